This design comes from an exercise in tuning for small area on the open sky130 flow, not from production work.
RTL that was checked went through simulation tests only; none was proved equivalent to the original.
Order is by start time. A run may have started before the one above it ended, and the first run may already hold edits.
Not every run is shown, and edits may drop behaviour that the tests do not exercise.
The RTL of runs 3 to 5, 9 and 10 was laid out without a check of its function.

<file path="flow/config.mk">
export PLATFORM = sky130hd
export DESIGN_NAME = rms_power_monitor_overload_trip_unit
export DESIGN_NICKNAME = rms_power_monitor_overload_trip_unit
export VERILOG_FILES = /design/flow/design.v
export SDC_FILE = /design/flow/constraint.sdc
export NUM_CORES = 4
export LEC_CHECK = 0
export CAP_MARGIN = 20
export CORE_MARGIN = 2
export CORE_UTILIZATION = 40
export SLEW_MARGIN = 20
</file>
<file path="flow/design.v">
`timescale 1ns / 1ps
package rpm_pkg;
    localparam int SAMPLE_BITS = 12;
    localparam int MAX_WINDOW  = 1024;
    localparam int WIN_BITS    = 11;
    localparam int SUM_BITS    = 33;
    localparam int SQ_BITS     = 2 * SAMPLE_BITS;
    localparam int ROOT_BITS   = 17;
    localparam int GAIN_BITS   = 24;
    localparam int PROD_BITS   = ROOT_BITS + GAIN_BITS;
    localparam int CUR_BITS    = 16;
    localparam int VOLT_BITS   = 9;
    localparam int PWR_BITS    = 25;
    localparam int CFG_BITS    = 25;
    localparam int IDX_BITS    = 3;
    localparam logic [IDX_BITS-1:0] CFG_MIDPOINT = 3'd0;
    localparam logic [IDX_BITS-1:0] CFG_WINDOW   = 3'd1;
    localparam logic [IDX_BITS-1:0] CFG_GAIN     = 3'd2;
    localparam logic [IDX_BITS-1:0] CFG_FLOOR    = 3'd3;
    localparam logic [IDX_BITS-1:0] CFG_VOLTS    = 3'd4;
    localparam logic [IDX_BITS-1:0] CFG_LIMIT    = 3'd5;
    typedef enum logic [1:0] {
        KIND_SAMPLE  = 2'd0,
        KIND_BUTTON  = 2'd1,
        KIND_COMMAND = 2'd2,
        KIND_NONE    = 2'd3
    } kind_t;
    typedef struct packed {
        kind_t                kind;
        logic [SQ_BITS-1:0]   square;
        logic                 command_on;
    } entry_t;
    typedef struct packed {
        logic [SAMPLE_BITS-1:0] sample_midpoint;
        logic [WIN_BITS-1:0]    window_samples;
        logic [GAIN_BITS-1:0]   current_gain_q16;
        logic [CUR_BITS-1:0]    noise_floor_ma;
        logic [VOLT_BITS-1:0]   mains_volts;
        logic [PWR_BITS-1:0]    power_limit_mw;
    } cfg_t;
    typedef struct packed {
        logic                relay_on;
        logic                measure_valid;
        logic [CUR_BITS-1:0] current_ma;
        logic [PWR_BITS-1:0] power_mw;
        logic                overload_trip;
    } result_t;
    typedef struct packed {
        logic full;
        logic empty;
    } queue_status_t;
endpackage
`timescale 1ns / 1ps
module rpm_front (
    input  logic                               s_tvalid,
    output logic                               s_tready,
    input  logic [1:0]                         mode,
    input  logic [rpm_pkg::SAMPLE_BITS-1:0]    sample,
    input  logic                               command_on,
    input  logic [rpm_pkg::SAMPLE_BITS-1:0]    sample_midpoint,
    input  rpm_pkg::queue_status_t             queue_status,
    output logic                               push,
    output rpm_pkg::entry_t                    entry
);
    logic [rpm_pkg::SAMPLE_BITS-1:0] dev;
    always_comb
    begin
        if (sample >= sample_midpoint)
        begin
            dev = sample - sample_midpoint;
        end
        else
        begin
            dev = sample_midpoint - sample;
        end
        entry.kind       = rpm_pkg::kind_t'(mode);
        entry.square     = rpm_pkg::SQ_BITS'(dev) * rpm_pkg::SQ_BITS'(dev);
        entry.command_on = command_on;
    end
    assign s_tready = !queue_status.full;
    assign push     = s_tvalid && !queue_status.full;
endmodule
`timescale 1ns / 1ps
module rpm_queue (
    input  logic                   clk,
    input  logic                   rst_n,
    input  logic                   push,
    input  rpm_pkg::entry_t        push_entry,
    input  logic                   pop,
    output rpm_pkg::entry_t        pop_entry,
    output rpm_pkg::queue_status_t status
);
    rpm_pkg::entry_t slot0_reg;
    rpm_pkg::entry_t slot1_reg;
    logic            wr_ptr_reg;
    logic            wr_ptr_next;
    logic            rd_ptr_reg;
    logic            rd_ptr_next;
    logic [1:0]      count_reg;
    logic [1:0]      count_next;
    always_comb
    begin
        wr_ptr_next = wr_ptr_reg ^ push;
        rd_ptr_next = rd_ptr_reg ^ pop;
        count_next  = count_reg + 2'(push) - 2'(pop);
    end
    always_ff @(posedge clk or negedge rst_n)
    begin
        if (!rst_n)
        begin
            wr_ptr_reg <= 1'b0;
            rd_ptr_reg <= 1'b0;
            count_reg  <= 2'd0;
        end
        else
        begin
            wr_ptr_reg <= wr_ptr_next;
            rd_ptr_reg <= rd_ptr_next;
            count_reg  <= count_next;
        end
    end
    always_ff @(posedge clk)
    begin
        if (push && !wr_ptr_reg)
        begin
            slot0_reg <= push_entry;
        end
        if (push && wr_ptr_reg)
        begin
            slot1_reg <= push_entry;
        end
    end
    assign pop_entry    = rd_ptr_reg ? slot1_reg : slot0_reg;
    assign status.full  = count_reg[1];
    assign status.empty = (count_reg == 2'd0);
endmodule
`timescale 1ns / 1ps
module rpm_back (
    input  logic                   clk,
    input  logic                   rst_n,
    input  rpm_pkg::cfg_t          cfg,
    input  rpm_pkg::queue_status_t queue_status,
    input  rpm_pkg::entry_t        entry,
    output logic                   pop,
    output logic                   out_valid,
    input  logic                   out_ready,
    output rpm_pkg::result_t       result
);
    typedef enum logic [6:0] {
        ST_IDLE  = 7'b0000001,
        ST_DIV   = 7'b0000010,
        ST_SQRT  = 7'b0000100,
        ST_MUL   = 7'b0001000,
        ST_SCALE = 7'b0010000,
        ST_POW   = 7'b0100000,
        ST_FIN   = 7'b1000000
    } state_t;
    localparam int RAD_BITS  = 2 * rpm_pkg::ROOT_BITS;
    localparam int SREM_BITS = rpm_pkg::ROOT_BITS + 3;
    localparam logic [rpm_pkg::WIN_BITS-1:0] WIN_MAX =
        rpm_pkg::WIN_BITS'(rpm_pkg::MAX_WINDOW);
    state_t                           state_reg, state_next;
    logic                             out_valid_reg, out_valid_next;
    rpm_pkg::result_t                 result_reg, result_next;
    logic [rpm_pkg::SUM_BITS-1:0]     sum_reg, sum_next;
    logic [rpm_pkg::WIN_BITS-1:0]     cnt_reg, cnt_next;
    logic                             relay_reg, relay_next;
    logic [rpm_pkg::WIN_BITS-1:0]     win_reg, win_next;
    logic [rpm_pkg::SUM_BITS-1:0]     quo_reg, quo_next;
    logic [rpm_pkg::WIN_BITS:0]       rem_reg, rem_next;
    logic [5:0]                       step_reg, step_next;
    logic [RAD_BITS-1:0]              rad_reg, rad_next;
    logic [rpm_pkg::ROOT_BITS-1:0]    root_reg, root_next;
    logic [SREM_BITS-1:0]             srem_reg, srem_next;
    logic [rpm_pkg::PROD_BITS-1:0]    prod_reg, prod_next;
    logic [rpm_pkg::CUR_BITS-1:0]     cur_reg, cur_next;
    logic [rpm_pkg::PWR_BITS-1:0]     pwr_reg, pwr_next;
    logic                             out_free;
    logic [rpm_pkg::WIN_BITS-1:0]     win_eff;
    logic [rpm_pkg::WIN_BITS-1:0]     cnt_inc;
    logic [rpm_pkg::SUM_BITS:0]       sum_add;
    logic [rpm_pkg::SUM_BITS-1:0]     sum_sat;
    logic [rpm_pkg::WIN_BITS:0]       div_trial;
    logic [SREM_BITS-1:0]             sqrt_acc;
    logic [SREM_BITS-1:0]             sqrt_trial;
    logic [rpm_pkg::PWR_BITS-1:0]     cur_wide;
    logic [rpm_pkg::CUR_BITS-1:0]     cur_sat;
    logic                             trip;
    always_comb
    begin
        out_free = !out_valid_reg || out_ready;
        if (cfg.window_samples == '0)
        begin
            win_eff = rpm_pkg::WIN_BITS'(1);
        end
        else if (cfg.window_samples > WIN_MAX)
        begin
            win_eff = WIN_MAX;
        end
        else
        begin
            win_eff = cfg.window_samples;
        end
        cnt_inc = cnt_reg + rpm_pkg::WIN_BITS'(1);
        sum_add = {1'b0, sum_reg} + (rpm_pkg::SUM_BITS + 1)'(entry.square);
        sum_sat = sum_add[rpm_pkg::SUM_BITS] ? '1 : sum_add[rpm_pkg::SUM_BITS-1:0];
        div_trial  = {rem_reg[rpm_pkg::WIN_BITS-1:0], quo_reg[rpm_pkg::SUM_BITS-1]};
        sqrt_acc   = {srem_reg[SREM_BITS-3:0], rad_reg[RAD_BITS-1 -: 2]};
        sqrt_trial = {1'b0, root_reg, 2'b01};
        cur_wide = prod_reg[rpm_pkg::PROD_BITS-1:16];
        cur_sat  = (|cur_wide[rpm_pkg::PWR_BITS-1:rpm_pkg::CUR_BITS]) ? '1
                 : cur_wide[rpm_pkg::CUR_BITS-1:0];
        trip     = (pwr_reg > cfg.power_limit_mw) && relay_reg;
        state_next     = state_reg;
        out_valid_next = out_valid_reg && !out_ready;
        result_next    = result_reg;
        sum_next       = sum_reg;
        cnt_next       = cnt_reg;
        relay_next     = relay_reg;
        win_next       = win_reg;
        quo_next       = quo_reg;
        rem_next       = rem_reg;
        step_next      = step_reg;
        rad_next       = rad_reg;
        root_next      = root_reg;
        srem_next      = srem_reg;
        prod_next      = prod_reg;
        cur_next       = cur_reg;
        pwr_next       = pwr_reg;
        pop            = 1'b0;
        case (state_reg)
            ST_IDLE:
            begin
                if (!queue_status.empty && out_free)
                begin
                    pop = 1'b1;
                    result_next = '0;
                    case (entry.kind)
                        rpm_pkg::KIND_SAMPLE:
                        begin
                            if (cnt_inc >= win_eff)
                            begin
                                sum_next   = '0;
                                cnt_next   = '0;
                                win_next   = win_eff;
                                quo_next   = sum_sat;
                                rem_next   = '0;
                                step_next  = '0;
                                state_next = ST_DIV;
                            end
                            else
                            begin
                                sum_next       = sum_sat;
                                cnt_next       = cnt_inc;
                                out_valid_next = 1'b1;
                                result_next.relay_on = relay_reg;
                            end
                        end
                        rpm_pkg::KIND_BUTTON:
                        begin
                            relay_next           = !relay_reg;
                            out_valid_next       = 1'b1;
                            result_next.relay_on = !relay_reg;
                        end
                        rpm_pkg::KIND_COMMAND:
                        begin
                            relay_next           = entry.command_on;
                            out_valid_next       = 1'b1;
                            result_next.relay_on = entry.command_on;
                        end
                        default:
                        begin
                            out_valid_next       = 1'b1;
                            result_next.relay_on = relay_reg;
                        end
                    endcase
                end
            end
            ST_DIV:
            begin
                if (div_trial >= {1'b0, win_reg})
                begin
                    rem_next = div_trial - {1'b0, win_reg};
                    quo_next = {quo_reg[rpm_pkg::SUM_BITS-2:0], 1'b1};
                end
                else
                begin
                    rem_next = div_trial;
                    quo_next = {quo_reg[rpm_pkg::SUM_BITS-2:0], 1'b0};
                end
                step_next = step_reg + 6'd1;
                if (step_reg == 6'(rpm_pkg::SUM_BITS - 1))
                begin
                    rad_next   = {1'b0, quo_next};
                    root_next  = '0;
                    srem_next  = '0;
                    step_next  = '0;
                    state_next = ST_SQRT;
                end
            end
            ST_SQRT:
            begin
                if (sqrt_acc >= sqrt_trial)
                begin
                    srem_next = sqrt_acc - sqrt_trial;
                    root_next = {root_reg[rpm_pkg::ROOT_BITS-2:0], 1'b1};
                end
                else
                begin
                    srem_next = sqrt_acc;
                    root_next = {root_reg[rpm_pkg::ROOT_BITS-2:0], 1'b0};
                end
                rad_next  = {rad_reg[RAD_BITS-3:0], 2'b00};
                step_next = step_reg + 6'd1;
                if (step_reg == 6'(rpm_pkg::ROOT_BITS - 1))
                begin
                    state_next = ST_MUL;
                end
            end
            ST_MUL:
            begin
                prod_next  = rpm_pkg::PROD_BITS'(root_reg)
                           * rpm_pkg::PROD_BITS'(cfg.current_gain_q16);
                state_next = ST_SCALE;
            end
            ST_SCALE:
            begin
                cur_next   = (cur_sat < cfg.noise_floor_ma) ? '0 : cur_sat;
                state_next = ST_POW;
            end
            ST_POW:
            begin
                pwr_next   = rpm_pkg::PWR_BITS'(cfg.mains_volts)
                           * rpm_pkg::PWR_BITS'(cur_reg);
                state_next = ST_FIN;
            end
            ST_FIN:
            begin
                if (out_free)
                begin
                    relay_next                = relay_reg && !trip;
                    out_valid_next            = 1'b1;
                    result_next.relay_on      = relay_reg && !trip;
                    result_next.measure_valid = 1'b1;
                    result_next.current_ma    = cur_reg;
                    result_next.power_mw      = pwr_reg;
                    result_next.overload_trip = trip;
                    state_next                = ST_IDLE;
                end
            end
            default:
            begin
                state_next = ST_IDLE;
            end
        endcase
    end
    always_ff @(posedge clk or negedge rst_n)
    begin
        if (!rst_n)
        begin
            state_reg     <= ST_IDLE;
            out_valid_reg <= 1'b0;
            sum_reg       <= '0;
            cnt_reg       <= '0;
            relay_reg     <= 1'b0;
            step_reg      <= '0;
        end
        else
        begin
            state_reg     <= state_next;
            out_valid_reg <= out_valid_next;
            sum_reg       <= sum_next;
            cnt_reg       <= cnt_next;
            relay_reg     <= relay_next;
            step_reg      <= step_next;
        end
    end
    always_ff @(posedge clk)
    begin
        result_reg <= result_next;
        win_reg    <= win_next;
        quo_reg    <= quo_next;
        rem_reg    <= rem_next;
        rad_reg    <= rad_next;
        root_reg   <= root_next;
        srem_reg   <= srem_next;
        prod_reg   <= prod_next;
        cur_reg    <= cur_next;
        pwr_reg    <= pwr_next;
    end
    assign out_valid = out_valid_reg;
    assign result    = result_reg;
endmodule
`timescale 1ns / 1ps
module rms_power_monitor_overload_trip_unit (
    input  logic                           clk,
    input  logic                           rst_n,
    input  logic                           cfg_we,
    input  logic [rpm_pkg::IDX_BITS-1:0]   cfg_index,
    input  logic [rpm_pkg::CFG_BITS-1:0]   cfg_wdata,
    input  logic                           s_tvalid,
    output logic                           s_tready,
    input  logic [15:0]                    s_tdata,    
    input  logic [1:0]                     s_tuser,    
    output logic                           m_tvalid,
    input  logic                           m_tready,
    output logic [47:0]                    m_tdata,    
    output logic                           m_tuser     
);
    rpm_pkg::cfg_t          cfg_reg;
    rpm_pkg::cfg_t          cfg_next;
    rpm_pkg::queue_status_t queue_status;
    rpm_pkg::entry_t        push_entry;
    rpm_pkg::entry_t        pop_entry;
    rpm_pkg::result_t       result;
    logic                   push;
    logic                   pop;
    always_comb
    begin
        cfg_next = cfg_reg;
        if (cfg_we)
        begin
            case (cfg_index)
                rpm_pkg::CFG_MIDPOINT:
                    cfg_next.sample_midpoint  = cfg_wdata[rpm_pkg::SAMPLE_BITS-1:0];
                rpm_pkg::CFG_WINDOW:
                    cfg_next.window_samples   = cfg_wdata[rpm_pkg::WIN_BITS-1:0];
                rpm_pkg::CFG_GAIN:
                    cfg_next.current_gain_q16 = cfg_wdata[rpm_pkg::GAIN_BITS-1:0];
                rpm_pkg::CFG_FLOOR:
                    cfg_next.noise_floor_ma   = cfg_wdata[rpm_pkg::CUR_BITS-1:0];
                rpm_pkg::CFG_VOLTS:
                    cfg_next.mains_volts      = cfg_wdata[rpm_pkg::VOLT_BITS-1:0];
                rpm_pkg::CFG_LIMIT:
                    cfg_next.power_limit_mw   = cfg_wdata[rpm_pkg::PWR_BITS-1:0];
                default:
                    cfg_next = cfg_reg;
            endcase
        end
    end
    always_ff @(posedge clk or negedge rst_n)
    begin
        if (!rst_n)
        begin
            cfg_reg.sample_midpoint  <= 12'd2047;
            cfg_reg.window_samples   <= 11'd100;
            cfg_reg.current_gain_q16 <= 24'd570950;
            cfg_reg.noise_floor_ma   <= 16'd50;
            cfg_reg.mains_volts      <= 9'd230;
            cfg_reg.power_limit_mw   <= 25'd2500000;
        end
        else
        begin
            cfg_reg <= cfg_next;
        end
    end
    rpm_front u_front (
        .s_tvalid        (s_tvalid),
        .s_tready        (s_tready),
        .mode            (s_tuser),
        .sample          (s_tdata[rpm_pkg::SAMPLE_BITS-1:0]),
        .command_on      (s_tdata[rpm_pkg::SAMPLE_BITS]),
        .sample_midpoint (cfg_reg.sample_midpoint),
        .queue_status    (queue_status),
        .push            (push),
        .entry           (push_entry)
    );
    rpm_queue u_queue (
        .clk        (clk),
        .rst_n      (rst_n),
        .push       (push),
        .push_entry (push_entry),
        .pop        (pop),
        .pop_entry  (pop_entry),
        .status     (queue_status)
    );
    rpm_back u_back (
        .clk          (clk),
        .rst_n        (rst_n),
        .cfg          (cfg_reg),
        .queue_status (queue_status),
        .entry        (pop_entry),
        .pop          (pop),
        .out_valid    (m_tvalid),
        .out_ready    (m_tready),
        .result       (result)
    );
    assign m_tdata = {5'd0, result.overload_trip, result.power_mw,
                      result.current_ma, result.relay_on};
    assign m_tuser = result.measure_valid;
endmodule
</file>
<file path="flow/run.sh">
#!/bin/bash
# synth_recipe.tcl (not shown) runs the flow's synth.tcl, then flattens the netlist and writes it again
# the make line also repeats each setting of config.mk as NAME=value (left out here)
make -C /OpenROAD-flow-scripts/flow DESIGN_CONFIG=/design/flow/config.mk WORK_HOME=/design/flow/orfs CLKGATE_MAP_FILE= SYNTH_SCRIPT=/design/flow/synth_recipe.tcl finish
</file>
<file path="flow/constraint.sdc">
create_clock -name core_clock -period 10.0 [get_ports {clk}]
set_input_delay 2.0000 -clock core_clock [delete_from_list [all_inputs] [get_ports {clk}]]
set_output_delay 2.0000 -clock core_clock [all_outputs]
set_load 0.01 [all_outputs]
</file>
==> summary.md, run 1 <==
| Metric | Value |
|---|---|
| Setup Fix Bufs, Post-CTS | `0` |
| Post-synth EDFFs | `about 290` |
| Via count | `approximately 30,000` |
| H-tree depth | `2` |
| Pre-antenna DRT Iters | `6` |
| Clk_skew | `30.3 ps` |
| # Max-Cap Violations | `0` |
| First-pass GRT wire length | `approximately 170,000 um` |
| Total track usage | `0.191` |
| Overall die height | `331 um` |
| Pin count of the biggest net entering global routing | `between 70 and 80` |
| Synth cell types | `just under 90` |
| CTS tree | `done` |
| Vias in the first global route | `30,500` |
| Port buffer count | `slightly above 90` |
| Share of the synthesized area in the top cell type | `0.237` |
| Initial antenna violation count | `12` |
| Final min period | `~9500 ps` |
| Num CTS Buffers | `51` |
| Clock buffer depth | `3` |
| Crit. End Element | `register` |
| Synth Warn # | `4` |
| Crit path kind | `in -> reg` |
| ANT nets after route | `0` |
| Cell Area, Synth | `42,900 um^2` |
| Share of layout cells above drive strength 1 | `0.0855` |
| Worst slew pin tran | `1110 ps` |
| Slew headroom | `0.261` |
| Routability cong. | `~0.86` |
| Syn_area_per_cell | `around 10 um^2` |
| Share of flip-flops with an asynchronous set or reset | `0.359` |
| Worst Path Arrival | `slightly below 10,000 ps` |
| Cts hold-fix bufs | `0` |
| Area Overhead vs Synth | `9.81%` |
| GR Overflow Total | `0` |
| Inst Count DP | `5,707` |
| CORE AREA | `107,000 um^2` |
| Post-cts resize count | `0` |
| Max frequency | `106 MHz` |
| Final cell count without fillers | `5,801` |
| Hold Crit Class | `reg -> reg` |
| Area leader, netlist | `fa_1` |
| Total number of placement rows | `120` |
| Final Max Slew Viols | `0` |
| CP Max Fanout | `10` |
| Iter 0 DRT Violations | `between 1,500 and 2,000` |
| Worst skew pair latency | `about 600 ps` |
| DR vias/cell | `5.13` |
| Final worst-path cycle share | `0.946` |
| DRC | `0` |
| Final worst slack | `540 ps` |
| Cell mode on critical path | `fa_1` |
| Post-Place Worst Slack | `-30.3 ps` |
| CP required | `~10,000 ps` |
| N_diodes | `0` |
| Wire per inst | `between 15 and 20 um` |
| Die area | `between 100,000 and 150,000 um^2` |
| Root Buffer | `clkbuf_16` |
| Kind of start point of the critical path | `input port` |
| FF+latch count, synth | `about 450` |
| Final core utilization | `0.441` |
| Final setup fails | `0` |
| Crit-path max cell delay | `roughly 520 ps` |
| Cells after Synth | `between 4,000 and 5,000` |
| Slowest CP cell | `fa_1` |
| Max reg flops | `between 90 and 100` |
| Reg clk slew, reported paths | `around 60 ps` |
| Number of hold violations in the final report | `0` |
| WL final | `between 100,000 and 150,000 um` |
| Status | `finished clean` |
| Ys flop type | `edfxtp_1` |
| Starting Density | `0.402` |
| RSZ-0062 raised after global routing | `false` |
| Clock Sink Count | `446` |
| Synth area leaders | `fa_1 24%, edfxtp_1 20%, ha_1 10%` |
| DP HPWL | `about 78,000 um` |
| Sequential area share after synthesis | `0.295` |
| Total Nets Final | `roughly 5,300` |
| Die X-Extent | `~330 um` |
| Top Ports | `102` |
cell families (layout without fill, tap and decap cells):
logic type               count (synthesis)  count (layout)  share of synthesized area
AND/OR/NAND/NOR                       1329            1329                      0.144
buffers and inverters                  906             970                     0.0808
adder cells (fa/ha/maj)                860             860                      0.340
AO/OA/AOI/OAI                          523             523                     0.0788
flip-flops                             446             446                      0.295
XOR/XNOR                               138             138                     0.0287
multiplexers                           127             127                     0.0329
other                                    1               5                  0.0000875
final timing paths:
check | startpoint | to | slack [ps] | depth (start not counted)
max | s_tdata[0] | u_queue.slot1_reg[23] | 540 | 30
min | cfg_reg[84] | u_back.win_reg[10] | 480 | 0
max reg2reg | cfg_reg[85] | u_queue.slot1_reg[23] | 2040 | 28
min reg2reg | cfg_reg[84] | u_back.win_reg[10] | 480 | 0
max in group asynchronous | rst_n | cfg_reg[50] | 7350 | 2
min in group asynchronous | rst_n | u_back.sum_reg[8] | 1350 | 1
critical path: cells and delay by family:
kind                       cells  cell delay [ps]
buffers and inverters          9             1490
AOI/OAI and AO/OA             10             2240
xor gates and xnor gates       2              550
adders and majority gates      8             3350
and+or+nand+nor                1              130
synthesized netlist by cell type (17+ instances only):
cell type    n
nand3_1     61
nand2b_1    23
inv_1      695
o21a_1      26
dfrtp_1    120
dfstp_2     40
nor2_1     206
o21ai_0    121
nand2_1    630
clkbuf_1   174
nand4_1     25
xnor2_1     92
fa_1       507
a31oi_1     21
mux2i_1     17
nor3_1      31
ha_1       353
edfxtp_1   286
a21o_1      79
xor2_1      43
and2_1     224
or2_2       26
mux2_2     110
nor2b_1     29
a21oi_1    149
cell type report:
cell class	count	area, um^2
Multi-Input combinational cell	2982	26800
Clock buffer	76	1490
Sequential cell	446	12600
Clock inverter	18	188
Timing Repair Buffer	173	1550
Inverter	703	2640
Tap cell	1403	1760
Fill cell	10200	59700
through the flow:
step | TNS (ps) | cell area [um^2] | hold WS (ps)
3_5_place_dp | -60.6 | 45400 | 464
2_1_floorplan | 0 | 42900 | 445
5_1_grt | 0 | 47100 | 495
4_1_cts | 0 | 47100 | 477
6_report | 0 | 47100 | 481
3_3_place_gp | -17.0 | 45400 | 456
cells in the final DEF, fill, tap and decap left out, drive strengths merged, types with 11 or more instances in the layout:
cell type      instances
ha                   353
clkbuf                76
a21oi                150
nand2                630
a31oi                 24
nand4                 25
mux2                 110
mux2i                 17
o31ai                 11
xnor2                 94
a21o                  79
clkdlybuf4s50         92
edfxtp               286
buf                   81
inv                  708
nor4                  11
o21ai                126
dfrtp                120
o21a                  26
or2                   31
nor3                  33
nor2                 210
nor2b                 30
o21bai                14
dfstp                 40
fa                   507
nand2b                23
and3                  15
and2                 225
xor2                  44
nand3                 61
routing by layer:
layer,share of wire,GRT usage,vias to the layer above
met4,0.030,0.0580,12
met2,0.45,0.307,763
met1,0.45,0.263,14800
met5,0.00073,0,-
li1,-,-,13900
met3,0.063,0.0331,190
Power of run 1 is left out: the tool's default activity adds up to more than one toggle a clock period on the data nets, which glitch-free logic cannot reach.
==> run 2, diff against run 1 <==
==> flow/design.v (replaced) <==
`timescale 1ns / 1ps
package rpm_pkg;
    localparam int SAMPLE_BITS = 12;
    localparam int MAX_WINDOW  = 1024;
    localparam int WIN_BITS    = 11;
    localparam int SUM_BITS    = 33;
    localparam int SQ_BITS     = 2 * SAMPLE_BITS;
    localparam int ROOT_BITS   = 17;
    localparam int GAIN_BITS   = 24;
    localparam int PROD_BITS   = ROOT_BITS + GAIN_BITS;
    localparam int CUR_BITS    = 16;
    localparam int VOLT_BITS   = 9;
    localparam int PWR_BITS    = 25;
    localparam int CFG_BITS    = 25;
    localparam int IDX_BITS    = 3;
    localparam logic [IDX_BITS-1:0] CFG_MIDPOINT = 3'd0;
    localparam logic [IDX_BITS-1:0] CFG_WINDOW   = 3'd1;
    localparam logic [IDX_BITS-1:0] CFG_GAIN     = 3'd2;
    localparam logic [IDX_BITS-1:0] CFG_FLOOR    = 3'd3;
    localparam logic [IDX_BITS-1:0] CFG_VOLTS    = 3'd4;
    localparam logic [IDX_BITS-1:0] CFG_LIMIT    = 3'd5;
    typedef enum logic [1:0] {
        KIND_SAMPLE  = 2'd0,
        KIND_BUTTON  = 2'd1,
        KIND_COMMAND = 2'd2,
        KIND_NONE    = 2'd3
    } kind_t;
    typedef struct packed {
        kind_t                kind;
        logic [SQ_BITS-1:0]   square;
        logic                 command_on;
    } entry_t;
    typedef struct packed {
        logic [SAMPLE_BITS-1:0] sample_midpoint;
        logic [WIN_BITS-1:0]    window_samples;
        logic [GAIN_BITS-1:0]   current_gain_q16;
        logic [CUR_BITS-1:0]    noise_floor_ma;
        logic [VOLT_BITS-1:0]   mains_volts;
        logic [PWR_BITS-1:0]    power_limit_mw;
    } cfg_t;
    typedef struct packed {
        logic                relay_on;
        logic                measure_valid;
        logic [CUR_BITS-1:0] current_ma;
        logic [PWR_BITS-1:0] power_mw;
        logic                overload_trip;
    } result_t;
    typedef struct packed {
        logic full;
        logic empty;
    } queue_status_t;
endpackage
`timescale 1ns / 1ps
module rms_power_monitor_overload_trip_unit (
    input  logic        clk,
    input  logic        rst_n,
    input  logic        cfg_we,
    input  logic [2:0]  cfg_index,
    input  logic [24:0] cfg_wdata,
    input  logic        s_tvalid,
    output logic        s_tready,
    input  logic [15:0] s_tdata,
    input  logic [1:0]  s_tuser,
    output logic        m_tvalid,
    input  logic        m_tready,
    output logic [47:0] m_tdata,
    output logic        m_tuser
);
    localparam logic [3:0] ST_RCLR = 4'd0;
    localparam logic [3:0] ST_IDLE = 4'd1;
    localparam logic [3:0] ST_P0   = 4'd2;
    localparam logic [3:0] ST_MUL  = 4'd3;
    localparam logic [3:0] ST_DIV  = 4'd4;
    localparam logic [3:0] ST_MULG = 4'd5;
    localparam logic [3:0] ST_FIX  = 4'd6;
    localparam logic [3:0] ST_POW  = 4'd7;
    localparam logic [3:0] ST_FIN  = 4'd8;
    logic [11:0] mid;
    logic [10:0] wsm;
    logic [23:0] gain;
    logic [15:0] flr;
    logic [8:0]  volts;
    logic [24:0] lim;
    always_ff @(posedge clk or negedge rst_n)
    begin
        if (!rst_n)
        begin
            mid   <= 12'd2047;
            wsm   <= 11'd100;
            gain  <= 24'd570950;
            flr   <= 16'd50;
            volts <= 9'd230;
            lim   <= 25'd2500000;
        end
        else if (cfg_we)
        begin
            case (cfg_index)
                3'd0: mid   <= cfg_wdata[11:0];
                3'd1: wsm   <= cfg_wdata[10:0];
                3'd2: gain  <= cfg_wdata[23:0];
                3'd3: flr   <= cfg_wdata[15:0];
                3'd4: volts <= cfg_wdata[8:0];
                3'd5: lim   <= cfg_wdata[24:0];
                default: ;
            endcase
        end
    end
    logic [3:0]  state;
    logic [5:0]  ph;
    logic [5:0]  st;
    logic        relay;
    logic        mtv;
    logic        trip_r;
    logic        mv_r;
    logic [43:0] lp;
    logic [40:0] oc;
    logic dl, cy, bw, ds, a1, a2, neg, cls, ic, bc, wbd, ssat;
    logic dsub, ssub, hi, lo, pend, rd1, rd2, zd1, mb, csat, fl, pdl;
    logic        lp0;
    logic        c43;
    logic [4:0]  kk;
    logic        win;
    logic        sbit, mbit, sw, aop, bop, dv, bout;
    logic        hit, addend;
    logic        wb;
    logic        w_zero, w_big;
    logic        ic_e, incb, ic_n, bc_e, bc_n, inc10, fbor;
    logic        gb, vb, cb;
    logic        fa_a, fa_b, fa_c, fa_s, fa_co;
    logic        sq_act, dv_act;
    logic        xd, xs, zs, ys, px;
    logic        lin;
    logic        d_first, d_last;
    logic        lt_flr, gt_lim;
    assign lp0 = lp[0];
    assign c43 = (ph == 6'd43);
    assign kk   = ph[4:0] - st[4:0];
    assign win  = (ph < 6'd32) && (ph[4:0] >= st[4:0]) && (kk < 5'd12);
    always_comb
    begin
        sbit = 1'b0;
        mbit = 1'b0;
        case (kk[3:0])
            4'd0:  begin sbit = s_tdata[0];  mbit = mid[0];  end
            4'd1:  begin sbit = s_tdata[1];  mbit = mid[1];  end
            4'd2:  begin sbit = s_tdata[2];  mbit = mid[2];  end
            4'd3:  begin sbit = s_tdata[3];  mbit = mid[3];  end
            4'd4:  begin sbit = s_tdata[4];  mbit = mid[4];  end
            4'd5:  begin sbit = s_tdata[5];  mbit = mid[5];  end
            4'd6:  begin sbit = s_tdata[6];  mbit = mid[6];  end
            4'd7:  begin sbit = s_tdata[7];  mbit = mid[7];  end
            4'd8:  begin sbit = s_tdata[8];  mbit = mid[8];  end
            4'd9:  begin sbit = s_tdata[9];  mbit = mid[9];  end
            4'd10: begin sbit = s_tdata[10]; mbit = mid[10]; end
            4'd11: begin sbit = s_tdata[11]; mbit = mid[11]; end
            default: ;
        endcase
    end
    assign sw   = (state == ST_MUL) && neg;
    assign aop  = sw ? mbit : sbit;
    assign bop  = sw ? sbit : mbit;
    assign dv   = aop ^ bop ^ bw;
    assign bout = (~aop & bop) | (~(aop ^ bop) & bw);
    assign hit  = win && (kk[3:0] == st[3:0]);
    assign addend = hit ? dv : (a2 & ds);
    assign w_zero = (wsm == 11'd0);
    assign w_big  = wsm[10] && (wsm[9:0] != 10'd0);
    always_comb
    begin
        case (ph)
            6'd33: wb = w_zero | (wsm[0] & ~w_big);
            6'd34: wb = wsm[1] & ~w_big;
            6'd35: wb = wsm[2] & ~w_big;
            6'd36: wb = wsm[3] & ~w_big;
            6'd37: wb = wsm[4] & ~w_big;
            6'd38: wb = wsm[5] & ~w_big;
            6'd39: wb = wsm[6] & ~w_big;
            6'd40: wb = wsm[7] & ~w_big;
            6'd41: wb = wsm[8] & ~w_big;
            6'd42: wb = wsm[9] & ~w_big;
            6'd43: wb = wsm[10];
            default: wb = 1'b0;
        endcase
    end
    assign ic_e  = (ph == 6'd34) ? 1'b1 : ic;
    assign incb  = lp0 ^ ic_e;
    assign ic_n  = lp0 & ic_e;
    assign bc_e  = (ph == 6'd34) ? 1'b0 : bc;
    assign bc_n  = (~incb & wbd) | (~(incb ^ wbd) & bc_e);
    assign inc10 = ic_n;
    assign fbor  = (~inc10 & wb) | (~(inc10 ^ wb) & bc_n);
    assign gb = (ph < 6'd24) ? gain[ph[4:0]] : 1'b0;
    always_comb
    begin
        case (st[3:0])
            4'd0:    vb = volts[8];
            4'd1:    vb = volts[7];
            4'd2:    vb = volts[6];
            4'd3:    vb = volts[5];
            4'd4:    vb = volts[4];
            4'd5:    vb = volts[3];
            4'd6:    vb = volts[2];
            4'd7:    vb = volts[1];
            default: vb = volts[0];
        endcase
    end
    assign cb = (ph < 6'd16) ? oc[0] : 1'b0;
    assign d_first = (st == 6'd0);
    assign d_last  = (st == 6'd32);
    assign dv_act  = (state == ST_DIV) && (st != 6'd33) && (ph >= 6'd33);
    assign sq_act  = (state == ST_DIV) && (st[0] || st == 6'd33) && (ph < 6'd19);
    assign xd = (ph <= 6'd33) ? ((d_first & ssat) | dl) : (d_first ? 1'b0 : dl);
    assign xs = (ph == 6'd0) ? lo : ((ph == 6'd1) ? hi : rd2);
    assign zs = (ph == 6'd2) ? pend : ((ph < 6'd18) ? zd1 : 1'b0);
    assign ys = (ph == 6'd0) ? ~ssub : ((ph == 6'd1) ? 1'b1 : (zs ^ ssub));
    assign px = (d_first || ph == 6'd0) ? 1'b0 : pdl;
    always_comb
    begin
        fa_a = 1'b0;
        fa_b = 1'b0;
        fa_c = cy;
        case (state)
            ST_MUL:
            begin
                fa_a = lp0;
                fa_b = addend;
                if (ph == 6'd0) fa_c = 1'b0;
            end
            ST_DIV:
            begin
                if (ph >= 6'd33)
                begin
                    fa_a = xd;
                    fa_b = wb ^ dsub;
                    if (ph == 6'd33) fa_c = dsub;
                end
                else
                begin
                    fa_a = xs;
                    fa_b = ys;
                    if (ph == 6'd0) fa_c = ssub;
                end
            end
            ST_MULG:
            begin
                fa_a = dl;
                fa_b = mb & gb;
                if (ph == 6'd0) fa_c = 1'b0;
            end
            ST_POW:
            begin
                fa_a = px;
                fa_b = vb & cb;
                if (ph == 6'd0) fa_c = 1'b0;
            end
            default: ;
        endcase
        fa_s  = fa_a ^ fa_b ^ fa_c;
        fa_co = (fa_a & fa_b) | (fa_c & (fa_a ^ fa_b));
    end
    always_comb
    begin
        lin = lp0;
        case (state)
            ST_RCLR: lin = 1'b0;
            ST_MUL:
            begin
                if (ph <= 6'd33)       lin = fa_s;
                else if (st == 6'd0)   lin = cls ? 1'b0 : incb;
            end
            ST_DIV:
            begin
                if (st != 6'd33)
                begin
                    if (ph == 6'd0)        lin = 1'b0;
                    else if (ph <= 6'd32)  lin = xd;
                    else                   lin = d_last ? 1'b0 : fa_s;
                end
            end
            ST_MULG: lin = (st == 6'd17) ? 1'b0 : fa_s;
            default: ;
        endcase
    end
    assign lt_flr = (oc[15:0] < flr);
    assign gt_lim = (oc[40:16] > lim);
    always_ff @(posedge clk or negedge rst_n)
    begin
        if (!rst_n)
        begin
            state  <= ST_RCLR;
            ph     <= 6'd0;
            st     <= 6'd0;
            relay  <= 1'b0;
            mtv    <= 1'b0;
        end
        else
        begin
            ph <= c43 ? 6'd0 : ph + 6'd1;
            if (mtv && m_tready) mtv <= 1'b0;
            case (state)
                ST_RCLR:
                    if (c43) state <= ST_IDLE;
                ST_IDLE:
                    if (c43 && s_tvalid && !mtv)
                    begin
                        state <= ST_P0;
                        st    <= 6'd0;
                    end
                ST_P0:
                    if (c43) state <= (s_tuser == 2'd0) ? ST_MUL : ST_FIN;
                ST_MUL:
                    if (c43)
                    begin
                        st <= st + 6'd1;
                        if (st == 6'd11)
                        begin
                            st    <= 6'd0;
                            state <= cls ? ST_DIV : ST_FIN;
                        end
                    end
                ST_DIV:
                    if (c43)
                    begin
                        st <= st + 6'd1;
                        if (st == 6'd33)
                        begin
                            st    <= 6'd0;
                            state <= ST_MULG;
                        end
                    end
                ST_MULG:
                    if (c43)
                    begin
                        st <= st + 6'd1;
                        if (st == 6'd17)
                        begin
                            st    <= 6'd0;
                            state <= ST_FIX;
                        end
                    end
                ST_FIX:
                    if (c43) state <= ST_POW;
                ST_POW:
                    if (c43)
                    begin
                        st <= st + 6'd1;
                        if (st == 6'd8)
                        begin
                            st    <= 6'd0;
                            state <= ST_FIN;
                        end
                    end
                ST_FIN:
                begin
                    state <= ST_IDLE;
                    mtv   <= 1'b1;
                    case (s_tuser)
                        2'd0:    if (cls) relay <= relay & ~gt_lim;
                        2'd1:    relay <= ~relay;
                        2'd2:    relay <= s_tdata[12];
                        default: ;
                    endcase
                end
                default: state <= ST_IDLE;
            endcase
        end
    end
    always_ff @(posedge clk)
    begin
        lp  <= {lin, lp[43:1]};
        dl  <= lp0;
        wbd <= wb;
        cy  <= fa_co;
        bw  <= win ? bout : 1'b0;
        ds  <= win ? dv : 1'b0;
        a1  <= hit & dv;
        a2  <= c43 ? 1'b0 : (a2 | a1);
        ic  <= ic_n;
        bc  <= bc_n;
        rd1 <= oc[18];
        rd2 <= rd1;
        zd1 <= oc[0];
        pdl <= oc[16];
        if (state == ST_P0 && ph == 6'd11) neg <= bout;
        if (state == ST_P0 && c43)         cls <= ~fbor;
        if (state == ST_MUL && ph == 6'd33) ssat <= fa_s;
        if (state == ST_MUL)
        begin
            dsub <= 1'b1;
            ssub <= 1'b1;
            lo   <= 1'b0;
            pend <= 1'b0;
        end
        if (dv_act && c43)
        begin
            dsub <= ~fa_s;
            lo   <= ~fa_s;
            hi   <= lo;
        end
        if (sq_act && ph == 6'd18)
        begin
            ssub <= ~fa_s;
            pend <= ~fa_s;
        end
        if (c43) mb <= (state == ST_MULG && st == 6'd16) ? pend : oc[0];
        if (state == ST_MULG && st == 6'd17)
        begin
            if (ph == 6'd32)      csat <= fa_s;
            else if (ph > 6'd32)  csat <= csat | fa_s;
            if (c43)              fl   <= csat | lt_flr;
        end
        case (state)
            ST_P0:
                if (ph <= 6'd40) oc <= {1'b0, oc[40:1]};
            ST_DIV:
                if (sq_act)
                begin
                    if (ph < 6'd18) oc[17:0]  <= {zs, oc[17:1]};
                    oc[36:18] <= {fa_s, oc[36:19]};
                end
            ST_MULG:
                if (st == 6'd17)
                begin
                    if (ph >= 6'd16 && ph < 6'd32) oc[15:0] <= {fa_s, oc[15:1]};
                end
                else if (ph < 6'd17)
                begin
                    oc[17:0] <= {oc[0], oc[17:1]};
                end
            ST_FIX:
                if (ph < 6'd16 && fl) oc[15:0] <= {csat, oc[15:1]};
            ST_POW:
            begin
                if (ph < 6'd16) oc[15:0] <= {oc[0], oc[15:1]};
                if (ph < 6'd25) oc[40:16] <= {fa_s, oc[40:17]};
            end
            default: ;
        endcase
        if (state == ST_FIN)
        begin
            trip_r <= (s_tuser == 2'd0) && cls && relay && gt_lim;
            mv_r   <= (s_tuser == 2'd0) && cls;
        end
    end
    assign s_tready = (state == ST_FIN);
    assign m_tvalid = mtv;
    assign m_tdata  = {5'd0, trip_r, oc[40:16], oc[15:0], relay};
    assign m_tuser  = mv_r;
endmodule
==> run 2 against run 1 <==
Effect of this change: synthesized area fell by 75%; global-route usage fell by 1.5 points; clock skew fell by 15 ps; critical path depth fell by 8; cell count fell by 77%; critical path type is now reg -> reg.
==> summary.md, run 2 <==
| Metric | Value |
|---|---|
| CORE AREA | `26,100 um^2 (was 107,000 um^2)` |
| Slowest CP cell | `fa_1 (unchanged)` |
| Total number of placement rows | `59 (was 120)` |
| Port buffer count | `93 (unchanged)` |
| First-pass GRT wire length | `39,200 um (was 167,000 um)` |
| Hold path depth | `0 (unchanged)` |
| Status | `finished clean (unchanged)` |
| R2R cell count | `22 (was 28)` |
| Top Ports | `102 (unchanged)` |
| Crit. End Element | `register (unchanged)` |
| Met1 usage | `0.265 (was 0.263)` |
| Initial antenna violation count | `0 (was 12)` |
| Pre-antenna DRT Iters | `5 (was 6)` |
| Worst skew pair latency | `520 ps (was 610 ps)` |
| Clock Sink Count | `226 (was 446)` |
| Root Buffer | `clkbuf_16 (unchanged)` |
| Pin count of the biggest net entering global routing | `79 (was 73)` |
| Cts hold-fix bufs | `0 (unchanged)` |
| Worst path bufs/invs | `3 (was 9)` |
| Crit path kind | `reg -> reg (was in -> reg)` |
| Area Overhead vs Synth | `19.8% (was 9.81%)` |
| FF+latch count, synth | `226 (was 446)` |
| Share of layout cells above drive strength 1 | `0.218 (was 0.0855)` |
| Clock buffer depth | `3 (unchanged)` |
| Final setup fails | `0 (unchanged)` |
| Stages on worst setup path | `22 (was 30)` |
| Synth top cells by count | `103 x mux2_2, 76 x dfrtp_1, 69 x inv_1 (was 695 x inv_1, 630 x nand2_1, 507 x fa_1)` |
| Worst Path Arrival | `6390 ps (was 9800 ps)` |
| Area leader, netlist | `dfrtp_1 (was fa_1)` |
| Ys flop type | `dfrtp_1 (was edfxtp_1)` |
| CP required | `10,460 ps (was 10,340 ps)` |
| Crit-path max cell delay | `870 ps (was 520 ps)` |
| DP HPWL | `17,400 um (was 77,700 um)` |
| Setup Fix Bufs, Post-CTS | `0 (unchanged)` |
| Final Max Slew Viols | `0 (unchanged)` |
| Synth area leaders | `dfrtp_1 18%, edfxtp_1 15%, mux2_2 11% (was fa_1 24%, edfxtp_1 20%, ha_1 10%)` |
| Slew headroom | `0.309 (was 0.261)` |
| Final min period | `5930 ps (was 9460 ps)` |
| Number of hold violations in the final report | `0 (unchanged)` |
| Die X-Extent | `167 um (was 331 um)` |
| Post-cts resize count | `0 (unchanged)` |
| Cells after Synth | `889 (was 4,330)` |
| Wire per inst | `18.4 um (was 17.8 um)` |
| CP Max Fanout | `13 (was 10)` |
| RSZ-0062 raised after global routing | `false (unchanged)` |
| Syn_area_per_cell | `12.0 um^2 (was 9.90 um^2)` |
| DR vias/cell | `5.30 (was 5.13)` |
| Delay-heaviest family, CP | `adder cells (unchanged)` |
| N_diodes | `0 (unchanged)` |
| Final worst-path cycle share | `0.593 (was 0.946)` |
| ANT nets after route | `0 (unchanged)` |
| Hold Crit Class | `reg -> reg (unchanged)` |
| CTS tree | `done (unchanged)` |
| Hold slack final | `322 ps (was 481 ps)` |
| Total Nets Final | `1,100 (was 5,268)` |
| GR Util met3 | `0.0238 (was 0.0331)` |
| Post-synth EDFFs | `54 (was 286)` |
| H-tree depth | `1 (was 2)` |
| Kind of start point of the critical path | `register (was input port)` |
| Synth cell types | `76 (was 89)` |
| Most common cell in the synthesized netlist | `mux2_2 (was inv_1)` |
| Share of flip-flops with an asynchronous set or reset | `0.509 (was 0.359)` |
| Iter 0 DRT Violations | `416 (was 1,836)` |
| WL final | `24,600 um (was 103,000 um)` |
| CP Cell Sequence | `buf_4 > inv_1 > ha_1 > inv_1 > fa_1 > xnor2_1 > mux2_2 > a21oi_1 > o211ai_1 > o21ai_0 > o41ai_1 > mux2_2 > fa_1 > nand2_1 > mux2i_1 > a311o_1 > fa_1 > nand2_1 > a21boi_0 > o32ai_1 > a211oi_1 > o21a_1` |
| GR Overflow Total | `0 (unchanged)` |
| # Max-Cap Violations | `0 (unchanged)` |
| Leading cell type in the layout, fill and taps excluded | `mux2_2 (was inv_1)` |
| Reg clk slew, reported paths | `60 ps (about the same)` |
| Cell mode on critical path | `fa_1 (unchanged)` |
| Die area | `27,900 um^2 (was 110,000 um^2)` |
| Cell Area, Synth | `10,600 um^2 (was 42,900 um^2)` |
| Setup TNS | `0 ps (unchanged)` |
| Synth Warn # | `1 (was 4)` |
| Clk_skew | `15.4 ps (was 30.3 ps)` |
| Overall die height | `167 um (was 331 um)` |
| Vias in the first global route | `7,035 (was 30,500)` |
| Via count | `7,092 (was 29,700)` |
| GRT busiest layer | `met2 (unchanged)` |
| Num CTS Buffers | `25 (was 51)` |
| DRC | `0 (unchanged)` |
| Starting Density | `0.408 (was 0.402)` |
| Worst slew pin tran | `1030 ps (was 1110 ps)` |
| Share of the synthesized area in the top cell type | `0.179 (was 0.237)` |
| Commonest cells after routing, fill and taps aside | `103 x mux2_2, 92 x clkdlybuf4s50_1, 76 x dfrtp_1 (was 695 x inv_1, 629 x nand2_1, 507 x fa_1)` |
| Sequential area share after synthesis | `0.535 (was 0.295)` |
| Max reg flops | `44 (was 97)` |
| Total track usage | `0.176 (was 0.191)` |
| Routability cong. | `0.879 (was 0.855)` |
| Max frequency | `169 MHz (was 106 MHz)` |
| Met2 GRT Util | `0.268 (was 0.307)` |
run 2: changes by cell type in the layout (fill, tap and decap cells not counted), moves of 119 or more:
cell / previous run / this run
inv_1: 695 / 69
edfxtp_1: 286 / 54
ha_1: 353 / 62
fa_1: 507 / 3
nand2_1: 629 / 43
and2_1: 224 / 5
nor2_1: 205 / 44
a21oi_1: 149 / 30
run 2: kinds of logic after synthesis:
kind of cell / share of synthesized area
multiplexers: 0.135
adder cells (fa/ha/maj): 0.0786
flip-flops: 0.535
buffers and inverters: 0.0436
AND/OR/NAND/NOR: 0.0999
AO/OA/AOI/OAI: 0.0944
other: 0.000353
XOR/XNOR: 0.0124
run 2: path summary, 6_finish.rpt:
kind                              from      end  slack, ps
worst max-delay path             ph[0]   lp[43]       4070
worst min-delay path            lp[10]    lp[9]        320
worst max register to register   ph[0]   lp[43]       4070
worst min register to register  lp[10]    lp[9]        320
max in group asynchronous        rst_n   flr[7]       7470
min in group asynchronous        rst_n  lim[22]       1460
run 2: routing by layer:
metal	vias to the layer above	wire length, um
li1	3387	-
met1	3533	12100
met2	138	11100
met3	34	870
met4	0	558
met5	-	0
run 2: layout make-up:
class,count,area [um^2]
clock inverter,6,33.8
multi-input combinational,558,4530
tap,335,419
clock buffer,39,791
inverter,69,259
sequential,226,5690
timing repair buffer,104,1010
fill,2364,13300
run 2: worst register-to-register path: stages (launching register included):
cell and delay (ps):
dfrtp_1 370, buf_4 220, inv_1 220, ha_1 180, inv_1 50, fa_1 430
xnor2_1 650, mux2_2 410, a21oi_1 150, o211ai_1 90, o21ai_0 110, o41ai_1 120
mux2_2 320, fa_1 470, nand2_1 70, mux2i_1 90, a311o_1 310, fa_1 870
nand2_1 90, a21boi_0 190, o32ai_1 110, a211oi_1 220, o21a_1 150
run 2: through the flow:
| stage | utilization | worst slack [ps] | std cells | instance area, um^2 |
|---|---|---|---|---|
| 3_5_place_dp | 0.457 | 3790 | 1292 | 11900 |
| 6_report | 0.489 | 4070 | 1337 | 12700 |
| 4_1_cts | 0.489 | 4050 | 1337 | 12700 |
| 2_1_floorplan | - | 4670 | 893 | 10600 |
| 3_3_place_gp | 0.457 | 3820 | 1292 | 11900 |
| 5_1_grt | 0.489 | 3670 | 1337 | 12700 |
Power of run 2 is not shown: the default activity estimate is doubtful for this run.
==> run 3, diff against run 2 <==
--- a/flow/design.v
+++ b/flow/design.v
@@ -134,6 +134,7 @@
     logic        lt_flr, gt_lim;
+    logic        fb, lb, lt_n, gt_n;
     assign lp0 = lp[0];
     assign c43 = (ph == 6'd43);
-    assign kk   = ph[4:0] - st[4:0];
-    assign win  = (ph < 6'd32) && (ph[4:0] >= st[4:0]) && (kk < 5'd12);
+    assign kk   = ph[4:0] - {1'b0, st[3:0]};
+    assign win  = !ph[5] && !kk[4];
     always_comb
@@ -142,3 +143,3 @@
         mbit = 1'b0;
-        case (kk[3:0])
+        if (win) case (kk[3:0])
             4'd0:  begin sbit = s_tdata[0];  mbit = mid[0];  end
@@ -283,4 +284,6 @@
     end
-    assign lt_flr = (oc[15:0] < flr);
-    assign gt_lim = (oc[40:16] > lim);
+    assign fb = flr[ph[3:0]];
+    assign lb = (ph < 6'd25) ? lim[ph[4:0]] : 1'b0;
+    assign lt_n = (~fa_s & fb) | (~(fa_s ^ fb) & lt_flr & (ph != 6'd16));
+    assign gt_n = (~lb & fa_s) | (~(lb ^ fa_s) & gt_lim & (ph != 6'd0));
     always_ff @(posedge clk or negedge rst_n)
@@ -373,4 +376,4 @@
         cy  <= fa_co;
-        bw  <= win ? bout : 1'b0;
-        ds  <= win ? dv : 1'b0;
+        bw  <= c43 ? 1'b0 : bout;
+        ds  <= dv;
         a1  <= hit & dv;
@@ -409,2 +412,3 @@
             else if (ph > 6'd32)  csat <= csat | fa_s;
+            if (ph >= 6'd16 && ph < 6'd32) lt_flr <= lt_n;
             if (c43)              fl   <= csat | lt_flr;
@@ -438,2 +442,3 @@
         endcase
+        if (state == ST_POW && st == 6'd8 && ph < 6'd25) gt_lim <= gt_n;
         if (state == ST_FIN)
--- a/flow/config.mk
+++ b/flow/config.mk
@@ -10,2 +10,3 @@
 export CORE_UTILIZATION = 40
+export CTS_BUF_LIST = sky130_fd_sc_hd__clkbuf_4
 export SLEW_MARGIN = 20
==> run 3 against run 2 <==
Effect of this change: fmax grew 1.4%; register-to-register slack better by 80 ps; sequential share of layout area up 2.8 points; utilization shrank 0.26 points; sequential cell count is 2 higher; synthesized cell count fell by 12%; cell count down 3.6%; count of clock-buffer cells in the layout grew 55; critical path depth down 2; non-clock buffer count grew 1; worst setup slack improved by 83 ps; critical endpoint unchanged.
==> summary.md, run 3 <==
| Metric | Value |
|---|---|
| CP required | `10,490 ps (was 10,460 ps)` |
| Top Ports | `102 (unchanged)` |
| Worst skew pair latency | `700 ps (was 520 ps)` |
| Crit Reg-Reg Startpoint | `ph[0] (unchanged)` |
| Worst Path Arrival | `6340 ps (was 6390 ps)` |
| Post-Place Worst Slack | `3670 ps (was 3790 ps)` |
| Hold Crit Class | `reg -> reg (unchanged)` |
| Clock Sink Count | `228 (was 226)` |
| Area Overhead vs Synth | `20.4% (was 19.8%)` |
| Final Max Slew Viols | `0 (unchanged)` |
| Leading cell type in the layout, fill and taps excluded | `mux2_2 (unchanged)` |
| Kind of start point of the critical path | `register (unchanged)` |
| Pre-antenna DRT Iters | `5 (unchanged)` |
| RSZ-0062 raised after global routing | `false (unchanged)` |
| Via count | `6,721 (was 7,092)` |
| DP HPWL | `15,700 um (was 17,400 um)` |
| Final min period | `5850 ps (was 5930 ps)` |
| Total Nets Final | `985 (was 1,100)` |
| Setup Fix Bufs, Post-CTS | `0 (unchanged)` |
| Port buffer count | `93 (unchanged)` |
| CTS tree | `done (unchanged)` |
| DRC | `0 (unchanged)` |
| Share of layout cells above drive strength 1 | `0.307 (was 0.218)` |
| Crit path kind | `reg -> reg (unchanged)` |
| Num CTS Buffers | `59 (was 25)` |
| Clk_skew | `48.5 ps (was 15.4 ps)` |
| ANT nets after route | `0 (unchanged)` |
| Clock buffer depth | `3 (unchanged)` |
| Routability cong. | `0.853 (was 0.879)` |
| Ys flop type | `dfrtp_1 (unchanged)` |
| Post-cts resize count | `0 (unchanged)` |
| Hold slack final | `319 ps (was 322 ps)` |
| CP Max Fanout | `9 (was 13)` |
| CP Cell Sequence | `inv_1 > ha_1 > inv_1 > fa_1 > xnor2_2 > mux2i_1 > mux4_2 > nor2_1 > a311oi_1 > a21o_1 > fa_1 > nor4b_1 > o21ai_0 > o311ai_1 > fa_1 > inv_1 > a31oi_1 > mux2_2 > nand3_1 > o2111ai_1 (was buf_4 > inv_1 > ha_1 > inv_1 > fa_1 > xnor2_1 > mux2_2 > a21oi_1 > o211ai_1 > o21ai_0 > o41ai_1 > mux2_2 > fa_1 > nand2_1 > mux2i_1 > a311o_1 > fa_1 > nand2_1 > a21boi_0 > o32ai_1 > a211oi_1 > o21a_1)` |
| Sequential area share after synthesis | `0.572 (was 0.535)` |
| Synth cell types | `79 (was 76)` |
| Most common cell in the synthesized netlist | `mux2_2 (unchanged)` |
| Synth Warn # | `1 (unchanged)` |
| Max reg flops | `44 (unchanged)` |
| H-tree depth | `2 (was 1)` |
| DR vias/cell | `5.21 (was 5.30)` |
| Final worst slack | `4150 ps (was 4070 ps)` |
| Cells after Synth | `780 (was 889)` |
| Share of the synthesized area in the top cell type | `0.189 (was 0.179)` |
| Die X-Extent | `163 um (was 167 um)` |
| Overall die height | `163 um (was 167 um)` |
| Iter 0 DRT Violations | `473 (was 416)` |
| Worst slew pin tran | `980 ps (was 1030 ps)` |
| GR Overflow Total | `0 (unchanged)` |
| Synth area leaders | `dfrtp_1 19%, edfxtp_1 17%, dfxtp_1 11% (was dfrtp_1 18%, edfxtp_1 15%, mux2_2 11%)` |
| Setup TNS | `0 ps (unchanged)` |
| Syn_area_per_cell | `12.9 um^2 (was 12.0 um^2)` |
| Wire per inst | `17.8 um (was 18.4 um)` |
| Pin count of the biggest net entering global routing | `80 (was 79)` |
| Share of flip-flops with an asynchronous set or reset | `0.504 (was 0.509)` |
| Initial antenna violation count | `1 (was 0)` |
| First-pass GRT wire length | `36,800 um (was 39,200 um)` |
| Area leader, netlist | `dfrtp_1 (unchanged)` |
| # Max-Cap Violations | `0 (unchanged)` |
| Total track usage | `0.179 (was 0.176)` |
| Max frequency | `171 MHz (was 169 MHz)` |
| Starting Density | `0.404 (was 0.408)` |
| Vias in the first global route | `6,730 (was 7,035)` |
| Slowest CP cell | `fa_1 (unchanged)` |
| Root Buffer | `clkbuf_4 (was clkbuf_16)` |
| Synth top cells by count | `100 x mux2_2, 76 x dfrtp_1, 57 x dfxtp_1 (was 103 x mux2_2, 76 x dfrtp_1, 69 x inv_1)` |
| FF+latch count, synth | `228 (was 226)` |
| WL final | `23,000 um (was 24,600 um)` |
| Crit. End Element | `register (unchanged)` |
| Total number of placement rows | `58 (was 59)` |
| Slew headroom | `0.347 (was 0.309)` |
| Die area | `26,400 um^2 (was 27,900 um^2)` |
| Crit-path max cell delay | `630 ps (was 870 ps)` |
| Crit path launch | `ph[0] (unchanged)` |
| Worst path bufs/invs | `3 (unchanged)` |
| Hold_sp | `lp[26] (was lp[10])` |
| Status | `finished clean (unchanged)` |
| Final cell count without fillers | `1,289 (was 1,337)` |
| Cts hold-fix bufs | `0 (unchanged)` |
| Cell Area, Synth | `10,100 um^2 (was 10,600 um^2)` |
| Inst Count DP | `1,178 (was 1,292)` |
| Reg clk slew, reported paths | `70 ps (was 60 ps)` |
| Delay-heaviest family, CP | `adder cells (unchanged)` |
| Final setup fails | `0 (unchanged)` |
| Final worst-path cycle share | `0.585 (was 0.593)` |
| Post-synth EDFFs | `56 (was 54)` |
| CORE AREA | `24,900 um^2 (was 26,100 um^2)` |
| Number of hold violations in the final report | `0 (unchanged)` |
| Commonest cells after routing, fill and taps aside | `100 x mux2_2, 94 x clkbuf_4, 92 x clkdlybuf4s50_1 (was 103 x mux2_2, 92 x clkdlybuf4s50_1, 76 x dfrtp_1)` |
-- run 3: changes by cell type after synthesis, sizes merged, moves of 7 or more --
cell,change
mux2i,+11
nand4,-7
a21o,-14
inv,-45
ha,-40
buf,+10
mux4,+9
o21ai,-8
nand2,+7
a21oi,-8
clkbuf,-9
nand2b,+8
-- run 3: final timing paths --
path,endpoint,slack [ps],cells past startpoint
worst max-delay path,lp[43],4150,20
worst min-delay path,lp[25],320,0
worst max register to register,lp[43],4150,20
worst min register to register,lp[25],320,0
max in group asynchronous,mid[11],7290,2
min in group asynchronous,volts[4],1320,1
-- run 3: per-layer routing --
metal | up-vias | wire (um) | global-route usage
met5 | - | 0 | 0
met4 | 0 | 742 | 0.0704
met3 | 65 | 1350 | 0.0377
met2 | 223 | 10200 | 0.276
met1 | 3286 | 10600 | 0.248
li1 | 3147 | - | -
-- run 3: through the flow --
step	area, um^2	util
3_5_place_dp	11300	0.454
5_1_grt	12100	0.486
2_1_floorplan	10100	-
3_3_place_gp	11300	0.454
6_report	12100	0.486
4_1_cts	12100	0.486
-- run 3: cell type report --
class	instances	area, um^2
antenna	1	2.50
clock buffer	94	706
clock inverter	16	72.6
fill	2291	12800
inverter	24	92.6
multi-input combinational	491	4050
sequential	228	5750
tap	330	413
timing repair buffer	105	1020
-- run 3: logic make-up after synthesis --
kind of cell / Yosys count / share of synthesized area
fa+ha+maj: 25 / 0.0334
simple gates: 195 / 0.103
compound gates: 118 / 0.0805
mux: 138 / 0.171
other cells: 1 / 0.000373
buf+inv: 65 / 0.0294
xor+xnor: 10 / 0.0108
flops: 228 / 0.572
Power of run 3 is not shown: the default activity estimate is doubtful for this run.
==> run 4, diff against run 3 <==
--- a/flow/config.mk
+++ b/flow/config.mk
@@ -9,4 +9,4 @@
 export CORE_MARGIN = 2
-export CORE_UTILIZATION = 40
-export CTS_BUF_LIST = sky130_fd_sc_hd__clkbuf_4
+export CORE_UTILIZATION = 70
+export CTS_BUF_LIST = sky130_fd_sc_hd__clkbuf_2
 export SLEW_MARGIN = 20
==> run 4 against run 3 <==
Effect of this change: critical path depth fell by 1; utilization is 35 points higher; die area shrank 42%; synthesized area stayed put; routed wire length rose by 1.4%; highest routed layer unchanged; worst hold slack got worse by 2.0 ps; sequential share of layout area is 1.9 points higher; count of clock-buffer cells in the layout is 14 lower.
==> summary.md, run 4 <==
| Metric | Value |
|---|---|
| Share of layout cells above drive strength 1 | `0.293 (was 0.307)` |
| CP Max Fanout | `24 (was 9)` |
| Hold slack final | `317 ps (was 319 ps)` |
| Clock buffer depth | `3 (unchanged)` |
| First-pass GRT wire length | `37,000 um (was 36,800 um)` |
| Pre-antenna DRT Iters | `5 (unchanged)` |
| Worst Path Arrival | `6780 ps (was 6340 ps)` |
| Overall die height | `124 um (was 163 um)` |
| Reg clk slew, reported paths | `120 ps (was 70 ps)` |
| Setup Fix Bufs, Post-CTS | `0 (unchanged)` |
| ANT nets after route | `0 (unchanged)` |
| FF+latch count, synth | `228 (unchanged)` |
| CORE AREA | `13,900 um^2 (was 24,900 um^2)` |
| Status | `finished clean (unchanged)` |
| Commonest cells after routing, fill and taps aside | `100 x mux2_2, 92 x clkdlybuf4s50_1, 80 x clkbuf_2 (was 100 x mux2_2, 94 x clkbuf_4, 92 x clkdlybuf4s50_1)` |
| DRC | `0 (unchanged)` |
| Crit. End Element | `register (unchanged)` |
| Total number of placement rows | `43 (was 58)` |
| Final min period | `6190 ps (was 5850 ps)` |
| Placed Area | `11,100 um^2 (was 11,300 um^2)` |
| Post-synth EDFFs | `56 (unchanged)` |
| Worst skew pair latency | `840 ps (was 700 ps)` |
| Final worst-path cycle share | `0.619 (was 0.585)` |
| DP HPWL | `16,400 um (was 15,700 um)` |
| Synth top cells by count | `100 x mux2_2, 76 x dfrtp_1, 57 x dfxtp_1 (unchanged)` |
| Clk_skew | `41.5 ps (was 48.5 ps)` |
| Kind of start point of the critical path | `register (unchanged)` |
| Most common cell in the synthesized netlist | `mux2_2 (unchanged)` |
| Pin count of the biggest net entering global routing | `63 (was 80)` |
| Max reg flops | `44 (unchanged)` |
| Post-cts resize count | `0 (unchanged)` |
| Setup TNS | `0 ps (unchanged)` |
| Sequential area share after synthesis | `0.572 (unchanged)` |
| H-tree depth | `2 (unchanged)` |
| Cts hold-fix bufs | `0 (unchanged)` |
| Number of hold violations in the final report | `0 (unchanged)` |
| Ys flop type | `dfrtp_1 (unchanged)` |
| Synth Warn # | `1 (unchanged)` |
| DR vias/cell | `6.17 (was 5.21)` |
| Finished Cell Area | `11,600 um^2 (was 12,100 um^2)` |
| Final setup fails | `0 (unchanged)` |
| Wire per inst | `20.8 um (was 17.8 um)` |
| Final Max Slew Viols | `0 (unchanged)` |
| Total track usage | `0.321 (was 0.179)` |
| Final cell count without fillers | `1,120 (was 1,289)` |
| Root Buffer | `clkbuf_2 (was clkbuf_4)` |
| Inst Count DP | `1,024 (was 1,178)` |
| Port buffer count | `93 (unchanged)` |
| Share of flip-flops with an asynchronous set or reset | `0.504 (unchanged)` |
| Synth cell types | `79 (unchanged)` |
| Die area | `15,300 um^2 (was 26,400 um^2)` |
| Area Overhead vs Synth | `15.7% (was 20.4%)` |
| Syn_area_per_cell | `12.9 um^2 (unchanged)` |
| Total Nets Final | `976 (was 985)` |
| Top Ports | `102 (unchanged)` |
| Max frequency | `161 MHz (was 171 MHz)` |
| # Max-Cap Violations | `0 (unchanged)` |
| Hold Crit Class | `reg -> reg (unchanged)` |
| Routability cong. | `0.935 (was 0.853)` |
| Worst slew pin tran | `1000 ps (was 980 ps)` |
| Initial antenna violation count | `0 (was 1)` |
| CP required | `10,580 ps (was 10,490 ps)` |
| Leading cell type in the layout, fill and taps excluded | `mux2_2 (unchanged)` |
| Cell Area, Synth | `10,100 um^2 (unchanged)` |
| Cells after Synth | `780 (unchanged)` |
| Via count | `6,913 (was 6,721)` |
| Share of the synthesized area in the top cell type | `0.189 (unchanged)` |
| Num CTS Buffers | `54 (was 59)` |
| Starting Density | `0.721 (was 0.404)` |
| CTS tree | `done (unchanged)` |
| Synth area leaders | `dfrtp_1 19%, edfxtp_1 17%, dfxtp_1 11% (unchanged)` |
| N_diodes | `0 (was 1)` |
| GR Overflow Total | `0 (unchanged)` |
| WL final | `23,300 um (was 23,000 um)` |
| Area leader, netlist | `dfrtp_1 (unchanged)` |
| Clock Sink Count | `228 (unchanged)` |
| Die X-Extent | `124 um (was 163 um)` |
| Crit path kind | `reg -> reg (unchanged)` |
| Vias in the first global route | `7,091 (was 6,730)` |
| RSZ-0062 raised after global routing | `false (unchanged)` |
| Iter 0 DRT Violations | `642 (was 473)` |
| Slew headroom | `0.332 (was 0.347)` |
[run 4: cell families after synthesis]
group | synth area share
multiplexers | 0.171
other | 0.000373
XOR/XNOR | 0.0108
AND/OR/NAND/NOR | 0.103
AO/OA/AOI/OAI | 0.0805
buffers and inverters | 0.0294
adder cells (fa/ha/maj) | 0.0334
flip-flops | 0.572
[run 4: stage by stage]
stage	util	setup slack, ps
floorplan	-	4770
global placement	0.796	3740
detailed placement	0.796	3640
CTS	0.833	3850
global route	0.835	3430
finish	0.835	3810
[run 4: worst paths after layout]
path | start | to | slack (ps) | cells past startpoint
worst min register to register | lp[10] | lp[9] | 320 | 0
worst max-delay path | ph[0] | lt_flr | 3810 | 19
max in group asynchronous | rst_n | lim[4] | 7550 | 2
worst max register to register | ph[0] | lt_flr | 3810 | 19
min in group asynchronous | rst_n | relay | 1200 | 1
worst min-delay path | lp[10] | lp[9] | 320 | 0
[run 4: critical path, cell delays in order, from the launching register on]
cell and delay (ps):
dfrtp_1 390, buf_4 260, inv_1 280, ha_1 230, inv_1 60, fa_1 460
xnor2_2 520, mux2i_1 160, mux4_2 480, nor2_1 110, a311oi_1 70, a21oi_1 250
fa_1 480, nor4b_1 180, o21ai_0 250, o311ai_1 180, fa_1 780, inv_1 250
ha_1 350, a31o_2 200
[run 4: per-layer routing]
metal	vias up	GRT usage	share of wire
met5	-	0	0
met3	60	0.0591	0.069
met1	3397	0.416	0.41
met2	324	0.532	0.49
met4	0	0.141	0.031
li1	3132	-	-
[run 4: area by class of cell]
type | instances | area [um^2]
multi-input combinational | 491 | 4060
clock inverter | 16 | 114
timing repair buffer | 101 | 988
fill | 743 | 2310
tap | 180 | 225
inverter | 24 | 92.6
sequential | 228 | 5750
clock buffer | 80 | 400
Power of run 4 is not shown: the default activity estimate is doubtful for this run.
==> run 5, diff against run 4 <==
--- a/flow/design.v
+++ b/flow/design.v
@@ -83,25 +83,19 @@
     logic [24:0] lim;
-    always_ff @(posedge clk or negedge rst_n)
+    logic [24:0] wd0, wd1;
+    assign wd0 = cfg_wdata & {25{rst_n}};
+    assign wd1 = cfg_wdata | {25{~rst_n}};
+    always_ff @(posedge clk)
     begin
-        if (!rst_n)
-        begin
-            mid   <= 12'd2047;
-            wsm   <= 11'd100;
-            gain  <= 24'd570950;
-            flr   <= 16'd50;
-            volts <= 9'd230;
-            lim   <= 25'd2500000;
-        end
-        else if (cfg_we)
-        begin
-            case (cfg_index)
-                3'd0: mid   <= cfg_wdata[11:0];
-                3'd1: wsm   <= cfg_wdata[10:0];
-                3'd2: gain  <= cfg_wdata[23:0];
-                3'd3: flr   <= cfg_wdata[15:0];
-                3'd4: volts <= cfg_wdata[8:0];
-                3'd5: lim   <= cfg_wdata[24:0];
-                default: ;
-            endcase
-        end
+        if (!rst_n || (cfg_we && cfg_index == 3'd0))
+            mid   <= {wd0[11], wd1[10:0]};
+        if (!rst_n || (cfg_we && cfg_index == 3'd1))
+            wsm   <= {wd0[10:7], wd1[6:5], wd0[4:3], wd1[2], wd0[1:0]};
+        if (!rst_n || (cfg_we && cfg_index == 3'd2))
+            gain  <= (cfg_wdata[23:0] & {24{rst_n}}) | (24'd570950 & {24{~rst_n}});
+        if (!rst_n || (cfg_we && cfg_index == 3'd3))
+            flr   <= (cfg_wdata[15:0] & {16{rst_n}}) | (16'd50 & {16{~rst_n}});
+        if (!rst_n || (cfg_we && cfg_index == 3'd4))
+            volts <= (cfg_wdata[8:0] & {9{rst_n}}) | (9'd230 & {9{~rst_n}});
+        if (!rst_n || (cfg_we && cfg_index == 3'd5))
+            lim   <= (cfg_wdata[24:0] & {25{rst_n}}) | (25'd2500000 & {25{~rst_n}});
     end
@@ -136,2 +130,15 @@
     assign lp0 = lp[0];
+    logic [5:0] st_inc;
+    assign st_inc = st + 6'd1;
+    logic p_lt16, p_lt17, p_lt18, p_lt19, p_lt24, p_lt25, p_le32, p_le33, p_le40, p_16_31;
+    assign p_lt16  = ~ph[5] & ~ph[4];
+    assign p_lt17  = p_lt16 | (ph == 6'd16);
+    assign p_lt18  = p_lt16 | (ph[5:1] == 5'b01000);
+    assign p_lt19  = p_lt18 | (ph == 6'd18);
+    assign p_lt24  = ~ph[5] & ~(ph[4] & ph[3]);
+    assign p_lt25  = p_lt24 | (ph == 6'd24);
+    assign p_le32  = ~ph[5] | (ph == 6'd32);
+    assign p_le33  = ~ph[5] | (ph[5:1] == 5'b10000);
+    assign p_le40  = ~(ph[5] & ph[3] & (ph[2] | ph[1] | ph[0]));
+    assign p_16_31 = ~ph[5] & ph[4];
     assign c43 = (ph == 6'd43);
@@ -192,3 +199,3 @@
     assign fbor  = (~inc10 & wb) | (~(inc10 ^ wb) & bc_n);
-    assign gb = (ph < 6'd24) ? gain[ph[4:0]] : 1'b0;
+    assign gb = p_lt24 ? gain[ph[4:0]] : 1'b0;
     always_comb
@@ -207,10 +214,10 @@
     end
-    assign cb = (ph < 6'd16) ? oc[0] : 1'b0;
+    assign cb = p_lt16 ? oc[0] : 1'b0;
     assign d_first = (st == 6'd0);
     assign d_last  = (st == 6'd32);
-    assign dv_act  = (state == ST_DIV) && (st != 6'd33) && (ph >= 6'd33);
-    assign sq_act  = (state == ST_DIV) && (st[0] || st == 6'd33) && (ph < 6'd19);
-    assign xd = (ph <= 6'd33) ? ((d_first & ssat) | dl) : (d_first ? 1'b0 : dl);
+    assign dv_act  = (state == ST_DIV) && (st != 6'd33) && !p_le32;
+    assign sq_act  = (state == ST_DIV) && (st[0] || st == 6'd33) && p_lt19;
+    assign xd = p_le33 ? ((d_first & ssat) | dl) : (d_first ? 1'b0 : dl);
     assign xs = (ph == 6'd0) ? lo : ((ph == 6'd1) ? hi : rd2);
-    assign zs = (ph == 6'd2) ? pend : ((ph < 6'd18) ? zd1 : 1'b0);
+    assign zs = (ph == 6'd2) ? pend : (p_lt18 ? zd1 : 1'b0);
     assign ys = (ph == 6'd0) ? ~ssub : ((ph == 6'd1) ? 1'b1 : (zs ^ ssub));
@@ -231,3 +238,3 @@
             begin
-                if (ph >= 6'd33)
+                if (!p_le32)
                 begin
@@ -268,3 +275,3 @@
             begin
-                if (ph <= 6'd33)       lin = fa_s;
+                if (p_le33)       lin = fa_s;
                 else if (st == 6'd0)   lin = cls ? 1'b0 : incb;
@@ -276,3 +283,3 @@
                     if (ph == 6'd0)        lin = 1'b0;
-                    else if (ph <= 6'd32)  lin = xd;
+                    else if (p_le32)  lin = xd;
                     else                   lin = d_last ? 1'b0 : fa_s;
@@ -285,3 +292,3 @@
     assign fb = flr[ph[3:0]];
-    assign lb = (ph < 6'd25) ? lim[ph[4:0]] : 1'b0;
+    assign lb = p_lt25 ? lim[ph[4:0]] : 1'b0;
     assign lt_n = (~fa_s & fb) | (~(fa_s ^ fb) & lt_flr & (ph != 6'd16));
@@ -316,3 +323,3 @@
                     begin
-                        st <= st + 6'd1;
+                        st <= st_inc;
                         if (st == 6'd11)
@@ -326,3 +333,3 @@
                     begin
-                        st <= st + 6'd1;
+                        st <= st_inc;
                         if (st == 6'd33)
@@ -336,3 +343,3 @@
                     begin
-                        st <= st + 6'd1;
+                        st <= st_inc;
                         if (st == 6'd17)
@@ -348,3 +355,3 @@
                     begin
-                        st <= st + 6'd1;
+                        st <= st_inc;
                         if (st == 6'd8)
@@ -411,4 +418,4 @@
             if (ph == 6'd32)      csat <= fa_s;
-            else if (ph > 6'd32)  csat <= csat | fa_s;
-            if (ph >= 6'd16 && ph < 6'd32) lt_flr <= lt_n;
+            else if (!p_le32)  csat <= csat | fa_s;
+            if (p_16_31) lt_flr <= lt_n;
             if (c43)              fl   <= csat | lt_flr;
@@ -417,3 +424,3 @@
             ST_P0:
-                if (ph <= 6'd40) oc <= {1'b0, oc[40:1]};
+                if (p_le40) oc <= {1'b0, oc[40:1]};
             ST_DIV:
@@ -421,3 +428,3 @@
                 begin
-                    if (ph < 6'd18) oc[17:0]  <= {zs, oc[17:1]};
+                    if (p_lt18) oc[17:0]  <= {zs, oc[17:1]};
                     oc[36:18] <= {fa_s, oc[36:19]};
@@ -427,5 +434,5 @@
                 begin
-                    if (ph >= 6'd16 && ph < 6'd32) oc[15:0] <= {fa_s, oc[15:1]};
+                    if (p_16_31) oc[15:0] <= {fa_s, oc[15:1]};
                 end
-                else if (ph < 6'd17)
+                else if (p_lt17)
                 begin
@@ -434,7 +441,7 @@
             ST_FIX:
-                if (ph < 6'd16 && fl) oc[15:0] <= {csat, oc[15:1]};
+                if (p_lt16 && fl) oc[15:0] <= {csat, oc[15:1]};
             ST_POW:
             begin
-                if (ph < 6'd16) oc[15:0] <= {oc[0], oc[15:1]};
-                if (ph < 6'd25) oc[40:16] <= {fa_s, oc[40:17]};
+                if (p_lt16) oc[15:0] <= {oc[0], oc[15:1]};
+                if (p_lt25) oc[40:16] <= {fa_s, oc[40:17]};
             end
@@ -442,3 +449,3 @@
         endcase
-        if (state == ST_POW && st == 6'd8 && ph < 6'd25) gt_lim <= gt_n;
+        if (state == ST_POW && st == 6'd8 && p_lt25) gt_lim <= gt_n;
         if (state == ST_FIN)
==> flow/flow/run.sh (new file) <==
#!/bin/bash
# Standard ORFS layout (standard.sh) with smaller port buffers and a clock
# tree without dummy loads. Each tool's output goes to its own log here.
export BUFFER_PORTS_ARGS="-buffer_cell sky130_fd_sc_hd__buf_1"
export CTS_ARGS="-sink_clustering_enable -repair_clock_nets -dont_use_dummy_load"
bash standard.sh > standard.log 2>&1
==> flow/standard.sh (new file) <==
#!/bin/bash
# synth_recipe.tcl (not shown) runs the flow's synth.tcl, then flattens the netlist and writes it again
# the make line also repeats each setting of config.mk as NAME=value (left out here)
make -C /OpenROAD-flow-scripts/flow DESIGN_CONFIG=/design/flow/config.mk WORK_HOME=/design/flow/orfs CLKGATE_MAP_FILE= SYNTH_SCRIPT=/design/flow/synth_recipe.tcl "${@:-finish}"
--- a/flow/config.mk
+++ b/flow/config.mk
@@ -9,4 +9,3 @@
 export CORE_MARGIN = 2
-export CORE_UTILIZATION = 70
-export CTS_BUF_LIST = sky130_fd_sc_hd__clkbuf_2
+export CORE_UTILIZATION = 40
 export SLEW_MARGIN = 20
removed: flow/run.sh
==> run 5 against run 4 <==
Effect of this change: utilization shrank 38 points; count of clock-buffer cells in the layout shrank 55; worst setup slack gained 360 ps; synthesized area shrank 3.0%; sequential cell count is the same; critical path type unchanged; critical path depth is the same; still clean; cell count grew 3.1%; clock skew shrank 10 ps.
==> summary.md, run 5 <==
| Metric | Value |
|---|---|
| Status | `finished clean (unchanged)` |
| Final min period | `5830 ps (was 6190 ps)` |
| Synth area leaders | `edfxtp_1 47%, dfxtp_1 12%, dfrtp_1 4.6% (was dfrtp_1 19%, edfxtp_1 17%, dfxtp_1 11%)` |
| Sequential area share after synthesis | `0.635 (was 0.572)` |
| Area leader, netlist | `edfxtp_1 (was dfrtp_1)` |
| Syn_area_per_cell | `13.2 um^2 (was 12.9 um^2)` |
| Root Buffer | `clkbuf_16 (was clkbuf_2)` |
| Mux cell area share after synthesis | `0.0632 (was 0.171)` |
| Synth Warn # | `1 (unchanged)` |
| Total track usage | `0.158 (was 0.321)` |
| WL final | `20,500 um (was 23,300 um)` |
| GR Overflow Total | `0 (unchanged)` |
| Largest family of logic cells by synthesized area | `simple AND/OR/NAND/NOR gates (was multiplexers)` |
| Share of flip-flops with an asynchronous set or reset | `0.0789 (was 0.504)` |
| Area Overhead vs Synth | `13.6% (was 15.7%)` |
| CORE AREA | `24,100 um^2 (was 13,900 um^2)` |
| Adder-Cell Fraction of Synth Area | `0.0331 (was 0.0334)` |
| Most common cell in the synthesized netlist | `edfxtp_1 (was mux2_2)` |
| Die X-Extent | `160 um (was 124 um)` |
| H-tree depth | `1 (was 2)` |
| Initial antenna violation count | `0 (unchanged)` |
| Number of hold violations in the final report | `0 (unchanged)` |
| Leading cell type in the layout, fill and taps excluded | `edfxtp_1 (was mux2_2)` |
| R2R cell count | `19 (unchanged)` |
| Commonest cells after routing, fill and taps aside | `153 x edfxtp_1, 92 x buf_1, 57 x dfxtp_1 (was 100 x mux2_2, 92 x clkdlybuf4s50_1, 80 x clkbuf_2)` |
| Ys flop type | `edfxtp_1 (was dfrtp_1)` |
| Crit. End Element | `register (unchanged)` |
| CTS tree | `done (unchanged)` |
| Crit-path max cell delay | `780 ps (about the same)` |
| Hold path depth | `0 (unchanged)` |
| Delay-heaviest family, CP | `adder cells (unchanged)` |
| Complex-gate fraction of the synthesized area | `0.100 (was 0.0805)` |
| Area share of and/or/nand/nor cells after synthesis | `0.130 (was 0.103)` |
| Stages on worst setup path | `19 (unchanged)` |
| Setup Fix Bufs, Post-CTS | `0 (unchanged)` |
| Cell Area, Synth | `9750 um^2 (was 10,100 um^2)` |
| Num CTS Buffers | `25 (was 54)` |
| Crit path kind | `reg -> reg (unchanged)` |
| Total number of placement rows | `57 (was 43)` |
| Hold Crit Class | `reg -> reg (unchanged)` |
| DR vias/cell | `5.32 (was 6.17)` |
| Worst Path Arrival | `6090 ps (was 6780 ps)` |
| Clock Sink Count | `228 (unchanged)` |
| Vias in the first global route | `5,850 (was 7,091)` |
| XOR/XNOR share of the synthesized area | `0.00809 (was 0.0108)` |
| Post-Place Worst Slack | `3830 ps (was 3640 ps)` |
| DRC | `0 (unchanged)` |
| Worst slew pin tran | `1020 ps (was 1000 ps)` |
| Cells after Synth | `737 (was 780)` |
| Top Ports | `102 (unchanged)` |
| Final cell count without fillers | `1,155 (was 1,120)` |
| First-pass GRT wire length | `32,300 um (was 37,000 um)` |
| Synth top cells by count | `153 x edfxtp_1, 57 x dfxtp_1, 45 x o21ai_0 (was 100 x mux2_2, 76 x dfrtp_1, 57 x dfxtp_1)` |
| Slew headroom | `0.320 (was 0.332)` |
| Iter 0 DRT Violations | `624 (was 642)` |
| Cts hold-fix bufs | `0 (unchanged)` |
| Total Nets Final | `908 (was 976)` |
| Worst path bufs/invs | `4 (unchanged)` |
| Final worst slack | `4170 ps (was 3810 ps)` |
| DP HPWL | `14,300 um (was 16,400 um)` |
| Inst Count DP | `1,130 (was 1,024)` |
| Post-synth EDFFs | `153 (was 56)` |
| Final Max Slew Viols | `0 (unchanged)` |
| Final worst-path cycle share | `0.583 (was 0.619)` |
| Clk_skew | `31.2 ps (was 41.5 ps)` |
| # Max-Cap Violations | `0 (unchanged)` |
| Via count | `6,150 (was 6,913)` |
| CP required | `10,260 ps (was 10,580 ps)` |
| Final core utilization | `0.459 (was 0.835)` |
| Overall die height | `160 um (was 124 um)` |
| Setup TNS | `0 ps (unchanged)` |
| Routability cong. | `0.861 (was 0.935)` |
| Kind of start point of the critical path | `register (unchanged)` |
| Pin count of the biggest net entering global routing | `68 (was 63)` |
| Clock buffer depth | `3 (unchanged)` |
| FF+latch count, synth | `228 (unchanged)` |
| Reg clk slew, reported paths | `50 ps (was 120 ps)` |
| Worst skew pair latency | `510 ps (was 840 ps)` |
| Share of layout cells above drive strength 1 | `0.0878 (was 0.293)` |
| N_diodes | `0 (unchanged)` |
| Wire per inst | `17.7 um (was 20.8 um)` |
| CP Cell Sequence | `buf_4 > inv_1 > ha_1 > inv_1 > fa_1 > xnor2_2 > mux2i_1 > nor3b_1 > o41ai_1 > nand3_1 > o211a_1 > fa_1 > nand2_1 > mux2i_1 > a211o_1 > fa_1 > inv_1 > ha_1 > a31o_2 (was buf_4 > inv_1 > ha_1 > inv_1 > fa_1 > xnor2_2 > mux2i_1 > mux4_2 > nor2_1 > a311oi_1 > a21oi_1 > fa_1 > nor4b_1 > o21ai_0 > o311ai_1 > fa_1 > inv_1 > ha_1 > a31o_2)` |
| ANT nets after route | `0 (unchanged)` |
| Starting Density | `0.404 (was 0.721)` |
| Die area | `25,600 um^2 (was 15,300 um^2)` |
| Share of the synthesized area in the top cell type | `0.471 (was 0.189)` |
| RSZ-0062 raised after global routing | `false (unchanged)` |
| Final setup fails | `0 (unchanged)` |
| CP Max Fanout | `22 (was 24)` |
| Post-cts resize count | `0 (unchanged)` |
| Slowest CP cell | `fa_1 (unchanged)` |
| Synth cell types | `76 (was 79)` |
| Max reg flops | `44 (unchanged)` |
| Max frequency | `171 MHz (was 161 MHz)` |
| Pre-antenna DRT Iters | `5 (unchanged)` |
| Port buffer count | `93 (unchanged)` |
==> run 5: changes by cell type in the layout (fill, tap and decap cells not counted), sizes merged, moves of 27 or more <==
cell and delta:
dfstp -39, dfrtp -58, clkdlybuf4s50 -92, edfxtp +97
buf +95, clkbuf -54, mux2 -97, and2 +27
==> run 5: worst register-to-register path, cell delays in order, from the launching register on <==
cell     delay (ps)
dfrtp_1         350
buf_4           240
inv_1           190
ha_1            180
inv_1            50
fa_1            450
xnor2_2         590
mux2i_1         250
nor3b_1          60
o41ai_1         500
nand3_1         130
o211a_1         150
fa_1            480
nand2_1          70
mux2i_1          90
a211o_1         320
fa_1            780
inv_1           210
ha_1            310
a31o_2          190
==> run 5: worst paths after layout <==
check	end	start	slack (ps)
hold / removal	lp[29]	lp[30]	310
hold reg to reg	lp[29]	lp[30]	310
min in group asynchronous	state[1]	rst_n	1600
max in group asynchronous	ph[2]	rst_n	7890
setup / recovery	lt_flr	ph[0]	4170
setup reg to reg	lt_flr	ph[0]	4170
==> run 5: cell families after synthesis <==
kind of cell             count (synthesis)
AO/OA/AOI/OAI                          146
XOR/XNOR                                 9
other                                    1
adder cells (fa/ha/maj)                 24
AND/OR/NAND/NOR                        230
buffers and inverters                   65
flip-flops                             228
multiplexers                            34
==> run 5: area by class of cell <==
cell class | instances | area [um^2]
Timing Repair Buffer | 105 | 440
Clock buffer | 25 | 626
Sequential cell | 228 | 6190
Multi-Input combinational cell | 448 | 3320
Fill cell | 2285 | 13000
Inverter | 25 | 93.8
Tap cell | 324 | 405
==> run 5: stage by stage <==
stage	hold slack (ps)	cell area (um^2)
floorplan	310	9760
global placement	312	10400
detailed placement	312	10400
CTS	320	11100
global route	322	11100
finish	314	11100
==> run 5: per-layer routing <==
metal | share of wire | vias up | GRT usage
met1 | 0.47 | 2959 | 0.229
met3 | 0.052 | 40 | 0.0255
met4 | 0.026 | 0 | 0.0463
met2 | 0.45 | 210 | 0.247
met5 | 0 | - | 0
li1 | - | 2941 | -
Power of run 5 is not shown: the default activity estimate is doubtful for this run.
==> run 6, diff against run 5 <==
--- a/flow/design.v
+++ b/flow/design.v
@@ -110,4 +110,5 @@
     logic [40:0] oc;
-    logic dl, cy, bw, ds, a1, a2, neg, cls, ic, bc, wbd, ssat;
-    logic dsub, ssub, hi, lo, pend, rd1, rd2, zd1, mb, csat, fl, pdl;
+    logic dl, cy, bw, a1, a2, cls, cmp, wbd, ssat;
+    logic hi, lo, pend, rd1, rd2, zd1;
+    logic dsub, ssub;
     logic        lp0;
@@ -127,3 +128,2 @@
     logic        d_first, d_last;
-    logic        lt_flr, gt_lim;
     logic        fb, lb, lt_n, gt_n;
@@ -166,3 +166,3 @@
     end
-    assign sw   = (state == ST_MUL) && neg;
+    assign sw   = (state == ST_MUL) && hi;
     assign aop  = sw ? mbit : sbit;
@@ -172,3 +172,3 @@
     assign hit  = win && (kk[3:0] == st[3:0]);
-    assign addend = hit ? dv : (a2 & ds);
+    assign addend = hit ? dv : (a2 & dl);
     assign w_zero = (wsm == 11'd0);
@@ -192,6 +192,6 @@
     end
-    assign ic_e  = (ph == 6'd34) ? 1'b1 : ic;
+    assign ic_e  = (ph == 6'd34) ? 1'b1 : bw;
     assign incb  = lp0 ^ ic_e;
     assign ic_n  = lp0 & ic_e;
-    assign bc_e  = (ph == 6'd34) ? 1'b0 : bc;
+    assign bc_e  = (ph == 6'd34) ? 1'b0 : cmp;
     assign bc_n  = (~incb & wbd) | (~(incb ^ wbd) & bc_e);
@@ -217,2 +217,4 @@
     assign d_last  = (st == 6'd32);
+    assign dsub    = lo | d_first;
+    assign ssub    = pend | (st == 6'd1);
     assign dv_act  = (state == ST_DIV) && (st != 6'd33) && !p_le32;
@@ -223,3 +225,3 @@
     assign ys = (ph == 6'd0) ? ~ssub : ((ph == 6'd1) ? 1'b1 : (zs ^ ssub));
-    assign px = (d_first || ph == 6'd0) ? 1'b0 : pdl;
+    assign px = (d_first || ph == 6'd0) ? 1'b0 : zd1;
     always_comb
@@ -254,3 +256,3 @@
                 fa_a = dl;
-                fa_b = mb & gb;
+                fa_b = hi & gb;
                 if (ph == 6'd0) fa_c = 1'b0;
@@ -293,4 +295,4 @@
     assign lb = p_lt25 ? lim[ph[4:0]] : 1'b0;
-    assign lt_n = (~fa_s & fb) | (~(fa_s ^ fb) & lt_flr & (ph != 6'd16));
-    assign gt_n = (~lb & fa_s) | (~(lb ^ fa_s) & gt_lim & (ph != 6'd0));
+    assign lt_n = (~fa_s & fb) | (~(fa_s ^ fb) & cmp & (ph != 6'd16));
+    assign gt_n = (~lb & fa_s) | (~(lb ^ fa_s) & cmp & (ph != 6'd0));
     always_ff @(posedge clk or negedge rst_n)
@@ -367,3 +369,3 @@
                     case (s_tuser)
-                        2'd0:    if (cls) relay <= relay & ~gt_lim;
+                        2'd0:    if (cls) relay <= relay & ~cmp;
                         2'd1:    relay <= ~relay;
@@ -380,16 +382,18 @@
         lp  <= {lin, lp[43:1]};
-        dl  <= lp0;
+        dl  <= (state == ST_MUL) ? dv : lp0;
         wbd <= wb;
         cy  <= fa_co;
-        bw  <= c43 ? 1'b0 : bout;
-        ds  <= dv;
+        bw  <= c43 ? 1'b0 : (p_le32 ? bout : ic_n);
         a1  <= hit & dv;
         a2  <= c43 ? 1'b0 : (a2 | a1);
-        ic  <= ic_n;
-        bc  <= bc_n;
         rd1 <= oc[18];
         rd2 <= rd1;
-        zd1 <= oc[0];
-        pdl <= oc[16];
-        if (state == ST_P0 && ph == 6'd11) neg <= bout;
+        zd1 <= (state == ST_POW) ? oc[16] : oc[0];
+        if (state == ST_P0)
+            cmp <= bc_n;
+        else if (state == ST_MULG && st == 6'd17 && p_16_31)
+            cmp <= lt_n;
+        else if (state == ST_POW && st == 6'd8 && p_lt25)
+            cmp <= gt_n;
+        if (state == ST_P0 && ph == 6'd11) hi <= bout;
         if (state == ST_P0 && c43)         cls <= ~fbor;
@@ -398,4 +402,2 @@
         begin
-            dsub <= 1'b1;
-            ssub <= 1'b1;
             lo   <= 1'b0;
@@ -405,3 +407,2 @@
         begin
-            dsub <= ~fa_s;
             lo   <= ~fa_s;
@@ -410,13 +411,10 @@
         if (sq_act && ph == 6'd18)
-        begin
-            ssub <= ~fa_s;
             pend <= ~fa_s;
-        end
-        if (c43) mb <= (state == ST_MULG && st == 6'd16) ? pend : oc[0];
+        if (c43 && (state == ST_MULG || (state == ST_DIV && st == 6'd33)))
+            hi <= (state == ST_MULG && st == 6'd16) ? pend : oc[0];
         if (state == ST_MULG && st == 6'd17)
         begin
-            if (ph == 6'd32)      csat <= fa_s;
-            else if (!p_le32)  csat <= csat | fa_s;
-            if (p_16_31) lt_flr <= lt_n;
-            if (c43)              fl   <= csat | lt_flr;
+            if (ph == 6'd32)      ssat <= fa_s;
+            else if (!p_le32)     ssat <= ssat | fa_s;
+            if (c43)              lo   <= ssat | cmp;
         end
@@ -441,3 +439,3 @@
             ST_FIX:
-                if (p_lt16 && fl) oc[15:0] <= {csat, oc[15:1]};
+                if (p_lt16 && lo) oc[15:0] <= {ssat, oc[15:1]};
             ST_POW:
@@ -449,6 +447,5 @@
         endcase
-        if (state == ST_POW && st == 6'd8 && p_lt25) gt_lim <= gt_n;
         if (state == ST_FIN)
         begin
-            trip_r <= (s_tuser == 2'd0) && cls && relay && gt_lim;
+            trip_r <= (s_tuser == 2'd0) && cls && relay && cmp;
             mv_r   <= (s_tuser == 2'd0) && cls;
==> flow/flow/run.sh (replaced) <==
#!/bin/bash
# Standard ORFS layout (standard.sh) with buf_1 port buffers and a smaller
# clock tree without dummy loads. Each tool's output goes to its own log here.
export BUFFER_PORTS_ARGS="-buffer_cell sky130_fd_sc_hd__buf_1"
export CTS_ARGS="-sink_clustering_enable -repair_clock_nets -dont_use_dummy_load -buf_list sky130_fd_sc_hd__clkbuf_8 -sink_clustering_size 16 -sink_clustering_max_diameter 60"
bash standard.sh > standard.log 2>&1
==> run 6 against run 5 <==
Effect of this change: fmax is 4.4% lower; register-to-register slack worse by 270 ps; synthesized cell count is 1.6% higher; worst hold slack better by 2.7 ps; routed wire length is 1.0% lower; count of clock-buffer cells in the layout is 6 lower; critical path depth is 1 higher; die area is 1.8% lower; sequential share of layout area hardly changed; cell count is 0.35% lower; synthesized area is 1.8% lower; largest cell class unchanged.
==> summary.md, run 6 <==
| Metric | Value |
|---|---|
| Clk_skew | `36.1 ps (was 31.2 ps)` |
| Pre-antenna DRT Iters | `5 (unchanged)` |
| Final setup fails | `0 (unchanged)` |
| Slew headroom | `0.422 (was 0.320)` |
| CP Cell Sequence | `buf_4 > inv_1 > ha_1 > inv_1 > fa_1 > xnor2_2 > mux4_2 > nand3_1 > o2111ai_1 > o211ai_1 > fa_1 > nand2_1 > mux2i_1 > a211o_1 > fa_1 > inv_1 > ha_1 > a31oi_1 > mux2i_1 > mux2_2 (was buf_4 > inv_1 > ha_1 > inv_1 > fa_1 > xnor2_2 > mux2i_1 > nor3b_1 > o41ai_1 > nand3_1 > o211a_1 > fa_1 > nand2_1 > mux2i_1 > a211o_1 > fa_1 > inv_1 > ha_1 > a31o_2)` |
| Pin count of the biggest net entering global routing | `68 (unchanged)` |
| GR Overflow Total | `0 (unchanged)` |
| ANT nets after route | `0 (unchanged)` |
| CP required | `10,220 ps (was 10,260 ps)` |
| DR vias/cell | `5.34 (was 5.32)` |
| Slowest CP cell | `fa_1 (unchanged)` |
| Share of flip-flops with an asynchronous set or reset | `0.0829 (was 0.0789)` |
| Number of hold violations in the final report | `0 (unchanged)` |
| Setup TNS | `0 ps (unchanged)` |
| Placed Area | `10,200 um^2 (was 10,400 um^2)` |
| Synth area leaders | `edfxtp_1 45%, dfxtp_1 12%, dfrtp_1 4.7% (was edfxtp_1 47%, dfxtp_1 12%, dfrtp_1 4.6%)` |
| # Max-Cap Violations | `0 (unchanged)` |
| Sequential area share after synthesis | `0.614 (was 0.635)` |
| Die X-Extent | `159 um (was 160 um)` |
| Worst Path Arrival | `6320 ps (was 6090 ps)` |
| DRC | `0 (unchanged)` |
| First-pass GRT wire length | `32,100 um (was 32,300 um)` |
| Setup Fix Bufs, Post-CTS | `0 (unchanged)` |
| CTS tree | `done (unchanged)` |
| Clock buffer depth | `3 (unchanged)` |
| Area leader, netlist | `edfxtp_1 (unchanged)` |
| Num CTS Buffers | `19 (was 25)` |
| Kind of start point of the critical path | `register (unchanged)` |
| Syn_area_per_cell | `12.8 um^2 (was 13.2 um^2)` |
| Die area | `25,200 um^2 (was 25,600 um^2)` |
| Max reg flops | `44 (unchanged)` |
| Leading cell type in the layout, fill and taps excluded | `edfxtp_1 (unchanged)` |
| H-tree depth | `1 (unchanged)` |
| Via count | `6,149 (was 6,150)` |
| Root Buffer | `clkbuf_8 (was clkbuf_16)` |
| CP Max Fanout | `22 (unchanged)` |
| CORE AREA | `23,500 um^2 (was 24,100 um^2)` |
| Starting Density | `0.408 (was 0.404)` |
| Hold slack final | `317 ps (was 314 ps)` |
| Vias in the first global route | `5,855 (was 5,850)` |
| RSZ-0062 raised after global routing | `false (unchanged)` |
| Cell Area, Synth | `9570 um^2 (was 9750 um^2)` |
| FF+latch count, synth | `217 (was 228)` |
| Post-cts resize count | `0 (unchanged)` |
| Synth cell types | `72 (was 76)` |
| Total Nets Final | `909 (was 908)` |
| Routability cong. | `0.867 (was 0.861)` |
| Port buffer count | `93 (unchanged)` |
| N_diodes | `0 (unchanged)` |
| Share of the synthesized area in the top cell type | `0.452 (was 0.471)` |
| Crit-path max cell delay | `690 ps (was 780 ps)` |
| Worst slew pin tran | `858 ps (was 1020 ps)` |
| Reg clk slew, reported paths | `90 ps (was 50 ps)` |
| Worst skew pair latency | `510 ps (about the same)` |
| Crit path kind | `reg -> reg (unchanged)` |
| Initial antenna violation count | `0 (unchanged)` |
| Iter 0 DRT Violations | `566 (was 624)` |
| Most common cell in the synthesized netlist | `edfxtp_1 (unchanged)` |
| Max frequency | `164 MHz (was 171 MHz)` |
| Synth top cells by count | `144 x edfxtp_1, 55 x dfxtp_1, 46 x nand2_1 (was 153 x edfxtp_1, 57 x dfxtp_1, 45 x o21ai_0)` |
| WL final | `20,300 um (was 20,500 um)` |
| Cells after Synth | `749 (was 737)` |
| Crit. End Element | `register (unchanged)` |
| Finished Cell Area | `10,500 um^2 (was 11,100 um^2)` |
| Final min period | `6100 ps (was 5830 ps)` |
| Total number of placement rows | `56 (was 57)` |
| Status | `finished clean (unchanged)` |
| Top Ports | `102 (unchanged)` |
| Commonest cells after routing, fill and taps aside | `144 x edfxtp_1, 92 x buf_1, 55 x dfxtp_1 (was 153 x edfxtp_1, 92 x buf_1, 57 x dfxtp_1)` |
| Clock Sink Count | `217 (was 228)` |
| Area Overhead vs Synth | `9.81% (was 13.6%)` |
| DP HPWL | `14,300 um (about the same)` |
| Synth Warn # | `1 (unchanged)` |
| Share of layout cells above drive strength 1 | `0.0805 (was 0.0878)` |
| Ys flop type | `edfxtp_1 (unchanged)` |
| Final worst-path cycle share | `0.610 (was 0.583)` |
| Overall die height | `159 um (was 160 um)` |
| Hold Crit Class | `reg -> reg (unchanged)` |
| Final Max Slew Viols | `0 (unchanged)` |
| Wire per inst | `17.6 um (was 17.7 um)` |
| Total track usage | `0.165 (was 0.158)` |
| Post-synth EDFFs | `144 (was 153)` |
| Cts hold-fix bufs | `0 (unchanged)` |
run 6: final timing paths:
check,slack (ps),endpoint,start,cells after the start
worst max-delay path,3900,cmp,ph[0],20
worst min register to register,320,rd2,rd1,0
min in group asynchronous,1610,state[0],rst_n,2
max in group asynchronous,7880,ph[5],rst_n,2
worst min-delay path,320,rd2,rd1,0
worst max register to register,3900,cmp,ph[0],20
run 6: cell type report:
type	instances	area (um^2)
clock buffer	19	262
fill	2148	13000
inverter	22	82.6
multi-input combinational	467	3430
sequential	217	5880
tap	319	399
timing repair buffer	107	455
run 6: cells by family after synthesis:
logic type | synth area share
mux | 0.0743
other cells | 0.000392
simple gates | 0.143
buf+inv | 0.0327
compound gates | 0.0940
flops | 0.614
fa+ha+maj | 0.0337
xor+xnor | 0.00732
run 6: per-layer routing:
metal	vias to the layer above	part of all wire	track usage
met5	-	0	0
met4	0	0.023	0.0446
met3	34	0.059	0.0275
met2	209	0.45	0.256
met1	2956	0.47	0.241
li1	2950	-	-
run 6: critical path, delay by kind of cell (launching register included):
family	cells	cell delay [ps]
compound gates	4	940
xor+xnor	1	540
fa+ha+maj	5	2110
buf+inv	4	630
flops	1	370
mux	4	1030
simple gates	2	190
run 6: stage by stage:
stage | instances | util | worst slack [ps]
2_1_floorplan | 753 | - | 4540
3_3_place_gp | 1132 | 0.436 | 3700
3_5_place_dp | 1132 | 0.436 | 3630
4_1_cts | 1151 | 0.447 | 3580
5_1_grt | 1151 | 0.448 | 3480
6_report | 1151 | 0.448 | 3900
Power of run 6 is not shown: the default activity estimate is doubtful for this run.
==> run 7, diff against run 6 <==
==> flow/flow/run.sh (replaced) <==
#!/bin/bash
# Standard ORFS layout (standard.sh) with buf_1 port buffers and a smaller
# clock tree without dummy loads. Each tool's output goes to its own log here.
export BUFFER_PORTS_ARGS="-buffer_cell sky130_fd_sc_hd__buf_1"
export CTS_ARGS="-sink_clustering_enable -repair_clock_nets -dont_use_dummy_load -buf_list sky130_fd_sc_hd__clkbuf_16 -sink_clustering_size 30 -sink_clustering_max_diameter 100"
bash standard.sh > standard.log 2>&1
==> run 7 against run 6 <==
Effect of this change: worst setup slack got worse by 17 ps; worst hold slack improved by 18 ps; utilization rose by 0.059 points; via count rose by 0.26%; routed wire length rose by 0.29%; clock skew fell by 4.7 ps; cell area rose by 0.13%; sequential cell count did not move; first-iteration DRC count fell by 14%; critical endpoint unchanged.
==> summary.md, run 7 <==
| Metric | Value |
|---|---|
| Share of layout cells above drive strength 1 | `0.0716 (was 0.0805)` |
| R2R cell count | `20 (unchanged)` |
| Adder-Cell Fraction of Synth Area | `0.0337 (unchanged)` |
| Leading cell type in the layout, fill and taps excluded | `edfxtp_1 (unchanged)` |
| Multi-input gate area | `3430 um^2 (unchanged)` |
| Max reg flops | `44 (unchanged)` |
| Area leader, netlist | `edfxtp_1 (unchanged)` |
| Syn_area_per_cell | `12.8 um^2 (unchanged)` |
| H-tree depth | `1 (unchanged)` |
| Clock buffer depth | `3 (unchanged)` |
| Final setup fails | `0 (unchanged)` |
| Max frequency | `163 MHz (was 164 MHz)` |
| Slowest CP cell | `fa_1 (unchanged)` |
| Starting Density | `0.408 (unchanged)` |
| Synth cell types | `72 (unchanged)` |
| Synth area leaders | `edfxtp_1 45%, dfxtp_1 12%, dfrtp_1 4.7% (unchanged)` |
| Hold path depth | `0 (unchanged)` |
| Total number of placement rows | `56 (unchanged)` |
| Largest family of logic cells by synthesized area | `simple AND/OR/NAND/NOR gates (unchanged)` |
| Initial antenna violation count | `0 (unchanged)` |
| Flop-to-flop setup slack | `3880 ps (was 3900 ps)` |
| Mux cell area share after synthesis | `0.0743 (unchanged)` |
| Post-Place Worst Slack | `3630 ps (unchanged)` |
| GRT busiest layer | `met2 (unchanged)` |
| Top Ports | `102 (unchanged)` |
| Area Overhead vs Synth | `9.95% (was 9.81%)` |
| WL final | `20,300 um (about the same)` |
| Final worst slack | `3880 ps (was 3900 ps)` |
| Slew headroom | `0.430 (was 0.422)` |
| # Max-Cap Violations | `0 (unchanged)` |
| Synth top cells by count | `144 x edfxtp_1, 55 x dfxtp_1, 46 x nand2_1 (unchanged)` |
| CP Max Fanout | `22 (unchanged)` |
| Share of flip-flops with an asynchronous set or reset | `0.0829 (unchanged)` |
| Clock Sink Count | `217 (unchanged)` |
| Share of the synthesized area in the top cell type | `0.452 (unchanged)` |
| XOR/XNOR share of the synthesized area | `0.00732 (unchanged)` |
| Sequential area share after synthesis | `0.614 (unchanged)` |
| Synth Warn # | `1 (unchanged)` |
| Hold Crit Class | `reg -> reg (unchanged)` |
| Port buffer count | `93 (unchanged)` |
| CP Cell Sequence | `buf_4 > inv_1 > ha_1 > inv_1 > fa_1 > xnor2_2 > mux4_2 > nand3_1 > o2111ai_1 > o211ai_1 > fa_1 > nand2_1 > mux2i_1 > a211o_1 > fa_1 > inv_1 > ha_1 > a31oi_1 > mux2i_1 > mux2_2 (unchanged)` |
| Fillers | `2,135 (was 2,148)` |
| Placed Area | `10,200 um^2 (unchanged)` |
| Area share of and/or/nand/nor cells after synthesis | `0.143 (unchanged)` |
| Crit-path max cell delay | `700 ps (was 690 ps)` |
| Worst skew pair latency | `470 ps (was 510 ps)` |
| Pin count of the biggest net entering global routing | `68 (unchanged)` |
| Inst Count DP | `1,132 (unchanged)` |
| Crit path kind | `reg -> reg (unchanged)` |
| Status | `finished clean (unchanged)` |
| Total track usage | `0.164 (was 0.165)` |
| Post-synth EDFFs | `144 (unchanged)` |
| DR vias/cell | `5.39 (was 5.34)` |
| Finished Cell Area | `10,500 um^2 (about the same)` |
| Overall die height | `159 um (unchanged)` |
| Num CTS Buffers | `11 (was 19)` |
| Cells after Synth | `749 (unchanged)` |
| Crit. End Element | `register (unchanged)` |
| Number of hold violations in the final report | `0 (unchanged)` |
| ANT nets after route | `0 (unchanged)` |
| GR Overflow Total | `0 (unchanged)` |
| FF+latch count, synth | `217 (unchanged)` |
| CORE AREA | `23,500 um^2 (unchanged)` |
| DP HPWL | `14,300 um (unchanged)` |
| Root Buffer | `clkbuf_16 (was clkbuf_8)` |
| Reg clk slew, reported paths | `100 ps (was 90 ps)` |
| CP required | `10,210 ps (was 10,220 ps)` |
| Cts hold-fix bufs | `0 (unchanged)` |
| Die X-Extent | `159 um (unchanged)` |
| Routability cong. | `0.867 (unchanged)` |
| Complex-gate fraction of the synthesized area | `0.0940 (unchanged)` |
| Die area | `25,200 um^2 (unchanged)` |
| CTS tree | `done (unchanged)` |
| Setup Fix Bufs, Post-CTS | `0 (unchanged)` |
| Pre-antenna DRT Iters | `5 (unchanged)` |
| DRC | `0 (unchanged)` |
| Worst Path Arrival | `6330 ps (was 6320 ps)` |
| Met2 GRT Util | `0.255 (was 0.256)` |
| Worst slew pin tran | `848 ps (was 858 ps)` |
| Most common cell in the synthesized netlist | `edfxtp_1 (unchanged)` |
| GR Util met3 | `0.0245 (was 0.0275)` |
| Final Max Slew Viols | `0 (unchanged)` |
| Ys flop type | `edfxtp_1 (unchanged)` |
| Vias in the first global route | `5,804 (was 5,855)` |
| N_diodes | `0 (unchanged)` |
| Total Nets Final | `901 (was 909)` |
| RSZ-0062 raised after global routing | `false (unchanged)` |
| Met1 usage | `0.242 (was 0.241)` |
| FF+latch area | `5880 um^2 (unchanged)` |
| Post-cts resize count | `0 (unchanged)` |
| Commonest cells after routing, fill and taps aside | `144 x edfxtp_1, 92 x buf_1, 55 x dfxtp_1 (unchanged)` |
| Iter 0 DRT Violations | `485 (was 566)` |
| Via count | `6,165 (was 6,149)` |
| Kind of start point of the critical path | `register (unchanged)` |
| Wire per inst | `17.8 um (was 17.6 um)` |
| Final min period | `6120 ps (was 6100 ps)` |
| Setup TNS | `0 ps (unchanged)` |
| Clk_skew | `31.4 ps (was 36.1 ps)` |
| Final worst-path cycle share | `0.612 (was 0.610)` |
| Cell Area, Synth | `9570 um^2 (unchanged)` |
| Final cell count without fillers | `1,143 (was 1,151)` |
| First-pass GRT wire length | `32,000 um (was 32,100 um)` |
## run 7: logic make-up after synthesis
family / after synthesis
simple gates: 254
flops: 217
compound gates: 136
buf+inv: 69
mux: 40
fa+ha+maj: 24
xor+xnor: 8
other cells: 1
## run 7: through the flow
| stage | utilization | hold slack (ps) |
|---|---|---|
| after CTS | 0.447 | 338 |
| after floorplan | - | 310 |
| final | 0.448 | 335 |
| after detailed placement | 0.436 | 312 |
| after global routing | 0.448 | 342 |
| after global placement | 0.436 | 312 |
## run 7: path summary, 6_finish.rpt
| kind | from | to |
|---|---|---|
| setup / recovery | ph[0] | cmp |
| setup reg to reg | ph[0] | cmp |
| max in group asynchronous | rst_n | ph[5] |
| hold reg to reg | lp[42] | lp[41] |
| min in group asynchronous | rst_n | relay |
| hold / removal | lp[42] | lp[41] |
## run 7: per-layer routing
layer  vias up  routed length [um]
met3        34                1220
met5         -                   0
met2       228                9140
met1      2971                9510
li1       2932                   -
met4         0                 445
## run 7: area by class of cell
class,count,area share
Multi-Input combinational cell,467,0.326
Timing Repair Buffer,107,0.0433
Tap cell,319,0.0379
Inverter,22,0.00785
Clock buffer,11,0.0262
Sequential cell,217,0.559
## run 7: worst max-delay path, delay by kind of cell, from the launching register on
family	cells	cell delay, ps
AO/OA/AOI/OAI	4	940
XOR/XNOR	1	540
adder cells (fa/ha/maj)	5	2120
buffers and inverters	4	640
flip-flops	1	370
multiplexers	4	1030
AND/OR/NAND/NOR	2	190
Power of run 7 is not shown: the default activity estimate is doubtful for this run.
==> run 8, diff against run 7 <==
==> flow/flow/run.sh (replaced) <==
#!/bin/bash
# Layout flow: the standard ORFS flow (standard.sh), with three changes
# to how the layout is made:
#  - synthesis: the same Yosys script, but ABC maps the logic with an area
#    script (flow/area.abc, no delay target) and no adder extraction pass;
#    registers are untouched (same names, count and cell types);
#  - port buffers are buf_1 cells;
#  - clock tree without dummy loads, with fewer, larger leaf buffers.
# Every tool writes its log under orfs/logs/ here; make's output goes to
# flow.log.
set -euo pipefail
here=$PWD
export AREA_ABC_SCRIPT=$here/flow/area.abc
export BUFFER_PORTS_ARGS="-buffer_cell sky130_fd_sc_hd__buf_1"
export CTS_ARGS="-sink_clustering_enable -repair_clock_nets -dont_use_dummy_load -buf_list sky130_fd_sc_hd__clkbuf_8 -sink_clustering_size 16 -sink_clustering_max_diameter 60"
sed -e "s#SYNTH_SCRIPT=[^ ]*#SYNTH_SCRIPT=$here/flow/synth_area.tcl ADDER_MAP_FILE=#" standard.sh > flow_standard.sh
grep -q "synth_area.tcl ADDER_MAP_FILE=" flow_standard.sh
bash flow_standard.sh > flow.log 2>&1
==> flow/flow/area.abc (new file) <==
&get -n
&st
&syn2
&dch
&nf -R 1000
&st
&syn2
&dch
&nf
&put
==> flow/flow/synth_area.tcl (new file) <==
proc synth {args} { yosys synth -nofsm -noshare {*}$args }
# Same synthesis as synth_recipe.tcl, except that ABC maps the combinational
# logic with the area-oriented script in $::env(AREA_ABC_SCRIPT) and no delay target.
proc abc {args} {
  set out {}
  set i 0
  while { $i < [llength $args] } {
    set a [lindex $args $i]
    if { $a eq "-script" } {
      incr i
      lappend out -script $::env(AREA_ABC_SCRIPT)
    } elseif { $a eq "-D" } {
      incr i
    } else {
      lappend out $a
    }
    incr i
  }
  yosys abc {*}$out
}
source $::env(SCRIPTS_DIR)/synth.tcl
# left out here: clear keep_hierarchy, flatten, clean up, hide names made inside functions, write 1_2_yosys.v
==> run 8 against run 7 <==
Effect of this change: via count down 3.5%; clock skew is 14 ps lower; synthesized cell count is 6.7% lower; routed wire length decreased by 1.3%; critical endpoint is now oc[15]; synthesized area decreased by 9.1%; count of clock-buffer cells in the layout is 6 higher; critical path depth fell by 7; cell count fell by 4.3%; register-to-register slack improved by 1200 ps.
==> summary.md, run 8 <==
| Metric | Value |
|---|---|
| R2R cell count | `13 (was 20)` |
| Final Max Slew Viols | `0 (unchanged)` |
| FF+latch area | `5880 um^2 (unchanged)` |
| Area Overhead vs Synth | `11.8% (was 9.95%)` |
| Worst Hold Path EP | `lp[11] (was lp[41])` |
| Ys flop type | `edfxtp_1 (unchanged)` |
| Wire per inst | `18.3 um (was 17.8 um)` |
| Kind of start point of the critical path | `register (unchanged)` |
| Worst Path Arrival | `5160 ps (was 6330 ps)` |
| Setup Fix Bufs, Post-CTS | `0 (unchanged)` |
| Crit path kind | `reg -> reg (unchanged)` |
| Cts hold-fix bufs | `0 (unchanged)` |
| Via count | `5,948 (was 6,165)` |
| Root Buffer | `clkbuf_8 (was clkbuf_16)` |
| Total Nets Final | `872 (was 901)` |
| Synth area leaders | `edfxtp_1 50%, dfxtp_1 13%, dfrtp_1 5.2% (was edfxtp_1 45%, dfxtp_1 12%, dfrtp_1 4.7%)` |
| Pin count of the biggest net entering global routing | `68 (unchanged)` |
| Final worst-path cycle share | `0.494 (was 0.612)` |
| H-tree depth | `1 (unchanged)` |
| Leading cell type in the layout, fill and taps excluded | `edfxtp_1 (unchanged)` |
| Num CTS Buffers | `17 (was 11)` |
| Share of the synthesized area in the top cell type | `0.497 (was 0.452)` |
| Fillers | `1,973 (was 2,135)` |
| CP Max Fanout | `16 (was 22)` |
| Synth cell types | `55 (was 72)` |
| Number of hold violations in the final report | `0 (unchanged)` |
| Cells after Synth | `699 (was 749)` |
| DRC | `0 (unchanged)` |
| Worst skew pair latency | `510 ps (was 470 ps)` |
| Sequential area share after synthesis | `0.676 (was 0.614)` |
| Final setup fails | `0 (unchanged)` |
| Total number of placement rows | `53 (was 56)` |
| ANT nets after route | `0 (unchanged)` |
| RSZ-0062 raised after global routing | `false (unchanged)` |
| CTS tree | `done (unchanged)` |
| GR Overflow Total | `0 (unchanged)` |
| N_diodes | `0 (unchanged)` |
| Top Ports | `102 (unchanged)` |
| DP HPWL | `13,900 um (was 14,300 um)` |
| Overall die height | `151 um (was 159 um)` |
| Most common cell in the synthesized netlist | `edfxtp_1 (unchanged)` |
| Setup TNS | `0 ps (unchanged)` |
| Synth Warn # | `1 (unchanged)` |
| Die area | `22,900 um^2 (was 25,200 um^2)` |
| Routability cong. | `0.922 (was 0.867)` |
| Max frequency | `203 MHz (was 163 MHz)` |
| WL final | `20,000 um (was 20,300 um)` |
| Crit. End Element | `register (unchanged)` |
| Multi-input gate area | `2780 um^2 (was 3430 um^2)` |
| Synth top cells by count | `144 x edfxtp_1, 66 x nor2_1, 55 x dfxtp_1 (was 144 x edfxtp_1, 55 x dfxtp_1, 46 x nand2_1)` |
| Total track usage | `0.176 (was 0.164)` |
| Syn_area_per_cell | `12.4 um^2 (was 12.8 um^2)` |
| Area leader, netlist | `edfxtp_1 (unchanged)` |
| Clk_skew | `17.3 ps (was 31.4 ps)` |
| Reg2Reg Capture Point | `oc[15] (was cmp)` |
| Clock Sink Count | `217 (unchanged)` |
| Initial antenna violation count | `0 (unchanged)` |
| Vias in the first global route | `5,652 (was 5,804)` |
| FF+latch count, synth | `217 (unchanged)` |
| Final min period | `4940 ps (was 6120 ps)` |
| Crit Reg-Reg Startpoint | `st[0] (was ph[0])` |
| Port buffer count | `93 (unchanged)` |
| Slew headroom | `0.346 (was 0.430)` |
| Cell Area, Synth | `8690 um^2 (was 9570 um^2)` |
| DR vias/cell | `5.44 (was 5.39)` |
| Hold path depth | `0 (unchanged)` |
| Hold Crit Class | `reg -> reg (unchanged)` |
| Die X-Extent | `151 um (was 159 um)` |
| Hold_sp | `lp[12] (was lp[42])` |
| Reg clk slew, reported paths | `90 ps (was 100 ps)` |
| Clock buffer depth | `3 (unchanged)` |
| Iter 0 DRT Violations | `462 (was 485)` |
| Post-synth EDFFs | `144 (unchanged)` |
| CP required | `10,220 ps (was 10,210 ps)` |
| Share of flip-flops with an asynchronous set or reset | `0.0829 (unchanged)` |
| Commonest cells after routing, fill and taps aside | `144 x edfxtp_1, 92 x buf_1, 66 x nor2_1 (was 144 x edfxtp_1, 92 x buf_1, 55 x dfxtp_1)` |
| Post-cts resize count | `0 (unchanged)` |
| First-pass GRT wire length | `31,200 um (was 32,000 um)` |
| Status | `finished clean (unchanged)` |
| Share of layout cells above drive strength 1 | `0.0452 (was 0.0716)` |
| Flop-to-flop setup slack | `5060 ps (was 3880 ps)` |
| Pre-antenna DRT Iters | `7 (was 5)` |
| Starting Density | `0.411 (was 0.408)` |
| Worst slew pin tran | `968 ps (was 848 ps)` |
| CORE AREA | `21,200 um^2 (was 23,500 um^2)` |
| # Max-Cap Violations | `0 (unchanged)` |
| Max reg flops | `44 (unchanged)` |
## run 8: cell count changes after synthesis, sizes merged, moves of 19 or more
cell	delta
clkbuf	-25
nor2	+23
inv	-22
o22ai	+19
mux4	-20
ha	-21
## run 8: cells by family after synthesis
kind of cell,Yosys count,share of synthesized area
adders and majority gates,2,0.00230
xor gates and xnor gates,19,0.0223
other,1,0.000431
buffers and inverters,16,0.00993
and+or+nand+nor,266,0.154
AOI/OAI and AO/OA,169,0.124
muxes,9,0.0118
DFF,217,0.676
## run 8: metal layers
layer | up-vias | routed length (um) | track usage | part of all wire
li1 | 2864 | - | - | -
met1 | 2850 | 9340 | 0.246 | 0.47
met2 | 190 | 9070 | 0.285 | 0.45
met3 | 44 | 1060 | 0.0253 | 0.053
met4 | 0 | 578 | 0.0505 | 0.029
met5 | - | 0 | 0 | 0
## run 8: cell type report
type | instances | share of cell area
well taps | 275 | 0.0354
inverters | 9 | 0.00348
flip-flops and latches | 217 | 0.605
clock buffers | 17 | 0.0241
repair buffers | 106 | 0.0461
multi-input cells | 470 | 0.286
## run 8: worst max-delay path, stage by stage, from the launching register on
cell and delay (ps):
dfrtp_1 780, nand2b_1 200, maj3_1 440, o21ai_0 540, xnor3_1 340, a2111oi_0 290, a311oi_1 130, nor3_1 330
o21ba_1 210, xnor2_1 150, o21a_1 220, o211ai_1 350, xor2_1 460, o211ai_1 210
## run 8: stage by stage
stage	hold WS, ps	area (um^2)	cells	util	setup WS (ps)
4_1_cts	324	9710	1094	0.459	5090
3_5_place_dp	312	9470	1077	0.448	4970
2_1_floorplan	310	8710	703	-	5560
3_3_place_gp	311	9470	1077	0.448	5020
6_report	325	9720	1094	0.459	5060
5_1_grt	329	9720	1094	0.459	4670
## run 8: worst max-delay path by stage
stage,end,startpoint
2_1_floorplan,cmp,s_tdata[1]
3_3_place_gp,oc[15],s_tdata[1]
3_5_place_dp,oc[15],s_tdata[1]
4_1_cts,oc[15],st[0]
5_1_grt,oc[15],st[0]
6_report,oc[15],st[0]
Power of run 8 is not shown: the default activity estimate is doubtful for this run.
==> run 9, diff against run 8 <==
--- a/flow/design.v
+++ b/flow/design.v
@@ -107,3 +107,2 @@
     logic        trip_r;
-    logic        mv_r;
     logic [43:0] lp;
@@ -214,3 +213,3 @@
     end
-    assign cb = p_lt16 ? oc[0] : 1'b0;
+    assign cb = p_lt16 & ((d_first & lo) ? ssat : oc[0]);
     assign d_first = (st == 6'd0);
@@ -349,7 +348,5 @@
                             st    <= 6'd0;
-                            state <= ST_FIX;
+                            state <= ST_POW;
                         end
                     end
-                ST_FIX:
-                    if (c43) state <= ST_POW;
                 ST_POW:
@@ -369,3 +366,3 @@
                     case (s_tuser)
-                        2'd0:    if (cls) relay <= relay & ~cmp;
+                        2'd0:    relay <= relay & ~(cls & cmp);
                         2'd1:    relay <= ~relay;
@@ -398,3 +395,3 @@
         if (state == ST_P0 && ph == 6'd11) hi <= bout;
-        if (state == ST_P0 && c43)         cls <= ~fbor;
+        if (state == ST_P0 && c43)         cls <= ~fbor & (s_tuser == 2'd0);
         if (state == ST_MUL && ph == 6'd33) ssat <= fa_s;
@@ -438,7 +435,5 @@
                 end
-            ST_FIX:
-                if (p_lt16 && lo) oc[15:0] <= {ssat, oc[15:1]};
             ST_POW:
             begin
-                if (p_lt16) oc[15:0] <= {oc[0], oc[15:1]};
+                if (p_lt16) oc[15:0] <= {cb, oc[15:1]};
                 if (p_lt25) oc[40:16] <= {fa_s, oc[40:17]};
@@ -449,4 +444,3 @@
         begin
-            trip_r <= (s_tuser == 2'd0) && cls && relay && cmp;
-            mv_r   <= (s_tuser == 2'd0) && cls;
+            trip_r <= cls && relay && cmp;
         end
@@ -456,3 +450,3 @@
     assign m_tdata  = {5'd0, trip_r, oc[40:16], oc[15:0], relay};
-    assign m_tuser  = mv_r;
+    assign m_tuser  = cls;
 endmodule
--- a/flow/flow/run.sh
+++ b/flow/flow/run.sh
@@ -3,5 +3,6 @@
 # to how the layout is made:
-#  - synthesis: the same Yosys script, but ABC maps the logic with an area
-#    script (flow/area.abc, no delay target) and no adder extraction pass;
-#    registers are untouched (same names, count and cell types);
+#  - synthesis: the same Yosys script, but with no adder extraction pass, and
+#    ABC maps the logic with each of the area scripts flow/area*.abc (no
+#    delay target), keeping the smallest result; flip-flops are mapped before
+#    ABC, so they are the standard synthesis's (same names, count and types);
 #  - port buffers are buf_1 cells;
@@ -12,3 +13,3 @@
 here=$PWD
-export AREA_ABC_SCRIPT=$here/flow/area.abc
+export AREA_ABC_SCRIPTS="$(ls $here/flow/area*.abc | tr '\n' ' ')"
 export BUFFER_PORTS_ARGS="-buffer_cell sky130_fd_sc_hd__buf_1"
==> flow/flow/area1.abc (new file) <==
&get -n
&st
&dch
&nf
&put
==> flow/flow/area2.abc (new file) <==
&get -n
&st
&syn2
&dch
&nf -R 1000
&st
&syn2
&dch
&nf
&put
==> flow/flow/area3.abc (new file) <==
&get -n
&st
&syn2
&dch
&nf -R 1000
&st
&syn2
&dch
&nf
&st
&dch
&nf
&put
==> flow/flow/area4.abc (new file) <==
strash
dch
map -a
strash
dch
map -a
topo
==> flow/flow/area5.abc (new file) <==
&get -n
&st
&syn2
&dch -f
&nf -R 1000 -p
&st
&syn2
&dch -f
&nf -p
&st
&dch -f
&nf -p
&put
==> flow/flow/area7.abc (new file) <==
&get -n
&st
&dc2
&syn3
&dch -f
&nf
&st
&dc2
&dch -f
&nf
&put
==> flow/flow/area9.abc (new file) <==
&get -n
&st
&synch2
&nf -R 1000
&st
&synch2
&nf -R 1000
&st
&synch2
&nf
&put
==> flow/flow/synth_area.tcl (replaced) <==
proc synth {args} { yosys synth -nofsm -noshare {*}$args }
# Same synthesis as synth_recipe.tcl, except the ABC step: the logic is mapped
# with each ABC script listed in $::env(AREA_ABC_SCRIPTS) (no delay target) and
# the mapping with the smallest cell area is kept. Flip-flops are mapped before
# ABC runs, so they are the same as the standard synthesis's.
proc abc_area_of {} {
  set f $::env(RESULTS_DIR)/abc_try_stat.txt
  set libs {}
  foreach l $::env(LIB_FILES) { lappend libs -liberty $l }
  yosys tee -q -o $f stat {*}$libs
  set fh [open $f r]
  set txt [read $fh]
  close $fh
  if { [regexp {Chip area for module[^:]*:\s*([0-9.eE+]+)} $txt -> a] } { return $a }
  return 1e30
}
proc abc {args} {
  set out {}
  set i 0
  while { $i < [llength $args] } {
    set a [lindex $args $i]
    if { $a eq "-script" } {
      incr i
    } elseif { $a eq "-D" } {
      incr i
    } else {
      lappend out $a
    }
    incr i
  }
  yosys design -save abc_pre
  set best ""
  set best_area 1e30
  foreach s $::env(AREA_ABC_SCRIPTS) {
    yosys design -load abc_pre
    yosys abc -script $s {*}$out
    yosys opt_clean
    set a [abc_area_of]
    puts "ABC script $s: area $a"
    if { $a < $best_area } {
      set best_area $a
      set best $s
    }
  }
  puts "ABC script kept: $best (area $best_area)"
  yosys design -load abc_pre
  yosys abc -script $best {*}$out
}
source $::env(SCRIPTS_DIR)/synth.tcl
# left out here: clear keep_hierarchy, flatten, clean up, hide names made inside functions, write 1_2_yosys.v
--- a/flow/config.mk
+++ b/flow/config.mk
@@ -7,5 +7,5 @@
 export LEC_CHECK = 0
-export CAP_MARGIN = 20
+export CAP_MARGIN = 10
 export CORE_MARGIN = 2
-export CORE_UTILIZATION = 40
-export SLEW_MARGIN = 20
+export CORE_UTILIZATION = 65
+export SLEW_MARGIN = 10
removed: flow/flow/area.abc
==> run 9 against run 8 <==
Effect of this change: still clean; sequential share of layout area up 0.80 points; count of clock-buffer cells in the layout rose by 1; worst hold slack better by 3.0 ps.
==> summary.md, run 9 <==
| Metric | Value |
|---|---|
| Area share of and/or/nand/nor cells after synthesis | `0.140 (was 0.154)` |
| Cell Area, Synth | `8640 um^2 (was 8690 um^2)` |
| # Max-Cap Violations | `0 (unchanged)` |
| Cts hold-fix bufs | `0 (unchanged)` |
| Overall die height | `119 um (was 151 um)` |
| Worst skew pair latency | `520 ps (was 510 ps)` |
| Area Overhead vs Synth | `10.4% (was 11.8%)` |
| Clock buffer depth | `3 (unchanged)` |
| Final Max Slew Viols | `0 (unchanged)` |
| Final setup fails | `0 (unchanged)` |
| Post-synth EDFFs | `143 (was 144)` |
| DRC | `0 (unchanged)` |
| Worst Path Arrival | `5210 ps (was 5160 ps)` |
| Critical path endpoint | `pend (was oc[15])` |
| DP HPWL | `14,300 um (was 13,900 um)` |
| Final core utilization | `0.729 (was 0.459)` |
| Complex-gate fraction of the synthesized area | `0.146 (was 0.124)` |
| Crit Reg-Reg Startpoint | `st[0] (unchanged)` |
| Synth Warn # | `1 (unchanged)` |
| Vias in the first global route | `5,864 (was 5,652)` |
| RSZ-0062 raised after global routing | `false (unchanged)` |
| Status | `finished clean (unchanged)` |
| Crit path kind | `reg -> reg (unchanged)` |
| Total number of placement rows | `42 (was 53)` |
| Adder-Cell Fraction of Synth Area | `0.00116 (was 0.00230)` |
| Worst slew pin tran | `977 ps (was 968 ps)` |
| Syn_area_per_cell | `12.5 um^2 (was 12.4 um^2)` |
| Final worst-path cycle share | `0.490 (was 0.494)` |
| CP required | `10,320 ps (was 10,220 ps)` |
| Leading cell type in the layout, fill and taps excluded | `edfxtp_1 (unchanged)` |
| H-tree depth | `1 (unchanged)` |
| Area leader, netlist | `edfxtp_1 (unchanged)` |
| DR vias/cell | `6.33 (was 5.44)` |
| GR Overflow Total | `0 (unchanged)` |
| Crit. End Element | `register (unchanged)` |
| Flop-to-flop setup slack | `5100 ps (was 5060 ps)` |
| Total track usage | `0.283 (was 0.176)` |
| Share of flip-flops with an asynchronous set or reset | `0.0833 (was 0.0829)` |
| Final min period | `4900 ps (was 4940 ps)` |
| FF+latch area | `5850 um^2 (was 5880 um^2)` |
| Pin count of the biggest net entering global routing | `68 (unchanged)` |
| Clock Sink Count | `216 (was 217)` |
| Synth cell types | `56 (was 55)` |
| CTS tree | `done (unchanged)` |
| Die area | `14,200 um^2 (was 22,900 um^2)` |
| Routability cong. | `0.906 (was 0.922)` |
| Share of the synthesized area in the top cell type | `0.497 (about the same)` |
| ANT nets after route | `0 (unchanged)` |
| Root Buffer | `clkbuf_8 (unchanged)` |
| Hold path depth | `0 (unchanged)` |
| XOR/XNOR share of the synthesized area | `0.0158 (was 0.0223)` |
| Wire per inst | `20.6 um (was 18.3 um)` |
| Multi-input gate area | `2740 um^2 (was 2780 um^2)` |
| Total Nets Final | `865 (was 872)` |
| Initial antenna violation count | `0 (unchanged)` |
| Crit path launch | `st[0] (unchanged)` |
| Kind of start point of the critical path | `register (unchanged)` |
| Number of hold violations in the final report | `0 (unchanged)` |
| Reg2Reg Capture Point | `pend (was oc[15])` |
| Fillers | `908 (was 1,973)` |
| Clk_skew | `56.9 ps (was 17.3 ps)` |
| Slew headroom | `0.344 (was 0.346)` |
| Post-cts resize count | `0 (unchanged)` |
| Top Ports | `102 (unchanged)` |
| Ys flop type | `edfxtp_1 (unchanged)` |
| Iter 0 DRT Violations | `855 (was 462)` |
| Synth top cells by count | `143 x edfxtp_1, 55 x dfxtp_1, 53 x nor2_1 (was 144 x edfxtp_1, 66 x nor2_1, 55 x dfxtp_1)` |
| Reg clk slew, reported paths | `90 ps (about the same)` |
| Setup TNS | `0 ps (unchanged)` |
| Commonest cells after routing, fill and taps aside | `143 x edfxtp_1, 92 x buf_1, 55 x dfxtp_1 (was 144 x edfxtp_1, 92 x buf_1, 66 x nor2_1)` |
| Cells after Synth | `691 (was 699)` |
| Synth area leaders | `edfxtp_1 50%, dfxtp_1 13%, dfrtp_1 5.2% (unchanged)` |
| Port buffer count | `93 (unchanged)` |
| N_diodes | `0 (unchanged)` |
| Sequential area share after synthesis | `0.677 (was 0.676)` |
| Die X-Extent | `119 um (was 151 um)` |
| Largest family of logic cells by synthesized area | `compound AO/OA/AOI/OAI gates (was simple AND/OR/NAND/NOR gates)` |
| R2R cell count | `14 (was 13)` |
| Most common cell in the synthesized netlist | `edfxtp_1 (unchanged)` |
| WL final | `20,300 um (was 20,000 um)` |
| Starting Density | `0.660 (was 0.411)` |
| Via count | `6,258 (was 5,948)` |
| Hold Crit Class | `reg -> reg (unchanged)` |
| First-pass GRT wire length | `31,300 um (was 31,200 um)` |
| Mux cell area share after synthesis | `0.00970 (was 0.0118)` |
| Pre-antenna DRT Iters | `7 (unchanged)` |
| CORE AREA | `13,100 um^2 (was 21,200 um^2)` |
| Max reg flops | `44 (unchanged)` |
| CP Max Fanout | `12 (was 16)` |
| Setup Fix Bufs, Post-CTS | `0 (unchanged)` |
| Share of layout cells above drive strength 1 | `0.0443 (was 0.0452)` |
| Max frequency | `204 MHz (was 203 MHz)` |
| Num CTS Buffers | `18 (was 17)` |
| FF+latch count, synth | `216 (was 217)` |
-- run 9: changes by cell type after synthesis, sizes merged, moves of 4 or more --
cell    before  now
nor2        66   53
o21a         2    6
o22ai       22   29
a211oi       1    9
xor2         6    2
nand2       50   43
nor2b       11   15
-- run 9: worst min-delay path by stage --
| stage | startpoint | endpoint | slack (ps) |
|---|---|---|---|
| floorplan | lp[1] | lp[0] | 310 |
| global placement | lp[10] | lp[9] | 310 |
| detailed placement | lp[29] | lp[28] | 310 |
| CTS | lp[9] | lp[8] | 330 |
| global route | lp[9] | lp[8] | 340 |
| finish | lp[9] | lp[8] | 330 |
-- run 9: cells by family (layout without fill, tap and decap cells) --
kind of cell,Yosys count,after routing
flip-flops,216,216
XOR/XNOR,14,14
adder cells (fa/ha/maj),1,1
AO/OA/AOI/OAI,196,196
AND/OR/NAND/NOR,238,238
buffers and inverters,17,134
multiplexers,8,8
other,1,5
-- run 9: per-stage QoR --
| stage | setup WS (ps) | hold WS [ps] | area [um^2] | instances |
|---|---|---|---|---|
| 2_1_floorplan | 5620 | 310 | 8650 | 695 |
| 4_1_cts | 5140 | 330 | 9530 | 987 |
| 3_5_place_dp | 4970 | 312 | 9280 | 969 |
| 5_1_grt | 4630 | 338 | 9540 | 988 |
| 3_3_place_gp | 4980 | 310 | 9280 | 969 |
| 6_report | 5100 | 328 | 9540 | 988 |
-- run 9: layout make-up --
class,count,share of cell area
clock buffer,18,0.0260
multi-input combinational,462,0.288
tap,176,0.0231
timing repair buffer,106,0.0467
inverter,10,0.00393
sequential,216,0.613
-- run 9: worst max-delay path, stage by stage, from the launching register on --
cell and delay, ps:
dfrtp_1 610, nor2b_1 360, a21oi_1 200, maj3_1 450, xnor3_1 300, a21boi_0 210
o221ai_1 160, a211oi_1 370, nor2_1 170, xnor2_1 270, mux2i_1 130, a211o_1 360
xnor2_1 760, clkinv_1 170, nor3_1 200
-- run 9: routing by layer --
metal	vias to the layer above	track usage	share of wire
li1	2865	-	-
met4	0	0.113	0.042
met5	-	0	0
met3	58	0.0445	0.070
met2	325	0.483	0.49
met1	3010	0.367	0.39
Power of run 9 is not shown: the default activity estimate is doubtful for this run.
==> run 10, diff against run 9 <==
--- a/flow/config.mk
+++ b/flow/config.mk
@@ -7,5 +7,5 @@
 export LEC_CHECK = 0
-export CAP_MARGIN = 10
+export CAP_MARGIN = 20
 export CORE_MARGIN = 2
-export CORE_UTILIZATION = 65
-export SLEW_MARGIN = 10
+export CORE_UTILIZATION = 40
+export SLEW_MARGIN = 20
==> run 10 against run 9 <==
Effect of this change: still clean on timing, DRC and antenna; die area rose by 60%; global-route usage fell by 11 points; worst hold slack got worse by 56 ps; first-iteration DRC count fell by 42%; critical path type unchanged; largest cell class unchanged.
==> summary.md, run 10 <==
| Metric | Value |
|---|---|
| Max reg flops | `44 (unchanged)` |
| WL final | `20,000 um (was 20,300 um)` |
| Final Max Slew Viols | `0 (unchanged)` |
| Worst slew pin tran | `1000 ps (was 977 ps)` |
| Ys flop type | `edfxtp_1 (unchanged)` |
| Slowest CP cell | `xnor2_1 (unchanged)` |
| Setup Fix Bufs, Post-CTS | `0 (unchanged)` |
| Routability cong. | `0.943 (was 0.906)` |
| Iter 0 DRT Violations | `493 (was 855)` |
| Met2 wire length | `9140 um (was 10,100 um)` |
| Crit Reg-Reg Startpoint | `st[0] (unchanged)` |
| Commonest cells after routing, fill and taps aside | `143 x edfxtp_1, 92 x buf_1, 55 x dfxtp_1 (unchanged)` |
| Top Ports | `102 (unchanged)` |
| Highest metal used | `met4 (unchanged)` |
| DRC | `0 (unchanged)` |
| Synth Warn # | `1 (unchanged)` |
| H-tree depth | `1 (unchanged)` |
| GR Overflow Total | `0 (unchanged)` |
| CORE AREA | `21,100 um^2 (was 13,100 um^2)` |
| Final min period | `5050 ps (was 4900 ps)` |
| Crit path kind | `reg -> reg (unchanged)` |
| Kind of start point of the critical path | `register (unchanged)` |
| Leading cell type in the layout, fill and taps excluded | `edfxtp_1 (unchanged)` |
| Clk_skew | `57.4 ps (was 56.9 ps)` |
| Setup TNS | `0 ps (unchanged)` |
| CTS tree | `done (unchanged)` |
| Num CTS Buffers | `18 (unchanged)` |
| Cell Area, Synth | `8640 um^2 (unchanged)` |
| Die area | `22,800 um^2 (was 14,200 um^2)` |
| Sequential area share after synthesis | `0.677 (unchanged)` |
| ANT nets after route | `0 (unchanged)` |
| Post-cts resize count | `0 (unchanged)` |
| Total track usage | `0.174 (was 0.283)` |
| Cells after Synth | `691 (unchanged)` |
| Final setup fails | `0 (unchanged)` |
| Final core utilization | `0.459 (was 0.729)` |
| Die X-Extent | `151 um (was 119 um)` |
| Area leader, netlist | `edfxtp_1 (unchanged)` |
| Area Overhead vs Synth | `12.1% (was 10.4%)` |
| Met3 WL | `1150 um (was 1430 um)` |
| Initial antenna violation count | `0 (unchanged)` |
| FF+latch count, synth | `216 (unchanged)` |
| DR vias/cell | `5.51 (was 6.33)` |
| Total Nets Final | `868 (was 865)` |
| Post-Place Worst Slack | `4770 ps (was 4970 ps)` |
| Slew headroom | `0.326 (was 0.344)` |
| N_diodes | `0 (unchanged)` |
| Pin count of the biggest net entering global routing | `68 (unchanged)` |
| Wire per inst | `18.3 um (was 20.6 um)` |
| Crit. End Element | `register (unchanged)` |
| Hold slack final | `272 ps (was 328 ps)` |
| Starting Density | `0.410 (was 0.660)` |
| Total number of placement rows | `53 (was 42)` |
| First-pass GRT wire length | `30,700 um (was 31,300 um)` |
| Pre-antenna DRT Iters | `5 (was 7)` |
| Synth cell types | `56 (unchanged)` |
| Share of the synthesized area in the top cell type | `0.497 (unchanged)` |
| Hold Crit Class | `reg -> reg (unchanged)` |
| Synth area leaders | `edfxtp_1 50%, dfxtp_1 13%, dfrtp_1 5.2% (unchanged)` |
| Share of layout cells above drive strength 1 | `0.0479 (was 0.0443)` |
| Root Buffer | `clkbuf_8 (unchanged)` |
| Final worst slack | `4950 ps (was 5100 ps)` |
| Port buffer count | `93 (unchanged)` |
| Worst path bufs/invs | `0 (was 1)` |
| Hold_sp | `lp[31] (was lp[9])` |
| Crit-path max cell delay | `810 ps (was 760 ps)` |
| Reg clk slew, reported paths | `110 ps (was 90 ps)` |
| Clock buffer depth | `3 (unchanged)` |
| Synth top cells by count | `143 x edfxtp_1, 55 x dfxtp_1, 53 x nor2_1 (unchanged)` |
| CP required | `10,310 ps (was 10,320 ps)` |
| Share of flip-flops with an asynchronous set or reset | `0.0833 (unchanged)` |
| DP HPWL | `13,900 um (was 14,300 um)` |
| Final worst-path cycle share | `0.505 (was 0.490)` |
| RSZ-0062 raised after global routing | `false (unchanged)` |
| Most common cell in the synthesized netlist | `edfxtp_1 (unchanged)` |
| Vias in the first global route | `5,575 (was 5,864)` |
| Worst Path Arrival | `5370 ps (was 5210 ps)` |
| Clock Sink Count | `216 (unchanged)` |
| CP Cell Sequence | `nor2b_1 > a21oi_1 > maj3_1 > xnor3_1 > nor2b_1 > o221ai_1 > a211oi_1 > nor2_1 > xnor2_1 > mux2i_1 > a211o_1 > xnor2_1 > a21oi_1 > a211oi_1 (was nor2b_1 > a21oi_1 > maj3_1 > xnor3_1 > a21boi_0 > o221ai_1 > a211oi_1 > nor2_1 > xnor2_1 > mux2i_1 > a211o_1 > xnor2_1 > clkinv_1 > nor3_1)` |
| Metal-1 WL | `9080 um (was 7980 um)` |
| Number of hold violations in the final report | `0 (unchanged)` |
| Cts hold-fix bufs | `0 (unchanged)` |
| CP Max Fanout | `12 (unchanged)` |
| Fillers | `1,975 (was 908)` |
| Worst skew pair latency | `530 ps (was 520 ps)` |
| Max frequency | `198 MHz (was 204 MHz)` |
| Overall die height | `151 um (was 119 um)` |
| Status | `finished clean (unchanged)` |
| Post-synth EDFFs | `143 (unchanged)` |
| Via count | `6,006 (was 6,258)` |
| Syn_area_per_cell | `12.5 um^2 (unchanged)` |
| # Max-Cap Violations | `0 (unchanged)` |
| Delay-heaviest family, CP | `compound AO/OA/AOI/OAI gates (was XOR/XNOR gates)` |
| Crit path launch | `st[0] (unchanged)` |
[run 10: cell count changes in the layout (fill, tap and decap cells not counted)]
| cell | change |
|---|---|
| a211oi_2 | +1 |
| a211oi_4 | -1 |
| buf_4 | +4 |
| clkbuf_2 | -1 |
[run 10: worst paths after layout]
path                            slack [ps]  endpoint  depth (start not counted)
worst min register to register         270    lp[30]                          0
worst max-delay path                  4950       cmp                         14
min in group asynchronous             1610     ph[0]                          2
max in group asynchronous             7920     ph[2]                          2
worst min-delay path                   270    lp[30]                          0
worst max register to register        4950       cmp                         14
[run 10: cell type report]
type | count | area (um^2) | share of cell area
clock buffer | 18 | 248 | 0.0256
inverter | 10 | 37.5 | 0.00388
multi-input combinational | 462 | 2740 | 0.283
sequential | 216 | 5850 | 0.604
tap | 275 | 344 | 0.0355
timing repair buffer | 109 | 470 | 0.0486
[run 10: stage by stage]
stage          cell area (um^2)  instances
4_1_cts                    9680       1090
2_1_floorplan              8650        695
6_report                   9680       1090
5_1_grt                    9680       1090
3_3_place_gp               9430       1072
3_5_place_dp               9430       1072
[run 10: logic make-up (layout without fill, tap and decap cells)]
group | Yosys count | after routing | share of synthesized area
AND/OR/NAND/NOR | 238 | 238 | 0.140
multiplexers | 8 | 8 | 0.00970
buffers and inverters | 17 | 137 | 0.0104
XOR/XNOR | 14 | 14 | 0.0158
flip-flops | 216 | 216 | 0.677
AO/OA/AOI/OAI | 196 | 196 | 0.146
adder cells (fa/ha/maj) | 1 | 1 | 0.00116
other | 1 | 5 | 0.000434
[run 10: routing by layer]
layer | up-vias | track usage
met1 | 2879 | 0.242
met2 | 213 | 0.283
met3 | 43 | 0.0238
li1 | 2871 | -
met4 | 0 | 0.0584
met5 | - | 0
Power of run 10 is not shown: the default activity estimate is doubtful for this run.
==> run 11, diff against run 10 <==
--- a/flow/design.v
+++ b/flow/design.v
@@ -106,3 +106,3 @@
     logic        mtv;
-    logic        trip_r;
+    logic        trip;
     logic [43:0] lp;
@@ -110,3 +110,3 @@
     logic dl, cy, bw, a1, a2, cls, cmp, wbd, ssat;
-    logic hi, lo, pend, rd1, rd2, zd1;
+    logic hi, lo, pend, zd1;
     logic dsub, ssub;
@@ -221,3 +221,3 @@
     assign xd = p_le33 ? ((d_first & ssat) | dl) : (d_first ? 1'b0 : dl);
-    assign xs = (ph == 6'd0) ? lo : ((ph == 6'd1) ? hi : rd2);
+    assign xs = (ph == 6'd0) ? lo : ((ph == 6'd1) ? hi : oc[18]);
     assign zs = (ph == 6'd2) ? pend : (p_lt18 ? zd1 : 1'b0);
@@ -317,2 +317,3 @@
                         state <= ST_P0;
+                        relay <= relay & ~(cls & cmp);
                         st    <= 6'd0;
@@ -366,3 +367,2 @@
                     case (s_tuser)
-                        2'd0:    relay <= relay & ~(cls & cmp);
                         2'd1:    relay <= ~relay;
@@ -385,4 +385,2 @@
         a2  <= c43 ? 1'b0 : (a2 | a1);
-        rd1 <= oc[18];
-        rd2 <= rd1;
         zd1 <= (state == ST_POW) ? oc[16] : oc[0];
@@ -424,3 +422,3 @@
                     if (p_lt18) oc[17:0]  <= {zs, oc[17:1]};
-                    oc[36:18] <= {fa_s, oc[36:19]};
+                    oc[38:18] <= {fa_s, oc[38:19]};
                 end
@@ -442,10 +440,7 @@
         endcase
-        if (state == ST_FIN)
-        begin
-            trip_r <= cls && relay && cmp;
-        end
     end
+    assign trip     = cls & cmp & relay;
     assign s_tready = (state == ST_FIN);
     assign m_tvalid = mtv;
-    assign m_tdata  = {5'd0, trip_r, oc[40:16], oc[15:0], relay};
+    assign m_tdata  = {5'd0, trip, oc[40:16], oc[15:0], relay & ~trip};
     assign m_tuser  = cls;
--- a/flow/flow/run.sh
+++ b/flow/flow/run.sh
@@ -15,3 +15,3 @@
 export BUFFER_PORTS_ARGS="-buffer_cell sky130_fd_sc_hd__buf_1"
-export CTS_ARGS="-sink_clustering_enable -repair_clock_nets -dont_use_dummy_load -buf_list sky130_fd_sc_hd__clkbuf_8 -sink_clustering_size 16 -sink_clustering_max_diameter 60"
+export CTS_ARGS="-sink_clustering_enable -repair_clock_nets -dont_use_dummy_load -buf_list sky130_fd_sc_hd__clkbuf_4 -sink_clustering_size 10 -sink_clustering_max_diameter 50"
 sed -e "s#SYNTH_SCRIPT=[^ ]*#SYNTH_SCRIPT=$here/flow/synth_area.tcl ADDER_MAP_FILE=#" standard.sh > flow_standard.sh
==> run 11 against run 10 <==
Effect of this change: still clean; worst setup slack got worse by 150 ps; sequential cell count shrank 3; die area shrank 0.32%; sequential share of layout area is 0.069 points lower; register-to-register slack lost 150 ps; synthesized cell count is 0.14% higher; first-iteration DRC count fell by 2.4%; utilization is 0.50 points lower; cell count up 0.64%; synthesized area is 0.33% lower; non-clock buffer count is 4 lower; worst hold slack gained 57 ps; highest routed layer unchanged.
==> summary.md, run 11 <==
| Metric | Value |
|---|---|
| Num CTS Buffers | `26 (was 18)` |
| DP HPWL | `13,800 um (was 13,900 um)` |
| Routability cong. | `0.932 (was 0.943)` |
| Final min period | `5200 ps (was 5050 ps)` |
| Setup TNS | `0 ps (unchanged)` |
| Total number of placement rows | `53 (unchanged)` |
| Synth top cells by count | `142 x edfxtp_1, 56 x nor2_1, 53 x dfxtp_1 (was 143 x edfxtp_1, 55 x dfxtp_1, 53 x nor2_1)` |
| Share of layout cells above drive strength 1 | `0.0536 (was 0.0479)` |
| Clock Sink Count | `213 (was 216)` |
| Hold Crit Class | `reg -> reg (unchanged)` |
| CTS tree | `done (unchanged)` |
| Kind of start point of the critical path | `register (unchanged)` |
| Share of the synthesized area in the top cell type | `0.495 (was 0.497)` |
| FF+latch count, synth | `213 (was 216)` |
| Leading cell type in the layout, fill and taps excluded | `edfxtp_1 (unchanged)` |
| Post-Place Worst Slack | `4500 ps (was 4770 ps)` |
| Wire per inst | `18.2 um (was 18.3 um)` |
| Commonest cells after routing, fill and taps aside | `142 x edfxtp_1, 92 x buf_1, 56 x nor2_1 (was 143 x edfxtp_1, 92 x buf_1, 55 x dfxtp_1)` |
| First-pass GRT wire length | `31,200 um (was 30,700 um)` |
| Cell Area, Synth | `8610 um^2 (was 8640 um^2)` |
| Placed Area | `9380 um^2 (was 9430 um^2)` |
| Port buffer count | `93 (unchanged)` |
| DRC | `0 (unchanged)` |
| Top Ports | `102 (unchanged)` |
| Worst Path Arrival | `5570 ps (was 5370 ps)` |
| Syn_area_per_cell | `12.4 um^2 (was 12.5 um^2)` |
| Root Buffer | `clkbuf_4 (was clkbuf_8)` |
| Post-synth EDFFs | `142 (was 143)` |
| Synth area leaders | `edfxtp_1 50%, dfxtp_1 12%, dfrtp_1 5.2% (was edfxtp_1 50%, dfxtp_1 13%, dfrtp_1 5.2%)` |
| Met1 usage | `0.243 (was 0.242)` |
| Setup Fix Bufs, Post-CTS | `0 (unchanged)` |
| Clock buffer depth | `3 (unchanged)` |
| # Max-Cap Violations | `0 (unchanged)` |
| Die area | `22,700 um^2 (was 22,800 um^2)` |
| Iter 0 DRT Violations | `481 (was 493)` |
| Cts hold-fix bufs | `0 (unchanged)` |
| Share of flip-flops with an asynchronous set or reset | `0.0845 (was 0.0833)` |
| Max reg flops | `44 (unchanged)` |
| WL final | `20,000 um (about the same)` |
| Pin count of the biggest net entering global routing | `68 (unchanged)` |
| GRT busiest layer | `met2 (unchanged)` |
| Post-cts resize count | `0 (unchanged)` |
| Final setup fails | `0 (unchanged)` |
| ANT nets after route | `0 (unchanged)` |
| Overall die height | `151 um (about the same)` |
| Final Max Slew Viols | `0 (unchanged)` |
| Most common cell in the synthesized netlist | `edfxtp_1 (unchanged)` |
| Area leader, netlist | `edfxtp_1 (unchanged)` |
| Final worst-path cycle share | `0.520 (was 0.505)` |
| Area Overhead vs Synth | `11.2% (was 12.1%)` |
| Final core utilization | `0.454 (was 0.459)` |
| Initial antenna violation count | `1 (was 0)` |
| Slew headroom | `0.419 (was 0.326)` |
| Synth cell types | `60 (was 56)` |
| Die X-Extent | `151 um (about the same)` |
| Final worst slack | `4800 ps (was 4950 ps)` |
| Pre-antenna DRT Iters | `5 (unchanged)` |
| Cells after Synth | `692 (was 691)` |
| CP required | `10,370 ps (was 10,310 ps)` |
| Worst slew pin tran | `865 ps (was 1000 ps)` |
| Via count | `6,029 (was 6,006)` |
| Status | `finished clean (unchanged)` |
| Vias in the first global route | `5,793 (was 5,575)` |
| H-tree depth | `1 (unchanged)` |
| Reg clk slew, reported paths | `100 ps (was 110 ps)` |
| CP Max Fanout | `14 (was 12)` |
| Crit path kind | `reg -> reg (unchanged)` |
| Crit. End Element | `register (unchanged)` |
| Max frequency | `192 MHz (was 198 MHz)` |
| GR Util met3 | `0.0288 (was 0.0238)` |
| Synth Warn # | `1 (unchanged)` |
| Number of hold violations in the final report | `0 (unchanged)` |
| Starting Density | `0.408 (was 0.410)` |
| DR vias/cell | `5.50 (was 5.51)` |
| CORE AREA | `21,100 um^2 (unchanged)` |
| Met2 GRT Util | `0.288 (was 0.283)` |
| Ys flop type | `edfxtp_1 (unchanged)` |
| Clk_skew | `36.0 ps (was 57.4 ps)` |
| Worst skew pair latency | `650 ps (was 530 ps)` |
| Total track usage | `0.177 (was 0.174)` |
| GR Overflow Total | `0 (unchanged)` |
| Total Nets Final | `874 (was 868)` |
| RSZ-0062 raised after global routing | `false (unchanged)` |
| Sequential area share after synthesis | `0.671 (was 0.677)` |
| Finished Cell Area | `9580 um^2 (was 9680 um^2)` |
## run 11: changes by cell type after synthesis, sizes merged, moves of 6 or more
cell	before	now
nand3	17	28
a21oi	40	33
clkinv	10	16
nand2b	34	28
## run 11: cell type report
type | instances | area, um^2
Multi-Input combinational cell | 461 | 2760
Inverter | 16 | 60.1
Tap cell | 275 | 344
Sequential cell | 213 | 5780
Fill cell | 2008 | 11500
Antenna cell | 1 | 2.50
Clock buffer | 26 | 195
Timing Repair Buffer | 105 | 440
## run 11: worst paths after layout
path	start	endpoint	slack [ps]	cells past startpoint
min reg2reg	lp[20]	lp[19]	330	0
max	st[0]	cmp	4800	14
max reg2reg	st[0]	cmp	4800	14
max in group asynchronous	rst_n	relay	8030	2
min	lp[20]	lp[19]	330	0
min in group asynchronous	rst_n	ph[4]	1490	2
## run 11: cell families (layout without fill, tap and decap cells)
logic type	Yosys count	after routing	share of synthesized area
DFF	213	213	0.671
AOI/OAI and AO/OA	178	178	0.136
xor gates and xnor gates	14	14	0.0174
muxes	7	7	0.0113
buffers and inverters	22	147	0.0122
and+or+nand+nor	255	255	0.150
other	1	6	0.000436
adders and majority gates	2	2	0.00232
## run 11: through the flow
step / instances / hold slack [ps]
2_1_floorplan: 696 / 310
3_3_place_gp: 1070 / 312
3_5_place_dp: 1070 / 312
4_1_cts: 1096 / 297
5_1_grt: 1097 / 336
6_report: 1097 / 329
## run 11: routing by layer
metal / wire (um) / vias to the layer above
met3: 1230 / 44
met2: 9030 / 244
met4: 550 / 0
met5: 0 / -
li1: - / 2902
met1: 9150 / 2839
## run 11: critical path: stages (launching register included)
cell and delay, ps:
dfrtp_1 670, nand2b_1 140, maj3_1 430, maj3_1 460
xnor3_1 360, nor2_1 100, a211o_1 320, or3_1 330
mux2i_1 300, xnor2_1 160, mux2_1 310, o21ai_0 270
xor2_1 720, o211a_1 270, o31ai_1 70
Power of run 11 is not shown: the default activity estimate is doubtful for this run.
==> run 12, diff against run 11 <==
--- a/flow/config.mk
+++ b/flow/config.mk
@@ -7,5 +7,5 @@
 export LEC_CHECK = 0
-export CAP_MARGIN = 20
+export CAP_MARGIN = 0
 export CORE_MARGIN = 2
 export CORE_UTILIZATION = 40
-export SLEW_MARGIN = 20
+export SLEW_MARGIN = 0
==> run 12 against run 11 <==
Effect of this change: still clean; routed wire length unchanged; worst setup slack unchanged; sequential share of layout area unchanged; cell area unchanged; first-iteration DRC count unchanged; register-to-register slack about the same; critical endpoint unchanged.
==> summary.md, run 12 <==
| Metric | Value |
|---|---|
| Status | `finished clean (unchanged)` |
| Crit. End Element | `register (unchanged)` |
| Routability cong. | `0.932 (unchanged)` |
| Synth Warn # | `1 (unchanged)` |
| Sequential area share after synthesis | `0.671 (unchanged)` |
| Starting Density | `0.408 (unchanged)` |
| CORE AREA | `21,100 um^2 (unchanged)` |
| Commonest cells after routing, fill and taps aside | `142 x edfxtp_1, 92 x buf_1, 56 x nor2_1 (unchanged)` |
| Port buffer count | `93 (unchanged)` |
| Worst slew pin tran | `865 ps (unchanged)` |
| Share of layout cells above drive strength 1 | `0.0536 (unchanged)` |
| Num CTS Buffers | `26 (unchanged)` |
| Area Overhead vs Synth | `11.2% (unchanged)` |
| DR vias/cell | `5.50 (unchanged)` |
| Root Buffer | `clkbuf_4 (unchanged)` |
| Hold path depth | `0 (unchanged)` |
| GR Overflow Total | `0 (unchanged)` |
| Pin count of the biggest net entering global routing | `68 (unchanged)` |
| FF+latch count, synth | `213 (unchanged)` |
| Total Nets Final | `874 (unchanged)` |
| Crit path launch | `st[0] (unchanged)` |
| Post-synth EDFFs | `142 (unchanged)` |
| Synth cell types | `60 (unchanged)` |
| Total number of placement rows | `53 (unchanged)` |
| Kind of start point of the critical path | `register (unchanged)` |
| Cell Area, Synth | `8610 um^2 (unchanged)` |
| WL final | `20,000 um (unchanged)` |
| Clock Sink Count | `213 (unchanged)` |
| Overall die height | `151 um (unchanged)` |
| Crit-path max cell delay | `720 ps (about the same)` |
| Fillers | `2,008 (unchanged)` |
| DRC | `0 (unchanged)` |
| Slowest CP cell | `xor2_1 (unchanged)` |
| R2R cell count | `14 (unchanged)` |
| CTS tree | `done (unchanged)` |
| Clk_skew | `36.0 ps (unchanged)` |
| Vias in the first global route | `5,793 (unchanged)` |
| Via count | `6,029 (unchanged)` |
| Syn_area_per_cell | `12.4 um^2 (unchanged)` |
| Worst Path Arrival | `5570 ps (about the same)` |
| Initial antenna violation count | `1 (unchanged)` |
| Setup TNS | `0 ps (unchanged)` |
| Hold Crit Class | `reg -> reg (unchanged)` |
| Max reg flops | `44 (unchanged)` |
| Setup Fix Bufs, Post-CTS | `0 (unchanged)` |
| Final cell count without fillers | `1,097 (unchanged)` |
| DP HPWL | `13,800 um (unchanged)` |
| Final Max Slew Viols | `0 (unchanged)` |
| ANT nets after route | `0 (unchanged)` |
| Leading cell type in the layout, fill and taps excluded | `edfxtp_1 (unchanged)` |
| Iter 0 DRT Violations | `481 (unchanged)` |
| Slew headroom | `0.419 (unchanged)` |
| Inst Count DP | `1,070 (unchanged)` |
| Final worst-path cycle share | `0.520 (unchanged)` |
| FF+latch area | `5780 um^2 (unchanged)` |
| Max frequency | `192 MHz (unchanged)` |
| Final setup fails | `0 (unchanged)` |
| Worst path bufs/invs | `0 (unchanged)` |
| Number of hold violations in the final report | `0 (unchanged)` |
| Share of the synthesized area in the top cell type | `0.495 (unchanged)` |
| Crit Reg-Reg Startpoint | `st[0] (unchanged)` |
| Top Ports | `102 (unchanged)` |
| Share of flip-flops with an asynchronous set or reset | `0.0845 (unchanged)` |
| Reg clk slew, reported paths | `100 ps (about the same)` |
| CP Max Fanout | `14 (unchanged)` |
| # Max-Cap Violations | `0 (unchanged)` |
| H-tree depth | `1 (unchanged)` |
| Post-cts resize count | `0 (unchanged)` |
| Wire per inst | `18.2 um (unchanged)` |
| Multi-input gate area | `2760 um^2 (unchanged)` |
| Area leader, netlist | `edfxtp_1 (unchanged)` |
| Flop-to-flop setup slack | `4800 ps (about the same)` |
| CP required | `10,370 ps (about the same)` |
| Worst skew pair latency | `650 ps (about the same)` |
| Cell mode on critical path | `maj3_1 (unchanged)` |
| Most common cell in the synthesized netlist | `edfxtp_1 (unchanged)` |
| Final min period | `5200 ps (unchanged)` |
| Cts hold-fix bufs | `0 (unchanged)` |
| Die area | `22,700 um^2 (unchanged)` |
| Ys flop type | `edfxtp_1 (unchanged)` |
| Clock buffer depth | `3 (unchanged)` |
| Pre-antenna DRT Iters | `5 (unchanged)` |
| Synth top cells by count | `142 x edfxtp_1, 56 x nor2_1, 53 x dfxtp_1 (unchanged)` |
| RSZ-0062 raised after global routing | `false (unchanged)` |
| Die X-Extent | `151 um (unchanged)` |
| Reg2Reg Capture Point | `cmp (unchanged)` |
| Cells after Synth | `692 (unchanged)` |
| Critical path endpoint | `cmp (unchanged)` |
| First-pass GRT wire length | `31,200 um (unchanged)` |
| Total track usage | `0.177 (unchanged)` |
| Delay-heaviest family, CP | `XOR/XNOR gates (unchanged)` |
| Crit path kind | `reg -> reg (unchanged)` |
| Synth area leaders | `edfxtp_1 50%, dfxtp_1 12%, dfrtp_1 5.2% (unchanged)` |
| CP Cell Sequence | `nand2b_1 > maj3_1 > maj3_1 > xnor3_1 > nor2_1 > a211o_1 > or3_1 > mux2i_1 > xnor2_1 > mux2_1 > o21ai_0 > xor2_1 > o211a_1 > o31ai_1 (unchanged)` |
| Stages on worst setup path | `14 (unchanged)` |
run 12: cell counts after synthesis:
Identical to the previous run, type by type.
run 12: area by class of cell:
cell class	instances	area share
repair buffers	105	0.0460
multi-input cells	461	0.288
well taps	275	0.0359
inverters	16	0.00627
clock buffers	26	0.0204
flip-flops and latches	213	0.603
diodes	1	0.000261
run 12: how the worst min path moves through the flow:
stage	start	to	slack, ps
finish	lp[20]	lp[19]	330
global route	lp[35]	lp[34]	340
CTS	lp[30]	lp[29]	300
detailed placement	lp[2]	lp[1]	310
global placement	lp[31]	lp[30]	310
floorplan	lp[1]	lp[0]	310
run 12: worst register-to-register path, delay by kind of cell (launching register included):
kind / cells / cell delay, ps
and+or+nand+nor: 3 / 580
adders and majority gates: 2 / 890
xor gates and xnor gates: 3 / 1240
DFF: 1 / 670
muxes: 2 / 610
AOI/OAI and AO/OA: 4 / 930
run 12: per-stage QoR:
step	cell area (um^2)	hold WS [ps]	setup slack (ps)	utilization
floorplan	8630	310	5260	-
global placement	9380	312	4530	0.445
detailed placement	9380	312	4500	0.445
CTS	9570	297	4760	0.454
global route	9580	336	4380	0.454
finish	9580	329	4800	0.454
run 12: logic make-up after synthesis:
logic type,after synthesis,share of synthesized area
other,1,0.000436
buffers and inverters,22,0.0122
adder cells (fa/ha/maj),2,0.00232
XOR/XNOR,14,0.0174
AND/OR/NAND/NOR,255,0.150
AO/OA/AOI/OAI,178,0.136
multiplexers,7,0.0113
flip-flops,213,0.671
run 12: metal layers:
metal | track usage | wire, um | part of all wire
met4 | 0.0598 | 550 | 0.028
met3 | 0.0288 | 1230 | 0.062
met5 | 0 | 0 | 0
met2 | 0.288 | 9030 | 0.45
met1 | 0.243 | 9150 | 0.46
Power of run 12 is not shown: the default activity estimate is doubtful for this run.
==> run 13, diff against run 12 <==
--- a/flow/design.v
+++ b/flow/design.v
@@ -109,3 +109,3 @@
     logic [40:0] oc;
-    logic dl, cy, bw, a1, a2, cls, cmp, wbd, ssat;
+    logic dl, cy, bw, a1, cls, cmp, ssat;
     logic hi, lo, pend, zd1;
@@ -171,3 +171,3 @@
     assign hit  = win && (kk[3:0] == st[3:0]);
-    assign addend = hit ? dv : (a2 & dl);
+    assign addend = hit ? dv : (zd1 & dl);
     assign w_zero = (wsm == 11'd0);
@@ -195,3 +195,3 @@
     assign bc_e  = (ph == 6'd34) ? 1'b0 : cmp;
-    assign bc_n  = (~incb & wbd) | (~(incb ^ wbd) & bc_e);
+    assign bc_n  = (~incb & a1) | (~(incb ^ a1) & bc_e);
     assign inc10 = ic_n;
@@ -380,8 +380,7 @@
         dl  <= (state == ST_MUL) ? dv : lp0;
-        wbd <= wb;
         cy  <= fa_co;
         bw  <= c43 ? 1'b0 : (p_le32 ? bout : ic_n);
-        a1  <= hit & dv;
-        a2  <= c43 ? 1'b0 : (a2 | a1);
-        zd1 <= (state == ST_POW) ? oc[16] : oc[0];
+        a1  <= c43 ? 1'b0 : (p_le32 ? (hit & dv) : wb);
+        zd1 <= c43 ? 1'b0 : ((state == ST_MUL) ? (zd1 | a1) :
+                             ((state == ST_POW) ? oc[16] : oc[0]));
         if (state == ST_P0)
--- a/flow/config.mk
+++ b/flow/config.mk
@@ -7,5 +7,5 @@
 export LEC_CHECK = 0
-export CAP_MARGIN = 0
+export CAP_MARGIN = 20
 export CORE_MARGIN = 2
 export CORE_UTILIZATION = 40
-export SLEW_MARGIN = 0
+export SLEW_MARGIN = 20
==> run 13 against run 12 <==
Effect of this change: critical path depth shrank 1; fmax rose by 2.4%; via count up 0.15%; register-to-register slack improved by 120 ps; global-route usage barely moved; critical path type unchanged; cell count up 0.18%; worst setup slack gained 120 ps; highest routed layer unchanged; die area decreased by 0.71%; synthesized area fell by 0.73%; first-iteration DRC count fell by 8.9%; worst hold slack worse by 23 ps.
==> summary.md, run 13 <==
| Metric | Value |
|---|---|
| Setup Fix Bufs, Post-CTS | `0 (unchanged)` |
| ANT nets after route | `0 (unchanged)` |
| Post-synth EDFFs | `142 (unchanged)` |
| Hold Crit Class | `reg -> reg (unchanged)` |
| RSZ-0062 raised after global routing | `false (unchanged)` |
| First-pass GRT wire length | `31,300 um (was 31,200 um)` |
| Cells after Synth | `692 (unchanged)` |
| # Max-Cap Violations | `0 (unchanged)` |
| Commonest cells after routing, fill and taps aside | `142 x edfxtp_1, 92 x buf_1, 55 x o21ai_0 (was 142 x edfxtp_1, 92 x buf_1, 56 x nor2_1)` |
| WL final | `19,900 um (was 20,000 um)` |
| Pre-antenna DRT Iters | `5 (unchanged)` |
| DR vias/cell | `5.49 (was 5.50)` |
| Die area | `22,600 um^2 (was 22,700 um^2)` |
| Crit path kind | `reg -> reg (unchanged)` |
| Worst skew pair latency | `650 ps (about the same)` |
| Slowest CP cell | `dfrtp_1 (was xor2_1)` |
| Setup TNS | `0 ps (unchanged)` |
| Inst Count DP | `1,072 (was 1,070)` |
| FF+latch count, synth | `211 (was 213)` |
| Final setup fails | `0 (unchanged)` |
| Routability cong. | `0.893 (was 0.932)` |
| Overall die height | `150 um (was 151 um)` |
| Share of the synthesized area in the top cell type | `0.499 (was 0.495)` |
| Synth Warn # | `1 (unchanged)` |
| Crit path launch | `st[0] (unchanged)` |
| Max frequency | `197 MHz (was 192 MHz)` |
| Final Max Slew Viols | `0 (unchanged)` |
| H-tree depth | `1 (unchanged)` |
| Flop-to-flop setup slack | `4920 ps (was 4800 ps)` |
| Number of hold violations in the final report | `0 (unchanged)` |
| Cell Area, Synth | `8550 um^2 (was 8610 um^2)` |
| Final worst-path cycle share | `0.508 (was 0.520)` |
| Leading cell type in the layout, fill and taps excluded | `edfxtp_1 (unchanged)` |
| Crit. End Element | `register (unchanged)` |
| Total number of placement rows | `53 (unchanged)` |
| Crit Reg-Reg Startpoint | `st[0] (unchanged)` |
| Initial antenna violation count | `1 (unchanged)` |
| Kind of start point of the critical path | `register (unchanged)` |
| Area Overhead vs Synth | `11.7% (was 11.2%)` |
| CP required | `10,370 ps (about the same)` |
| Clk_skew | `71.0 ps (was 36.0 ps)` |
| Sequential area share after synthesis | `0.671 (about the same)` |
| Final min period | `5080 ps (was 5200 ps)` |
| Most common cell in the synthesized netlist | `edfxtp_1 (unchanged)` |
| Complex-gate fraction of the synthesized area | `0.137 (was 0.136)` |
| Synth cell types | `53 (was 60)` |
| Slew headroom | `0.369 (was 0.419)` |
| Syn_area_per_cell | `12.4 um^2 (about the same)` |
| Vias in the first global route | `5,800 (was 5,793)` |
| CP Max Fanout | `18 (was 14)` |
| Max reg flops | `44 (unchanged)` |
| Top Ports | `102 (unchanged)` |
| Share of flip-flops with an asynchronous set or reset | `0.0853 (was 0.0845)` |
| GR Overflow Total | `0 (unchanged)` |
| Synth area leaders | `edfxtp_1 50%, dfxtp_1 12%, dfrtp_1 5.3% (was edfxtp_1 50%, dfxtp_1 12%, dfrtp_1 5.2%)` |
| Delay-heaviest family, CP | `compound AO/OA/AOI/OAI gates (was XOR/XNOR gates)` |
| Pin count of the biggest net entering global routing | `46 (was 68)` |
| Iter 0 DRT Violations | `438 (was 481)` |
| CTS tree | `done (unchanged)` |
| Fillers | `1,959 (was 2,008)` |
| Final cell count without fillers | `1,099 (was 1,097)` |
| Reg2Reg Capture Point | `cmp (unchanged)` |
| Num CTS Buffers | `26 (unchanged)` |
| DRC | `0 (unchanged)` |
| CP Cell Sequence | `nand2b_1 > maj3_1 > o21ai_0 > xnor3_1 > a21boi_0 > or4_1 > a21oi_1 > xnor2_1 > mux2_1 > a21oi_1 > xor2_1 > o211ai_1 > a31o_1 (was nand2b_1 > maj3_1 > maj3_1 > xnor3_1 > nor2_1 > a211o_1 > or3_1 > mux2i_1 > xnor2_1 > mux2_1 > o21ai_0 > xor2_1 > o211a_1 > o31ai_1)` |
| Largest family of logic cells by synthesized area | `simple AND/OR/NAND/NOR gates (unchanged)` |
| Synth top cells by count | `142 x edfxtp_1, 58 x o21ai_0, 51 x dfxtp_1, 51 x nor2_1, 43 x nand2_1 (was 142 x edfxtp_1, 56 x nor2_1, 53 x dfxtp_1)` |
| Reg clk slew, reported paths | `120 ps (was 100 ps)` |
| Share of layout cells above drive strength 1 | `0.0547 (was 0.0536)` |
| DP HPWL | `14,100 um (was 13,800 um)` |
| Starting Density | `0.407 (was 0.408)` |
| Cell mode on critical path | `a21oi_1 (was maj3_1)` |
| Worst slew pin tran | `937 ps (was 865 ps)` |
| CORE AREA | `21,000 um^2 (was 21,100 um^2)` |
| Stages on worst setup path | `13 (was 14)` |
| Cts hold-fix bufs | `0 (unchanged)` |
| Mux cell area share after synthesis | `0.00966 (was 0.0113)` |
| Total Nets Final | `876 (was 874)` |
| Worst path bufs/invs | `0 (unchanged)` |
| Die X-Extent | `150 um (was 151 um)` |
| Critical path endpoint | `cmp (unchanged)` |
| Clock Sink Count | `211 (was 213)` |
| XOR/XNOR share of the synthesized area | `0.0201 (was 0.0174)` |
| Root Buffer | `clkbuf_4 (unchanged)` |
| Ys flop type | `edfxtp_1 (unchanged)` |
| Worst Path Arrival | `5450 ps (was 5570 ps)` |
| Via count | `6,038 (was 6,029)` |
| Port buffer count | `93 (unchanged)` |
| Total track usage | `0.178 (was 0.177)` |
| Adder-Cell Fraction of Synth Area | `0.00234 (was 0.00232)` |
| Crit-path max cell delay | `760 ps (was 720 ps)` |
| Wire per inst | `18.1 um (was 18.2 um)` |
| Area share of and/or/nand/nor cells after synthesis | `0.150 (about the same)` |
| Clock buffer depth | `3 (unchanged)` |
| R2R cell count | `13 (was 14)` |
| Area leader, netlist | `edfxtp_1 (unchanged)` |
| Post-cts resize count | `0 (unchanged)` |
| Status | `finished clean (unchanged)` |
[run 13: cell types whose count changed in the layout (fill, tap and decap cells not counted), sizes merged, moves of 4 or more]
cell    delta
a221oi     -5
clkinv     -6
nand2      -5
nand2b     +5
nand3      -4
nor2       -5
nor4       -4
o21ai     +16
o221ai     -5
o22ai      +9
[run 13: cells by family after synthesis]
family          Yosys count
fa+ha+maj                 2
simple gates            247
mux                       8
other cells               1
compound gates          189
xor+xnor                 18
flops                   211
buf+inv                  16
[run 13: stage by stage]
| stage | hold WS, ps | setup WS [ps] | instance area [um^2] | util |
|---|---|---|---|---|
| 6_report | 306 | 4920 | 9550 | 0.454 |
| 5_1_grt | 329 | 4570 | 9550 | 0.454 |
| 4_1_cts | 314 | 4960 | 9550 | 0.454 |
| 3_5_place_dp | 312 | 4920 | 9350 | 0.445 |
| 3_3_place_gp | 312 | 4990 | 9340 | 0.444 |
| 2_1_floorplan | 310 | 5510 | 8560 | - |
[run 13: worst min path at each step]
stage / startpoint / endpoint / slack (ps) / depth (start not counted)
floorplan: lp[1] / lp[0] / 310 / 0
global placement: lp[21] / lp[20] / 310 / 0
detailed placement: lp[34] / lp[33] / 310 / 0
CTS: lp[10] / lp[9] / 310 / 0
global route: lp[10] / lp[9] / 330 / 0
finish: lp[10] / lp[9] / 310 / 0
[run 13: area by class of cell]
| type | count | area [um^2] | share of cell area |
|---|---|---|---|
| Clock buffer | 26 | 195 | 0.0204 |
| Sequential cell | 211 | 5740 | 0.601 |
| Antenna cell | 1 | 2.50 | 0.000262 |
| Timing Repair Buffer | 107 | 455 | 0.0477 |
| Inverter | 10 | 37.5 | 0.00393 |
| Multi-Input combinational cell | 469 | 2780 | 0.291 |
| Tap cell | 275 | 344 | 0.0360 |
[run 13: layer usage]
metal	wire length [um]	GRT usage	up-vias
met5	0	0	-
li1	-	-	2892
met3	1060	0.0300	54
met1	8930	0.241	2902
met2	9190	0.287	190
met4	698	0.0689	0
Power of run 13 is not shown: the default activity estimate is doubtful for this run.
==> run 14, diff against run 13 <==
--- a/flow/flow/run.sh
+++ b/flow/flow/run.sh
@@ -15,3 +15,3 @@
 export BUFFER_PORTS_ARGS="-buffer_cell sky130_fd_sc_hd__buf_1"
-export CTS_ARGS="-sink_clustering_enable -repair_clock_nets -dont_use_dummy_load -buf_list sky130_fd_sc_hd__clkbuf_4 -sink_clustering_size 10 -sink_clustering_max_diameter 50"
+export CTS_ARGS="-sink_clustering_enable -repair_clock_nets -dont_use_dummy_load -buf_list sky130_fd_sc_hd__clkbuf_4 -sink_clustering_size 12 -sink_clustering_max_diameter 50"
 sed -e "s#SYNTH_SCRIPT=[^ ]*#SYNTH_SCRIPT=$here/flow/synth_area.tcl ADDER_MAP_FILE=#" standard.sh > flow_standard.sh
==> run 14 against run 13 <==
Effect of this change: worst setup slack better by 62 ps; global-route usage about the same; worst hold slack improved by 13 ps; cell area decreased by 0.16%; routed wire length about the same; first-iteration DRC count is 4.3% lower; synthesized area stayed put; count of clock-buffer cells in the layout shrank 2.
==> summary.md, run 14 <==
| Metric | Value |
|---|---|
| Via count | `5,996 (was 6,038)` |
| Cells after Synth | `692 (unchanged)` |
| Synth Warn # | `1 (unchanged)` |
| # Max-Cap Violations | `0 (unchanged)` |
| Max reg flops | `44 (unchanged)` |
| Cell mode on critical path | `a21oi_1 (unchanged)` |
| Multi-input gate area | `2780 um^2 (unchanged)` |
| Setup TNS | `0 ps (unchanged)` |
| Clock Sink Count | `211 (unchanged)` |
| Worst path bufs/invs | `0 (unchanged)` |
| FF+latch area | `5740 um^2 (unchanged)` |
| Clock buffer depth | `3 (unchanged)` |
| Die area | `22,600 um^2 (unchanged)` |
| Commonest cells after routing, fill and taps aside | `142 x edfxtp_1, 92 x buf_1, 55 x o21ai_0 (unchanged)` |
| Final min period | `5020 ps (was 5080 ps)` |
| Initial antenna violation count | `1 (unchanged)` |
| Area leader, netlist | `edfxtp_1 (unchanged)` |
| Most common cell in the synthesized netlist | `edfxtp_1 (unchanged)` |
| Hold Crit Class | `reg -> reg (unchanged)` |
| Pin count of the biggest net entering global routing | `46 (unchanged)` |
| H-tree depth | `1 (unchanged)` |
| Worst Path Arrival | `5410 ps (was 5450 ps)` |
| Vias in the first global route | `5,779 (was 5,800)` |
| GR Overflow Total | `0 (unchanged)` |
| WL final | `19,900 um (about the same)` |
| Number of hold violations in the final report | `0 (unchanged)` |
| Status | `finished clean (unchanged)` |
| Iter 0 DRT Violations | `419 (was 438)` |
| Slowest CP cell | `dfrtp_1 (unchanged)` |
| Sequential area share after synthesis | `0.671 (unchanged)` |
| Kind of start point of the critical path | `register (unchanged)` |
| FF+latch count, synth | `211 (unchanged)` |
| Reg clk slew, reported paths | `120 ps (about the same)` |
| Wire per inst | `18.1 um (about the same)` |
| First-pass GRT wire length | `31,200 um (was 31,300 um)` |
| Final worst-path cycle share | `0.502 (was 0.508)` |
| Crit. End Element | `register (unchanged)` |
| Routability cong. | `0.893 (unchanged)` |
| Cell Area, Synth | `8550 um^2 (unchanged)` |
| Delay-heaviest family, CP | `compound AO/OA/AOI/OAI gates (unchanged)` |
| Worst slew pin tran | `942 ps (was 937 ps)` |
| Top Ports | `102 (unchanged)` |
| CP Cell Sequence | `nand2b_1 > maj3_1 > o21ai_0 > xnor3_1 > a21boi_0 > or4_1 > a21oi_1 > xnor2_1 > mux2_1 > a21oi_1 > xor2_1 > o211ai_1 > a31o_1 (unchanged)` |
| Max frequency | `199 MHz (was 197 MHz)` |
| Crit path kind | `reg -> reg (unchanged)` |
| Clk_skew | `89.3 ps (was 71.0 ps)` |
| Cts hold-fix bufs | `0 (unchanged)` |
| Slew headroom | `0.366 (was 0.369)` |
| Synth top cells by count | `142 x edfxtp_1, 58 x o21ai_0, 51 x dfxtp_1, 51 x nor2_1, 43 x nand2_1 (unchanged)` |
| Post-cts resize count | `0 (unchanged)` |
| DRC | `0 (unchanged)` |
| CTS tree | `done (unchanged)` |
| Num CTS Buffers | `24 (was 26)` |
| Crit-path max cell delay | `760 ps (about the same)` |
| Total track usage | `0.178 (about the same)` |
| Share of the synthesized area in the top cell type | `0.499 (unchanged)` |
| Total Nets Final | `874 (was 876)` |
| Share of flip-flops with an asynchronous set or reset | `0.0853 (unchanged)` |
| Synth cell types | `53 (unchanged)` |
| Share of layout cells above drive strength 1 | `0.0524 (was 0.0547)` |
| CP required | `10,390 ps (was 10,370 ps)` |
| CP Max Fanout | `18 (unchanged)` |
| DR vias/cell | `5.47 (was 5.49)` |
| ANT nets after route | `0 (unchanged)` |
| Final Max Slew Viols | `0 (unchanged)` |
| Overall die height | `150 um (unchanged)` |
| Leading cell type in the layout, fill and taps excluded | `edfxtp_1 (unchanged)` |
| Total number of placement rows | `53 (unchanged)` |
| Ys flop type | `edfxtp_1 (unchanged)` |
| Setup Fix Bufs, Post-CTS | `0 (unchanged)` |
| Starting Density | `0.407 (unchanged)` |
| Fillers | `1,962 (was 1,959)` |
| CORE AREA | `21,000 um^2 (unchanged)` |
| RSZ-0062 raised after global routing | `false (unchanged)` |
| DP HPWL | `14,100 um (unchanged)` |
| Area Overhead vs Synth | `11.5% (was 11.7%)` |
| Syn_area_per_cell | `12.4 um^2 (unchanged)` |
| Final setup fails | `0 (unchanged)` |
| Die X-Extent | `150 um (unchanged)` |
| Synth area leaders | `edfxtp_1 50%, dfxtp_1 12%, dfrtp_1 5.3% (unchanged)` |
| Worst skew pair latency | `650 ps (about the same)` |
| Pre-antenna DRT Iters | `5 (unchanged)` |
| Port buffer count | `93 (unchanged)` |
| Root Buffer | `clkbuf_4 (unchanged)` |
| Post-synth EDFFs | `142 (unchanged)` |
==> run 14: cell counts after synthesis <==
No cell type changed its count.
==> run 14: stage by stage <==
| stage | utilization | cells | worst slack (ps) | area, um^2 | hold slack [ps] |
|---|---|---|---|---|---|
| final | 0.454 | 1097 | 4980 | 9540 | 318 |
| after global routing | 0.454 | 1097 | 4630 | 9540 | 339 |
| after CTS | 0.453 | 1096 | 5000 | 9530 | 340 |
| after detailed placement | 0.445 | 1072 | 4920 | 9350 | 312 |
| after global placement | 0.444 | 1072 | 4990 | 9340 | 312 |
| after floorplan | - | 696 | 5510 | 8560 | 310 |
==> run 14: layout make-up <==
class,instances,area share
flip-flops and latches,211,0.601
multi-input cells,469,0.292
repair buffers,107,0.0478
well taps,275,0.0361
clock buffers,24,0.0189
inverters,10,0.00394
diodes,1,0.000262
==> run 14: kinds of logic after synthesis <==
logic type,after synthesis,share of synthesized area
fa+ha+maj,2,0.00234
xor+xnor,18,0.0201
flops,211,0.671
simple gates,247,0.150
other cells,1,0.000439
compound gates,189,0.137
mux,8,0.00966
buf+inv,16,0.00966
==> run 14: metal layers <==
metal | global-route usage | share of wire | up-vias | wire length, um
met5 | 0 | 0 | - | 0
met2 | 0.286 | 0.46 | 192 | 9110
met1 | 0.240 | 0.45 | 2863 | 9030
li1 | - | - | 2897 | -
met3 | 0.0330 | 0.054 | 44 | 1070
met4 | 0.0670 | 0.035 | 0 | 690
==> run 14: worst paths after layout <==
path | start | endpoint | slack (ps) | cells past startpoint
max | st[0] | cmp | 4980 | 13
min reg2reg | lp[40] | lp[39] | 320 | 0
max reg2reg | st[0] | cmp | 4980 | 13
min in group asynchronous | rst_n | ph[3] | 1310 | 1
min | lp[40] | lp[39] | 320 | 0
max in group asynchronous | rst_n | st[3] | 7750 | 2
==> run 14: worst reg2reg max path: stages, from the launching register on <==
cell and delay (ps):
dfrtp_1 760, nand2b_1 210, maj3_1 450, o21ai_0 390, xnor3_1 330, a21boi_0 160, or4_1 580, a21oi_1 210
xnor2_1 140, mux2_1 320, a21oi_1 300, xor2_1 520, o211ai_1 180, a31o_1 230
Power of run 14 is not shown: the default activity estimate is doubtful for this run.
==> run 15, diff against run 14 <==
--- a/flow/flow/run.sh
+++ b/flow/flow/run.sh
@@ -15,3 +15,3 @@
 export BUFFER_PORTS_ARGS="-buffer_cell sky130_fd_sc_hd__buf_1"
-export CTS_ARGS="-sink_clustering_enable -repair_clock_nets -dont_use_dummy_load -buf_list sky130_fd_sc_hd__clkbuf_4 -sink_clustering_size 12 -sink_clustering_max_diameter 50"
+export CTS_ARGS="-sink_clustering_enable -repair_clock_nets -dont_use_dummy_load -buf_list sky130_fd_sc_hd__clkbuf_4 -sink_clustering_size 10 -sink_clustering_max_diameter 50"
 sed -e "s#SYNTH_SCRIPT=[^ ]*#SYNTH_SCRIPT=$here/flow/synth_area.tcl ADDER_MAP_FILE=#" standard.sh > flow_standard.sh
--- a/flow/config.mk
+++ b/flow/config.mk
@@ -10,2 +10,4 @@
 export CORE_UTILIZATION = 40
+export GPL_ROUTABILITY_DRIVEN = 0
+export GPL_TIMING_DRIVEN = 0
 export SLEW_MARGIN = 20
==> run 15 against run 14 <==
Effect of this change: still clean; sequential cell count unchanged; first-iteration DRC count up 8.1%; count of clock-buffer cells in the layout up 3; clock skew down 33 ps; global-route usage down 0.20 points; utilization up 0.46 points; via count up 1.0%; cell area up 1.0%; synthesized area unchanged; critical path type unchanged; largest cell class unchanged.
==> summary.md, run 15 <==
| Metric | Value |
|---|---|
| Commonest cells after routing, fill and taps aside | `142 x edfxtp_1, 92 x buf_1, 54 x o21ai_0 (was 142 x edfxtp_1, 92 x buf_1, 55 x o21ai_0)` |
| Top Ports | `102 (unchanged)` |
| # Max-Cap Violations | `0 (unchanged)` |
| Setup Fix Bufs, Post-CTS | `0 (unchanged)` |
| Max frequency | `200 MHz (was 199 MHz)` |
| Complex-gate fraction of the synthesized area | `0.137 (unchanged)` |
| Crit. End Element | `register (unchanged)` |
| Vias in the first global route | `5,789 (was 5,779)` |
| Die area | `22,600 um^2 (unchanged)` |
| CORE AREA | `21,000 um^2 (unchanged)` |
| Hold path depth | `0 (unchanged)` |
| Clk_skew | `56.3 ps (was 89.3 ps)` |
| Pin count of the biggest net entering global routing | `36 (was 46)` |
| Area leader, netlist | `edfxtp_1 (unchanged)` |
| Iter 0 DRT Violations | `453 (was 419)` |
| DP HPWL | `13,900 um (was 14,100 um)` |
| Post-synth EDFFs | `142 (unchanged)` |
| Reg clk slew, reported paths | `110 ps (was 120 ps)` |
| Metal-1 WL | `9000 um (was 9030 um)` |
| Die X-Extent | `150 um (unchanged)` |
| Synth area leaders | `edfxtp_1 50%, dfxtp_1 12%, dfrtp_1 5.3% (unchanged)` |
| H-tree depth | `1 (unchanged)` |
| Synth top cells by count | `142 x edfxtp_1, 58 x o21ai_0, 51 x dfxtp_1, 51 x nor2_1, 43 x nand2_1 (unchanged)` |
| First-pass GRT wire length | `30,900 um (was 31,200 um)` |
| Starting Density | `0.407 (unchanged)` |
| Final setup fails | `0 (unchanged)` |
| Kind of start point of the critical path | `register (unchanged)` |
| Slew headroom | `0.300 (was 0.366)` |
| CP required | `10,400 ps (was 10,390 ps)` |
| ANT nets after route | `0 (unchanged)` |
| Worst Path Arrival | `5390 ps (was 5410 ps)` |
| Port buffer count | `93 (unchanged)` |
| DRC | `0 (unchanged)` |
| XOR/XNOR share of the synthesized area | `0.0201 (unchanged)` |
| Share of the synthesized area in the top cell type | `0.499 (unchanged)` |
| Highest metal used | `met4 (unchanged)` |
| Via count | `6,056 (was 5,996)` |
| RSZ-0062 raised after global routing | `false (unchanged)` |
| Total track usage | `0.176 (was 0.178)` |
| Overall die height | `150 um (unchanged)` |
| Reg2Reg Capture Point | `cmp (unchanged)` |
| Wire per inst | `18.0 um (was 18.1 um)` |
| GR Overflow Total | `0 (unchanged)` |
| Num CTS Buffers | `27 (was 24)` |
| Setup TNS | `0 ps (unchanged)` |
| Total Nets Final | `875 (was 874)` |
| Multi-input gate area | `2810 um^2 (was 2780 um^2)` |
| Final Max Slew Viols | `0 (unchanged)` |
| Pre-antenna DRT Iters | `6 (was 5)` |
| Cts hold-fix bufs | `0 (unchanged)` |
| Total number of placement rows | `53 (unchanged)` |
| DR vias/cell | `5.52 (was 5.47)` |
| Ys flop type | `edfxtp_1 (unchanged)` |
| Clock buffer depth | `3 (unchanged)` |
| Clock Sink Count | `211 (unchanged)` |
| Final min period | `5000 ps (was 5020 ps)` |
| Post-cts resize count | `0 (unchanged)` |
| Sequential area share after synthesis | `0.671 (unchanged)` |
| Fillers | `1,979 (was 1,962)` |
| Largest family of logic cells by synthesized area | `simple AND/OR/NAND/NOR gates (unchanged)` |
| Final worst-path cycle share | `0.500 (was 0.502)` |
| Synth Warn # | `1 (unchanged)` |
| WL final | `19,800 um (was 19,900 um)` |
| Share of layout cells above drive strength 1 | `0.0572 (was 0.0524)` |
| Initial antenna violation count | `1 (unchanged)` |
| Crit Reg-Reg Startpoint | `st[0] (unchanged)` |
| Cells after Synth | `692 (unchanged)` |
| Worst Hold Path EP | `lp[5] (was lp[39])` |
| R2R cell count | `13 (unchanged)` |
| Max reg flops | `44 (unchanged)` |
| FF+latch count, synth | `211 (unchanged)` |
| Worst slew pin tran | `1040 ps (was 942 ps)` |
| FF+latch area | `5740 um^2 (unchanged)` |
| Met3 WL | `1150 um (was 1070 um)` |
| CTS tree | `done (unchanged)` |
| Syn_area_per_cell | `12.4 um^2 (unchanged)` |
| Share of flip-flops with an asynchronous set or reset | `0.0853 (unchanged)` |
| Status | `finished clean (unchanged)` |
| Worst skew pair latency | `650 ps (about the same)` |
| Adder-Cell Fraction of Synth Area | `0.00234 (unchanged)` |
| Root Buffer | `clkbuf_4 (unchanged)` |
| Number of hold violations in the final report | `0 (unchanged)` |
| Met2 wire length | `9060 um (was 9110 um)` |
| Area Overhead vs Synth | `12.7% (was 11.5%)` |
| Hold Crit Class | `reg -> reg (unchanged)` |
| Hold_sp | `lp[6] (was lp[40])` |
| Flop-to-flop setup slack | `5000 ps (was 4980 ps)` |
| Leading cell type in the layout, fill and taps excluded | `edfxtp_1 (unchanged)` |
| Mux cell area share after synthesis | `0.00966 (unchanged)` |
| Most common cell in the synthesized netlist | `edfxtp_1 (unchanged)` |
| Cell Area, Synth | `8550 um^2 (unchanged)` |
| CP Max Fanout | `18 (unchanged)` |
| Area share of and/or/nand/nor cells after synthesis | `0.150 (unchanged)` |
| Crit path kind | `reg -> reg (unchanged)` |
| Synth cell types | `53 (unchanged)` |
## run 15: worst max-delay path by stage
| stage | slack, ps | endpoint | from |
|---|---|---|---|
| floorplan | 5510 | cmp | s_tdata[2] |
| finish | 5000 | cmp | st[0] |
| global placement | 1860 | lim[19] | rst_n |
| detailed placement | 4900 | cmp | s_tdata[2] |
| global route | 4730 | cmp | st[0] |
| CTS | 5010 | cmp | st[0] |
## run 15: cell families after synthesis
group                      Yosys count
AOI/OAI and AO/OA                  189
xor gates and xnor gates            18
adders and majority gates            2
buffers and inverters               16
DFF                                211
muxes                                8
other                                1
and+or+nand+nor                    247
## run 15: critical path, cell delays in order, from the launching register on
cell      delay, ps
dfrtp_1         740
nand2b_1        190
maj3_1          450
o21ai_0         390
xnor3_1         340
a21boi_0        170
or4_1           590
a21oi_1         200
xnor2_1         140
mux2_1          320
a21oi_1         350
xor2_1          500
o211ai_1        170
a31o_1          220
## run 15: layout make-up
class | instances | area share
flip-flops and latches | 211 | 0.595
multi-input cells | 469 | 0.292
repair buffers | 99 | 0.0473
well taps | 275 | 0.0357
clock buffers | 27 | 0.0210
plain buffers | 6 | 0.00468
inverters | 10 | 0.00390
diodes | 1 | 0.000260
## run 15: stage by stage
step	hold WS, ps	instances	area, um^2	util	worst slack (ps)
floorplan	310	696	8560	-	5510
global placement	312	1064	9260	0.440	1860
detailed placement	312	1070	9430	0.448	4900
CTS	332	1097	9630	0.458	5010
global route	339	1098	9630	0.458	4730
finish	323	1098	9630	0.458	5000
## run 15: layer usage
layer | vias up | global-route usage
met5 | - | 0
met4 | 0 | 0.0623
met3 | 47 | 0.0294
met2 | 206 | 0.286
met1 | 2906 | 0.239
li1 | 2897 | -
Power of run 15 is not shown: the default activity estimate is doubtful for this run.
==> run 16, diff against run 15 <==
--- a/flow/flow/run.sh
+++ b/flow/flow/run.sh
@@ -15,3 +15,3 @@
 export BUFFER_PORTS_ARGS="-buffer_cell sky130_fd_sc_hd__buf_1"
-export CTS_ARGS="-sink_clustering_enable -repair_clock_nets -dont_use_dummy_load -buf_list sky130_fd_sc_hd__clkbuf_4 -sink_clustering_size 10 -sink_clustering_max_diameter 50"
+export CTS_ARGS="-sink_clustering_enable -repair_clock_nets -dont_use_dummy_load -buf_list sky130_fd_sc_hd__clkbuf_4 -sink_clustering_size 12 -sink_clustering_max_diameter 50"
 sed -e "s#SYNTH_SCRIPT=[^ ]*#SYNTH_SCRIPT=$here/flow/synth_area.tcl ADDER_MAP_FILE=#" standard.sh > flow_standard.sh
--- a/flow/config.mk
+++ b/flow/config.mk
@@ -9,5 +9,3 @@
 export CORE_MARGIN = 2
-export CORE_UTILIZATION = 40
-export GPL_ROUTABILITY_DRIVEN = 0
-export GPL_TIMING_DRIVEN = 0
+export CORE_UTILIZATION = 60
 export SLEW_MARGIN = 20
==> run 16 against run 15 <==
Effect of this change: synthesized area did not move; register-to-register slack got worse by 100 ps; worst hold slack got worse by 37 ps; global-route usage rose by 9.8 points; cell area fell by 2.4%; sequential cell count did not move; cell count fell by 8.8%; worst setup slack got worse by 100 ps; clock skew rose by 22 ps; fmax fell by 2.0%; die area fell by 33%; utilization rose by 22 points; critical path type unchanged; largest cell class unchanged.
==> summary.md, run 16 <==
| Metric | Value |
|---|---|
| GR Overflow Total | `0 (unchanged)` |
| Final Max Slew Viols | `0 (unchanged)` |
| Cell Area, Synth | `8550 um^2 (unchanged)` |
| Area leader, netlist | `edfxtp_1 (unchanged)` |
| Delay-heaviest family, CP | `compound AO/OA/AOI/OAI gates (unchanged)` |
| DR vias/cell | `6.18 (was 5.52)` |
| Wire per inst | `20.6 um (was 18.0 um)` |
| Starting Density | `0.616 (was 0.407)` |
| Commonest cells after routing, fill and taps aside | `142 x edfxtp_1, 92 x buf_1, 54 x o21ai_0 (unchanged)` |
| First-pass GRT wire length | `31,300 um (was 30,900 um)` |
| CORE AREA | `13,900 um^2 (was 21,000 um^2)` |
| Share of layout cells above drive strength 1 | `0.0512 (was 0.0572)` |
| CP Cell Sequence | `nand2b_1 > maj3_1 > o21ai_0 > xnor3_1 > a21boi_0 > or4_1 > a21oi_1 > xnor2_1 > mux2_1 > a21oi_1 > xor2_1 > o211ai_1 > a31o_1 (unchanged)` |
| Status | `finished clean (unchanged)` |
| Overall die height | `123 um (was 150 um)` |
| Final core utilization | `0.677 (was 0.458)` |
| Final worst-path cycle share | `0.510 (was 0.500)` |
| Leading cell type in the layout, fill and taps excluded | `edfxtp_1 (unchanged)` |
| Setup TNS | `0 ps (unchanged)` |
| Clock Sink Count | `211 (unchanged)` |
| Number of hold violations in the final report | `0 (unchanged)` |
| Synth area leaders | `edfxtp_1 50%, dfxtp_1 12%, dfrtp_1 5.3% (unchanged)` |
| Share of flip-flops with an asynchronous set or reset | `0.0853 (unchanged)` |
| Slew headroom | `0.355 (was 0.300)` |
| Die area | `15,200 um^2 (was 22,600 um^2)` |
| Final setup fails | `0 (unchanged)` |
| Worst skew pair latency | `650 ps (about the same)` |
| Cells after Synth | `692 (unchanged)` |
| Reg clk slew, reported paths | `110 ps (about the same)` |
| Worst slew pin tran | `968 ps (was 1040 ps)` |
| Root Buffer | `clkbuf_4 (unchanged)` |
| Most common cell in the synthesized netlist | `edfxtp_1 (unchanged)` |
| Syn_area_per_cell | `12.4 um^2 (unchanged)` |
| DP HPWL | `14,800 um (was 13,900 um)` |
| Total number of placement rows | `43 (was 53)` |
| Ys flop type | `edfxtp_1 (unchanged)` |
| CP required | `10,390 ps (was 10,400 ps)` |
| Vias in the first global route | `5,798 (was 5,789)` |
| Cell mode on critical path | `a21oi_1 (unchanged)` |
| Max frequency | `196 MHz (was 200 MHz)` |
| Initial antenna violation count | `1 (unchanged)` |
| DRC | `0 (unchanged)` |
| Hold Crit Class | `reg -> reg (unchanged)` |
| FF+latch count, synth | `211 (unchanged)` |
| H-tree depth | `1 (unchanged)` |
| ANT nets after route | `0 (unchanged)` |
| Post-synth EDFFs | `142 (unchanged)` |
| Setup Fix Bufs, Post-CTS | `0 (unchanged)` |
| Num CTS Buffers | `25 (was 27)` |
| Kind of start point of the critical path | `register (unchanged)` |
| Slowest CP cell | `dfrtp_1 (unchanged)` |
| Port buffer count | `93 (unchanged)` |
| Final min period | `5100 ps (was 5000 ps)` |
| Clock buffer depth | `3 (unchanged)` |
| Synth cell types | `53 (unchanged)` |
| Worst Path Arrival | `5490 ps (was 5390 ps)` |
| Share of the synthesized area in the top cell type | `0.499 (unchanged)` |
| Crit. End Element | `register (unchanged)` |
| CTS tree | `done (unchanged)` |
| Pre-antenna DRT Iters | `5 (was 6)` |
| Post-cts resize count | `0 (unchanged)` |
| CP Max Fanout | `18 (unchanged)` |
| Top Ports | `102 (unchanged)` |
| Routability cong. | `between 0.9 and 1` |
| Sequential area share after synthesis | `0.671 (unchanged)` |
| Total Nets Final | `873 (was 875)` |
| Clk_skew | `78.4 ps (was 56.3 ps)` |
| RSZ-0062 raised after global routing | `false (unchanged)` |
| Cts hold-fix bufs | `0 (unchanged)` |
| Crit path kind | `reg -> reg (unchanged)` |
| Die X-Extent | `123 um (was 150 um)` |
| # Max-Cap Violations | `0 (unchanged)` |
| Iter 0 DRT Violations | `537 (was 453)` |
| Crit-path max cell delay | `770 ps (was 740 ps)` |
| Worst path bufs/invs | `0 (unchanged)` |
| Synth Warn # | `1 (unchanged)` |
| Area Overhead vs Synth | `9.98% (was 12.7%)` |
| Synth top cells by count | `142 x edfxtp_1, 58 x o21ai_0, 51 x dfxtp_1, 51 x nor2_1, 43 x nand2_1 (unchanged)` |
| Pin count of the biggest net entering global routing | `39 (was 36)` |
| Via count | `6,186 (was 6,056)` |
| WL final | `20,700 um (was 19,800 um)` |
| Max reg flops | `44 (unchanged)` |
| Total track usage | `0.274 (was 0.176)` |
-- run 16: kinds of logic after synthesis --
| family | Yosys count | synth area share |
|---|---|---|
| buffers and inverters | 16 | 0.00966 |
| XOR/XNOR | 18 | 0.0201 |
| AO/OA/AOI/OAI | 189 | 0.137 |
| multiplexers | 8 | 0.00966 |
| AND/OR/NAND/NOR | 247 | 0.150 |
| other | 1 | 0.000439 |
| flip-flops | 211 | 0.671 |
| adder cells (fa/ha/maj) | 2 | 0.00234 |
-- run 16: path summary, 6_finish.rpt --
path | from | endpoint | slack, ps | cells past startpoint
worst max-delay path | st[0] | cmp | 4900 | 13
worst min-delay path | lp[30] | lp[29] | 290 | 0
worst max register to register | st[0] | cmp | 4900 | 13
worst min register to register | lp[30] | lp[29] | 290 | 0
max in group asynchronous | rst_n | st[2] | 8260 | 2
min in group asynchronous | rst_n | ph[5] | 1350 | 2
-- run 16: area by class of cell --
type / count / area (um^2)
Sequential cell: 211 / 5740
Fill cell: 1067 / 4480
Multi-Input combinational cell: 469 / 2770
Timing Repair Buffer: 105 / 440
Tap cell: 180 / 225
Clock buffer: 25 / 188
Inverter: 10 / 37.5
Antenna cell: 1 / 2.50
-- run 16: per-layer routing --
metal | global-route usage | vias up | part of all wire
met5 | 0 | - | 0
met4 | 0.0888 | 0 | 0.026
met3 | 0.0452 | 38 | 0.064
met2 | 0.461 | 258 | 0.50
met1 | 0.364 | 3004 | 0.41
li1 | - | 2886 | -
-- run 16: stage by stage --
stage               setup WS, ps  cell area (um^2)  hold WS [ps]  cells
floorplan                   5510              8560           310    696
global placement            4920              9200           310    975
detailed placement          4860              9200           312    975
CTS                         4910              9390           289   1000
global route                4670              9400           290   1001
finish                      4900              9400           286   1001
Power of run 16 is not shown: the default activity estimate is doubtful for this run.
==> run 17, diff against run 16 <==
--- a/flow/flow/run.sh
+++ b/flow/flow/run.sh
@@ -15,3 +15,3 @@
 export BUFFER_PORTS_ARGS="-buffer_cell sky130_fd_sc_hd__buf_1"
-export CTS_ARGS="-sink_clustering_enable -repair_clock_nets -dont_use_dummy_load -buf_list sky130_fd_sc_hd__clkbuf_4 -sink_clustering_size 12 -sink_clustering_max_diameter 50"
+export CTS_ARGS="-sink_clustering_enable -repair_clock_nets -dont_use_dummy_load -buf_list sky130_fd_sc_hd__clkbuf_4 -sink_clustering_size 10 -sink_clustering_max_diameter 50"
 sed -e "s#SYNTH_SCRIPT=[^ ]*#SYNTH_SCRIPT=$here/flow/synth_area.tcl ADDER_MAP_FILE=#" standard.sh > flow_standard.sh
==> run 17 against run 16 <==
Effect of this change: still clean; critical path depth is the same; sequential cell count unchanged; cell count up 0.20%; clock skew increased by 36 ps; count of clock-buffer cells in the layout is 2 higher; synthesized cell count unchanged; cell area increased by 0.16%; fmax up 1.3%; global-route usage is 0.12 points lower; utilization is 0.11 points higher; sequential share of layout area is 0.097 points lower; worst hold slack better by 14 ps; critical path type unchanged; highest routed layer unchanged.
==> summary.md, run 17 <==
| Metric | Value |
|---|---|
| Status | `finished clean (unchanged)` |
| Synth Warn # | `1 (unchanged)` |
| Ys flop type | `edfxtp_1 (unchanged)` |
| Top Ports | `102 (unchanged)` |
| Highest metal used | `met4 (unchanged)` |
| Worst slew pin tran | `985 ps (was 968 ps)` |
| Number of hold violations in the final report | `0 (unchanged)` |
| Routability cong. | `0.922 (unchanged)` |
| GR Overflow Total | `0 (unchanged)` |
| Total Nets Final | `875 (was 873)` |
| Commonest cells after routing, fill and taps aside | `142 x edfxtp_1, 92 x buf_1, 54 x o21ai_0 (unchanged)` |
| Initial antenna violation count | `1 (unchanged)` |
| Die area | `15,200 um^2 (unchanged)` |
| CP required | `10,450 ps (was 10,390 ps)` |
| Worst Path Arrival | `5480 ps (was 5490 ps)` |
| Root Buffer | `clkbuf_4 (unchanged)` |
| Pin count of the biggest net entering global routing | `39 (unchanged)` |
| Met2 wire length | `10,300 um (about the same)` |
| Synth top cells by count | `142 x edfxtp_1, 58 x o21ai_0, 51 x dfxtp_1, 51 x nor2_1, 43 x nand2_1 (unchanged)` |
| Finished Cell Area | `9420 um^2 (was 9400 um^2)` |
| Clk_skew | `114 ps (was 78.4 ps)` |
| Total track usage | `0.272 (was 0.274)` |
| Wire per inst | `20.6 um (about the same)` |
| Kind of start point of the critical path | `register (unchanged)` |
| Most common cell in the synthesized netlist | `edfxtp_1 (unchanged)` |
| Hold path depth | `0 (unchanged)` |
| FF+latch count, synth | `211 (unchanged)` |
| Post-cts resize count | `0 (unchanged)` |
| Pre-antenna DRT Iters | `5 (unchanged)` |
| Clock buffer depth | `3 (unchanged)` |
| Synth area leaders | `edfxtp_1 50%, dfxtp_1 12%, dfrtp_1 5.3% (unchanged)` |
| H-tree depth | `1 (unchanged)` |
| Share of flip-flops with an asynchronous set or reset | `0.0853 (unchanged)` |
| Inst Count DP | `975 (unchanged)` |
| Crit. End Element | `register (unchanged)` |
| DP HPWL | `14,800 um (unchanged)` |
| Sequential area share after synthesis | `0.671 (unchanged)` |
| Clock Sink Count | `211 (unchanged)` |
| Total number of placement rows | `43 (unchanged)` |
| Final cell count without fillers | `1,003 (was 1,001)` |
| Final setup fails | `0 (unchanged)` |
| Setup Fix Bufs, Post-CTS | `0 (unchanged)` |
| ANT nets after route | `0 (unchanged)` |
| Setup TNS | `0 ps (unchanged)` |
| Cts hold-fix bufs | `0 (unchanged)` |
| Iter 0 DRT Violations | `573 (was 537)` |
| CTS tree | `done (unchanged)` |
| Cells after Synth | `692 (unchanged)` |
| Vias in the first global route | `5,769 (was 5,798)` |
| Syn_area_per_cell | `12.4 um^2 (unchanged)` |
| DRC | `0 (unchanged)` |
| Cell Area, Synth | `8550 um^2 (unchanged)` |
| First-pass GRT wire length | `31,200 um (was 31,300 um)` |
| Via count | `6,146 (was 6,186)` |
| Fillers | `1,065 (was 1,067)` |
| Die X-Extent | `123 um (unchanged)` |
| WL final | `20,700 um (about the same)` |
| Overall die height | `123 um (unchanged)` |
| CP Max Fanout | `18 (unchanged)` |
| CORE AREA | `13,900 um^2 (unchanged)` |
| Placed Area | `9200 um^2 (unchanged)` |
| Final min period | `5030 ps (was 5100 ps)` |
| Final Max Slew Viols | `0 (unchanged)` |
| Area Overhead vs Synth | `10.2% (was 9.98%)` |
| Hold slack final | `300 ps (was 286 ps)` |
| Starting Density | `0.616 (unchanged)` |
| DR vias/cell | `6.13 (was 6.18)` |
| Final worst-path cycle share | `0.503 (was 0.510)` |
| RSZ-0062 raised after global routing | `false (unchanged)` |
| Area leader, netlist | `edfxtp_1 (unchanged)` |
| Reg clk slew, reported paths | `100 ps (was 110 ps)` |
| Synth cell types | `53 (unchanged)` |
| Max reg flops | `44 (unchanged)` |
| Met3 WL | `1330 um (was 1320 um)` |
| Post-synth EDFFs | `142 (unchanged)` |
| Num CTS Buffers | `27 (was 25)` |
| Crit path kind | `reg -> reg (unchanged)` |
| Metal-1 WL | `8530 um (was 8490 um)` |
| R2R cell count | `13 (unchanged)` |
| Max frequency | `199 MHz (was 196 MHz)` |
| # Max-Cap Violations | `0 (unchanged)` |
| Share of the synthesized area in the top cell type | `0.499 (unchanged)` |
| Share of layout cells above drive strength 1 | `0.0535 (was 0.0512)` |
| Port buffer count | `93 (unchanged)` |
| Worst skew pair latency | `670 ps (was 650 ps)` |
| Slew headroom | `0.343 (was 0.355)` |
| Hold Crit Class | `reg -> reg (unchanged)` |
| Leading cell type in the layout, fill and taps excluded | `edfxtp_1 (unchanged)` |
## run 17: path summary, 6_finish.rpt
kind	slack, ps	start	to
worst max-delay path	4970	st[0]	lp[43]
worst min-delay path	300	lp[43]	lp[42]
worst max register to register	4970	st[0]	lp[43]
worst min register to register	300	lp[43]	lp[42]
max in group asynchronous	8240	rst_n	st[2]
min in group asynchronous	1350	rst_n	ph[5]
## run 17: cell families (layout without fill, tap and decap cells)
| kind of cell | after synthesis | in the layout | synth area share |
|---|---|---|---|
| XOR/XNOR | 18 | 18 | 0.0201 |
| buffers and inverters | 16 | 142 | 0.00966 |
| multiplexers | 8 | 8 | 0.00966 |
| AO/OA/AOI/OAI | 189 | 189 | 0.137 |
| flip-flops | 211 | 211 | 0.671 |
| AND/OR/NAND/NOR | 247 | 247 | 0.150 |
| adder cells (fa/ha/maj) | 2 | 2 | 0.00234 |
| other | 1 | 6 | 0.000439 |
## run 17: layout make-up
cell class	instances	area, um^2	share of cell area
flip-flops and latches	211	5740	0.609
multi-input cells	469	2770	0.294
repair buffers	105	440	0.0468
well taps	180	225	0.0239
clock buffers	27	203	0.0215
inverters	10	37.5	0.00399
diodes	1	2.50	0.000266
## run 17: metal layers
| layer | GRT usage | vias to the layer above |
|---|---|---|
| li1 | - | 2900 |
| met1 | 0.368 | 2961 |
| met2 | 0.457 | 250 |
| met3 | 0.0424 | 35 |
| met4 | 0.0845 | 0 |
| met5 | 0 | - |
## run 17: critical path, stage by stage (launching register included)
cell and delay, ps:
dfrtp_1 760, nand2b_1 200, maj3_1 460, o21ai_0 410, xnor3_1 350, a21boi_0 160, or4_1 590, a21oi_1 190
xnor2_1 120, mux2_1 320, a21oi_1 330, xor2_1 560, a31oi_1 80, a311o_1 340
## run 17: per-stage QoR
step	worst slack, ps	utilization
after floorplan	5510	-
after global placement	4920	0.663
after detailed placement	4860	0.663
after CTS	5000	0.678
after global routing	4730	0.678
final	4970	0.678
Power of run 17 is not shown: the default activity estimate is doubtful for this run.

==> static timing again, ports no longer ideal <==
How much do the figures lean on ideal ports? The routed layouts below were timed once more, with nothing changed but the port constraints. Step 1, drivers: a clkbuf_16 drives clk and a buf_2 each remaining input, both assumed. Step 2 moves the port delays by t, midway between the first and last clock arrival at a register: inputs arrive t later, outputs are due t later. That takes back most of the time a late clock gives input paths. a / b / c = no drivers / after step 1 / after step 2; a / b = the first two.
run | shift t [ns] | setup WS [ns] | worst setup path after step 2 | worst register clock-pin slew, ns | cell pins on the clock port's net
run 1 | 0.653 | 0.540 / 0.583 / -0.070 | input to register | 0.06 / 0.06 | 1
run 2 | 0.557 | 4.072 / 4.072 / 3.791 | input to register | 0.06 / 0.06 | 1
run 3 | 0.720 | 4.155 / 4.155 / 3.628 | input to register | 0.07 / 0.07 | 1
run 4 | 0.851 | 3.807 / 3.807 / 3.629 | input to register | 0.12 / 0.12 | 1
run 5 | 0.540 | 4.169 / 4.169 / 4.169 | register to register | 0.06 / 0.06 | 1
run 6 | 0.528 | 3.898 / 3.898 / 3.898 | register to register | 0.10 / 0.10 | 1
run 7 | 0.497 | 3.882 / 3.882 / 3.882 | register to register | 0.11 / 0.11 | 1
run 8 | 0.540 | 5.064 / 5.064 / 4.956 | input to register | 0.10 / 0.10 | 1
run 9 | 0.526 | 5.102 / 5.102 / 4.921 | input to register | 0.10 / 0.10 | 1
run 10 | 0.538 | 4.950 / 4.950 / 4.768 | input to register | 0.11 / 0.11 | 1
run 11 | 0.667 | 4.797 / 4.797 / 4.489 | input to register | 0.11 / 0.11 | 1
run 12 | 0.667 | 4.797 / 4.797 / 4.489 | input to register | 0.11 / 0.11 | 1
run 13 | 0.651 | 4.917 / 4.917 / 4.845 | input to register | 0.12 / 0.12 | 1
run 14 | 0.643 | 4.979 / 4.979 / 4.897 | input to register | 0.12 / 0.12 | 1
run 15 | 0.657 | 5.004 / 5.004 / 4.866 | input to register | 0.11 / 0.11 | 1
run 16 | 0.652 | 4.903 / 4.903 / 4.852 | input to register | 0.12 / 0.12 | 1
run 17 | 0.654 | 4.968 / 4.968 / 4.885 | input to register | 0.12 / 0.12 | 1
With both steps, setup timing fails in run 1, where it was met with ideal ports. For run 1, which loses most, drivers alone change the setup slack by +0.043 ns; drivers and shift together by -0.610 ns.
